Background: an optimization exercise with open tools, aiming at small area, a short achievable clock period and few clock cycles per item. Do not read the settings as production practice.
At most, simulation tests tie the RTL to the original design; equivalence was not proved.
The runs stand in the order in which they began. Some may have run side by side, so a run need not build on the results above it, and the first need not be the original design.
Some runs may be left out. An edit can pass the tests and still lose a function that they never use.
For runs 4 to 7, only the layout was checked, not whether the RTL still works.
Power figures rest on the tool's default switching activity, not on a simulated workload.

--- design/flow/constraint.sdc ---
create_clock -name core_clock -period 10.0 [get_ports {clk_i}]
set_input_delay 2.0000 -clock core_clock [delete_from_list [all_inputs] [get_ports {clk_i}]]
set_output_delay 2.0000 -clock core_clock [all_outputs]
set_load 0.01 [all_outputs]
--- design/flow/design.v ---
package modred_pkg;
  typedef logic [32-1:0] word_t;
  typedef enum logic {
    MOD_MERSENNE = 1'b0,   
    MOD_FERMAT   = 1'b1    
  } mod_kind_e;
  typedef enum logic [2:0] {
    IDLE,
    FETCH,
    LOAD,
    FOLD,
    ADJUST,
    STORE,
    DONE
  } eng_state_e;
endpackage
`timescale 1ns/1ns
module modred_shared_mem (
  input  logic                                   clk_i,
  input  logic                                   rst_ni,
  input  logic [3-1:0]                 req_i,
  input  logic [3-1:0]                 we_i,
  input  logic [3-1:0][6-1:0] addr_i,
  input  logic [3-1:0][32-1:0] wdata_i,
  output logic [3-1:0]                 gnt_o,
  output modred_pkg::word_t                      rdata_o,
  output logic [3-1:0]                 rvalid_o
);
  localparam int IDX_W = $clog2(3);
  logic [IDX_W-1:0]       rr_ptr_q;
  logic [IDX_W-1:0]       win_idx;
  logic                   any_gnt;
  modred_pkg::word_t                  mem_q [0:64-1];
  modred_pkg::word_t                  rdata_q;
  logic [3-1:0] rvalid_q;
  always_comb begin
    int cand;
    gnt_o   = '0;
    win_idx = rr_ptr_q;
    any_gnt = 1'b0;
    for (int i = 0; i < 3; i++) begin
      cand = (int'(rr_ptr_q) + i) % 3;
      if (!any_gnt && req_i[cand]) begin
        any_gnt = 1'b1;
        win_idx = IDX_W'(cand);
      end
    end
    if (any_gnt) begin
      gnt_o[win_idx] = 1'b1;
    end
  end
  always_ff @(posedge clk_i or negedge rst_ni) begin
    if (!rst_ni) begin
      rr_ptr_q <= '0;
      rvalid_q <= '0;
    end else begin
      if (any_gnt) begin
        rr_ptr_q <= (win_idx == IDX_W'(3 - 1)) ? '0 : win_idx + 1'b1;
      end
      rvalid_q <= (any_gnt && !we_i[win_idx]) ? gnt_o : '0;   
    end
  end
  always_ff @(posedge clk_i) begin
    if (any_gnt) begin
      if (we_i[win_idx]) begin
        mem_q[addr_i[win_idx]] <= wdata_i[win_idx];
      end else begin
        rdata_q <= mem_q[addr_i[win_idx]];
      end
    end
  end
  assign rdata_o  = rdata_q;
  assign rvalid_o = rvalid_q;
endmodule
`timescale 1ns/1ns
module modred_engine (
  input  logic                  clk_i,
  input  logic                  rst_ni,
  input  logic                  start_i,
  input  logic [4:0]            k_i,
  input  modred_pkg::mod_kind_e kind_i,
  input  logic [6-1:0] base_i,
  input  logic [8:0]            count_i,
  output logic                  busy_o,
  output logic                  mem_req_o,
  output logic                  mem_we_o,
  output logic [6-1:0] mem_addr_o,
  output modred_pkg::word_t     mem_wdata_o,
  input  logic                  mem_gnt_i,
  input  logic                  mem_rvalid_i,
  input  modred_pkg::word_t     mem_rdata_i
);
  localparam int ACC_W = 32 + 2;   
  modred_pkg::eng_state_e              state_q;
  modred_pkg::eng_state_e              state_d;
  logic [4:0]              k_q;
  modred_pkg::mod_kind_e               kind_q;
  logic [6-1:0]   addr_q;
  logic [8:0]              remain_q;
  logic [5:0]              pos_q;
  logic [5:0]              pos_next;
  logic                    neg_q;
  modred_pkg::word_t                   shreg_q;
  modred_pkg::word_t                   chunk_mask;
  modred_pkg::word_t                   chunk;
  logic signed [ACC_W-1:0] acc_q;
  logic signed [ACC_W-1:0] chunk_ext;
  logic signed [ACC_W-1:0] pow_k;
  logic signed [ACC_W-1:0] mod_m;
  logic                    fold_last;
  logic                    acc_neg;
  logic                    acc_high;
  assign pow_k = ACC_W'(1) << k_q;
  assign mod_m = (kind_q == modred_pkg::MOD_FERMAT) ? pow_k + ACC_W'(1) : pow_k - ACC_W'(1);
  assign chunk_mask = ~({32{1'b1}} << k_q);
  assign chunk      = shreg_q & chunk_mask;
  assign chunk_ext  = {{(ACC_W - 32){1'b0}}, chunk};
  assign pos_next  = pos_q + 6'(k_q);
  assign fold_last = pos_next >= 6'(32);   
  assign acc_neg  = acc_q[ACC_W-1];
  assign acc_high = !acc_neg && (acc_q >= mod_m);
  always_comb begin
    state_d = state_q;
    case (state_q)
      modred_pkg::IDLE: begin
        if (start_i) begin
          state_d = (count_i == '0) ? modred_pkg::DONE : modred_pkg::FETCH;
        end
      end
      modred_pkg::FETCH: begin
        if (mem_gnt_i) begin
          state_d = modred_pkg::LOAD;
        end
      end
      modred_pkg::LOAD: begin
        if (mem_rvalid_i) begin
          state_d = modred_pkg::FOLD;
        end
      end
      modred_pkg::FOLD: begin
        if (fold_last) begin
          state_d = modred_pkg::ADJUST;
        end
      end
      modred_pkg::ADJUST: begin
        if (!acc_neg && !acc_high) begin
          state_d = modred_pkg::STORE;
        end
      end
      modred_pkg::STORE: begin
        if (mem_gnt_i) begin
          state_d = (remain_q == 9'd1) ? modred_pkg::DONE : modred_pkg::FETCH;
        end
      end
      modred_pkg::DONE: begin
        state_d = modred_pkg::IDLE;
      end
      default: begin
        state_d = modred_pkg::IDLE;
      end
    endcase
  end
  always_ff @(posedge clk_i or negedge rst_ni) begin
    if (!rst_ni) begin
      state_q  <= modred_pkg::IDLE;
      k_q      <= '0;
      kind_q   <= modred_pkg::MOD_MERSENNE;
      addr_q   <= '0;
      remain_q <= '0;
      pos_q    <= '0;
      neg_q    <= 1'b0;
    end else begin
      state_q <= state_d;
      if (state_q == modred_pkg::IDLE && start_i) begin
        k_q      <= k_i;
        kind_q   <= kind_i;
        addr_q   <= base_i;
        remain_q <= count_i;
      end
      if (state_q == modred_pkg::LOAD) begin
        pos_q <= '0;
        neg_q <= 1'b0;
      end
      if (state_q == modred_pkg::FOLD) begin
        pos_q <= pos_next;
        if (kind_q == modred_pkg::MOD_FERMAT) begin
          neg_q <= ~neg_q;   
        end
      end
      if (state_q == modred_pkg::STORE && mem_gnt_i) begin
        addr_q   <= addr_q + 1'b1;
        remain_q <= remain_q - 1'b1;
      end
    end
  end
  always_ff @(posedge clk_i) begin
    case (state_q)
      modred_pkg::LOAD: begin
        if (mem_rvalid_i) begin
          shreg_q <= mem_rdata_i;
          acc_q   <= '0;
        end
      end
      modred_pkg::FOLD: begin
        shreg_q <= shreg_q >> k_q;
        acc_q   <= neg_q ? acc_q - chunk_ext : acc_q + chunk_ext;
      end
      modred_pkg::ADJUST: begin
        if (acc_neg) begin
          acc_q <= acc_q + mod_m;
        end else if (acc_high) begin
          acc_q <= acc_q - mod_m;
        end
      end
      default: begin
      end
    endcase
  end
  assign busy_o      = (state_q != modred_pkg::IDLE);
  assign mem_req_o   = (state_q == modred_pkg::FETCH) || (state_q == modred_pkg::STORE);
  assign mem_we_o    = (state_q == modred_pkg::STORE);
  assign mem_addr_o  = addr_q;
  assign mem_wdata_o = acc_q[32-1:0];   
endmodule
`timescale 1ns/1ns
module modred_apb_regs (
  input  logic                  clk_i,
  input  logic                  rst_ni,
  input  logic                  psel_i,
  input  logic                  penable_i,
  input  logic                  pwrite_i,
  input  logic [11:0]           paddr_i,
  input  modred_pkg::word_t     pwdata_i,
  output modred_pkg::word_t     prdata_o,
  output logic                  pready_o,
  output logic                  pslverr_o,
  output logic                  mem_req_o,
  output logic                  mem_we_o,
  output logic [6-1:0] mem_addr_o,
  output modred_pkg::word_t     mem_wdata_o,
  input  logic                  mem_gnt_i,
  input  logic                  mem_rvalid_i,
  input  modred_pkg::word_t     mem_rdata_i,
  output logic                  eng0_start_o,
  output logic [4:0]            eng0_k_o,
  output modred_pkg::mod_kind_e eng0_kind_o,
  output logic [6-1:0] eng0_base_o,
  output logic [8:0]            eng0_count_o,
  input  logic                  eng0_busy_i,
  output logic                  eng1_start_o,
  output logic [4:0]            eng1_k_o,
  output modred_pkg::mod_kind_e eng1_kind_o,
  output logic [6-1:0] eng1_base_o,
  output logic [8:0]            eng1_count_o,
  input  logic                  eng1_busy_i
);
  localparam int         NUM_ENG   = 3 - 1;
  localparam logic [1:0] REG_CFG   = 2'd0;
  localparam logic [1:0] REG_BASE  = 2'd1;
  localparam logic [1:0] REG_COUNT = 2'd2;
  localparam logic [1:0] REG_CTRL  = 2'd3;
  typedef enum logic [1:0] {SETUP, WAIT_GNT, WAIT_DATA} apb_state_e;
  apb_state_e            state_q;
  apb_state_e            state_d;
  logic                  access;
  logic                  is_mem;
  logic                  is_reg;
  logic                  eng_sel;
  logic                  reg_err;
  logic                  reg_wr;
  logic [11:0]           reg_off;
  logic [11:0]           eng_idx;
  logic [1:0]            reg_sel;
  logic [4:0]            wr_k;
  modred_pkg::word_t                 reg_rdata;
  logic [4:0]            k_q     [0:NUM_ENG-1];
  modred_pkg::mod_kind_e             kind_q  [0:NUM_ENG-1];
  logic [6-1:0] base_q  [0:NUM_ENG-1];
  logic [8:0]            count_q [0:NUM_ENG-1];
  logic [NUM_ENG-1:0]    done_q;
  logic [NUM_ENG-1:0]    busy_q;
  logic [NUM_ENG-1:0]    busy;
  logic [NUM_ENG-1:0]    start;
  assign access  = psel_i & penable_i;
  assign reg_off = paddr_i - 12'('h400);
  assign eng_idx = reg_off / 12'('h10);
  assign is_mem  = paddr_i < 12'('h400);
  assign is_reg  = !is_mem && (eng_idx < 12'(NUM_ENG));
  assign eng_sel = eng_idx[0];
  assign reg_sel = reg_off[3:2];
  assign wr_k    = pwdata_i[4:0];
  assign busy    = {eng1_busy_i, eng0_busy_i};
  always_comb begin
    reg_err = 1'b0;
    if (!is_reg) begin
      reg_err = 1'b1;   
    end else if (pwrite_i && busy[eng_sel]) begin
      reg_err = 1'b1;
    end else if (pwrite_i && reg_sel == REG_CFG) begin
      reg_err = (wr_k < 5'(2)) || (wr_k > 5'(16)) ||
                (|pwdata_i[32-1:9]) || (|pwdata_i[7:5]);
    end
  end
  assign reg_wr = access && !is_mem && pwrite_i && !reg_err;
  always_comb begin
    for (int e = 0; e < NUM_ENG; e++) begin
      start[e] = reg_wr && (reg_sel == REG_CTRL) && pwdata_i[0] && (eng_sel == 1'(e));
    end
  end
  always_comb begin
    reg_rdata = '0;
    if (is_reg) begin
      case (reg_sel)
        REG_CFG:   reg_rdata = modred_pkg::word_t'({kind_q[eng_sel], 3'd0, k_q[eng_sel]});
        REG_BASE:  reg_rdata = modred_pkg::word_t'(base_q[eng_sel]);
        REG_COUNT: reg_rdata = modred_pkg::word_t'(count_q[eng_sel]);
        default:   reg_rdata = modred_pkg::word_t'({done_q[eng_sel] | (busy_q[eng_sel] & !busy[eng_sel]),
                                        busy[eng_sel]});   
      endcase
    end
  end
  always_comb begin
    state_d   = state_q;
    pready_o  = 1'b0;
    pslverr_o = 1'b0;
    prdata_o  = '0;
    mem_req_o = 1'b0;
    if (access && !is_mem) begin
      pready_o  = 1'b1;
      pslverr_o = reg_err;
      prdata_o  = pwrite_i ? '0 : reg_rdata;
    end else if (access) begin
      case (state_q)
        SETUP, WAIT_GNT: begin
          mem_req_o = 1'b1;
          if (mem_gnt_i) begin
            pready_o = pwrite_i;   
            state_d  = pwrite_i ? SETUP : WAIT_DATA;
          end else begin
            state_d = WAIT_GNT;
          end
        end
        WAIT_DATA: begin
          pready_o = mem_rvalid_i;
          prdata_o = mem_rdata_i;
          if (mem_rvalid_i) begin
            state_d = SETUP;
          end
        end
        default: begin
          state_d = SETUP;
        end
      endcase
    end
  end
  assign mem_we_o    = pwrite_i;
  assign mem_addr_o  = paddr_i[6+1:2];
  assign mem_wdata_o = pwdata_i;
  always_ff @(posedge clk_i or negedge rst_ni) begin
    if (!rst_ni) begin
      state_q <= SETUP;
      busy_q  <= '0;
      done_q  <= '0;
      for (int e = 0; e < NUM_ENG; e++) begin
        k_q[e]     <= '0;
        kind_q[e]  <= modred_pkg::MOD_MERSENNE;
        base_q[e]  <= '0;
        count_q[e] <= '0;
      end
    end else begin
      state_q <= state_d;
      busy_q  <= busy;
      for (int e = 0; e < NUM_ENG; e++) begin
        if (start[e]) begin
          done_q[e] <= 1'b0;
        end else if (busy_q[e] && !busy[e]) begin
          done_q[e] <= 1'b1;   
        end
        if (reg_wr && eng_sel == 1'(e)) begin
          case (reg_sel)
            REG_CFG: begin
              k_q[e]    <= wr_k;
              kind_q[e] <= modred_pkg::mod_kind_e'(pwdata_i[8]);
            end
            REG_BASE:  base_q[e]  <= pwdata_i[6-1:0];
            REG_COUNT: count_q[e] <= pwdata_i[8:0];
            default: begin
            end
          endcase
        end
      end
    end
  end
  assign eng0_start_o = start[0];
  assign eng0_k_o     = k_q[0];
  assign eng0_kind_o  = kind_q[0];
  assign eng0_base_o  = base_q[0];
  assign eng0_count_o = count_q[0];
  assign eng1_start_o = start[1];
  assign eng1_k_o     = k_q[1];
  assign eng1_kind_o  = kind_q[1];
  assign eng1_base_o  = base_q[1];
  assign eng1_count_o = count_q[1];
endmodule
`timescale 1ns/1ns
module modred_top (
  input  logic              clk_i,
  input  logic              rst_ni,
  input  logic              psel_i,
  input  logic              penable_i,
  input  logic              pwrite_i,
  input  logic [11:0]       paddr_i,
  input  modred_pkg::word_t pwdata_i,
  output modred_pkg::word_t prdata_o,
  output logic              pready_o,
  output logic              pslverr_o
);
  logic [3-1:0]                 req;
  logic [3-1:0]                 we;
  logic [3-1:0][6-1:0] addr;
  logic [3-1:0][32-1:0]         wdata;
  logic [3-1:0]                 gnt;
  logic [3-1:0]                 rvalid;
  modred_pkg::word_t                                  rdata;
  logic                  eng0_start, eng1_start;
  logic [4:0]            eng0_k, eng1_k;
  modred_pkg::mod_kind_e eng0_kind, eng1_kind;
  logic [6-1:0] eng0_base, eng1_base;
  logic [8:0]            eng0_count, eng1_count;
  logic                  eng0_busy, eng1_busy;
  modred_apb_regs u_regs (
    .clk_i        (clk_i),
    .rst_ni       (rst_ni),
    .psel_i       (psel_i),
    .penable_i    (penable_i),
    .pwrite_i     (pwrite_i),
    .paddr_i      (paddr_i),
    .pwdata_i     (pwdata_i),
    .prdata_o     (prdata_o),
    .pready_o     (pready_o),
    .pslverr_o    (pslverr_o),
    .mem_req_o    (req[0]),
    .mem_we_o     (we[0]),
    .mem_addr_o   (addr[0]),
    .mem_wdata_o  (wdata[0]),
    .mem_gnt_i    (gnt[0]),
    .mem_rvalid_i (rvalid[0]),
    .mem_rdata_i  (rdata),
    .eng0_start_o (eng0_start),
    .eng0_k_o     (eng0_k),
    .eng0_kind_o  (eng0_kind),
    .eng0_base_o  (eng0_base),
    .eng0_count_o (eng0_count),
    .eng0_busy_i  (eng0_busy),
    .eng1_start_o (eng1_start),
    .eng1_k_o     (eng1_k),
    .eng1_kind_o  (eng1_kind),
    .eng1_base_o  (eng1_base),
    .eng1_count_o (eng1_count),
    .eng1_busy_i  (eng1_busy)
  );
  modred_engine u_eng0 (
    .clk_i        (clk_i),
    .rst_ni       (rst_ni),
    .start_i      (eng0_start),
    .k_i          (eng0_k),
    .kind_i       (eng0_kind),
    .base_i       (eng0_base),
    .count_i      (eng0_count),
    .busy_o       (eng0_busy),
    .mem_req_o    (req[1]),
    .mem_we_o     (we[1]),
    .mem_addr_o   (addr[1]),
    .mem_wdata_o  (wdata[1]),
    .mem_gnt_i    (gnt[1]),
    .mem_rvalid_i (rvalid[1]),
    .mem_rdata_i  (rdata)
  );
  modred_engine u_eng1 (
    .clk_i        (clk_i),
    .rst_ni       (rst_ni),
    .start_i      (eng1_start),
    .k_i          (eng1_k),
    .kind_i       (eng1_kind),
    .base_i       (eng1_base),
    .count_i      (eng1_count),
    .busy_o       (eng1_busy),
    .mem_req_o    (req[2]),
    .mem_we_o     (we[2]),
    .mem_addr_o   (addr[2]),
    .mem_wdata_o  (wdata[2]),
    .mem_gnt_i    (gnt[2]),
    .mem_rvalid_i (rvalid[2]),
    .mem_rdata_i  (rdata)
  );
  modred_shared_mem u_mem (
    .clk_i    (clk_i),
    .rst_ni   (rst_ni),
    .req_i    (req),
    .we_i     (we),
    .addr_i   (addr),
    .wdata_i  (wdata),
    .gnt_o    (gnt),
    .rdata_o  (rdata),
    .rvalid_o (rvalid)
  );
endmodule
--- design/flow/config.mk ---
export PLATFORM = sky130hd
export DESIGN_NAME = modred_top
export DESIGN_NICKNAME = modred_top
export VERILOG_FILES = /design/flow/design.v
export SDC_FILE = /design/flow/constraint.sdc
export NUM_CORES = 4
export LEC_CHECK = 0
export CAP_MARGIN = 20
export CORE_MARGIN = 2
export CORE_UTILIZATION = 40
export SLEW_MARGIN = 20
--- design/flow/run.sh ---
#!/bin/bash
# synth_recipe.tcl (not shown) runs the flow's synth.tcl, then flattens the netlist and writes it again
# the make line also repeats each setting of config.mk as NAME=value (left out here)
make -C /OpenROAD-flow-scripts/flow DESIGN_CONFIG=/design/flow/config.mk WORK_HOME=/design/flow/orfs CLKGATE_MAP_FILE= SYNTH_SCRIPT=/design/flow/synth_recipe.tcl finish
==> results.toml, run 1 <==
[status]
status = "finished clean"

[cts]
htreeDepth = 4
ctsResizeCount = 0
cts_made_buffers = 231
postCtsHoldBufs = 0
clock_sinks = 2327
tritoncts = "done"
clk_latency_ns = 0.92
cts_setup_buffers = 0
cts-root-buf = "clkbuf_16"
clk_pin_slew_ns = 0.06
clockBufferDepth = 3

[routing]
dr.pass1.iters = 11
ant_nets = 0
first_iter_violations = 11090
drcViolationCount = 0
routed_wl_um = 380600
via_count = 76530
routedWlPerCell_um = 31.50
viasPerCell = 6.333

[layout]
final_common_cell = "edfxtp_1"
regArea_um2 = 69310
multi_input_area_um2 = 35660
syn2layout_area_growth_pct = 13.74
final_cell_mix = "2,212 x edfxtp_1, 585 x nand2_1, 526 x a21oi_1"
nets = 8672
drive_above_1_share_pct = 11.39
nFillCells = 23680
stdcell_area_um2 = 122100

[critical_path]
r2r_end = "u_eng0.acc_q[23]$_SDFFCE_PN0P_"
critPathMaxStageDelay_ns = 0.68
cp.arrival_ns = 8.94
crit_buf_inv = 5
worst-r2r-cell-count = 29
crit_family = "compound AO/OA/AOI/OAI gates"
crit_required_ns = 10.47
end_kind = "flip-flop"
cp_slowest_cell = "a2111oi_0"
cp_max_fo = 33
start_kind = "flip-flop"
reg2reg_from = "u_eng0.k_q[0]$_DFFE_PN0P_"
crit_type = "flip-flop to flip-flop"
r2r_slack_ns = 1.54

[yosys]
synth-async-reset-ratio_pct = 4.942
synth-edff-count = 2212
yosysWarningCount = 7
syn_inst = 8172
syn_area_per_cell_um2 = 13.14
synth_flop_cell = "edfxtp_1"
syn_area_um2 = 107400
yosysSeqAreaShare_pct = 64.55
ys_ff_latch = 2327
ys_types = 99
synth_nets = 8525

[timing]
hold_viol_final = 0
min_period_ns = 8.463
report.final.slew_viol_count = 0
skew_ns = 0.1038
rsz0062_at_grt = "no"
maxSlewHeadroom_pct = 17.60
fin_crit_sh_pct = 84.63
fin_setup_tns_ns = 0
worstMarginPinSlew_ns = 1.229
setup_viol = 0
max_freq_mhz = 118.2

[min_path]
min_from = "u_eng0.pos_q[0]$_DFFE_PN0P_"
min_to = "u_eng0.pos_q[0]$_DFFE_PN0P_"
hold_depth = 2
hold_path_class = "flip-flop to flip-flop"

[placement]
dpl_cell_area_um2 = 114000
dp_hpwl_um = 239900
gp_congestion = 0.9326
io_buffers = 80

[global_route]
antenna_found_initial = 24
grt_use_total_pct = 27.14
grt_pass1_vias = 72060
overflow = 0
grt_pass1_wl_um = 534100
grt_max_degree = 105

[run]
maxCapViolCount = 0

[floorplanning]
die_w_um = 522.1
die_h_um = 522.1
core_area_um2 = 267400
rows = 190
dieArea_um2 = 272500
initial_core_util_pct = 40.14
ioPinCount = 83
cell usage after synthesis (20+ instances only):
cell type  count  area, um^2
edfxtp_1    2212       66420
nand2_1      588        2207
a21oi_1      526        2633
nor2_1       525        1971
o21ai_0      419        2097
ha_1         294        3679
a221oi_1     290        2540
clkbuf_1     266       998.5
inv_1        255       957.2
a22oi_1      209        1569
a222oi_1     186        1862
a22o_1       162        1419
buf_2        149       745.7
xnor2_1      140        1226
nand3_1      125       625.6
nor3_1       119       595.6
dfrtp_1      115        2878
xor2_1        95       832.1
a21o_1        80       600.6
a31oi_1       76       475.5
buf_1         73       274.0
a211oi_1      71       533.0
o22ai_1       70       437.9
mux2i_1       68       680.7
mux2_2        67       754.5
a221o_1       66       660.6
o21a_1        61       457.9
nor2b_1       57       356.6
o211ai_1      57       427.9
o21bai_1      54       405.4
nand2b_1      50       312.8
and2_1        45       281.5
or3_1         38       237.7
nand4_1       35       219.0
o31ai_1       35       262.8
mux4_2        32       720.7
nor4_1        32       200.2
o21ai_1       32       160.2
and3_1        30       187.7
a21boi_0      27       202.7
o2111ai_1     20       175.2
logic make-up (layout without fill, tap and decap cells):
family                     after synthesis  count (layout)  synth area share [%]
buffers and inverters                  755            1106                 2.836
other                                    0               9                     0
adders and majority gates              304             304                 3.613
xor gates and xnor gates               235             235                 1.917
AOI/OAI and AO/OA                     2656            2656                 17.71
and+or+nand+nor                       1728            1728                 7.365
DFF                                   2327            2327                 64.55
muxes                                  167             167                 2.008
tightest hold or removal path, stage by stage, from the launching register on:
cell and delay, ns:
dfrtp_1 0.35, nand2_1 0.06, nand2_1 0.05
sequential cells by signal, indices dropped and copies added, names as in the netlist, 10 cells and up:
signal and cells:
u_regs.count_q 18, u_mem.rdata_q 32, u_mem.mem_q 2048, u_regs.base_q 12, u_eng0.acc_q 34, u_eng1.shreg_q 32, u_eng1.acc_q 34, u_regs.k_q 10
u_eng0.shreg_q 32
worst max-delay path by stage:
| stage | to | slack (ns) | startpoint | cells after the start |
|---|---|---|---|---|
| floorplan | u_eng0.acc_q[0]$_SDFFCE_PN0P_ | 2.43 | u_eng0.k_q[0]$_DFFE_PN0P_ | 28 |
| global placement | u_eng0.acc_q[30]$_SDFFCE_PN0P_ | 1.68 | u_eng0.k_q[0]$_DFFE_PN0P_ | 29 |
| detailed placement | u_eng0.acc_q[30]$_SDFFCE_PN0P_ | 1.69 | u_eng0.k_q[0]$_DFFE_PN0P_ | 29 |
| CTS | u_eng1.acc_q[15]$_SDFFCE_PN0P_ | 1.66 | u_eng1.k_q[2]$_DFFE_PN0P_ | 26 |
| global route | u_eng0.acc_q[23]$_SDFFCE_PN0P_ | 0.95 | u_eng0.k_q[0]$_DFFE_PN0P_ | 29 |
| finish | u_eng0.acc_q[23]$_SDFFCE_PN0P_ | 1.54 | u_eng0.k_q[0]$_DFFE_PN0P_ | 29 |
per-stage QoR:
stage	utilization (%)	instances	hold WS [ns]	worst slack [ns]
2_1_floorplan	-	8172	0.4453	2.430
3_3_place_gp	42.62	11630	0.4580	1.684
3_5_place_dp	42.63	11630	0.4673	1.688
4_1_cts	45.63	12070	0.4814	1.655
5_1_grt	45.65	12080	0.5198	0.9485
6_report	45.66	12080	0.4825	1.537
per-layer routing:
metal / up-vias / track usage, % / wire (um)
met1: 38550 / 36.14 / 147700
met5: - / 0 / 96
met2: 4483 / 41.53 / 170200
li1: 32750 / - / -
met3: 737 / 6.339 / 41140
met4: 11 / 13.66 / 21520
area by class of cell:
cell class | instances | share of cell area [%]
sequential | 2327 | 56.76
multi-input combinational | 5090 | 29.20
clock buffer | 275 | 4.910
tap | 3552 | 3.640
timing repair buffer | 409 | 3.021
clock inverter | 162 | 1.648
inverter | 260 | 0.8003
antenna | 9 | 0.01844
Testbench counts, summed over its fixed seeds: cycles 35,104, words 5,120.
Power of run 1 is not shown: default switching activity piles up to over one toggle a cycle in this logic, so the estimate is an artifact.
==> inputs of run 2 (changes only) <==
==> design/flow/design.v (replaced) <==
package modred_pkg;
  typedef logic [32-1:0] word_t;
  typedef enum logic {
    MOD_MERSENNE = 1'b0,   
    MOD_FERMAT   = 1'b1    
  } mod_kind_e;
endpackage
`timescale 1ns/1ns
module modred_shared_mem #(
  parameter int ROW_W = 4,
  parameter int NROWS = 64 / ROW_W,
  parameter int PTR_W = $clog2(NROWS)
) (
  input  logic                          clk_i,
  input  logic [ROW_W-1:0]              tag_v_i,      
  input  logic [ROW_W-1:0][4:0]         tag_k_i,
  input  logic [ROW_W-1:0]              tag_kind_i,
  input  logic [ROW_W-1:0]              wr_en_i,      
  input  modred_pkg::word_t             wr_data_i,
  output logic [PTR_W-1:0]              ptr_o,
  output logic [ROW_W-1:0][32-1:0] last_row_o  
);
  localparam int FIRST_PLAIN = 5;
  logic [PTR_W-1:0]                    ptr_q;
  logic [ROW_W-1:0][32-1:0]    head_q;
  logic [ROW_W-1:0]                    head_v_q;
  logic [ROW_W-1:0][4:0]               head_k_q;
  logic [ROW_W-1:0]                    head_kind_q;
  logic [ROW_W-1:0][32-1:0]    red;
  logic [ROW_W-1:0][32-1:0]    row_q [FIRST_PLAIN:NROWS-1];
  always_ff @(posedge clk_i) begin
    ptr_q <= ptr_q + 1'b1;
  end
  for (genvar i = 0; i < ROW_W; i++) begin : g_word
    always_ff @(posedge clk_i) begin
      head_q[i]      <= wr_en_i[i] ? wr_data_i : row_q[NROWS-1][i];
      head_v_q[i]    <= tag_v_i[i];
      head_k_q[i]    <= tag_k_i[i];
      head_kind_q[i] <= tag_kind_i[i];
    end
    modred_engine u_red (
      .clk_i  (clk_i),
      .x_i    (head_q[i]),
      .v_i    (head_v_q[i]),
      .k_i    (head_k_q[i]),
      .kind_i (head_kind_q[i]),
      .r_o    (red[i])
    );
  end
  always_ff @(posedge clk_i) begin
    row_q[FIRST_PLAIN] <= red;
    for (int s = FIRST_PLAIN + 1; s < NROWS; s++) begin
      row_q[s] <= row_q[s-1];
    end
  end
  assign ptr_o      = ptr_q;
  assign last_row_o = row_q[NROWS-1];
endmodule
`timescale 1ns/1ns
module modred_engine (
  input  logic        clk_i,
  input  logic [31:0] x_i,
  input  logic        v_i,
  input  logic [4:0]  k_i,
  input  logic        kind_i,
  output logic [31:0] r_o
);
  logic [2:0]  a_sh;      
  logic        a_on;
  always_comb begin
    a_on = v_i;
    a_sh = 3'd0;
    case (k_i)
      5'd2, 5'd4, 5'd8: a_sh = 3'd0;   
      5'd3, 5'd6, 5'd12: a_sh = 3'd4;  
      5'd5, 5'd10: a_sh = 3'd2;        
      5'd7, 5'd14: a_sh = 3'd6;        
      5'd9:  a_sh = 3'd1;              
      5'd11: a_sh = 3'd3;              
      5'd13: a_sh = 3'd5;              
      5'd15: a_sh = 3'd7;              
      default: a_on = 1'b0;            
    endcase
  end
  logic [15:0] a_hi;
  logic [15:0] a_keep;    
  logic [32:0] a_sum;
  logic [31:0] a_v;
  logic        a_c;
  always_comb begin
    a_hi   = a_on ? (x_i[31:16] >> {a_sh, 1'b0}) : 16'd0;
    a_keep = a_on ? ~(16'hFFFF << {a_sh, 1'b0}) : 16'hFFFF;
    a_sum  = {1'b0, x_i[31:16] & a_keep, x_i[15:0]} + {17'd0, a_hi};
    a_c    = a_on ? a_sum[5'd16 + {a_sh, 1'b0}] : 1'b0;
    a_v    = {a_sum[31:16] & a_keep, a_sum[15:0]};
  end
  logic [31:0] s1_v;
  logic        s1_c, s1_on, s1_kind;
  logic [4:0]  s1_k;
  always_ff @(posedge clk_i) begin
    s1_v    <= a_v;
    s1_c    <= a_c;
    s1_on   <= v_i;
    s1_k    <= k_i;
    s1_kind <= kind_i;
  end
  logic [1:0]  b_sh;      
  logic        b_on;
  always_comb begin
    b_on = s1_on;
    b_sh = 2'd0;
    case (s1_k)
      5'd2, 5'd4: b_sh = 2'd0;   
      5'd5:       b_sh = 2'd1;   
      5'd3, 5'd6: b_sh = 2'd2;   
      5'd7:       b_sh = 2'd3;   
      default:    b_on = 1'b0;
    endcase
  end
  logic [13:0] b_hi;
  logic [5:0]  b_keep;
  logic [14:0] b_sum;
  logic [31:0] b_v;
  logic        b_c;
  always_comb begin
    b_hi   = 14'(s1_v[27:8] >> {b_sh, 1'b0});
    b_keep = ~(6'h3F << {b_sh, 1'b0});
    b_sum  = {1'b0, s1_v[13:8] & b_keep, s1_v[7:0]} + {1'b0, b_hi} + {14'd0, s1_c};
    if (b_on) begin
      b_c = b_sum[4'd8 + {b_sh, 1'b0}];
      b_v = {18'd0, b_sum[13:8] & b_keep, b_sum[7:0]};
    end else begin
      b_c = s1_c;
      b_v = s1_v;
    end
  end
  logic [31:0] s2_v;
  logic        s2_c, s2_on, s2_kind;
  logic [4:0]  s2_k;
  always_ff @(posedge clk_i) begin
    s2_v    <= b_v;
    s2_c    <= b_c;
    s2_on   <= s1_on;
    s2_k    <= s1_k;
    s2_kind <= s1_kind;
  end
  logic        c_on, c_six;
  logic [5:0]  c_hi;
  logic [5:0]  c_lo;
  logic [6:0]  c_sum;
  logic [31:0] c_v;
  logic        c_c;
  always_comb begin
    c_six = (s2_k == 5'd3);
    c_on  = s2_on && (s2_k == 5'd2 || s2_k == 5'd3);
    c_hi  = c_six ? s2_v[11:6] : {2'b00, s2_v[7:4]};
    c_lo  = c_six ? s2_v[5:0] : {2'b00, s2_v[3:0]};
    c_sum = {1'b0, c_lo} + {1'b0, c_hi} + {6'd0, s2_c};
    if (c_on) begin
      c_c = c_six ? c_sum[6] : c_sum[4];
      c_v = c_six ? {26'd0, c_sum[5:0]} : {28'd0, c_sum[3:0]};
    end else begin
      c_c = s2_c;
      c_v = s2_v;
    end
  end
  logic [31:0] s3_v;
  logic        s3_c, s3_on, s3_kind;
  logic [4:0]  s3_k;
  always_ff @(posedge clk_i) begin
    s3_v    <= c_v;
    s3_c    <= c_c;
    s3_on   <= s2_on;
    s3_k    <= s2_k;
    s3_kind <= s2_kind;
  end
  logic [15:0] d_mask;
  logic [15:0] d_hi;
  logic [15:0] d_lo;
  logic [17:0] d_sum;
  always_comb begin
    d_mask = ~(16'hFFFF << s3_k);
    d_hi   = 16'(s3_v[31:2] >> (s3_k - 5'd2));
    d_lo   = s3_v[15:0] & d_mask;
    d_sum  = {2'b00, d_lo} + ({2'b00, d_hi} ^ {18{s3_kind}}) + {17'd0, s3_kind} + {17'd0, s3_c};
  end
  logic [31:0] s4_v;
  logic        s4_on, s4_kind;
  logic [4:0]  s4_k;
  always_ff @(posedge clk_i) begin
    s4_v    <= s3_on ? {14'd0, d_sum} : s3_v;
    s4_on   <= s3_on;
    s4_k    <= s3_k;
    s4_kind <= s3_kind;
  end
  logic [15:0] e_mask;
  logic [16:0] e_s2;
  logic [16:0] e_pk;      
  logic [16:0] e_m;
  logic [17:0] e_fadd;
  always_comb begin
    e_mask = ~(16'hFFFF << s4_k);
    e_pk   = 17'd1 << s4_k;
    e_s2   = {1'b0, s4_v[15:0] & e_mask} + {16'd0, |(s4_v[16:0] & e_pk)};
    e_fadd = s4_v[17:0] + {1'b0, e_pk} + 18'd1;
    if (!s4_on) begin
      r_o = s4_v;
    end else if (s4_kind) begin
      r_o = s4_v[17] ? {14'd0, e_fadd} : {14'd0, s4_v[17:0]};
    end else begin
      if ((e_s2 & e_pk) != 17'd0) begin
        r_o = 32'd1;                                    
      end else if ((e_s2[15:0] | ~e_mask) == 16'hFFFF) begin
        r_o = 32'd0;                                    
      end else begin
        r_o = {15'd0, e_s2};
      end
    end
  end
endmodule
`timescale 1ns/1ns
module modred_apb_regs #(
  parameter int ROW_W = 4,
  parameter int NROWS = 64 / ROW_W,
  parameter int PTR_W = $clog2(NROWS),
  parameter int WRD_W = $clog2(ROW_W)
) (
  input  logic                             clk_i,
  input  logic                             rst_ni,
  input  logic                             psel_i,
  input  logic                             penable_i,
  input  logic                             pwrite_i,
  input  logic [11:0]                      paddr_i,
  input  modred_pkg::word_t                pwdata_i,
  output modred_pkg::word_t                prdata_o,
  output logic                             pready_o,
  output logic                             pslverr_o,
  input  logic [PTR_W-1:0]                 ptr_i,
  input  logic [ROW_W-1:0][32-1:0] last_row_i,
  output logic [ROW_W-1:0]                 tag_v_o,
  output logic [ROW_W-1:0][4:0]            tag_k_o,
  output logic [ROW_W-1:0]                 tag_kind_o,
  output logic [ROW_W-1:0]                 wr_en_o,
  output modred_pkg::word_t                wr_data_o
);
  localparam logic [1:0] REG_CFG   = 2'd0;
  localparam logic [1:0] REG_BASE  = 2'd1;
  localparam logic [1:0] REG_COUNT = 2'd2;
  localparam logic [1:0] REG_CTRL  = 2'd3;
  logic [4:0]            k_q     [0:1];
  logic                  kind_q  [0:1];
  logic [6-1:0] base_q  [0:1];
  logic [8:0]            count_q [0:1];
  logic [1:0]            busy_q;
  logic [1:0]            done_q;
  logic [PTR_W-1:0]      last_q  [0:1];
  logic                  mem_pend_q;
  logic                  mem_we_q;
  logic [PTR_W-1:0]      mem_row_q;
  logic [WRD_W-1:0]      mem_word_q;
  logic                  pready_q;
  logic                  pslverr_q;
  modred_pkg::word_t     prdata_q;
  logic        setup;
  logic        is_mem;
  logic        is_reg;
  logic        esel;
  logic [1:0]  rsel;
  logic [4:0]  wr_k;
  logic        cfg_ok;
  logic        reg_err;
  logic        reg_wr;
  logic [1:0]  start;
  modred_pkg::word_t reg_rdata;
  assign setup  = psel_i & ~penable_i;
  assign is_mem = (paddr_i[11:10] == 2'b00);
  assign is_reg = (paddr_i[11:5] == 7'b0100000);
  assign esel   = paddr_i[4];
  assign rsel   = paddr_i[3:2];
  assign wr_k   = pwdata_i[4:0];
  assign cfg_ok = (wr_k >= 5'd2) && (wr_k <= 5'd16) &&
                  !(|pwdata_i[31:9]) && !(|pwdata_i[7:5]);
  always_comb begin
    reg_err = 1'b0;
    if (!is_reg) begin
      reg_err = 1'b1;
    end else if (pwrite_i && busy_q[esel]) begin
      reg_err = 1'b1;
    end else if (pwrite_i && rsel == REG_CFG && !cfg_ok) begin
      reg_err = 1'b1;
    end
  end
  assign reg_wr = setup && !is_mem && pwrite_i && !reg_err;
  always_comb begin
    for (int e = 0; e < 2; e++) begin
      start[e] = reg_wr && (rsel == REG_CTRL) && pwdata_i[0] && (esel == 1'(e));
    end
  end
  always_comb begin
    reg_rdata = '0;
    if (is_reg) begin
      case (rsel)
        REG_CFG:   reg_rdata = {23'd0, kind_q[esel], 3'd0, k_q[esel]};
        REG_BASE:  reg_rdata = {26'd0, base_q[esel]};
        REG_COUNT: reg_rdata = {23'd0, count_q[esel]};
        default:   reg_rdata = {30'd0, done_q[esel], busy_q[esel]};
      endcase
    end
  end
  logic [PTR_W-1:0] entry_row;
  logic             hit;
  assign entry_row = ptr_i + 1'b1;
  assign hit       = mem_pend_q && (mem_row_q == entry_row);
  always_comb begin
    for (int i = 0; i < ROW_W; i++) begin
      wr_en_o[i] = hit && mem_we_q && (mem_word_q == WRD_W'(i));
    end
  end
  assign wr_data_o = pwdata_i;
  always_ff @(posedge clk_i or negedge rst_ni) begin
    if (!rst_ni) begin
      mem_pend_q <= 1'b0;
      mem_we_q   <= 1'b0;
      mem_row_q  <= '0;
      mem_word_q <= '0;
      pready_q   <= 1'b0;
      pslverr_q  <= 1'b0;
      prdata_q   <= '0;
    end else begin
      if (setup) begin
        mem_pend_q <= is_mem;
        mem_we_q   <= pwrite_i;
        mem_row_q  <= paddr_i[6+1:2+WRD_W];
        mem_word_q <= paddr_i[1+WRD_W:2];
        pready_q   <= !is_mem;
        pslverr_q  <= !is_mem && reg_err;
        prdata_q   <= pwrite_i ? '0 : reg_rdata;
      end else if (hit) begin
        mem_pend_q <= 1'b0;
        pready_q   <= 1'b1;
        if (!mem_we_q) begin
          prdata_q <= last_row_i[mem_word_q];
        end
      end
    end
  end
  assign prdata_o  = prdata_q;
  assign pready_o  = pready_q;
  assign pslverr_o = pslverr_q;
  logic [PTR_W-1:0] first_row;    
  assign first_row = ptr_i + 2'd2;
  function automatic logic [PTR_W-1:0] last_row_of(input logic [6-1:0] base,
                                                   input logic [8:0] count,
                                                   input logic [PTR_W-1:0] h);
    logic [6:0]       cnt;
    logic [6:0]       span;       
    logic [PTR_W-1:0] f;
    logic [PTR_W-1:0] l;
    logic             full;
    logic             inr;
    cnt  = (count > 9'd64) ? 7'd64 : count[6:0];
    span = (7'(base[WRD_W-1:0]) + cnt - 7'd1) >> WRD_W;
    full = span >= 7'(NROWS - 1);
    f    = base[6-1:WRD_W];
    l    = f + PTR_W'(span);
    inr  = 7'(PTR_W'(h - f)) <= span;
    if (full || (inr && h != f)) begin
      last_row_of = h - 1'b1;
    end else begin
      last_row_of = l;
    end
  endfunction
  always_ff @(posedge clk_i or negedge rst_ni) begin
    if (!rst_ni) begin
      busy_q <= '0;
      done_q <= '0;
      for (int e = 0; e < 2; e++) begin
        k_q[e]     <= '0;
        kind_q[e]  <= 1'b0;
        base_q[e]  <= '0;
        count_q[e] <= '0;
        last_q[e]  <= '0;
      end
    end else begin
      for (int e = 0; e < 2; e++) begin
        if (start[e]) begin
          busy_q[e] <= (count_q[e] != 9'd0);
          done_q[e] <= (count_q[e] == 9'd0);
          last_q[e] <= last_row_of(base_q[e], count_q[e], first_row);
        end else if (busy_q[e] && entry_row == last_q[e]) begin
          busy_q[e] <= 1'b0;
          done_q[e] <= 1'b1;
        end
        if (reg_wr && esel == 1'(e)) begin
          case (rsel)
            REG_CFG: begin
              k_q[e]    <= wr_k;
              kind_q[e] <= pwdata_i[8];
            end
            REG_BASE:  base_q[e]  <= pwdata_i[6-1:0];
            REG_COUNT: count_q[e] <= pwdata_i[8:0];
            default: begin
            end
          endcase
        end
      end
    end
  end
  always_comb begin
    logic [6-1:0] w;
    logic [6-1:0] d0;
    logic [6-1:0] d1;
    logic                  in0;
    logic                  in1;
    for (int i = 0; i < ROW_W; i++) begin
      w   = {entry_row, WRD_W'(i)};
      d0  = w - base_q[0];
      d1  = w - base_q[1];
      in0 = busy_q[0] && ((count_q[0][8:6] != 3'd0) || (d0 < count_q[0][5:0]));
      in1 = busy_q[1] && ((count_q[1][8:6] != 3'd0) || (d1 < count_q[1][5:0]));
      tag_v_o[i]    = in0 || in1;
      tag_k_o[i]    = in0 ? k_q[0] : k_q[1];
      tag_kind_o[i] = in0 ? kind_q[0] : kind_q[1];
    end
  end
endmodule
`timescale 1ns/1ns
module modred_top (
  input  logic              clk_i,
  input  logic              rst_ni,
  input  logic              psel_i,
  input  logic              penable_i,
  input  logic              pwrite_i,
  input  logic [11:0]       paddr_i,
  input  modred_pkg::word_t pwdata_i,
  output modred_pkg::word_t prdata_o,
  output logic              pready_o,
  output logic              pslverr_o
);
  localparam int ROW_W = 4;
  localparam int NROWS = 64 / ROW_W;
  localparam int PTR_W = $clog2(NROWS);
  logic [PTR_W-1:0]                 ptr;
  logic [ROW_W-1:0][32-1:0] last_row;
  logic [ROW_W-1:0]                 tag_v;
  logic [ROW_W-1:0][4:0]            tag_k;
  logic [ROW_W-1:0]                 tag_kind;
  logic [ROW_W-1:0]                 wr_en;
  modred_pkg::word_t                wr_data;
  modred_apb_regs #(
    .ROW_W (ROW_W),
    .NROWS (NROWS)
  ) u_regs (
    .clk_i      (clk_i),
    .rst_ni     (rst_ni),
    .psel_i     (psel_i),
    .penable_i  (penable_i),
    .pwrite_i   (pwrite_i),
    .paddr_i    (paddr_i),
    .pwdata_i   (pwdata_i),
    .prdata_o   (prdata_o),
    .pready_o   (pready_o),
    .pslverr_o  (pslverr_o),
    .ptr_i      (ptr),
    .last_row_i (last_row),
    .tag_v_o    (tag_v),
    .tag_k_o    (tag_k),
    .tag_kind_o (tag_kind),
    .wr_en_o    (wr_en),
    .wr_data_o  (wr_data)
  );
  modred_shared_mem #(
    .ROW_W (ROW_W),
    .NROWS (NROWS)
  ) u_mem (
    .clk_i      (clk_i),
    .tag_v_i    (tag_v),
    .tag_k_i    (tag_k),
    .tag_kind_i (tag_kind),
    .wr_en_i    (wr_en),
    .wr_data_i  (wr_data),
    .ptr_o      (ptr),
    .last_row_o (last_row)
  );
endmodule
==> run 2 against run 1 <==
Against the previous run: still clean; routed wire length down 35%; final area fell by 16%; core utilization is essentially flat; synthesized area is 15% lower; via count down 18%; fmax grew 22%; die area down 15%; critical path type unchanged; critical endpoint is now u_mem.g_word[0].u_red.s4_v[14]$_DFF_P_; largest cell class unchanged.
==> results.toml, run 2 <==
[floorplanning]
rows = 174
dieArea_um2 = 230600
initial_core_util_pct = 40.30
die_w_um = 480.2
core_area_um2 = 225100
die_h_um = 480.2
ioPinCount = 83

[layout]
final_common_cell = "dfxtp_1"
largest_register_ffs = 1408
syn2layout_area_growth_pct = 13.26
nets = 9218
regArea_um2 = 46530
final_cell_mix = "2,199 x dfxtp_1, 711 x nand2_1, 561 x nor2_1"
multi_input_area_um2 = 41840
nFillCells = 20870
drive_above_1_share_pct = 11.08

[timing]
setup_viol = 0
rsz0062_at_grt = "no"
fin_setup_tns_ns = 0
hold_slack_ns = 0.2698
worstMarginPinSlew_ns = 1.127
skew_ns = 0.09170
hold_viol_final = 0
maxSlewHeadroom_pct = 24.53
fin_crit_sh_pct = 69.58
min_period_ns = 6.958
report.final.slew_viol_count = 0
max_freq_mhz = 143.7

[pwr]
p_clk_share_pct = 48.7
p_seq_share_pct = 49.9
p_leak_nw = 42.44
p_switching_w = 0.003869
power.internal_w = 0.01464
power.density_nw_per_um2 = 180.1
ir_drop_uv = 178.0
p_sw_share_pct = 20.91
combPwrFrac_pct = 1.4

[cts]
clk_pin_slew_ns = 0.07
ctsResizeCount = 0
cts_made_buffers = 220
cts_setup_buffers = 0
clockBufferDepth = 3
clk_latency_ns = 0.90
cts-root-buf = "clkbuf_16"
htreeDepth = 4
clock_sinks = 2300
tritoncts = "done"
postCtsHoldBufs = 0

[yosys]
synth_nets = 9193
synth.largest_area_cell = "dfxtp_1"
synth-edff-count = 0
ys_types = 98
yosysSeqAreaShare_pct = 51.28
ys_ff_latch = 2300
syn_area_per_cell_um2 = 10.49
yosysTopAreaCellShare_pct = 48.63
synth_common_cells = "2,204 x dfxtp_1, 712 x nand2_1, 561 x nor2_1"
synth_flop_cell = "dfxtp_1"
synth_area_leaders = "dfxtp_1 49%, ha_1 6.3%, mux2_2 3.8%, nand2_1 2.9%, xnor2_1 2.9%"
yosysMostFrequentCell = "dfxtp_1"
yosysWarningCount = 9
synth-async-reset-ratio_pct = 4.174
syn_area_um2 = 90720
syn_inst = 8648

[placement]
gp_congestion = 0.9233
dp_hpwl_um = 183000
io_buffers = 80

[routing]
dr.pass1.iters = 6
routed_wl_um = 248000
drcViolationCount = 0
ant_nets = 0
via_count = 62520
first_iter_violations = 4938
routedWlPerCell_um = 20.89
viasPerCell = 5.266

[critical_path]
crit_type = "flip-flop to flip-flop"
start_kind = "flip-flop"
end_kind = "flip-flop"
cp_max_fo = 39
crit_required_ns = 10.76
cp.arrival_ns = 7.72

[status]
status = "finished clean"

[global_route]
grt_use_total_pct = 21.03
antenna_found_initial = 29
grt_pass1_wl_um = 375200
grt_max_degree = 66
grt_pass1_vias = 60720
overflow = 0

[run]
maxCapViolCount = 0

[min_path]
hold_path_class = "flip-flop to flip-flop"
run 2: power by group through the flow:
stage | combinational (W) | sequential [W] | clock, W
detailed placement | 0.000255 | 0.00943 | 0
finish | 0.000259 | 0.00923 | 0.00902
global placement | 0.000253 | 0.00943 | 0
global route | 0.000277 | 0.00923 | 0.00958
floorplan | 0.000142 | 0.00942 | 0
CTS | 0.000257 | 0.00923 | 0.00922
run 2: final timing paths:
check,end,depth (start not counted),slack (ns),from
worst max-delay path,u_mem.g_word[0].u_red.s4_v[14]$_DFF_P_,22,3.04,u_mem.g_word[0].u_red.s3_k[1]$_DFF_P_
worst min-delay path,u_mem.row_q[15][47]$_DFF_P_,0,0.27,u_mem.row_q[14][47]$_DFF_P_
worst max register to register,u_mem.g_word[0].u_red.s4_v[14]$_DFF_P_,22,3.04,u_mem.g_word[0].u_red.s3_k[1]$_DFF_P_
worst min register to register,u_mem.row_q[15][47]$_DFF_P_,0,0.27,u_mem.row_q[14][47]$_DFF_P_
max in group asynchronous,u_regs.mem_word_q[0]$_DFFE_PN0P_,2,7.56,rst_ni
min in group asynchronous,u_regs.base_q[0][2]$_DFFE_PN0P_,1,1.02,rst_ni
run 2: critical path: stages (launching register included):
cell and delay (ns):
dfxtp_1 0.31, buf_4 0.42, clkinv_1 0.57, ha_1 0.42
ha_1 0.83, inv_1 0.28, and2_1 0.22, o31a_1 0.29
xor2_1 0.17, fa_1 0.49, inv_1 0.04, ha_1 0.20
inv_1 0.09, fa_1 0.21, nor2b_1 0.05, o21ai_0 0.23
a21boi_0 0.20, o41ai_1 0.47, o21ai_0 0.22, o21ai_0 0.54
o21bai_1 0.13, a211oi_1 0.25, o22ai_1 0.11
run 2: stage by stage:
| stage | cells | power [W] | worst slack, ns | util (%) | cell area (um^2) |
|---|---|---|---|---|---|
| after floorplan | 8648 | 0.009564 | 3.998 | - | 90720 |
| after global placement | 11440 | 0.009687 | 3.224 | 41.99 | 94530 |
| after detailed placement | 11440 | 0.009689 | 3.123 | 41.99 | 94530 |
| after CTS | 11860 | 0.01870 | 3.048 | 45.62 | 102700 |
| after global routing | 11860 | 0.01909 | 2.581 | 45.64 | 102700 |
| final | 11870 | 0.01851 | 3.042 | 45.65 | 102800 |
run 2: area by class of cell:
cell class | count | share of cell area (%)
Clock buffer | 279 | 5.917
Tap cell | 2992 | 3.643
Sequential cell | 2300 | 45.28
Clock inverter | 138 | 2.021
Antenna cell | 13 | 0.03166
Multi-Input combinational cell | 5712 | 40.71
Inverter | 277 | 1.012
Timing Repair Buffer | 162 | 1.376
run 2: cells by family (layout without fill, tap and decap cells):
kind of cell | Yosys count | in the layout | synth area share, %
adder cells (fa/ha/maj) | 498 | 498 | 7.210
AND/OR/NAND/NOR | 2479 | 2479 | 13.50
AO/OA/AOI/OAI | 1616 | 1616 | 11.64
buffers and inverters | 636 | 856 | 2.681
flip-flops | 2300 | 2300 | 51.28
multiplexers | 649 | 649 | 9.150
XOR/XNOR | 470 | 470 | 4.537
other | 0 | 13 | 0
run 2: per-layer routing:
metal	wire, um	global-route usage [%]	up-vias	part of all wire, %
met5	43	0	-	0.017
met4	9205	7.889	6	3.7
met3	11970	2.958	398	4.8
met2	112900	33.75	1648	46
met1	113900	28.68	30170	46
li1	-	-	30300	-
Testbench counts for the RTL of run 2, summed over its fixed seeds: cycles 4,486, words 5,120.
==> inputs of run 3 (changes only) <==
--- a/design/flow/design.v
+++ b/design/flow/design.v
@@ -11,3 +11,4 @@
   parameter int NROWS = 64 / ROW_W,
-  parameter int PTR_W = $clog2(NROWS)
+  parameter int PTR_W = $clog2(NROWS),
+  parameter int IO_ST = 0      
 ) (
@@ -15,3 +16,3 @@
   input  logic [ROW_W-1:0]              tag_v_i,      
-  input  logic [ROW_W-1:0][4:0]         tag_k_i,
+  input  logic [ROW_W-1:0][3:0]         tag_k_i,
   input  logic [ROW_W-1:0]              tag_kind_i,
@@ -22,3 +23,3 @@
 );
-  localparam int FIRST_PLAIN = 5;
+  localparam int FIRST_PLAIN = 6;
   logic [PTR_W-1:0]                    ptr_q;
@@ -26,3 +27,3 @@
   logic [ROW_W-1:0]                    head_v_q;
-  logic [ROW_W-1:0][4:0]               head_k_q;
+  logic [ROW_W-1:0][3:0]               head_k_q;
   logic [ROW_W-1:0]                    head_kind_q;
@@ -35,3 +36,7 @@
     always_ff @(posedge clk_i) begin
-      head_q[i]      <= wr_en_i[i] ? wr_data_i : row_q[NROWS-1][i];
+      if (IO_ST == 0) begin
+        head_q[i] <= wr_en_i[i] ? wr_data_i : row_q[NROWS-1][i];
+      end else begin
+        head_q[i] <= row_q[NROWS-1][i];
+      end
       head_v_q[i]    <= tag_v_i[i];
@@ -44,3 +49,3 @@
       .v_i    (head_v_q[i]),
-      .k_i    (head_k_q[i]),
+      .kc_i   (head_k_q[i]),
       .kind_i (head_kind_q[i]),
@@ -53,2 +58,9 @@
       row_q[s] <= row_q[s-1];
+      if (s == IO_ST) begin
+        for (int i = 0; i < ROW_W; i++) begin
+          if (wr_en_i[i]) begin
+            row_q[s][i] <= wr_data_i;
+          end
+        end
+      end
     end
@@ -56,5 +68,41 @@
   assign ptr_o      = ptr_q;
-  assign last_row_o = row_q[NROWS-1];
+  assign last_row_o = (IO_ST == 0) ? row_q[NROWS-1] : row_q[(IO_ST == 0) ? NROWS-1 : IO_ST-1];
 endmodule
 `timescale 1ns/1ns
+module modred_add #(
+  parameter int W = 16
+) (
+  input  logic [W-1:0] a_i,
+  input  logic [W-1:0] b_i,
+  input  logic         ci_i,
+  output logic [W-1:0] s_o,
+  output logic         co_o
+);
+  localparam int L = $clog2(W);
+  logic [L:0][W-1:0] g;
+  logic [L:0][W-1:0] p;
+  logic [W-1:0]      x;
+  always_comb begin
+    x    = a_i ^ b_i;
+    g[0] = a_i & b_i;
+    p[0] = x;
+    g[0][0] = (a_i[0] & b_i[0]) | (x[0] & ci_i);
+    for (int l = 0; l < L; l++) begin
+      for (int i = 0; i < W; i++) begin
+        if (((i >> l) & 1) == 1) begin
+          g[l+1][i] = g[l][i] | (p[l][i] & g[l][((i >> l) << l) - 1]);
+          p[l+1][i] = p[l][i] & p[l][((i >> l) << l) - 1];
+        end else begin
+          g[l+1][i] = g[l][i];
+          p[l+1][i] = p[l][i];
+        end
+      end
+    end
+    s_o[0] = x[0] ^ ci_i;
+    for (int i = 1; i < W; i++) begin
+      s_o[i] = x[i] ^ g[L][i-1];
+    end
+    co_o = g[L][W-1];
+  end
+endmodule
 module modred_engine (
@@ -63,3 +111,3 @@
   input  logic        v_i,
-  input  logic [4:0]  k_i,
+  input  logic [3:0]  kc_i,
   input  logic        kind_i,
@@ -67,82 +115,141 @@
 );
-  logic [2:0]  a_sh;      
-  logic        a_on;
-  always_comb begin
-    a_on = v_i;
-    a_sh = 3'd0;
-    case (k_i)
-      5'd2, 5'd4, 5'd8: a_sh = 3'd0;   
-      5'd3, 5'd6, 5'd12: a_sh = 3'd4;  
-      5'd5, 5'd10: a_sh = 3'd2;        
-      5'd7, 5'd14: a_sh = 3'd6;        
-      5'd9:  a_sh = 3'd1;              
-      5'd11: a_sh = 3'd3;              
-      5'd13: a_sh = 3'd5;              
-      5'd15: a_sh = 3'd7;              
-      default: a_on = 1'b0;            
+  function automatic logic [2:0] a_shift(input logic [3:0] kc);
+    case (kc)
+      4'd3, 4'd6, 4'd12: a_shift = 3'd4;   
+      4'd5, 4'd10:       a_shift = 3'd2;   
+      4'd7, 4'd14:       a_shift = 3'd6;   
+      4'd9:              a_shift = 3'd1;   
+      4'd11:             a_shift = 3'd3;   
+      4'd13:             a_shift = 3'd5;   
+      4'd15:             a_shift = 3'd7;   
+      default:           a_shift = 3'd0;   
     endcase
-  end
+  endfunction
+  function automatic logic [15:0] therm2(input logic [2:0] sh);
+    for (int j = 0; j < 16; j++) begin
+      therm2[j] = (j < 2 * sh);
+    end
+  endfunction
+  logic        a_on;
+  logic [2:0]  a_sh;
+  logic [15:0] a_keep;
+  logic [15:0] a_t1;
+  logic [15:0] a_t2;
   logic [15:0] a_hi;
-  logic [15:0] a_keep;    
-  logic [32:0] a_sum;
-  logic [31:0] a_v;
-  logic        a_c;
-  always_comb begin
-    a_hi   = a_on ? (x_i[31:16] >> {a_sh, 1'b0}) : 16'd0;
-    a_keep = a_on ? ~(16'hFFFF << {a_sh, 1'b0}) : 16'hFFFF;
-    a_sum  = {1'b0, x_i[31:16] & a_keep, x_i[15:0]} + {17'd0, a_hi};
-    a_c    = a_on ? a_sum[5'd16 + {a_sh, 1'b0}] : 1'b0;
-    a_v    = {a_sum[31:16] & a_keep, a_sum[15:0]};
-  end
-  logic [31:0] s1_v;
-  logic        s1_c, s1_on, s1_kind;
-  logic [4:0]  s1_k;
+  logic [15:0] a_slo;
+  logic        a_c16;
+  assign a_on   = v_i && (kc_i != 4'd0);
+  assign a_sh   = a_shift(kc_i);
+  assign a_keep = a_on ? therm2(a_sh) : 16'hFFFF;
+  assign a_t1   = a_sh[0] ? {2'b00, x_i[31:18]} : x_i[31:16];
+  assign a_t2   = a_sh[1] ? {4'h0, a_t1[15:4]} : a_t1;
+  assign a_hi   = a_on ? (a_sh[2] ? {8'h00, a_t2[15:8]} : a_t2) : 16'h0000;
+  modred_add #(.W(16)) u_add_a (
+    .a_i (x_i[15:0]),
+    .b_i (a_hi),
+    .ci_i(1'b0),
+    .s_o (a_slo),
+    .co_o(a_c16)
+  );
+  logic [15:0] s1_u;
+  logic [15:0] s1_lo;
+  logic        s1_c16;
+  logic        s1_v;
+  logic [3:0]  s1_kc;
+  logic        s1_kind;
   always_ff @(posedge clk_i) begin
-    s1_v    <= a_v;
-    s1_c    <= a_c;
-    s1_on   <= v_i;
-    s1_k    <= k_i;
+    s1_u    <= x_i[31:16] & a_keep;
+    s1_lo   <= a_slo;
+    s1_c16  <= a_c16;
+    s1_v    <= v_i;
+    s1_kc   <= kc_i;
     s1_kind <= kind_i;
   end
-  logic [1:0]  b_sh;      
-  logic        b_on;
-  always_comb begin
-    b_on = s1_on;
-    b_sh = 2'd0;
-    case (s1_k)
-      5'd2, 5'd4: b_sh = 2'd0;   
-      5'd5:       b_sh = 2'd1;   
-      5'd3, 5'd6: b_sh = 2'd2;   
-      5'd7:       b_sh = 2'd3;   
-      default:    b_on = 1'b0;
-    endcase
+  logic        a2_on;
+  logic [2:0]  a2_sh;
+  logic [15:0] a2_keep;
+  logic [15:0] a2_inc;
+  logic        a2_c;
+  assign a2_on   = s1_v && (s1_kc != 4'd0);
+  assign a2_sh   = a_shift(s1_kc);
+  assign a2_keep = a2_on ? therm2(a2_sh) : 16'hFFFF;
+  logic        a2_co;
+  modred_add #(.W(16)) u_inc_a (
+    .a_i (s1_u),
+    .b_i (16'd0),
+    .ci_i(s1_c16),
+    .s_o (a2_inc),
+    .co_o(a2_co)
+  );
+  assign a2_c = a2_on && a2_inc[{a2_sh, 1'b0}];
+  logic [31:0] s2_v;
+  logic        s2_c;
+  logic        s2_v_on;
+  logic [3:0]  s2_kc;
+  logic        s2_kind;
+  always_ff @(posedge clk_i) begin
+    s2_v    <= {a2_inc & a2_keep, s1_lo};
+    s2_c    <= a2_c;
+    s2_v_on <= s1_v;
+    s2_kc   <= s1_kc;
+    s2_kind <= s1_kind;
   end
-  logic [13:0] b_hi;
+  logic        b_on;
+  logic [1:0]  b_sh;
   logic [5:0]  b_keep;
-  logic [14:0] b_sum;
-  logic [31:0] b_v;
+  logic [19:0] b_t1;
+  logic [19:0] b_t2;
+  logic [13:0] b_hi;
+  logic [13:0] b_lo;
+  logic [13:0] b_s;
+  logic        b_co;
   logic        b_c;
   always_comb begin
-    b_hi   = 14'(s1_v[27:8] >> {b_sh, 1'b0});
-    b_keep = ~(6'h3F << {b_sh, 1'b0});
-    b_sum  = {1'b0, s1_v[13:8] & b_keep, s1_v[7:0]} + {1'b0, b_hi} + {14'd0, s1_c};
-    if (b_on) begin
-      b_c = b_sum[4'd8 + {b_sh, 1'b0}];
-      b_v = {18'd0, b_sum[13:8] & b_keep, b_sum[7:0]};
-    end else begin
-      b_c = s1_c;
-      b_v = s1_v;
-    end
+    b_on = s2_v_on;
+    case (s2_kc)
+      4'd2, 4'd4: b_sh = 2'd0;   
+      4'd5:       b_sh = 2'd1;   
+      4'd3, 4'd6: b_sh = 2'd2;   
+      4'd7:       b_sh = 2'd3;   
+      default: begin
+        b_sh = 2'd0;
+        b_on = 1'b0;
+      end
+    endcase
+    b_keep = b_on ? ~(6'h3F << {b_sh, 1'b0}) : 6'h3F;
+    b_t1   = b_sh[0] ? {2'b00, s2_v[27:10]} : s2_v[27:8];
+    b_t2   = b_sh[1] ? {4'h0, b_t1[19:4]} : b_t1;
+    b_hi   = b_on ? b_t2[13:0] : 14'd0;
+    b_lo   = {s2_v[13:8] & b_keep, s2_v[7:0]};
+  end
+  modred_add #(.W(14)) u_add_b (
+    .a_i (b_lo),
+    .b_i (b_hi),
+    .ci_i(b_on & s2_c),
+    .s_o (b_s),
+    .co_o(b_co)
+  );
+  always_comb begin
+    case (b_sh)
+      2'd0: b_c = b_s[8];
+      2'd1: b_c = b_s[10];
+      2'd2: b_c = b_s[12];
+      default: b_c = b_co;
+    endcase
+    b_c = b_on ? b_c : s2_c;
   end
-  logic [31:0] s2_v;
-  logic        s2_c, s2_on, s2_kind;
-  logic [4:0]  s2_k;
+  logic [31:0] s3_v;
+  logic        s3_c;
+  logic        s3_v_on;
+  logic [3:0]  s3_kc;
+  logic        s3_kind;
   always_ff @(posedge clk_i) begin
-    s2_v    <= b_v;
-    s2_c    <= b_c;
-    s2_on   <= s1_on;
-    s2_k    <= s1_k;
-    s2_kind <= s1_kind;
+    s3_v    <= {s2_v[31:14] & {18{!b_on}}, b_s[13:8] & b_keep, b_s[7:0]};
+    s3_c    <= b_c;
+    s3_v_on <= s2_v_on;
+    s3_kc   <= s2_kc;
+    s3_kind <= s2_kind;
   end
-  logic        c_on, c_six;
+  logic        c_on;
+  logic        c_six;
   logic [5:0]  c_hi;
@@ -153,7 +260,7 @@
   always_comb begin
-    c_six = (s2_k == 5'd3);
-    c_on  = s2_on && (s2_k == 5'd2 || s2_k == 5'd3);
-    c_hi  = c_six ? s2_v[11:6] : {2'b00, s2_v[7:4]};
-    c_lo  = c_six ? s2_v[5:0] : {2'b00, s2_v[3:0]};
-    c_sum = {1'b0, c_lo} + {1'b0, c_hi} + {6'd0, s2_c};
+    c_six = (s3_kc == 4'd3);
+    c_on  = s3_v_on && (s3_kc == 4'd2 || s3_kc == 4'd3);
+    c_hi  = c_six ? s3_v[11:6] : {2'b00, s3_v[7:4]};
+    c_lo  = c_six ? s3_v[5:0] : {2'b00, s3_v[3:0]};
+    c_sum = {1'b0, c_lo} + {1'b0, c_hi} + {6'd0, s3_c};
     if (c_on) begin
@@ -162,57 +269,91 @@
     end else begin
-      c_c = s2_c;
-      c_v = s2_v;
+      c_c = s3_c;
+      c_v = s3_v;
     end
   end
-  logic [31:0] s3_v;
-  logic        s3_c, s3_on, s3_kind;
-  logic [4:0]  s3_k;
-  always_ff @(posedge clk_i) begin
-    s3_v    <= c_v;
-    s3_c    <= c_c;
-    s3_on   <= s2_on;
-    s3_k    <= s2_k;
-    s3_kind <= s2_kind;
-  end
+  logic [3:0]  d_kc;
+  logic [3:0]  d_sh;      
   logic [15:0] d_mask;
+  logic [29:0] d_t1;
+  logic [29:0] d_t2;
+  logic [29:0] d_t3;
   logic [15:0] d_hi;
-  logic [15:0] d_lo;
-  logic [17:0] d_sum;
   always_comb begin
-    d_mask = ~(16'hFFFF << s3_k);
-    d_hi   = 16'(s3_v[31:2] >> (s3_k - 5'd2));
-    d_lo   = s3_v[15:0] & d_mask;
-    d_sum  = {2'b00, d_lo} + ({2'b00, d_hi} ^ {18{s3_kind}}) + {17'd0, s3_kind} + {17'd0, s3_c};
-  end
-  logic [31:0] s4_v;
-  logic        s4_on, s4_kind;
-  logic [4:0]  s4_k;
+    d_kc   = s3_v_on ? s3_kc : 4'd0;
+    d_sh   = d_kc - 4'd2;            
+    for (int j = 0; j < 16; j++) begin
+      d_mask[j] = (d_kc == 4'd0) || (j < d_kc);
+    end
+    d_t1 = d_sh[0] ? {1'b0, c_v[31:3]} : c_v[31:2];
+    d_t2 = d_sh[1] ? {2'b00, d_t1[29:2]} : d_t1;
+    d_t3 = d_sh[2] ? {4'h0, d_t2[29:4]} : d_t2;
+    d_hi = d_sh[3] ? d_t3[23:8] : d_t3[15:0];
+  end
+  logic [15:0] d_lo;
+  logic [15:0] d_loi;
+  logic        d_loco;
+  assign d_lo = c_v[15:0] & d_mask;
+  modred_add #(.W(16)) u_inc_d (
+    .a_i (d_lo),
+    .b_i (16'd0),
+    .ci_i(c_c),
+    .s_o (d_loi),
+    .co_o(d_loco)
+  );
+  logic [15:0] s4_hi;
+  logic [16:0] s4_lo;    
+  logic        s4_v_on;
+  logic [3:0]  s4_kc;
+  logic        s4_kind;
   always_ff @(posedge clk_i) begin
-    s4_v    <= s3_on ? {14'd0, d_sum} : s3_v;
-    s4_on   <= s3_on;
-    s4_k    <= s3_k;
+    s4_hi   <= d_hi;
+    s4_lo   <= {d_loco, d_loi};
+    s4_v_on <= s3_v_on;
+    s4_kc   <= s3_kc;
     s4_kind <= s3_kind;
   end
+  logic [17:0] d2_s;
+  logic        d2_co;
+  modred_add #(.W(18)) u_add_d (
+    .a_i ({1'b0, s4_lo}),
+    .b_i ({2'b00, s4_hi} ^ {18{s4_kind}}),
+    .ci_i(s4_kind),
+    .s_o (d2_s),
+    .co_o(d2_co)
+  );
+  logic [31:0] s5_v;
+  logic        s5_v_on;
+  logic [3:0]  s5_kc;
+  logic        s5_kind;
+  always_ff @(posedge clk_i) begin
+    s5_v    <= s4_v_on ? {14'd0, d2_s} : {s4_hi, s4_lo[15:0]};
+    s5_v_on <= s4_v_on;
+    s5_kc   <= s4_kc;
+    s5_kind <= s4_kind;
+  end
   logic [15:0] e_mask;
-  logic [16:0] e_s2;
-  logic [16:0] e_pk;      
-  logic [16:0] e_m;
-  logic [17:0] e_fadd;
-  always_comb begin
-    e_mask = ~(16'hFFFF << s4_k);
-    e_pk   = 17'd1 << s4_k;
-    e_s2   = {1'b0, s4_v[15:0] & e_mask} + {16'd0, |(s4_v[16:0] & e_pk)};
-    e_fadd = s4_v[17:0] + {1'b0, e_pk} + 18'd1;
-    if (!s4_on) begin
-      r_o = s4_v;
-    end else if (s4_kind) begin
-      r_o = s4_v[17] ? {14'd0, e_fadd} : {14'd0, s4_v[17:0]};
+  logic [15:0] e_a;
+  logic        e_all1;
+  logic        e_ink;     
+  logic        e_inc;
+  logic [16:0] e_y;
+  always_comb begin
+    for (int j = 0; j < 16; j++) begin
+      e_mask[j] = (s5_kc == 4'd0) || (j < s5_kc);
+    end
+    e_a    = s5_v[15:0] & e_mask;
+    e_all1 = &(s5_v[15:0] | ~e_mask);
+    e_ink  = (s5_kc == 4'd0) ? s5_v[16] : s5_v[s5_kc];
+    e_inc  = s5_kind ? s5_v[17] : e_ink;
+    e_y    = {1'b0, e_a} + {16'd0, e_inc};
+    if (!s5_v_on) begin
+      r_o = s5_v;
+    end else if (s5_kind) begin
+      r_o = s5_v[17] ? {15'd0, e_y} : {15'd0, s5_v[16:0]};
+    end else if (e_all1 && e_inc) begin
+      r_o = 32'd1;                           
+    end else if (e_all1 || (e_inc && e_y[15:0] == e_mask)) begin
+      r_o = 32'd0;                           
     end else begin
-      if ((e_s2 & e_pk) != 17'd0) begin
-        r_o = 32'd1;                                    
-      end else if ((e_s2[15:0] | ~e_mask) == 16'hFFFF) begin
-        r_o = 32'd0;                                    
-      end else begin
-        r_o = {15'd0, e_s2};
-      end
+      r_o = {15'd0, e_y};
     end
@@ -225,3 +366,4 @@
   parameter int PTR_W = $clog2(NROWS),
-  parameter int WRD_W = $clog2(ROW_W)
+  parameter int WRD_W = $clog2(ROW_W),
+  parameter int IO_ST = 0
 ) (
@@ -240,3 +382,3 @@
   output logic [ROW_W-1:0]                 tag_v_o,
-  output logic [ROW_W-1:0][4:0]            tag_k_o,
+  output logic [ROW_W-1:0][3:0]            tag_k_o,
   output logic [ROW_W-1:0]                 tag_kind_o,
@@ -310,5 +452,7 @@
   logic [PTR_W-1:0] entry_row;
+  logic [PTR_W-1:0] io_row;
   logic             hit;
   assign entry_row = ptr_i + 1'b1;
-  assign hit       = mem_pend_q && (mem_row_q == entry_row);
+  assign io_row    = ptr_i + PTR_W'(NROWS + 1 - IO_ST);
+  assign hit       = mem_pend_q && (mem_row_q == io_row);
   always_comb begin
@@ -421,3 +565,3 @@
       tag_v_o[i]    = in0 || in1;
-      tag_k_o[i]    = in0 ? k_q[0] : k_q[1];
+      tag_k_o[i]    = in0 ? k_q[0][3:0] : k_q[1][3:0];
       tag_kind_o[i] = in0 ? kind_q[0] : kind_q[1];
@@ -442,2 +586,3 @@
   localparam int PTR_W = $clog2(NROWS);
+  localparam int IO_ST = 0;
   logic [PTR_W-1:0]                 ptr;
@@ -445,3 +590,3 @@
   logic [ROW_W-1:0]                 tag_v;
-  logic [ROW_W-1:0][4:0]            tag_k;
+  logic [ROW_W-1:0][3:0]            tag_k;
   logic [ROW_W-1:0]                 tag_kind;
@@ -451,3 +596,4 @@
     .ROW_W (ROW_W),
-    .NROWS (NROWS)
+    .NROWS (NROWS),
+    .IO_ST (IO_ST)
   ) u_regs (
@@ -473,3 +619,4 @@
     .ROW_W (ROW_W),
-    .NROWS (NROWS)
+    .NROWS (NROWS),
+    .IO_ST (IO_ST)
   ) u_mem (
--- a/design/flow/config.mk
+++ b/design/flow/config.mk
@@ -9,3 +9,5 @@
 export CORE_MARGIN = 2
-export CORE_UTILIZATION = 40
+export CORE_UTILIZATION = 55
+export CTS_BUF_LIST = sky130_fd_sc_hd__clkbuf_8
+export PLACE_DENSITY = 0.65
 export SLEW_MARGIN = 20
==> run 3 against run 2 <==
Against the previous run: worst hold slack gained 0.0072 ns; die area shrank 32%; global-route usage grew 6.5 points; first-iteration DRC count shrank 11%; clock power shrank 12%; still clean; setup slack gained 0.59 ns; highest routed layer unchanged; clock-buffer cell count grew 180; synthesized area shrank 6.3%.
==> results.toml, run 3 <==
[status]
status = "finished clean"

[yosys]
syn_area_um2 = 85050
synth.largest_area_cell = "dfxtp_1"
synth_fa_ha_area_share_pct = 6.609
synth_common_cells = "2,236 x dfxtp_1, 564 x nand2_1, 395 x nor2_1"
synth_xor_area_share_pct = 3.985
ys_types = 110
yosysMostFrequentCell = "dfxtp_1"
synth_comb_area_leader = "simple AND/OR/NAND/NOR gates"
yosysWarningCount = 12
synth-async-reset-ratio_pct = 4.117
synth_area_leaders = "dfxtp_1 53%, ha_1 4.9%, mux2_2 3.6%, mux2i_1 3.4%, dfrtp_1 2.8%"
ys_ff_latch = 2332
synth_flop_cell = "dfxtp_1"
syn_inst = 7714
yosysSeqAreaShare_pct = 55.46
synth-compound-area-share_pct = 10.61
synth-edff-count = 0
syn_area_per_cell_um2 = 11.02
yosysTopAreaCellShare_pct = 52.63
synth_nets = 8167
synth.area.mux_share_pct = 8.668
yosys.area_share.simple_pct = 11.89

[timing]
report.final.slew_viol_count = 0
max_freq_mhz = 157.0
setup_viol = 0
hold_viol_final = 0
hold_slack_ns = 0.2770
fin_setup_tns_ns = 0
worstMarginPinSlew_ns = 1.119
rsz0062_at_grt = "no"
skew_ns = 0.06073
maxSlewHeadroom_pct = 24.87
finalWorstSetupSlack_ns = 3.632
min_period_ns = 6.368
fin_crit_sh_pct = 63.68

[critical_path]
cp.arrival_ns = 7.22
end_kind = "flip-flop"
critPathMaxStageDelay_ns = 0.89
crit_family = "compound AO/OA/AOI/OAI gates"
cp_max_fo = 20
crit_buf_inv = 2
start_kind = "flip-flop"
reg2reg_from = "u_mem.g_word[0].u_red.s5_kc[0]$_DFF_P_"
path_cells = "or4_1 -> nor2_1 -> a2111oi_0 -> a311oi_1 -> inv_1 -> ha_1 -> ha_1 -> inv_1 -> maj3_1 -> a2bb2oi_1 -> or4_1 -> a2111oi_0 -> nand4_1 -> o31ai_2 -> nor2_1 -> a32o_1"
crit_required_ns = 10.85
crit_type = "flip-flop to flip-flop"
critPathLaunch = "u_mem.g_word[0].u_red.s5_kc[0]$_DFF_P_"
cp_slowest_cell = "or4_1"

[routing]
wl_met2_um = 95240
viasPerCell = 5.564
ant_nets = 0
dr.pass1.iters = 10
routed_wl_um = 219300
first_iter_violations = 4409
wl_met1_um = 100700
routedWlPerCell_um = 21.53
wl_met3_um = 16540
via_count = 56690
drcViolationCount = 0
top_layer_used = "met5"

[layout]
nets = 8334
drive_above_1_share_pct = 12.72
finalCoreUtilization_pct = 61.77
final_common_cell = "dfxtp_1"
largest_register_ffs = 1280
stdcell_area_um2 = 95050
final_cell_mix = "2,233 x dfxtp_1, 564 x nand2_1, 459 x clkbuf_8"
syn2layout_area_growth_pct = 11.76

[global_route]
grt_use_total_pct = 27.54
grt_pass1_wl_um = 332600
grt_pass1_vias = 55740
overflow = 0
grt_max_degree = 51
antenna_found_initial = 29

[placement]
gp_congestion = 0.9168
dpl_cell_area_um2 = 87590
dp_slack_ns = 3.733
io_buffers = 80
dp_hpwl_um = 160300

[cts]
clockBufferDepth = 4
postCtsHoldBufs = 0
tritoncts = "done"
clk_pin_slew_ns = 0.06
ctsResizeCount = 0
clock_sinks = 2332
cts-root-buf = "clkbuf_8"
cts_made_buffers = 364
clk_latency_ns = 1.00
htreeDepth = 5
cts_setup_buffers = 0

[min_path]
hold_path_class = "flip-flop to flip-flop"
min_from = "u_mem.row_q[11][113]$_DFF_P_"

[run]
maxCapViolCount = 0

[floorplanning]
core_area_um2 = 153900
die_w_um = 397.2
die_h_um = 397.2
ioPinCount = 83
initial_core_util_pct = 55.27
dieArea_um2 = 157800
rows = 144

[pwr]
power.density_nw_per_um2 = 185.2
ir_drop_uv = 154.7
p_leak_nw = 41.04
[run 3: logic make-up (layout without fill, tap and decap cells)]
| logic type | Yosys count | after routing |
|---|---|---|
| DFF | 2332 | 2332 |
| and+or+nand+nor | 1989 | 1989 |
| AOI/OAI and AO/OA | 1373 | 1373 |
| muxes | 625 | 625 |
| buffers and inverters | 603 | 1024 |
| adders and majority gates | 405 | 405 |
| xor gates and xnor gates | 387 | 387 |
| other | 0 | 9 |
[run 3: area by class of cell]
type                    instances  area [um^2]
diodes                          9        22.52
fillers                     12650        58820
clock inverters               161         1081
flip-flops and latches       2332        47170
multi-input cells            4779        35630
inverters                     255        957.2
clock buffers                 459         6317
repair buffers                149         1318
well taps                    2044         2557
[run 3: metrics by stage]
stage | instances | power (W)
2_1_floorplan | 7714 | 0.009716
3_3_place_gp | 9557 | 0.009838
4_1_cts | 10180 | 0.01779
6_report | 10190 | 0.01760
5_1_grt | 10180 | 0.01822
3_5_place_dp | 9558 | 0.009841
[run 3: path summary, 6_finish.rpt]
path / slack [ns] / endpoint / cells after the start
worst max-delay path: 3.63 / u_mem.row_q[6][7]$_DFF_P_ / 16
worst min-delay path: 0.28 / u_mem.row_q[12][113]$_DFF_P_ / 0
worst max register to register: 3.63 / u_mem.row_q[6][7]$_DFF_P_ / 16
worst min register to register: 0.28 / u_mem.row_q[12][113]$_DFF_P_ / 0
max in group asynchronous: 7.77 / u_regs.mem_word_q[0]$_DFFE_PN0P_ / 2
min in group asynchronous: 1.01 / u_regs.prdata_q[20]$_DFFE_PN0P_ / 1
[run 3: layer usage]
layer / global-route usage [%] / vias up
li1: - / 27140
met2: 41.53 / 1886
met3: 6.197 / 451
met4: 9.341 / 26
met1: 39.06 / 27180
met5: 0 / -
[run 3: where the power goes]
part	internal (W)	switching, W	total [W]	leakage [nW]
Sequential	0.00936	0.0000406	0.00940	19.3
Clock	0.00447	0.00349	0.00796	4.18
Combinational	0.0000978	0.000144	0.000242	17.6
Testbench counts for the RTL of run 3, summed over its fixed seeds: cycles 4,486, words 5,120.
==> inputs of run 4 (changes only) <==
--- a/design/flow/design.v
+++ b/design/flow/design.v
@@ -256,14 +256,21 @@
   logic [5:0]  c_lo;
-  logic [6:0]  c_sum;
+  logic [5:0]  c_s;
+  logic        c_co;
   logic [31:0] c_v;
   logic        c_c;
+  assign c_six = (s3_kc == 4'd3);
+  assign c_on  = s3_v_on && (s3_kc == 4'd2 || s3_kc == 4'd3);
+  assign c_hi  = c_six ? s3_v[11:6] : {2'b00, s3_v[7:4]};
+  assign c_lo  = c_six ? s3_v[5:0] : {2'b00, s3_v[3:0]};
+  modred_add #(.W(6)) u_add_c (
+    .a_i (c_lo),
+    .b_i (c_hi),
+    .ci_i(s3_c),
+    .s_o (c_s),
+    .co_o(c_co)
+  );
   always_comb begin
-    c_six = (s3_kc == 4'd3);
-    c_on  = s3_v_on && (s3_kc == 4'd2 || s3_kc == 4'd3);
-    c_hi  = c_six ? s3_v[11:6] : {2'b00, s3_v[7:4]};
-    c_lo  = c_six ? s3_v[5:0] : {2'b00, s3_v[3:0]};
-    c_sum = {1'b0, c_lo} + {1'b0, c_hi} + {6'd0, s3_c};
     if (c_on) begin
-      c_c = c_six ? c_sum[6] : c_sum[4];
-      c_v = c_six ? {26'd0, c_sum[5:0]} : {28'd0, c_sum[3:0]};
+      c_c = c_six ? c_co : c_s[4];
+      c_v = c_six ? {26'd0, c_s} : {28'd0, c_s[3:0]};
     end else begin
@@ -335,6 +342,8 @@
   logic [15:0] e_a;
-  logic        e_all1;
+  logic        e_all1;    
+  logic        e_all1h;   
   logic        e_ink;     
   logic        e_inc;
-  logic [16:0] e_y;
+  logic [15:0] e_y;
+  logic        e_yco;
   always_comb begin
@@ -343,7 +352,16 @@
     end
-    e_a    = s5_v[15:0] & e_mask;
-    e_all1 = &(s5_v[15:0] | ~e_mask);
-    e_ink  = (s5_kc == 4'd0) ? s5_v[16] : s5_v[s5_kc];
-    e_inc  = s5_kind ? s5_v[17] : e_ink;
-    e_y    = {1'b0, e_a} + {16'd0, e_inc};
+    e_a     = s5_v[15:0] & e_mask;
+    e_all1h = &(s5_v[15:1] | ~e_mask[15:1]);
+    e_all1  = e_all1h & s5_v[0];
+    e_ink   = (s5_kc == 4'd0) ? s5_v[16] : s5_v[s5_kc];
+    e_inc   = s5_kind ? s5_v[17] : e_ink;
+  end
+  modred_add #(.W(16)) u_inc_e (
+    .a_i (e_a),
+    .b_i (16'd0),
+    .ci_i(e_inc),
+    .s_o (e_y),
+    .co_o(e_yco)
+  );
+  always_comb begin
     if (!s5_v_on) begin
@@ -351,9 +369,9 @@
     end else if (s5_kind) begin
-      r_o = s5_v[17] ? {15'd0, e_y} : {15'd0, s5_v[16:0]};
-    end else if (e_all1 && e_inc) begin
-      r_o = 32'd1;                           
-    end else if (e_all1 || (e_inc && e_y[15:0] == e_mask)) begin
+      r_o = s5_v[17] ? {15'd0, e_yco, e_y} : {15'd0, s5_v[16:0]};
+    end else if (e_all1) begin
+      r_o = {31'd0, e_inc};                  
+    end else if (e_inc && e_all1h) begin
       r_o = 32'd0;                           
     end else begin
-      r_o = {15'd0, e_y};
+      r_o = {15'd0, e_yco, e_y};
     end
@@ -416,2 +434,4 @@
   modred_pkg::word_t reg_rdata;
+  logic [1:0]  ending;      
+  logic [1:0]  done_vis;
   assign setup  = psel_i & ~penable_i;
@@ -447,3 +467,3 @@
         REG_COUNT: reg_rdata = {23'd0, count_q[esel]};
-        default:   reg_rdata = {30'd0, done_q[esel], busy_q[esel]};
+        default:   reg_rdata = {30'd0, done_vis[esel], busy_q[esel] & ~ending[esel]};
       endcase
@@ -469,5 +489,2 @@
       mem_word_q <= '0;
-      pready_q   <= 1'b0;
-      pslverr_q  <= 1'b0;
-      prdata_q   <= '0;
     end else begin
@@ -478,11 +495,4 @@
         mem_word_q <= paddr_i[1+WRD_W:2];
-        pready_q   <= !is_mem;
-        pslverr_q  <= !is_mem && reg_err;
-        prdata_q   <= pwrite_i ? '0 : reg_rdata;
       end else if (hit) begin
         mem_pend_q <= 1'b0;
-        pready_q   <= 1'b1;
-        if (!mem_we_q) begin
-          prdata_q <= last_row_i[mem_word_q];
-        end
       end
@@ -490,2 +500,7 @@
   end
+  always_ff @(posedge clk_i) begin
+    pready_q  <= setup ? !is_mem : hit;
+    pslverr_q <= setup && !is_mem && reg_err;
+    prdata_q  <= setup ? reg_rdata : last_row_i[mem_word_q];
+  end
   assign prdata_o  = prdata_q;
@@ -494,3 +509,3 @@
   logic [PTR_W-1:0] first_row;    
-  assign first_row = ptr_i + 2'd2;
+  assign first_row = ptr_i + 1'b1;
   function automatic logic [PTR_W-1:0] last_row_of(input logic [6-1:0] base,
@@ -553,13 +568,25 @@
   always_comb begin
+    for (int e = 0; e < 2; e++) begin
+      ending[e]   = busy_q[e] && (last_q[e] == entry_row || last_q[e] == PTR_W'(entry_row + 1'b1));
+      done_vis[e] = done_q[e] || ending[e];
+    end
+  end
+  logic [ROW_W-1:0] pre_in0_q;
+  logic [ROW_W-1:0] pre_in1_q;
+  always_ff @(posedge clk_i) begin
     logic [6-1:0] w;
-    logic [6-1:0] d0;
-    logic [6-1:0] d1;
-    logic                  in0;
-    logic                  in1;
     for (int i = 0; i < ROW_W; i++) begin
-      w   = {entry_row, WRD_W'(i)};
-      d0  = w - base_q[0];
-      d1  = w - base_q[1];
-      in0 = busy_q[0] && ((count_q[0][8:6] != 3'd0) || (d0 < count_q[0][5:0]));
-      in1 = busy_q[1] && ((count_q[1][8:6] != 3'd0) || (d1 < count_q[1][5:0]));
+      w = {PTR_W'(ptr_i + 2'd2), WRD_W'(i)};
+      pre_in0_q[i] <= (count_q[0][8:6] != 3'd0) ||
+                      (6'(w - base_q[0]) < count_q[0][5:0]);
+      pre_in1_q[i] <= (count_q[1][8:6] != 3'd0) ||
+                      (6'(w - base_q[1]) < count_q[1][5:0]);
+    end
+  end
+  always_comb begin
+    logic in0;
+    logic in1;
+    for (int i = 0; i < ROW_W; i++) begin
+      in0 = (busy_q[0] || start[0]) && pre_in0_q[i];
+      in1 = (busy_q[1] || start[1]) && pre_in1_q[i];
       tag_v_o[i]    = in0 || in1;
--- a/design/flow/config.mk
+++ b/design/flow/config.mk
@@ -7,2 +7,3 @@
 export LEC_CHECK = 0
+export ABC_CLOCK_PERIOD_IN_PS = 3500
 export CAP_MARGIN = 20
@@ -10,3 +11,2 @@
 export CORE_UTILIZATION = 55
-export CTS_BUF_LIST = sky130_fd_sc_hd__clkbuf_8
 export PLACE_DENSITY = 0.65
==> run 4 against run 3 <==
Against the previous run: register-to-register slack improved by 0.80 ns; critical endpoint is now u_mem.g_word[1].u_red.s4_lo[14]$_DFF_P_; global-route usage shrank 1.1 points; synthesized area is 1.4% lower; largest power group unchanged; combinational power rose by 66%; fmax up 14%; die area shrank 1.4%; final area down 0.63%; critical path type unchanged; via count down 5.1%; sequential share of layout area is 0.30 points higher; routed wire length down 4.9%; still clean on timing, DRC and antenna; highest routed layer unchanged; critical path depth rose by 3.
==> results.toml, run 4 <==
[status]
status = "finished clean"

[timing]
max_freq_mhz = 179.7
rsz0062_at_grt = "no"
skew_ns = 0.05903
fin_crit_sh_pct = 55.64
report.final.slew_viol_count = 0
maxSlewHeadroom_pct = 29.56
worstMarginPinSlew_ns = 1.043
hold_viol_final = 0
hold_slack_ns = 0.2764
finalWorstSetupSlack_ns = 4.436
fin_setup_tns_ns = 0
min_period_ns = 5.564
setup_viol = 0

[cts]
cts_made_buffers = 219
ctsResizeCount = 0
htreeDepth = 4
clk_latency_ns = 0.85
cts-root-buf = "clkbuf_16"
clock_sinks = 2340
clockBufferDepth = 3
tritoncts = "done"
clk_pin_slew_ns = 0.06
postCtsHoldBufs = 0
cts_setup_buffers = 0

[critical_path]
end_kind = "flip-flop"
crit_required_ns = 10.72
start_kind = "flip-flop"
cp.arrival_ns = 6.29
crit_type = "flip-flop to flip-flop"
cp_max_fo = 19

[yosys]
ys_types = 103
synth.largest_area_cell = "dfxtp_1"
synth-async-reset-ratio_pct = 2.650
synth_common_cells = "2,278 x dfxtp_1, 495 x nand2_1, 378 x nor2_1"
yosysMostFrequentCell = "dfxtp_1"
syn_area_per_cell_um2 = 11.18
yosysTopAreaCellShare_pct = 54.41
synth_area_leaders = "dfxtp_1 54%, ha_1 5.0%, mux2_2 3.5%, mux2i_1 3.4%, nand2_1 2.2%"
yosysWarningCount = 13
ys_ff_latch = 2340
yosysSeqAreaShare_pct = 56.26
synth_nets = 7962
syn_inst = 7494
synth_flop_cell = "dfxtp_1"
synth-edff-count = 0
syn_area_um2 = 83810

[pwr]
ir_drop_uv = 220.1
power.internal_w = 0.01495
p_leak_nw = 39.80
p_clk_share_pct = 46.9
p_seq_share_pct = 51.0
combPwrFrac_pct = 2.1
power.density_nw_per_um2 = 200.8
p_switching_w = 0.004012
p_sw_share_pct = 21.15

[routing]
viasPerCell = 5.516
ant_nets = 0
dr.pass1.iters = 6
first_iter_violations = 4817
drcViolationCount = 0
via_count = 53770
routed_wl_um = 208500
routedWlPerCell_um = 21.39

[min_path]
hold_path_class = "flip-flop to flip-flop"

[floorplanning]
die_h_um = 394.4
dieArea_um2 = 155500
rows = 143
initial_core_util_pct = 55.31
ioPinCount = 83
die_w_um = 394.4
core_area_um2 = 151500

[placement]
dp_hpwl_um = 152300
dp_slack_ns = 4.057
io_buffers = 80
gp_congestion = 0.8986
dp.cells = 9341
dpl_cell_area_um2 = 86360

[global_route]
grt_pass1_vias = 52690
antenna_found_initial = 22
overflow = 0
grt_pass1_wl_um = 318700
grt_max_degree = 63
grt_use_total_pct = 26.49

[layout]
final_cell_mix = "2,276 x dfxtp_1, 495 x nand2_1, 378 x nor2_1"
nFillCells = 12090
drive_above_1_share_pct = 10.99
largest_register_ffs = 1280
final_common_cell = "dfxtp_1"
syn2layout_area_growth_pct = 12.69
multi_input_area_um2 = 34580
regArea_um2 = 47160
nets = 8001
stdcell_area_um2 = 94450
stdcell_count = 9748

[run]
maxCapViolCount = 0
## run 4: power by group through the flow
| stage | clock, W | combinational [W] | sequential, W |
|---|---|---|---|
| 2_1_floorplan | 0 | 0.000269 | 0.00980 |
| 3_3_place_gp | 0 | 0.000390 | 0.00988 |
| 3_5_place_dp | 0 | 0.000393 | 0.00988 |
| 4_1_cts | 0.00903 | 0.000398 | 0.00968 |
| 5_1_grt | 0.00942 | 0.000437 | 0.00969 |
| 6_report | 0.00889 | 0.000402 | 0.00968 |
## run 4: layer usage
metal | vias to the layer above | global-route usage, % | routed length [um]
li1 | 26030 | - | -
met1 | 25820 | 38.73 | 99320
met2 | 1561 | 39.94 | 90060
met3 | 349 | 4.480 | 13040
met4 | 8 | 8.438 | 5977
met5 | - | 0 | 60
## run 4: final timing paths
check / from / slack, ns / to / cells after the start
min in group asynchronous: rst_ni / 1.35 / u_regs.last_q[1][0]$_DFFE_PN0P_ / 2
worst min-delay path: u_mem.row_q[11][29]$_DFF_P_ / 0.28 / u_mem.row_q[12][29]$_DFF_P_ / 0
worst max-delay path: u_mem.g_word[1].u_red.s3_kc[0]$_DFF_P_ / 4.44 / u_mem.g_word[1].u_red.s4_lo[14]$_DFF_P_ / 19
worst max register to register: u_mem.g_word[1].u_red.s3_kc[0]$_DFF_P_ / 4.44 / u_mem.g_word[1].u_red.s4_lo[14]$_DFF_P_ / 19
worst min register to register: u_mem.row_q[11][29]$_DFF_P_ / 0.28 / u_mem.row_q[12][29]$_DFF_P_ / 0
max in group asynchronous: rst_ni / 8.01 / u_regs.mem_word_q[0]$_DFFE_PN0P_ / 2
## run 4: area by class of cell
cell class,instances,area share (%)
Antenna cell,3,0.007948
Tap cell,2030,2.689
Clock buffer,294,6.589
Multi-Input combinational cell,4587,36.61
Timing Repair Buffer,132,1.264
Sequential cell,2340,49.93
Clock inverter,109,1.902
Inverter,253,1.005
## run 4: cells by family (layout without fill, tap and decap cells)
group                      Yosys count  count (layout)  share of synthesized area (%)
buffers and inverters              567             788                          2.611
AOI/OAI and AO/OA                 1326            1326                          10.17
muxes                              617             617                          8.782
DFF                               2340            2340                          56.26
other                                0               3                              0
xor gates and xnor gates           373             373                          3.949
and+or+nand+nor                   1852            1852                          11.24
adders and majority gates          419             419                          6.989
## run 4: per-stage QoR
stage,utilization (%),power (W)
final,62.33,0.01896
after global routing,62.32,0.01955
after CTS,62.28,0.01911
after detailed placement,56.99,0.01027
after global placement,56.99,0.01027
after floorplan,-,0.01007
## run 4: worst max-delay path, cell delays in order, from the launching register on
cell and delay [ns]:
dfxtp_1 0.70, nor4bb_1 0.36, buf_4 0.22, mux2i_1 0.23
fa_1 0.19, inv_1 0.05, fa_1 0.38, a21o_1 0.19
a21o_1 0.19, fa_1 0.51, o221ai_1 0.12, o21ai_0 0.14
ha_1 0.20, ha_1 0.16, o311ai_0 0.13, a211oi_1 0.47
nand3_1 0.18, or4_4 0.58, nor2_1 0.12, mux2_1 0.32
==> inputs of run 5 (changes only) <==
--- a/design/flow/design.v
+++ b/design/flow/design.v
@@ -510,21 +510,27 @@
   assign first_row = ptr_i + 1'b1;
-  function automatic logic [PTR_W-1:0] last_row_of(input logic [6-1:0] base,
-                                                   input logic [8:0] count,
+  logic [PTR_W-1:0] rf    [0:1];
+  logic [PTR_W:0]   rspan [0:1];
+  logic [WRD_W-1:0] fb    [0:1];
+  logic [WRD_W-1:0] lw    [0:1];
+  always_comb begin
+    logic [6:0] cnt;
+    logic [6:0] endw;
+    for (int e = 0; e < 2; e++) begin
+      cnt      = (count_q[e][8:6] != 3'd0) ? 7'd64 : {1'b0, count_q[e][5:0]};
+      endw     = 7'(base_q[e][WRD_W-1:0]) + cnt - 7'd1;
+      rf[e]    = base_q[e][6-1:WRD_W];
+      fb[e]    = base_q[e][WRD_W-1:0];
+      lw[e]    = endw[WRD_W-1:0];
+      rspan[e] = endw[WRD_W+PTR_W:WRD_W];
+    end
+  end
+  function automatic logic [PTR_W-1:0] last_row_of(input logic [PTR_W-1:0] f,
+                                                   input logic [PTR_W:0] span,
                                                    input logic [PTR_W-1:0] h);
-    logic [6:0]       cnt;
-    logic [6:0]       span;       
-    logic [PTR_W-1:0] f;
-    logic [PTR_W-1:0] l;
-    logic             full;
-    logic             inr;
-    cnt  = (count > 9'd64) ? 7'd64 : count[6:0];
-    span = (7'(base[WRD_W-1:0]) + cnt - 7'd1) >> WRD_W;
-    full = span >= 7'(NROWS - 1);
-    f    = base[6-1:WRD_W];
-    l    = f + PTR_W'(span);
-    inr  = 7'(PTR_W'(h - f)) <= span;
-    if (full || (inr && h != f)) begin
+    logic [PTR_W-1:0] off;
+    off = h - f;
+    if (span >= (PTR_W+1)'(NROWS - 1) || ((PTR_W+1)'(off) <= span && off != '0)) begin
       last_row_of = h - 1'b1;
     end else begin
-      last_row_of = l;
+      last_row_of = f + PTR_W'(span);
     end
@@ -547,3 +553,3 @@
           done_q[e] <= (count_q[e] == 9'd0);
-          last_q[e] <= last_row_of(base_q[e], count_q[e], first_row);
+          last_q[e] <= last_row_of(rf[e], rspan[e], first_row);
         end else if (busy_q[e] && entry_row == last_q[e]) begin
@@ -575,12 +581,31 @@
   logic [ROW_W-1:0] pre_in1_q;
-  always_ff @(posedge clk_i) begin
-    logic [6-1:0] w;
-    for (int i = 0; i < ROW_W; i++) begin
-      w = {PTR_W'(ptr_i + 2'd2), WRD_W'(i)};
-      pre_in0_q[i] <= (count_q[0][8:6] != 3'd0) ||
-                      (6'(w - base_q[0]) < count_q[0][5:0]);
-      pre_in1_q[i] <= (count_q[1][8:6] != 3'd0) ||
-                      (6'(w - base_q[1]) < count_q[1][5:0]);
+  logic [ROW_W-1:0] pre_in_d [0:1];
+  always_comb begin
+    logic [PTR_W-1:0] roff;
+    logic             in_rows;
+    logic             is_first;
+    logic             is_last;
+    for (int e = 0; e < 2; e++) begin
+      roff     = PTR_W'(ptr_i + 2'd2) - rf[e];
+      in_rows  = (PTR_W+1)'(roff) <= rspan[e];
+      is_first = (roff == '0);
+      is_last  = ((PTR_W+1)'(roff) == rspan[e]);
+      if (count_q[e] == 9'd0) begin
+        pre_in_d[e] = '0;
+      end else if (rspan[e] == (PTR_W+1)'(NROWS)) begin
+        for (int i = 0; i < ROW_W; i++) begin
+          pre_in_d[e][i] = !is_first || (WRD_W'(i) >= fb[e]) || (WRD_W'(i) <= lw[e]);
+        end
+      end else begin
+        for (int i = 0; i < ROW_W; i++) begin
+          pre_in_d[e][i] = in_rows && (!is_first || WRD_W'(i) >= fb[e]) &&
+                           (!is_last || WRD_W'(i) <= lw[e]);
+        end
+      end
     end
   end
+  always_ff @(posedge clk_i) begin
+    pre_in0_q <= pre_in_d[0];
+    pre_in1_q <= pre_in_d[1];
+  end
   always_comb begin
--- a/design/flow/config.mk
+++ b/design/flow/config.mk
@@ -7,7 +7,8 @@
 export LEC_CHECK = 0
-export ABC_CLOCK_PERIOD_IN_PS = 3500
+export ABC_CLOCK_PERIOD_IN_PS = 3000
 export CAP_MARGIN = 20
 export CORE_MARGIN = 2
-export CORE_UTILIZATION = 55
-export PLACE_DENSITY = 0.65
+export CORE_UTILIZATION = 60
+export CTS_CLUSTER_SIZE = 30
+export PLACE_DENSITY = 0.7
 export SLEW_MARGIN = 20
==> run 5 against run 4 <==
Against the previous run: highest routed layer unchanged; critical endpoint is now u_mem.g_word[0].u_red.s4_lo[15]$_DFF_P_; flip-flop and latch count unchanged; critical path depth up 1; cell count down 4.8%; synthesized cell count down 3.0%; still clean; sequential share of layout area up 1.3 points; largest power group unchanged; global-route usage up 2.2 points; first-iteration DRC count down 2.0%; core utilization up 5.5 points.
==> results.toml, run 5 <==
[placement]
dp_hpwl_um = 145600
dp_slack_ns = 4.363
dp.cells = 8877
io_buffers = 80
gp_congestion = 0.9207

[timing]
hold_viol_final = 0
worstMarginPinSlew_ns = 1.057
report.final.slew_viol_count = 0
max_freq_mhz = 177.0
setup_viol = 0
finalWorstSetupSlack_ns = 4.350
min_period_ns = 5.650
rsz0062_at_grt = "no"
fin_crit_sh_pct = 56.50
fin_setup_tns_ns = 0
skew_ns = 0.02903
maxSlewHeadroom_pct = 29.45

[global_route]
antenna_found_initial = 34
grt_use_total_pct = 28.71
overflow = 0
grt_pass1_wl_um = 307100
grt_pass1_vias = 50590
grt_max_degree = 63

[routing]
routedWlPerCell_um = 21.82
viasPerCell = 5.659
via_count = 52510
drcViolationCount = 0
dr.pass1.iters = 6
ant_nets = 0
routed_wl_um = 202400
first_iter_violations = 4719

[floorplanning]
dieArea_um2 = 140000
ioPinCount = 83
die_w_um = 374.1
die_h_um = 374.1
initial_core_util_pct = 60.60
rows = 135
core_area_um2 = 135600

[run]
maxCapViolCount = 0

[critical_path]
r2r_end = "u_mem.g_word[0].u_red.s4_lo[15]$_DFF_P_"
cpMostUsedCell = "fa_1"
start_kind = "flip-flop"
r2r_slack_ns = 4.35
reg2reg_from = "u_mem.g_word[0].u_red.s3_kc[0]$_DFF_P_"
crit_end = "u_mem.g_word[0].u_red.s4_lo[15]$_DFF_P_"
critPathLaunch = "u_mem.g_word[0].u_red.s3_kc[0]$_DFF_P_"
cp.arrival_ns = 6.36
path_cells = "nor4bb_1 -> buf_4 -> mux2i_1 -> fa_1 -> inv_1 -> fa_1 -> a21o_1 -> a21o_1 -> fa_1 -> o221ai_1 -> o21ai_0 -> ha_1 -> ha_1 -> o311ai_0 -> a211oi_2 -> nand3_2 -> nor4_4 -> nand4_1 -> or3_1 -> xor2_1"
worst-r2r-cell-count = 20
crit_family = "simple AND/OR/NAND/NOR gates"
crit_cells = 20
cp_max_fo = 19
crit_required_ns = 10.71
crit_buf_inv = 2
end_kind = "flip-flop"
crit_type = "flip-flop to flip-flop"
cp_slowest_cell = "dfxtp_1"
critPathMaxStageDelay_ns = 0.77

[pwr]
power_w = 0.01802
p_leak_nw = 39.01
ir_drop_uv = 188.1
power.density_nw_per_um2 = 195.8

[layout]
stdcell_count = 9279
finalCoreUtilization_pct = 67.84
nets = 7738
final_cell_mix = "2,276 x dfxtp_1, 495 x nand2_1, 371 x nor2_1"
syn2layout_area_growth_pct = 11.96
largest_register_ffs = 1280
nFillCells = 9998
drive_above_1_share_pct = 11.27
final_common_cell = "dfxtp_1"

[yosys]
syn_inst = 7266
ys_ff_latch = 2340
syn_area_um2 = 82190
synth-async-reset-ratio_pct = 2.650
yosysSeqAreaShare_pct = 57.37
synth.largest_area_cell = "dfxtp_1"
synth_nets = 7695
synth-edff-count = 0
yosysWarningCount = 18
synth_area_leaders = "dfxtp_1 55%, ha_1 4.6%, mux2_2 3.9%, mux2i_1 3.5%, nand2_1 2.3%"
synth_flop_cell = "dfxtp_1"
syn_area_per_cell_um2 = 11.31
yosysMostFrequentCell = "dfxtp_1"
ys_types = 101
yosysTopAreaCellShare_pct = 55.48
synth_common_cells = "2,278 x dfxtp_1, 495 x nand2_1, 371 x nor2_1"

[cts]
clock_sinks = 2340
cts_made_buffers = 211
postCtsHoldBufs = 0
cts_setup_buffers = 0
clockBufferDepth = 3
clk_pin_slew_ns = 0.07
clk_latency_ns = 0.85
htreeDepth = 4
tritoncts = "done"
ctsResizeCount = 0
cts-root-buf = "clkbuf_16"

[min_path]
hold_path_class = "flip-flop to flip-flop"

[status]
status = "finished clean"
## run 5: cell count changes in the layout (fill, tap and decap cells not counted), moves of 16 or more
cell	previous run	this run
a211oi_1	72	88
a21o_1	61	41
a21oi_1	291	265
a22oi_1	24	7
and2_1	205	189
ha_1	336	297
mux2_2	263	282
nand3_1	92	115
o21ai_0	329	293
## run 5: kinds of logic (layout without fill, tap and decap cells)
family	Yosys count	in the layout	synth area share, %
simple gates	1829	1829	11.25
mux	643	643	9.428
flops	2340	2340	57.37
fa+ha+maj	381	381	6.528
compound gates	1179	1179	9.123
buf+inv	539	759	2.509
other cells	0	12	0
xor+xnor	355	355	3.792
## run 5: final cells by class
class	count	area [um^2]	share of cell area, %
antenna	12	30.03	0.03263
clock buffer	283	6027	6.550
clock inverter	107	1418	1.541
inverter	241	904.6	0.9831
multi-input combinational	4387	33100	35.97
sequential	2340	47160	51.25
tap	1781	2228	2.422
timing repair buffer	128	1156	1.256
## run 5: worst min path at each step
stage / startpoint / to / slack [ns] / cells past startpoint
3_5_place_dp: u_mem.row_q[6][103]$_DFF_P_ / u_mem.row_q[7][103]$_DFF_P_ / 0.31 / 0
4_1_cts: u_mem.row_q[9][110]$_DFF_P_ / u_mem.row_q[10][110]$_DFF_P_ / 0.31 / 0
5_1_grt: u_mem.row_q[14][60]$_DFF_P_ / u_mem.row_q[15][60]$_DFF_P_ / 0.31 / 0
2_1_floorplan: u_mem.head_kind_q[0]$_DFF_P_ / u_mem.g_word[0].u_red.s1_kind$_DFF_P_ / 0.31 / 0
6_report: u_mem.row_q[14][99]$_DFF_P_ / u_mem.row_q[15][99]$_DFF_P_ / 0.31 / 0
3_3_place_gp: u_mem.row_q[7][57]$_DFF_P_ / u_mem.row_q[8][57]$_DFF_P_ / 0.31 / 0
## run 5: where the power goes
| part | leakage, nW | internal [W] | switching, W |
|---|---|---|---|
| registers | 19.2 | 0.00937 | 0.0000330 |
| clock network | 3.63 | 0.00491 | 0.00351 |
| logic | 16.2 | 0.0000755 | 0.000115 |
## run 5: metal layers
metal  share of wire, %  global-route usage (%)  wire [um]
met4                2.9                   8.892       5921
met2                 44                   43.48      88110
met5               0.11                  0.5489        229
met1                 46                   41.08      93850
met3                7.1                   6.160      14320
## run 5: metrics by stage
stage                     hold slack (ns)  cell area (um^2)
after floorplan                    0.3096             82190
after global placement             0.3100             84510
after detailed placement           0.3121             84510
after CTS                          0.3116             91950
after global routing               0.3136             91990
final                              0.3143             92020
==> inputs of run 6 (changes only) <==
--- a/design/flow/design.v
+++ b/design/flow/design.v
@@ -23,3 +23,3 @@
 );
-  localparam int FIRST_PLAIN = 6;
+  localparam int FIRST_PLAIN = 8;
   logic [PTR_W-1:0]                    ptr_q;
@@ -127,2 +127,13 @@
   endfunction
+  function automatic logic [1:0] b_shift(input logic [3:0] kc);
+    case (kc)
+      4'd5:       b_shift = 2'd1;   
+      4'd3, 4'd6: b_shift = 2'd2;   
+      4'd7:       b_shift = 2'd3;   
+      default:    b_shift = 2'd0;   
+    endcase
+  endfunction
+  function automatic logic b_used(input logic [3:0] kc);
+    b_used = (kc >= 4'd2) && (kc <= 4'd7);
+  endfunction
   function automatic logic [15:0] therm2(input logic [2:0] sh);
@@ -132,2 +143,7 @@
   endfunction
+  function automatic logic [15:0] kmask(input logic [3:0] kc);
+    for (int j = 0; j < 16; j++) begin
+      kmask[j] = (kc == 4'd0) || (j < kc);
+    end
+  endfunction
   logic        a_on;
@@ -171,2 +187,3 @@
   logic [15:0] a2_inc;
+  logic        a2_co;
   logic        a2_c;
@@ -175,3 +192,2 @@
   assign a2_keep = a2_on ? therm2(a2_sh) : 16'hFFFF;
-  logic        a2_co;
   modred_add #(.W(16)) u_inc_a (
@@ -184,5 +200,5 @@
   assign a2_c = a2_on && a2_inc[{a2_sh, 1'b0}];
-  logic [31:0] s2_v;
+  logic [31:0] s2_x;
   logic        s2_c;
-  logic        s2_v_on;
+  logic        s2_v;
   logic [3:0]  s2_kc;
@@ -190,5 +206,5 @@
   always_ff @(posedge clk_i) begin
-    s2_v    <= {a2_inc & a2_keep, s1_lo};
+    s2_x    <= {a2_inc & a2_keep, s1_lo};
     s2_c    <= a2_c;
-    s2_v_on <= s1_v;
+    s2_v    <= s1_v;
     s2_kc   <= s1_kc;
@@ -201,52 +217,54 @@
   logic [19:0] b_t2;
-  logic [13:0] b_hi;
-  logic [13:0] b_lo;
-  logic [13:0] b_s;
-  logic        b_co;
-  logic        b_c;
-  always_comb begin
-    b_on = s2_v_on;
-    case (s2_kc)
-      4'd2, 4'd4: b_sh = 2'd0;   
-      4'd5:       b_sh = 2'd1;   
-      4'd3, 4'd6: b_sh = 2'd2;   
-      4'd7:       b_sh = 2'd3;   
-      default: begin
-        b_sh = 2'd0;
-        b_on = 1'b0;
-      end
-    endcase
-    b_keep = b_on ? ~(6'h3F << {b_sh, 1'b0}) : 6'h3F;
-    b_t1   = b_sh[0] ? {2'b00, s2_v[27:10]} : s2_v[27:8];
-    b_t2   = b_sh[1] ? {4'h0, b_t1[19:4]} : b_t1;
-    b_hi   = b_on ? b_t2[13:0] : 14'd0;
-    b_lo   = {s2_v[13:8] & b_keep, s2_v[7:0]};
+  assign b_on   = s2_v && b_used(s2_kc);
+  assign b_sh   = b_shift(s2_kc);
+  assign b_keep = ~(6'h3F << {b_sh, 1'b0});
+  assign b_t1   = b_sh[0] ? {2'b00, s2_x[27:10]} : s2_x[27:8];
+  assign b_t2   = b_sh[1] ? {4'h0, b_t1[19:4]} : b_t1;
+  logic [31:0] s3_x;
+  logic        s3_c;
+  logic        s3_v;
+  logic [3:0]  s3_kc;
+  logic        s3_kind;
+  always_ff @(posedge clk_i) begin
+    s3_x    <= b_on ? {4'h0, b_t2[13:0], s2_x[13:8] & b_keep, s2_x[7:0]} : s2_x;
+    s3_c    <= s2_c;
+    s3_v    <= s2_v;
+    s3_kc   <= s2_kc;
+    s3_kind <= s2_kind;
   end
+  logic        b2_on;
+  logic [1:0]  b2_sh;
+  logic [5:0]  b2_keep;
+  logic [13:0] b2_s;
+  logic        b2_co;
+  logic        b2_c;
+  assign b2_on   = s3_v && b_used(s3_kc);
+  assign b2_sh   = b_shift(s3_kc);
+  assign b2_keep = ~(6'h3F << {b2_sh, 1'b0});
   modred_add #(.W(14)) u_add_b (
-    .a_i (b_lo),
-    .b_i (b_hi),
-    .ci_i(b_on & s2_c),
-    .s_o (b_s),
-    .co_o(b_co)
+    .a_i (s3_x[13:0]),
+    .b_i (s3_x[27:14]),
+    .ci_i(s3_c),
+    .s_o (b2_s),
+    .co_o(b2_co)
   );
   always_comb begin
-    case (b_sh)
-      2'd0: b_c = b_s[8];
-      2'd1: b_c = b_s[10];
-      2'd2: b_c = b_s[12];
-      default: b_c = b_co;
+    case (b2_sh)
+      2'd0:    b2_c = b2_s[8];
+      2'd1:    b2_c = b2_s[10];
+      2'd2:    b2_c = b2_s[12];
+      default: b2_c = b2_co;
     endcase
-    b_c = b_on ? b_c : s2_c;
   end
-  logic [31:0] s3_v;
-  logic        s3_c;
-  logic        s3_v_on;
-  logic [3:0]  s3_kc;
-  logic        s3_kind;
+  logic [31:0] s4_x;
+  logic        s4_c;
+  logic        s4_v;
+  logic [3:0]  s4_kc;
+  logic        s4_kind;
   always_ff @(posedge clk_i) begin
-    s3_v    <= {s2_v[31:14] & {18{!b_on}}, b_s[13:8] & b_keep, b_s[7:0]};
-    s3_c    <= b_c;
-    s3_v_on <= s2_v_on;
-    s3_kc   <= s2_kc;
-    s3_kind <= s2_kind;
+    s4_x    <= b2_on ? {18'd0, b2_s[13:8] & b2_keep, b2_s[7:0]} : s3_x;
+    s4_c    <= b2_on ? b2_c : s3_c;
+    s4_v    <= s3_v;
+    s4_kc   <= s3_kc;
+    s4_kind <= s3_kind;
   end
@@ -258,8 +276,6 @@
   logic        c_co;
-  logic [31:0] c_v;
-  logic        c_c;
-  assign c_six = (s3_kc == 4'd3);
-  assign c_on  = s3_v_on && (s3_kc == 4'd2 || s3_kc == 4'd3);
-  assign c_hi  = c_six ? s3_v[11:6] : {2'b00, s3_v[7:4]};
-  assign c_lo  = c_six ? s3_v[5:0] : {2'b00, s3_v[3:0]};
+  assign c_six = (s4_kc == 4'd3);
+  assign c_on  = s4_v && (s4_kc == 4'd2 || s4_kc == 4'd3);
+  assign c_hi  = c_six ? s4_x[11:6] : {2'b00, s4_x[7:4]};
+  assign c_lo  = c_six ? s4_x[5:0] : {2'b00, s4_x[3:0]};
   modred_add #(.W(6)) u_add_c (
@@ -267,3 +283,3 @@
     .b_i (c_hi),
-    .ci_i(s3_c),
+    .ci_i(s4_c),
     .s_o (c_s),
@@ -271,14 +287,21 @@
   );
-  always_comb begin
+  logic [31:0] s5_x;
+  logic        s5_c;
+  logic        s5_v;
+  logic [3:0]  s5_kc;
+  logic        s5_kind;
+  always_ff @(posedge clk_i) begin
     if (c_on) begin
-      c_c = c_six ? c_co : c_s[4];
-      c_v = c_six ? {26'd0, c_s} : {28'd0, c_s[3:0]};
+      s5_x <= c_six ? {26'd0, c_s} : {28'd0, c_s[3:0]};
+      s5_c <= c_six ? c_co : c_s[4];
     end else begin
-      c_c = s3_c;
-      c_v = s3_v;
+      s5_x <= s4_x;
+      s5_c <= s4_c;
     end
+    s5_v    <= s4_v;
+    s5_kc   <= s4_kc;
+    s5_kind <= s4_kind;
   end
   logic [3:0]  d_kc;
-  logic [3:0]  d_sh;      
-  logic [15:0] d_mask;
+  logic [3:0]  d_sh;
   logic [29:0] d_t1;
@@ -287,13 +310,2 @@
   logic [15:0] d_hi;
-  always_comb begin
-    d_kc   = s3_v_on ? s3_kc : 4'd0;
-    d_sh   = d_kc - 4'd2;            
-    for (int j = 0; j < 16; j++) begin
-      d_mask[j] = (d_kc == 4'd0) || (j < d_kc);
-    end
-    d_t1 = d_sh[0] ? {1'b0, c_v[31:3]} : c_v[31:2];
-    d_t2 = d_sh[1] ? {2'b00, d_t1[29:2]} : d_t1;
-    d_t3 = d_sh[2] ? {4'h0, d_t2[29:4]} : d_t2;
-    d_hi = d_sh[3] ? d_t3[23:8] : d_t3[15:0];
-  end
   logic [15:0] d_lo;
@@ -301,3 +313,9 @@
   logic        d_loco;
-  assign d_lo = c_v[15:0] & d_mask;
+  assign d_kc = s5_v ? s5_kc : 4'd0;
+  assign d_sh = d_kc - 4'd2;            
+  assign d_t1 = d_sh[0] ? {1'b0, s5_x[31:3]} : s5_x[31:2];
+  assign d_t2 = d_sh[1] ? {2'b00, d_t1[29:2]} : d_t1;
+  assign d_t3 = d_sh[2] ? {4'h0, d_t2[29:4]} : d_t2;
+  assign d_hi = d_sh[3] ? d_t3[23:8] : d_t3[15:0];
+  assign d_lo = s5_x[15:0] & kmask(d_kc);
   modred_add #(.W(16)) u_inc_d (
@@ -305,3 +323,3 @@
     .b_i (16'd0),
-    .ci_i(c_c),
+    .ci_i(s5_c),
     .s_o (d_loi),
@@ -309,13 +327,13 @@
   );
-  logic [15:0] s4_hi;
-  logic [16:0] s4_lo;    
-  logic        s4_v_on;
-  logic [3:0]  s4_kc;
-  logic        s4_kind;
+  logic [15:0] s6_hi;
+  logic [16:0] s6_lo;    
+  logic        s6_v;
+  logic [3:0]  s6_kc;
+  logic        s6_kind;
   always_ff @(posedge clk_i) begin
-    s4_hi   <= d_hi;
-    s4_lo   <= {d_loco, d_loi};
-    s4_v_on <= s3_v_on;
-    s4_kc   <= s3_kc;
-    s4_kind <= s3_kind;
+    s6_hi   <= d_hi;
+    s6_lo   <= {d_loco, d_loi};
+    s6_v    <= s5_v;
+    s6_kc   <= s5_kc;
+    s6_kind <= s5_kind;
   end
@@ -324,5 +342,5 @@
   modred_add #(.W(18)) u_add_d (
-    .a_i ({1'b0, s4_lo}),
-    .b_i ({2'b00, s4_hi} ^ {18{s4_kind}}),
-    .ci_i(s4_kind),
+    .a_i ({1'b0, s6_lo}),
+    .b_i ({2'b00, s6_hi} ^ {18{s6_kind}}),
+    .ci_i(s6_kind),
     .s_o (d2_s),
@@ -330,11 +348,11 @@
   );
-  logic [31:0] s5_v;
-  logic        s5_v_on;
-  logic [3:0]  s5_kc;
-  logic        s5_kind;
+  logic [31:0] s7_x;
+  logic        s7_v;
+  logic [3:0]  s7_kc;
+  logic        s7_kind;
   always_ff @(posedge clk_i) begin
-    s5_v    <= s4_v_on ? {14'd0, d2_s} : {s4_hi, s4_lo[15:0]};
-    s5_v_on <= s4_v_on;
-    s5_kc   <= s4_kc;
-    s5_kind <= s4_kind;
+    s7_x    <= s6_v ? {14'd0, d2_s} : {s6_hi, s6_lo[15:0]};
+    s7_v    <= s6_v;
+    s7_kc   <= s6_kc;
+    s7_kind <= s6_kind;
   end
@@ -342,2 +360,4 @@
   logic [15:0] e_a;
+  logic [15:0] e_a1;
+  logic        e_a1co;
   logic        e_all1;    
@@ -346,14 +366,9 @@
   logic        e_inc;
-  logic [15:0] e_y;
-  logic        e_yco;
-  always_comb begin
-    for (int j = 0; j < 16; j++) begin
-      e_mask[j] = (s5_kc == 4'd0) || (j < s5_kc);
-    end
-    e_a     = s5_v[15:0] & e_mask;
-    e_all1h = &(s5_v[15:1] | ~e_mask[15:1]);
-    e_all1  = e_all1h & s5_v[0];
-    e_ink   = (s5_kc == 4'd0) ? s5_v[16] : s5_v[s5_kc];
-    e_inc   = s5_kind ? s5_v[17] : e_ink;
-  end
+  logic [16:0] e_y;
+  assign e_mask  = kmask(s7_kc);
+  assign e_a     = s7_x[15:0] & e_mask;
+  assign e_all1h = &(s7_x[15:1] | ~e_mask[15:1]);
+  assign e_all1  = e_all1h & s7_x[0];
+  assign e_ink   = (s7_kc == 4'd0) ? s7_x[16] : s7_x[s7_kc];
+  assign e_inc   = s7_kind ? s7_x[17] : e_ink;
   modred_add #(.W(16)) u_inc_e (
@@ -361,11 +376,12 @@
     .b_i (16'd0),
-    .ci_i(e_inc),
-    .s_o (e_y),
-    .co_o(e_yco)
+    .ci_i(1'b1),
+    .s_o (e_a1),
+    .co_o(e_a1co)
   );
+  assign e_y = e_inc ? {e_a1co, e_a1} : {1'b0, e_a};
   always_comb begin
-    if (!s5_v_on) begin
-      r_o = s5_v;
-    end else if (s5_kind) begin
-      r_o = s5_v[17] ? {15'd0, e_yco, e_y} : {15'd0, s5_v[16:0]};
+    if (!s7_v) begin
+      r_o = s7_x;
+    end else if (s7_kind) begin
+      r_o = s7_x[17] ? {15'd0, e_y} : {15'd0, s7_x[16:0]};
     end else if (e_all1) begin
@@ -375,3 +391,3 @@
     end else begin
-      r_o = {15'd0, e_yco, e_y};
+      r_o = {15'd0, e_y};
     end
@@ -431,3 +447,2 @@
   logic        reg_err;
-  logic        reg_wr;
   logic [1:0]  start;
@@ -454,6 +469,13 @@
   end
-  assign reg_wr = setup && !is_mem && pwrite_i && !reg_err;
+  logic [1:0] wr_sel;       
+  logic [1:0] cfg_we;
+  logic [1:0] base_we;
+  logic [1:0] count_we;
   always_comb begin
     for (int e = 0; e < 2; e++) begin
-      start[e] = reg_wr && (rsel == REG_CTRL) && pwdata_i[0] && (esel == 1'(e));
+      wr_sel[e]   = setup && pwrite_i && is_reg && (esel == 1'(e)) && !busy_q[e];
+      cfg_we[e]   = wr_sel[e] && (rsel == REG_CFG) && cfg_ok;
+      base_we[e]  = wr_sel[e] && (rsel == REG_BASE);
+      count_we[e] = wr_sel[e] && (rsel == REG_COUNT);
+      start[e]    = wr_sel[e] && (rsel == REG_CTRL) && pwdata_i[0];
     end
@@ -558,13 +580,11 @@
         end
-        if (reg_wr && esel == 1'(e)) begin
-          case (rsel)
-            REG_CFG: begin
-              k_q[e]    <= wr_k;
-              kind_q[e] <= pwdata_i[8];
-            end
-            REG_BASE:  base_q[e]  <= pwdata_i[6-1:0];
-            REG_COUNT: count_q[e] <= pwdata_i[8:0];
-            default: begin
-            end
-          endcase
+        if (cfg_we[e]) begin
+          k_q[e]    <= wr_k;
+          kind_q[e] <= pwdata_i[8];
+        end
+        if (base_we[e]) begin
+          base_q[e] <= pwdata_i[6-1:0];
+        end
+        if (count_we[e]) begin
+          count_q[e] <= pwdata_i[8:0];
         end
--- a/design/flow/config.mk
+++ b/design/flow/config.mk
@@ -7,3 +7,3 @@
 export LEC_CHECK = 0
-export ABC_CLOCK_PERIOD_IN_PS = 3000
+export ABC_CLOCK_PERIOD_IN_PS = 3500
 export CAP_MARGIN = 20
@@ -11,3 +11,2 @@
 export CORE_UTILIZATION = 60
-export CTS_CLUSTER_SIZE = 30
 export PLACE_DENSITY = 0.7
==> run 6 against run 5 <==
Against the previous run: still clean on timing, DRC and antenna; sequential share of layout area fell by 0.71 points; clock skew is 0.0036 ns higher; flip-flop and latch count is 56 higher; global-route usage is 0.27 points lower; clock power grew 4.3%; worst hold slack worse by 0.0025 ns; synthesized cell count increased by 3.9%; critical path type is now input pin to flip-flop; highest routed layer unchanged.
==> results.toml, run 6 <==
[layout]
nets = 8018
syn2layout_area_growth_pct = 12.19
nFillCells = 10720
final_common_cell = "dfxtp_1"
regArea_um2 = 48280
stdcell_area_um2 = 95520
multi_input_area_um2 = 34920
drive_above_1_share_pct = 11.03
final_cell_mix = "2,334 x dfxtp_1, 490 x nand2_1, 433 x mux2i_1"
largest_register_ffs = 1024

[yosys]
synth.area.mux_share_pct = 10.37
synth_fa_ha_area_share_pct = 6.078
synth_common_cells = "2,334 x dfxtp_1, 490 x nand2_1, 433 x mux2i_1"
synth_nets = 7962
synth.largest_area_cell = "dfxtp_1"
yosys.area_share.simple_pct = 11.38
synth_comb_area_leader = "simple AND/OR/NAND/NOR gates"
ys_types = 98
synth_xor_area_share_pct = 3.606
ys_ff_latch = 2396
yosysTopAreaCellShare_pct = 54.88
syn_area_um2 = 85150
synth_flop_cell = "dfxtp_1"
syn_area_per_cell_um2 = 11.28
synth-compound-area-share_pct = 9.449
yosysMostFrequentCell = "dfxtp_1"
synth_area_leaders = "dfxtp_1 55%, mux2i_1 5.1%, ha_1 4.2%, mux2_2 3.5%, and2_1 2.3%"
yosysSeqAreaShare_pct = 56.70
yosysWarningCount = 18
syn_inst = 7551
synth-edff-count = 0
synth-async-reset-ratio_pct = 2.588

[critical_path]
cp_max_fo = 10
crit_required_ns = 10.74
reg2reg_from = "u_regs.count_q[0][7]$_DFFE_PN0P_"
critPathLaunch = "psel_i"
end_kind = "flip-flop"
cp.arrival_ns = 5.76
crit_type = "input pin to flip-flop"
start_kind = "input pin"

[placement]
dpl_cell_area_um2 = 87620
gp_congestion = 0.9452
dp_hpwl_um = 150400
io_buffers = 80

[global_route]
grt_use_total_pct = 28.44
grt_pass1_wl_um = 318100
grt_max_degree = 63
overflow = 0
antenna_found_initial = 30
grt_pass1_vias = 52830

[routing]
dr.pass1.iters = 6
ant_nets = 0
via_count = 54240
routedWlPerCell_um = 21.43
viasPerCell = 5.592
drcViolationCount = 0
first_iter_violations = 4042
routed_wl_um = 207900

[floorplanning]
die_w_um = 380.7
initial_core_util_pct = 60.28
die_h_um = 380.7
dieArea_um2 = 144900
ioPinCount = 83
rows = 138
core_area_um2 = 141200

[cts]
clk_pin_slew_ns = 0.07
cts_setup_buffers = 0
htreeDepth = 4
tritoncts = "done"
ctsResizeCount = 0
clockBufferDepth = 3
postCtsHoldBufs = 0
clock_sinks = 2396
cts_made_buffers = 219
clk_latency_ns = 0.83
cts-root-buf = "clkbuf_16"

[pwr]
ir_drop_uv = 157.1
p_leak_nw = 41.01
combPwrFrac_pct = 0.8
power.internal_w = 0.01481
power.density_nw_per_um2 = 194.3
p_switching_w = 0.003752
p_seq_share_pct = 51.8
p_sw_share_pct = 20.21
p_clk_share_pct = 47.4

[timing]
worstMarginPinSlew_ns = 1.061
skew_ns = 0.03263
fin_setup_tns_ns = 0
min_period_ns = 5.021
setup_viol = 0
max_freq_mhz = 199.2
hold_viol_final = 0
rsz0062_at_grt = "no"
report.final.slew_viol_count = 0
maxSlewHeadroom_pct = 29.19
hold_slack_ns = 0.3118
fin_crit_sh_pct = 50.21

[min_path]
min_from = "u_mem.row_q[8][126]$_SDFF_PP0_"
hold_path_class = "flip-flop to flip-flop"

[status]
status = "finished clean"

[run]
maxCapViolCount = 0
run 6: through the flow:
step,instances,total power (W),setup WS [ns],util [%]
4_1_cts,9686,0.01870,5.012,67.58
3_5_place_dp,9276,0.009978,4.283,62.04
3_3_place_gp,9276,0.009976,4.325,62.03
6_report,9698,0.01856,4.979,67.63
5_1_grt,9686,0.01911,4.594,67.61
2_1_floorplan,7551,0.009894,5.479,-
run 6: worst max-delay path, stage by stage:
cell and delay (ns):
clkdlybuf4s50_1 0.47, nor2b_1 0.57, nand3_1 0.46, or4b_2 0.75
nor2_2 0.47, o21ai_2 0.30, mux2i_1 0.42, nand2_1 0.12
a22oi_1 0.18
run 6: area by class of cell:
type,instances,area share [%]
clock buffers,287,6.590
multi-input cells,4617,36.56
clock inverters,123,1.609
repair buffers,133,1.250
diodes,12,0.03144
flip-flops and latches,2396,50.54
inverters,240,0.9431
well taps,1890,2.476
run 6: power by group through the flow:
stage / clock, W / sequential, W / combinational, W
2_1_floorplan: 0 / 0.00981 / 0.0000858
3_3_place_gp: 0 / 0.00983 / 0.000150
4_1_cts: 0.00893 / 0.00961 / 0.000152
6_report: 0.00879 / 0.00961 / 0.000155
3_5_place_dp: 0 / 0.00983 / 0.000151
5_1_grt: 0.00933 / 0.00961 / 0.000164
run 6: worst paths after layout:
kind	endpoint	slack (ns)	depth (start not counted)
max	u_mem.g_word[2].u_red.a_sh[2]$_DFF_P_	4.98	9
min	u_mem.row_q[9][126]$_DFF_P_	0.31	0
max reg2reg	u_regs.last_q[0][0]$_DFFE_PN0P_	5.03	20
min reg2reg	u_mem.row_q[9][126]$_DFF_P_	0.31	0
max in group asynchronous	u_regs.mem_word_q[1]$_DFFE_PN0P_	8.04	2
min in group asynchronous	u_regs.mem_row_q[0]$_DFFE_PN0P_	1.35	2
run 6: metal layers:
layer  part of all wire (%)  routed length, um  GRT usage (%)
met1                     47              96950          40.95
met2                     44              91370          43.43
met3                    7.2              15000          6.480
met4                    2.1               4321          6.983
met5                   0.10                214              0
run 6: cell families (layout without fill, tap and decap cells):
kind of cell / count (synthesis) / after routing
xor+xnor: 348 / 348
buf+inv: 538 / 783
fa+ha+maj: 368 / 368
other cells: 0 / 12
flops: 2396 / 2396
mux: 764 / 764
compound gates: 1254 / 1254
simple gates: 1883 / 1883
==> inputs of run 7 (changes only) <==
--- a/design/flow/config.mk
+++ b/design/flow/config.mk
@@ -11,3 +11,5 @@
 export CORE_UTILIZATION = 60
+export CTS_CLUSTER_SIZE = 30
 export PLACE_DENSITY = 0.7
+export SETUP_SLACK_MARGIN = 5
 export SLEW_MARGIN = 20
==> run 7 against run 6 <==
Against the previous run: synthesized cell count did not move; flip-flop and latch count did not move; sequential power barely moved; routed wire length barely moved; register-to-register slack improved by 0.44 ns; highest routed layer unchanged; core utilization barely moved; non-clock buffer count rose by 1; still clean; largest cell class unchanged; fmax rose by 5.1%.
==> results.toml, run 7 <==
[status]
status = "finished clean"

[floorplanning]
initial_core_util_pct = 60.28
rows = 138
dieArea_um2 = 144900
die_w_um = 380.7
ioPinCount = 83
die_h_um = 380.7
core_area_um2 = 141200

[yosys]
yosysMostFrequentCell = "dfxtp_1"
synth-edff-count = 0
syn_inst = 7551
syn_area_um2 = 85150
synth_flop_cell = "dfxtp_1"
synth_nets = 7962
yosysWarningCount = 18
yosysSeqAreaShare_pct = 56.70
syn_area_per_cell_um2 = 11.28
ys_ff_latch = 2396
synth_area_leaders = "dfxtp_1 55%, mux2i_1 5.1%, ha_1 4.2%, mux2_2 3.5%, and2_1 2.3%"
ys_types = 98
synth_common_cells = "2,334 x dfxtp_1, 490 x nand2_1, 433 x mux2i_1"
yosysTopAreaCellShare_pct = 54.88
synth.largest_area_cell = "dfxtp_1"
synth-async-reset-ratio_pct = 2.588

[routing]
dr.pass1.iters = 7
routedWlPerCell_um = 21.44
drcViolationCount = 0
wl_met3_um = 14350
routed_wl_um = 207900
first_iter_violations = 4280
wl_met2_um = 91310
ant_nets = 0
viasPerCell = 5.585
wl_met1_um = 97610
top_layer_used = "met5"
via_count = 54170

[cts]
clockBufferDepth = 3
postCtsHoldBufs = 0
cts_made_buffers = 219
clk_latency_ns = 0.83
clock_sinks = 2396
cts-root-buf = "clkbuf_16"
clk_pin_slew_ns = 0.07
htreeDepth = 4
tritoncts = "done"

[critical_path]
end_kind = "flip-flop"
start_kind = "input pin"
r2r_slack_ns = 5.47
crit_required_ns = 10.74
cp_max_fo = 10
cp.arrival_ns = 5.52
crit_type = "input pin to flip-flop"

[global_route]
antenna_found_initial = 30
grt_pass1_vias = 52830
grt_pass1_wl_um = 318100
grt_use_total_pct = 28.44
overflow = 0
grt_max_degree = 63

[min_path]
hold_path_class = "flip-flop to flip-flop"

[layout]
largest_register_ffs = 1024
final_common_cell = "dfxtp_1"
final_cell_mix = "2,334 x dfxtp_1, 490 x nand2_1, 433 x mux2i_1"
nets = 8019
syn2layout_area_growth_pct = 12.21
stdcell_count = 9698
drive_above_1_share_pct = 11.08
nFillCells = 10720

[timing]
skew_ns = 0.03265
hold_slack_ns = 0.3112
fin_setup_tns_ns = 0
min_period_ns = 4.779
setup_viol = 0
worstMarginPinSlew_ns = 1.080
report.final.slew_viol_count = 0
rsz0062_at_grt = "no"
max_freq_mhz = 209.2
maxSlewHeadroom_pct = 27.48
fin_crit_sh_pct = 47.79
hold_viol_final = 0

[placement]
io_buffers = 80
gp_congestion = 0.9452
dp.cells = 9276
dp_hpwl_um = 150400

[pwr]
ir_drop_uv = 157.3
power.density_nw_per_um2 = 194.3
p_leak_nw = 41.03

[run]
maxCapViolCount = 0
run 7: cell counts after synthesis:
No cell type changed its count.
run 7: layout make-up:
cell class	instances	area, um^2	share of cell area [%]
Timing Repair Buffer	134	1201	1.257
Multi-Input combinational cell	4617	34940	36.57
Antenna cell	11	27.53	0.02881
Clock buffer	287	6295	6.588
Tap cell	1890	2365	2.475
Inverter	240	900.9	0.9429
Sequential cell	2396	48280	50.53
Clock inverter	123	1536	1.608
run 7: final timing paths:
| kind | endpoint | depth (start not counted) | startpoint |
|---|---|---|---|
| max in group asynchronous | u_regs.mem_word_q[1]$_DFFE_PN0P_ | 2 | rst_ni |
| setup reg to reg | u_regs.pre_in1_q[1]$_SDFF_PN0_ | 16 | u_regs.count_q[1][8]$_DFFE_PN0P_ |
| hold reg to reg | u_mem.row_q[9][126]$_DFF_P_ | 0 | u_mem.row_q[8][126]$_SDFF_PP0_ |
| min in group asynchronous | u_regs.mem_row_q[0]$_DFFE_PN0P_ | 2 | rst_ni |
| hold / removal | u_mem.row_q[9][126]$_DFF_P_ | 0 | u_mem.row_q[8][126]$_SDFF_PP0_ |
| setup / recovery | u_mem.g_word[2].u_red.a_sh[2]$_DFF_P_ | 9 | psel_i |
run 7: per-stage QoR:
stage / setup WS [ns] / cell area (um^2) / util [%] / power (W)
floorplan: 5.479 / 85150 / - / 0.009894
global placement: 4.325 / 87610 / 62.03 / 0.009976
detailed placement: 4.283 / 87620 / 62.04 / 0.009978
CTS: 5.012 / 95450 / 67.58 / 0.01870
global route: 5.036 / 95520 / 67.63 / 0.01911
finish: 5.221 / 95550 / 67.65 / 0.01856
run 7: logic make-up after synthesis:
group / synth area share, %
muxes: 10.37
xor gates and xnor gates: 3.606
adders and majority gates: 6.078
AOI/OAI and AO/OA: 9.449
buffers and inverters: 2.422
DFF: 56.70
and+or+nand+nor: 11.38
run 7: what timing repair did:
| item | in CTS | in global routing |
|---|---|---|
| resized for setup | 0 | 4 |
| setup buffers | 0 | 1 |
| endpoints found under the hold margin | 0 | 0 |
| setup endpoints to repair | 0 | 20 |
run 7: layer usage:
metal | track usage, % | vias to the layer above
met1 | 40.95 | 26200
met4 | 6.983 | 32
met5 | 0 | -
met3 | 6.480 | 307
li1 | - | 26210
met2 | 43.43 | 1420
run 7: power breakdown:
part	switching, W	total, W	internal, W
clock network	0.00363	0.00879	0.00516
logic	0.0000909	0.000156	0.0000649
registers	0.0000318	0.00961	0.00958
total	0.00375	0.0186	0.0148
run 7: critical path: stages:
cell             delay [ns]
clkdlybuf4s50_1        0.48
nor2b_2                0.41
nand3_1                0.39
or4b_2                 0.74
nor2_2                 0.46
o21ai_2                0.30
mux2i_1                0.43
nand2_1                0.13
a22oi_1                0.18
==> inputs of run 8 (changes only) <==
--- a/design/flow/design.v
+++ b/design/flow/design.v
@@ -530,4 +530,3 @@
   assign pslverr_o = pslverr_q;
-  logic [PTR_W-1:0] first_row;    
-  assign first_row = ptr_i + 1'b1;
+  logic [PTR_W-1:0] last_pre_q [0:1];
   logic [PTR_W-1:0] rf    [0:1];
@@ -537,7 +536,7 @@
   always_comb begin
-    logic [6:0] cnt;
-    logic [6:0] endw;
+    logic [5:0] cm1;      
+    logic [6:0] endw;     
     for (int e = 0; e < 2; e++) begin
-      cnt      = (count_q[e][8:6] != 3'd0) ? 7'd64 : {1'b0, count_q[e][5:0]};
-      endw     = 7'(base_q[e][WRD_W-1:0]) + cnt - 7'd1;
+      cm1      = (count_q[e][8:6] != 3'd0) ? 6'd63 : (count_q[e][5:0] - 6'd1);
+      endw     = {1'b0, cm1} + 7'(base_q[e][WRD_W-1:0]);
       rf[e]    = base_q[e][6-1:WRD_W];
@@ -575,3 +574,3 @@
           done_q[e] <= (count_q[e] == 9'd0);
-          last_q[e] <= last_row_of(rf[e], rspan[e], first_row);
+          last_q[e] <= last_pre_q[e];
         end else if (busy_q[e] && entry_row == last_q[e]) begin
@@ -629,12 +628,14 @@
     pre_in1_q <= pre_in_d[1];
+    for (int e = 0; e < 2; e++) begin
+      last_pre_q[e] <= last_row_of(rf[e], rspan[e], PTR_W'(ptr_i + 2'd2));
+    end
   end
   always_comb begin
-    logic in0;
-    logic in1;
+    logic sel0;
     for (int i = 0; i < ROW_W; i++) begin
-      in0 = (busy_q[0] || start[0]) && pre_in0_q[i];
-      in1 = (busy_q[1] || start[1]) && pre_in1_q[i];
-      tag_v_o[i]    = in0 || in1;
-      tag_k_o[i]    = in0 ? k_q[0][3:0] : k_q[1][3:0];
-      tag_kind_o[i] = in0 ? kind_q[0] : kind_q[1];
+      sel0          = pre_in0_q[i] && (!pre_in1_q[i] || busy_q[0] || (!busy_q[1] && !esel));
+      tag_v_o[i]    = (pre_in0_q[i] && (busy_q[0] || start[0])) ||
+                      (pre_in1_q[i] && (busy_q[1] || start[1]));
+      tag_k_o[i]    = sel0 ? k_q[0][3:0] : k_q[1][3:0];
+      tag_kind_o[i] = sel0 ? kind_q[0] : kind_q[1];
     end
==> run 8 against run 7 <==
Against the previous run: clock skew fell by 0.0093 ns; global-route usage barely moved; sequential share of layout area rose by 0.18 points; still clean; flip-flop and latch count rose by 8; total power barely moved; critical endpoint is now u_regs.k_q[0][1]$_DFFE_PN0P_; core utilization fell by 0.10 points; first-iteration DRC count rose by 6.0%.
==> results.toml, run 8 <==
[status]
status = "finished clean"

[timing]
min_period_ns = 4.626
rsz0062_at_grt = "no"
setup_viol = 0
fin_setup_tns_ns = 0
skew_ns = 0.02331
maxSlewHeadroom_pct = 23.00
report.final.slew_viol_count = 0
fin_crit_sh_pct = 46.26
max_freq_mhz = 216.2
hold_viol_final = 0
worstMarginPinSlew_ns = 1.146

[routing]
first_iter_violations = 4536
routedWlPerCell_um = 21.57
via_count = 54220
routed_wl_um = 208900
ant_nets = 0
viasPerCell = 5.597
drcViolationCount = 0
dr.pass1.iters = 6

[yosys]
syn_inst = 7550
synth-async-reset-ratio_pct = 2.579
synth_flop_cell = "dfxtp_1"
synth_nets = 7950
synth-edff-count = 0
ys_types = 121
ys_ff_latch = 2404
yosysMostFrequentCell = "dfxtp_1"
yosysTopAreaCellShare_pct = 54.97
syn_area_um2 = 85300
yosysWarningCount = 19
yosysSeqAreaShare_pct = 56.78
synth_common_cells = "2,342 x dfxtp_1, 523 x nand2_1, 402 x mux2i_1"
synth.largest_area_cell = "dfxtp_1"
syn_area_per_cell_um2 = 11.30
synth_area_leaders = "dfxtp_1 55%, mux2i_1 4.7%, ha_1 4.0%, mux2_2 3.6%, and2_1 2.4%"

[global_route]
overflow = 0
antenna_found_initial = 19
grt_pass1_wl_um = 317700
grt_use_total_pct = 28.45
grt_max_degree = 63
grt_pass1_vias = 52550

[floorplanning]
die_h_um = 381.0
ioPinCount = 83
die_w_um = 381.0
initial_core_util_pct = 60.32
rows = 138
core_area_um2 = 141400
dieArea_um2 = 145200

[run]
maxCapViolCount = 0

[cts]
ctsResizeCount = 0
clk_pin_slew_ns = 0.06
cts_setup_buffers = 0
htreeDepth = 4
cts_made_buffers = 219
tritoncts = "done"
clockBufferDepth = 3
clock_sinks = 2404
clk_latency_ns = 0.83
cts-root-buf = "clkbuf_16"
postCtsHoldBufs = 0

[layout]
stdcell_count = 9687
final_cell_mix = "2,340 x dfxtp_1, 523 x nand2_1, 402 x mux2i_1"
final_common_cell = "dfxtp_1"
drive_above_1_share_pct = 11.19
largest_register_ffs = 1024
syn2layout_area_growth_pct = 11.98
nets = 7998

[placement]
io_buffers = 80
dp.cells = 9267
dp_hpwl_um = 152100
gp_congestion = 0.9748

[pwr]
power.density_nw_per_um2 = 194.4
power.internal_w = 0.01484
p_switching_w = 0.003731
p_seq_share_pct = 51.9
ir_drop_uv = 158.2
combPwrFrac_pct = 0.9
p_clk_share_pct = 47.2
p_leak_nw = 40.48
p_sw_share_pct = 20.09

[min_path]
hold_path_class = "flip-flop to flip-flop"

[critical_path]
cp_max_fo = 7
crit_required_ns = 10.70
start_kind = "input pin"
end_kind = "flip-flop"
crit_type = "input pin to flip-flop"
cp.arrival_ns = 5.33
run 8: cell types whose count changed after synthesis, sizes merged, moves of 14 or more:
cell,delta
o21ai,-45
a21oi,+16
buf,+14
a221o,+37
nor2b,-21
o221ai,+15
a22oi,-32
nand2,+36
o31ai,+19
mux2i,-31
run 8: logic make-up (layout without fill, tap and decap cells):
group | Yosys count | after routing | synth area share [%]
flops | 2404 | 2404 | 56.78
buf+inv | 530 | 764 | 2.464
compound gates | 1252 | 1252 | 9.694
other cells | 0 | 13 | 0
simple gates | 1940 | 1940 | 11.84
fa+ha+maj | 356 | 356 | 5.894
mux | 735 | 735 | 9.892
xor+xnor | 333 | 333 | 3.428
run 8: critical path: stages:
cell and delay (ns):
clkdlybuf4s50_1 0.98, nor4_1 0.49, nand3_1 0.11, nor3_1 0.92
and2_1 0.27, nand2b_1 0.20, mux2_2 0.34
run 8: power groups by stage:
stage | registers (W) | logic [W] | clock network, W
global placement | 0.00985 | 0.000156 | 0
finish | 0.00964 | 0.000161 | 0.00877
floorplan | 0.00984 | 0.0000785 | 0
CTS | 0.00964 | 0.000159 | 0.00891
detailed placement | 0.00985 | 0.000157 | 0
global route | 0.00964 | 0.000169 | 0.00930
run 8: path summary, 6_finish.rpt:
check / start / end / slack, ns / cells after the start
setup / recovery: pwdata_i[6] / u_regs.k_q[0][1]$_DFFE_PN0P_ / 5.37 / 7
hold / removal: u_mem.row_q[12][68]$_DFF_P_ / u_mem.row_q[13][68]$_DFF_P_ / 0.31 / 0
setup reg to reg: u_regs.count_q[1][8]$_DFFE_PN0P_ / u_regs.last_pre_q[1][0]$_DFF_P_ / 5.41 / 16
hold reg to reg: u_mem.row_q[12][68]$_DFF_P_ / u_mem.row_q[13][68]$_DFF_P_ / 0.31 / 0
max in group asynchronous: rst_ni / u_regs.mem_word_q[0]$_DFFE_PN0P_ / 8.03 / 2
min in group asynchronous: rst_ni / u_regs.last_q[0][1]$_DFFE_PN0P_ / 1.35 / 2
run 8: per-stage QoR:
step	hold WS (ns)	cell area, um^2	utilization (%)	worst slack (ns)	power (W)
after floorplan	0.3096	85300	-	5.823	0.009920
after global placement	0.3097	87640	61.98	4.556	0.01001
after detailed placement	0.3121	87660	61.99	4.598	0.01001
after CTS	0.3043	95420	67.48	5.412	0.01870
after global routing	0.3156	95500	67.53	5.101	0.01911
final	0.3104	95520	67.55	5.374	0.01857
run 8: cell type report:
type / count / area, um^2
timing repair buffer: 127 / 1156
sequential: 2404 / 48440
clock buffer: 292 / 6157
fill: 10570 / 45890
antenna: 13 / 32.53
clock inverter: 115 / 1604
inverter: 230 / 863.3
tap: 1890 / 2365
multi-input combinational: 4616 / 34900
run 8: per-layer routing:
metal | share of wire, % | track usage (%) | vias to the layer above
met5 | 0.021 | 0 | -
met1 | 46 | 39.84 | 26190
met3 | 5.8 | 4.609 | 301
li1 | - | - | 26200
met2 | 46 | 45.05 | 1527
met4 | 2.9 | 9.332 | 8
Testbench counts for the RTL of run 8, summed over its fixed seeds: cycles 3,884, words 5,120.
==> inputs of run 9 (changes only) <==
==> design/flow/flow/run.sh (new file) <==
#!/bin/bash
# Own layout flow: the standard ORFS flow (standard.sh, so the standard
# synthesis unchanged) with three differences in how the layout is made:
#  - timing repair aims for setup slack of SETUP_SLACK_MARGIN ns beyond the
#    10 ns constraint, so cells on the longest paths get sized up;
#  - ports are buffered with sky130_fd_sc_hd__buf_2 rather than the smallest
#    buffer ORFS picks (a delay cell);
#  - clock tree synthesis adds no dummy loads for balancing.
# The clock period, SDC and all checks are the design's. make's output goes to
# flow_make.log here; each ORFS step writes its own full log under orfs/logs/.
set -euo pipefail
export SETUP_SLACK_MARGIN=6.8
export BUFFER_PORTS_ARGS="-buffer_cell sky130_fd_sc_hd__buf_2"
export CTS_ARGS="-sink_clustering_enable -repair_clock_nets -dont_use_dummy_load -sink_clustering_size 30"
bash standard.sh finish > flow_make.log 2>&1
==> design/flow/standard.sh (new file) <==
#!/bin/bash
# synth_recipe.tcl (not shown) runs the flow's synth.tcl, then flattens the netlist and writes it again
# the make line also repeats each setting of config.mk as NAME=value (left out here)
make -C /OpenROAD-flow-scripts/flow DESIGN_CONFIG=/design/flow/config.mk WORK_HOME=/design/flow/orfs CLKGATE_MAP_FILE= SYNTH_SCRIPT=/design/flow/synth_recipe.tcl "${@:-finish}"
--- a/design/flow/config.mk
+++ b/design/flow/config.mk
@@ -11,5 +11,3 @@
 export CORE_UTILIZATION = 60
-export CTS_CLUSTER_SIZE = 30
 export PLACE_DENSITY = 0.7
-export SETUP_SLACK_MARGIN = 5
 export SLEW_MARGIN = 20
removed: design/flow/run.sh
==> run 9 against run 8 <==
Against the previous run: routed wire length grew 3.0%; clock skew rose by 0.045 ns; global-route usage is 0.61 points higher; worst hold slack lost 0.038 ns; non-clock buffer count grew 143; critical path type is now flip-flop to flip-flop; critical path depth up 9; register-to-register slack improved by 1.1 ns; clock-buffer cell count shrank 75.
==> results.toml, run 9 <==
[timing]
finalWorstSetupSlack_ns = 6.492
fin_crit_sh_pct = 35.08
max_freq_mhz = 285.1
hold_viol_final = 0
rsz0062_at_grt = "yes"
setup_viol = 0
fin_setup_tns_ns = 0
report.final.slew_viol_count = 0
skew_ns = 0.06863
maxSlewHeadroom_pct = 29.55
worstMarginPinSlew_ns = 1.054
min_period_ns = 3.508
hold_slack_ns = 0.2720

[pwr]
p_sw_share_pct = 19.54
power.density_nw_per_um2 = 175.1
power_w = 0.01671
p_switching_w = 0.003264
power.internal_w = 0.01344
p_seq_share_pct = 57.7
p_leak_nw = 40.42
combPwrFrac_pct = 0.9
ir_drop_uv = 159.1
p_clk_share_pct = 41.4

[yosys]
synth.area.mux_share_pct = 9.892
synth_fa_ha_area_share_pct = 5.894
synth-async-reset-ratio_pct = 2.579
synth_flop_cell = "dfxtp_1"
yosysWarningCount = 19
synth_comb_area_leader = "simple AND/OR/NAND/NOR gates"
synth_nets = 7950
yosysSeqAreaShare_pct = 56.78
yosys.area_share.simple_pct = 11.84
yosysTopAreaCellShare_pct = 54.97
yosysMostFrequentCell = "dfxtp_1"
synth_area_leaders = "dfxtp_1 55%, mux2i_1 4.7%, ha_1 4.0%, mux2_2 3.6%, and2_1 2.4%"
ys_ff_latch = 2404
synth_xor_area_share_pct = 3.428
synth.largest_area_cell = "dfxtp_1"
synth_common_cells = "2,342 x dfxtp_1, 523 x nand2_1, 402 x mux2i_1"
syn_inst = 7550
ys_types = 121
syn_area_per_cell_um2 = 11.30
syn_area_um2 = 85300
synth-edff-count = 0
synth-compound-area-share_pct = 9.694

[status]
status = "finished clean"

[layout]
syn2layout_area_growth_pct = 11.89
largest_register_ffs = 1024
drive_above_1_share_pct = 15.45
finalCoreUtilization_pct = 67.49
final_cell_mix = "2,282 x dfxtp_1, 513 x nand2_1, 394 x mux2i_1"
nets = 8139
final_common_cell = "dfxtp_1"

[placement]
dp_slack_ns = 5.495
dp_hpwl_um = 155200
io_buffers = 80
gp_congestion = 0.9532

[cts]
postCtsHoldBufs = 0
clock_sinks = 2404
cts-root-buf = "clkbuf_16"
cts_made_buffers = 217
clk_pin_slew_ns = 0.06
htreeDepth = 4
clockBufferDepth = 3
clk_latency_ns = 0.82
tritoncts = "done"

[critical_path]
crit_family = "compound AO/OA/AOI/OAI gates"
cp_slowest_cell = "dfrtp_1"
crit_buf_inv = 1
start_kind = "flip-flop"
cp_max_fo = 4
critPathMaxStageDelay_ns = 0.40
crit_required_ns = 10.67
cp.arrival_ns = 4.18
end_kind = "flip-flop"
crit_type = "flip-flop to flip-flop"
path_cells = "nor3_4 -> buf_6 -> nand2_4 -> ha_4 -> a21o_1 -> nor2_1 -> or3_4 -> o221ai_4 -> ha_4 -> nor2b_4 -> o21a_1 -> o21a_1 -> and2_4 -> o21ai_4 -> a211o_4 -> mux2_4"

[floorplanning]
die_w_um = 381.0
initial_core_util_pct = 60.32
ioPinCount = 83
core_area_um2 = 141400
die_h_um = 381.0
rows = 138
dieArea_um2 = 145200

[routing]
ant_nets = 0
drcViolationCount = 0
dr.pass1.iters = 6
via_count = 54790
viasPerCell = 5.686
routed_wl_um = 215100
routedWlPerCell_um = 22.32
first_iter_violations = 4618

[global_route]
antenna_found_initial = 42
grt_use_total_pct = 29.06
overflow = 0
grt_pass1_vias = 53300
grt_pass1_wl_um = 323800
grt_max_degree = 63

[run]
maxCapViolCount = 0

[min_path]
hold_path_class = "flip-flop to flip-flop"
[run 9: cell types whose count changed in the layout (fill, tap and decap cells not counted), sizes merged]
cell           before  now
clkbuf            292  218
diode              13    9
clkinv             56    3
inv               241  225
clkdlybuf4s50      79    0
bufinv             31    0
buf                48  269
clkinvlp           17    2
[run 9: path summary, 6_finish.rpt]
| path | from | endpoint | cells after the start | slack (ns) |
|---|---|---|---|---|
| setup / recovery | u_regs.count_q[1][6]$_DFFE_PN0P_ | u_regs.last_pre_q[1][1]$_DFF_P_ | 16 | 6.49 |
| hold / removal | u_mem.row_q[9][3]$_DFF_P_ | u_mem.row_q[10][3]$_DFF_P_ | 0 | 0.27 |
| setup reg to reg | u_regs.count_q[1][6]$_DFFE_PN0P_ | u_regs.last_pre_q[1][1]$_DFF_P_ | 16 | 6.49 |
| hold reg to reg | u_mem.row_q[9][3]$_DFF_P_ | u_mem.row_q[10][3]$_DFF_P_ | 0 | 0.27 |
| max in group asynchronous | rst_ni | u_regs.count_q[0][1]$_DFFE_PN0P_ | 2 | 7.96 |
| min in group asynchronous | rst_ni | u_regs.last_q[1][3]$_DFFE_PN0P_ | 2 | 1.40 |
[run 9: per-stage QoR]
stage / cells / instance area (um^2)
after floorplan: 7550 / 85640
after global placement: 9261 / 87420
after detailed placement: 9261 / 87450
after CTS: 9550 / 94160
after global routing: 9628 / 95420
final: 9636 / 95440
[run 9: layout make-up]
type,instances,area (um^2)
well taps,1890,2365
flip-flops and latches,2404,48560
fillers,10630,45980
diodes,9,22.52
repair buffers,270,2036
multi-input cells,4616,36140
clock buffers,217,5430
inverters,230,879.6
[run 9: cells by family after synthesis]
| logic type | count (synthesis) |
|---|---|
| flops | 2404 |
| mux | 735 |
| compound gates | 1252 |
| buf+inv | 530 |
| xor+xnor | 333 |
| fa+ha+maj | 356 |
| simple gates | 1940 |
[run 9: power groups by stage]
stage               combinational [W]  clock, W  sequential, W
finish                       0.000156   0.00691        0.00964
global route                 0.000165   0.00740        0.00963
CTS                          0.000152   0.00704        0.00964
detailed placement           0.000149         0        0.00985
global placement             0.000149         0        0.00985
floorplan                   0.0000792         0        0.00984
[run 9: what timing repair did]
action,CTS,global route
resized for setup,182,172
setup buffers,72,77
pin swaps,48,92
setup endpoints to repair,410,287
endpoints found under the hold margin,0,0
[run 9: routing by layer]
metal / track usage, % / vias up / part of all wire [%]
li1: - / 26260 / -
met1: 41.80 / 26460 / 46
met2: 44.72 / 1670 / 44
met3: 4.591 / 387 / 6.2
met4: 9.735 / 10 / 3.4
met5: 0 / - / 0.033
==> inputs of run 10 (changes only) <==
--- a/design/flow/design.v
+++ b/design/flow/design.v
@@ -432,2 +432,3 @@
   logic [PTR_W-1:0]      last_q  [0:1];
+  logic [5:0]            cm1_q   [0:1];    
   logic                  mem_pend_q;
@@ -536,7 +537,5 @@
   always_comb begin
-    logic [5:0] cm1;      
     logic [6:0] endw;     
     for (int e = 0; e < 2; e++) begin
-      cm1      = (count_q[e][8:6] != 3'd0) ? 6'd63 : (count_q[e][5:0] - 6'd1);
-      endw     = {1'b0, cm1} + 7'(base_q[e][WRD_W-1:0]);
+      endw     = {1'b0, cm1_q[e]} + 7'(base_q[e][WRD_W-1:0]);
       rf[e]    = base_q[e][6-1:WRD_W];
@@ -568,2 +567,3 @@
         last_q[e]  <= '0;
+        cm1_q[e]   <= '0;
       end
@@ -588,2 +588,3 @@
           count_q[e] <= pwdata_i[8:0];
+          cm1_q[e]   <= (pwdata_i[8:6] != 3'd0) ? 6'd63 : (pwdata_i[5:0] - 6'd1);
         end
==> run 10 against run 9 <==
Against the previous run: critical path depth fell by 3; first-iteration DRC count decreased by 7.9%; worst hold slack better by 0.0087 ns; clock power grew 1%; synthesized cell count up 0.11%; fmax fell by 0.85%; setup slack lost 0.030 ns; core utilization up 0.68 points; synthesized area grew 0.14%; clock skew is 0.019 ns lower; routed wire length is 0.98% lower; highest routed layer unchanged.
==> results.toml, run 10 <==
[status]
status = "finished clean"

[critical_path]
worst-r2r-cell-count = 13
crit_family = "compound AO/OA/AOI/OAI gates"
reg2reg_from = "u_mem.g_word[2].u_red.a_sh[0]$_SDFF_PN0_"
end_kind = "flip-flop"
crit_required_ns = 10.67
critPathLaunch = "u_mem.g_word[2].u_red.a_sh[0]$_SDFF_PN0_"
crit_buf_inv = 0
cp.arrival_ns = 4.21
cp_slowest_cell = "mux4_2"
r2r_end = "u_mem.g_word[2].u_red.s1_c16$_DFF_P_"
critPathMaxStageDelay_ns = 0.50
crit_cells = 13
start_kind = "flip-flop"
cp_max_fo = 7
path_cells = "mux4_2 -> mux2i_1 -> nor2_1 -> ha_2 -> fa_2 -> a21o_1 -> a21o_1 -> a2111oi_4 -> o21bai_1 -> a41o_1 -> o41a_1 -> a311oi_2 -> o21bai_1"
r2r_slack_ns = 6.46
crit_end = "u_mem.g_word[2].u_red.s1_c16$_DFF_P_"
crit_type = "flip-flop to flip-flop"

[global_route]
grt_pass1_vias = 53510
grt-busiest-layer = "met2"
grt_max_degree = 75
gr-usage-met2_pct = 43.01
grt_pass1_wl_um = 320700
use_met3_pct = 6.664
grt_use_total_pct = 28.70
grtUsageMet1_pct = 41.35
overflow = 0
antenna_found_initial = 41

[routing]
via_count = 55010
ant_nets = 0
drcViolationCount = 0
dr.pass1.iters = 5
routed_wl_um = 213000
viasPerCell = 5.686
routedWlPerCell_um = 22.02
first_iter_violations = 4251

[timing]
skew_ns = 0.04998
rsz0062_at_grt = "yes"
hold_viol_final = 0
setup_viol = 0
max_freq_mhz = 282.6
maxSlewHeadroom_pct = 33.20
fin_crit_sh_pct = 35.38
finalWorstSetupSlack_ns = 6.462
worstMarginPinSlew_ns = 0.9996
min_period_ns = 3.538
report.final.slew_viol_count = 0
fin_setup_tns_ns = 0

[yosys]
synth_flop_cell = "dfxtp_1"
yosysMostFrequentCell = "dfxtp_1"
ys_ff_latch = 2416
synth_nets = 7960
syn_area_per_cell_um2 = 11.30
synth-edff-count = 0
synth_area_leaders = "dfxtp_1 55%, mux2i_1 4.8%, ha_1 4.0%, mux2_2 3.6%, and2_1 2.3%"
yosysSeqAreaShare_pct = 57.06
synth_common_cells = "2,342 x dfxtp_1, 515 x nand2_1, 406 x mux2i_1"
synth-async-reset-ratio_pct = 3.063
ys_types = 101
yosysTopAreaCellShare_pct = 54.89
yosysWarningCount = 20
synth.largest_area_cell = "dfxtp_1"
syn_inst = 7558
syn_area_um2 = 85420

[cts]
clock_sinks = 2416
clockBufferDepth = 3
cts_made_buffers = 220
tritoncts = "done"
htreeDepth = 4
clk_pin_slew_ns = 0.06
cts-root-buf = "clkbuf_16"
clk_latency_ns = 0.81

[pwr]
p_sw_share_pct = 19.52
ir_drop_uv = 166.6
p_switching_w = 0.003286
p_leak_nw = 41.13
p_seq_share_pct = 57.6
p_clk_share_pct = 41.4
power.internal_w = 0.01355
combPwrFrac_pct = 1.0
power.density_nw_per_um2 = 174.7

[layout]
nets = 8172
final_common_cell = "dfxtp_1"
stdcell_area_um2 = 96390
largest_register_ffs = 1024
syn2layout_area_growth_pct = 12.85
final_cell_mix = "2,281 x dfxtp_1, 502 x nand2_1, 388 x mux2i_1"
nFillCells = 10580
multi_input_area_um2 = 36250
drive_above_1_share_pct = 15.55
regArea_um2 = 48880

[placement]
dp_slack_ns = 5.132
gp_congestion = 0.9649
dp_hpwl_um = 152300
dpl_cell_area_um2 = 87770
io_buffers = 80

[floorplanning]
initial_core_util_pct = 60.40
die_w_um = 381.3
ioPinCount = 83
core_area_um2 = 141400
rows = 138
die_h_um = 381.3
dieArea_um2 = 145400

[run]
maxCapViolCount = 0

[min_path]
hold_path_class = "flip-flop to flip-flop"
-- run 10: cell count changes after synthesis, moves of 12 or more --
| cell | before | now |
|---|---|---|
| dfrtp_1 | 62 | 74 |
| clkbuf_1 | 218 | 242 |
| nor3_1 | 94 | 76 |
| a21oi_1 | 281 | 255 |
| a22oi_1 | 32 | 65 |
| xnor2_1 | 164 | 189 |
| a221o_1 | 42 | 16 |
| inv_1 | 217 | 245 |
-- run 10: area by class of cell --
type / count / area share [%]
tap: 1890 / 2.453
clock buffer: 220 / 5.711
multi-input combinational: 4598 / 37.61
inverter: 252 / 0.9930
sequential: 2416 / 50.70
antenna: 16 / 0.04154
timing repair buffer: 282 / 2.490
-- run 10: cells by family (layout without fill, tap and decap cells) --
logic type | after synthesis | count (layout) | share of synthesized area (%)
AO/OA/AOI/OAI | 1229 | 1229 | 9.360
XOR/XNOR | 357 | 357 | 3.661
adder cells (fa/ha/maj) | 356 | 356 | 5.892
buffers and inverters | 546 | 754 | 2.443
flip-flops | 2416 | 2416 | 57.06
multiplexers | 750 | 750 | 10.12
other | 0 | 16 | 0
AND/OR/NAND/NOR | 1904 | 1906 | 11.46
-- run 10: worst min path at each step --
stage | start | end | slack, ns | cells after the start
after floorplan | u_mem.g_word[3].u_red.s5_kind$_DFF_P_ | u_mem.g_word[3].u_red.s6_kind$_DFF_P_ | 0.31 | 0
after global placement | u_mem.row_q[14][20]$_DFF_P_ | u_mem.row_q[15][20]$_DFF_P_ | 0.31 | 0
after detailed placement | u_mem.g_word[1].u_red.s4_kind$_DFF_P_ | u_mem.g_word[1].u_red.s5_kind$_DFF_P_ | 0.31 | 0
after CTS | u_mem.row_q[9][93]$_DFF_P_ | u_mem.row_q[10][93]$_DFF_P_ | 0.28 | 0
after global routing | u_mem.row_q[10][117]$_DFF_P_ | u_mem.row_q[11][117]$_DFF_P_ | 0.29 | 0
final | u_mem.row_q[9][93]$_DFF_P_ | u_mem.row_q[10][93]$_DFF_P_ | 0.28 | 0
-- run 10: what timing repair did --
item	in CTS	in global routing
hold endpoints to repair	0	0
endpoints found under the setup margin	341	260
setup buffers	87	71
gates cloned	4	1
pin swaps	72	96
resized for setup	192	241
hold buffers	0	0
-- run 10: power groups by stage --
stage	Sequential (W)	Clock [W]	Combinational [W]
global route	0.00969	0.00746	0.000177
CTS	0.00969	0.00711	0.000161
detailed placement	0.00990	0	0.000157
floorplan	0.00989	0	0.0000885
finish	0.00969	0.00698	0.000168
global placement	0.00990	0	0.000155
-- run 10: per-layer routing --
layer	up-vias	wire, um
li1	26250	-
met1	26550	97470
met2	1746	92430
met3	429	16830
met4	34	6036
met5	-	221
-- run 10: through the flow --
stage	hold slack [ns]	util, %	power [W]	std cells
3_5_place_dp	0.3121	62.07	0.01006	9273
3_3_place_gp	0.3103	62.06	0.01006	9273
6_report	0.2807	68.16	0.01684	9674
4_1_cts	0.2788	67.03	0.01696	9584
5_1_grt	0.2877	68.14	0.01733	9659
2_1_floorplan	0.3095	-	0.009982	7558
-- run 10: worst reg2reg max path: cells and delay by family (launching register included) --
family / cells / cell delay [ns]
compound gates: 8 / 1.77
mux: 2 / 0.64
flops: 1 / 0.43
simple gates: 1 / 0.07
fa+ha+maj: 2 / 0.53
Testbench counts for the RTL of run 10, summed over its fixed seeds: cycles 3,884, words 5,120.
==> inputs of run 11 (changes only) <==
--- a/design/flow/design.v
+++ b/design/flow/design.v
@@ -451,2 +451,3 @@
   logic [1:0]  ending;      
+  logic [1:0]  wr_busy;     
   logic [1:0]  done_vis;
@@ -464,3 +465,3 @@
       reg_err = 1'b1;
-    end else if (pwrite_i && busy_q[esel]) begin
+    end else if (pwrite_i && wr_busy[esel]) begin
       reg_err = 1'b1;
@@ -476,3 +477,3 @@
     for (int e = 0; e < 2; e++) begin
-      wr_sel[e]   = setup && pwrite_i && is_reg && (esel == 1'(e)) && !busy_q[e];
+      wr_sel[e]   = setup && pwrite_i && is_reg && (esel == 1'(e)) && !wr_busy[e];
       cfg_we[e]   = wr_sel[e] && (rsel == REG_CFG) && cfg_ok;
@@ -595,3 +596,5 @@
     for (int e = 0; e < 2; e++) begin
-      ending[e]   = busy_q[e] && (last_q[e] == entry_row || last_q[e] == PTR_W'(entry_row + 1'b1));
+      ending[e]   = busy_q[e] && (last_q[e] == entry_row || last_q[e] == PTR_W'(entry_row + 1'b1) ||
+                                  last_q[e] == PTR_W'(entry_row + 2'd2));
+      wr_busy[e]  = busy_q[e] && (last_q[e] != entry_row);
       done_vis[e] = done_q[e] || ending[e];
--- a/design/flow/flow/run.sh
+++ b/design/flow/flow/run.sh
@@ -11,3 +11,3 @@
 set -euo pipefail
-export SETUP_SLACK_MARGIN=6.8
+export SETUP_SLACK_MARGIN=7.0
 export BUFFER_PORTS_ARGS="-buffer_cell sky130_fd_sc_hd__buf_2"
==> run 11 against run 10 <==
Against the previous run: highest routed layer unchanged; via count up 0.73%; routed wire length up 0.42%; clock power about the same; die area about the same; final area up 1.4%; flip-flop and latch count unchanged; sequential share of layout area down 0.64 points; critical path depth down 4; critical path type is now input pin to flip-flop; still clean on timing, DRC and antenna; register-to-register slack better by 0.30 ns; critical endpoint is now u_regs.k_q[0][3]$_DFFE_PN0P_; synthesized area about the same; core utilization up 0.96 points; largest cell class unchanged.
==> results.toml, run 11 <==
[timing]
finalWorstSetupSlack_ns = 6.571
maxSlewHeadroom_pct = 29.12
fin_setup_tns_ns = 0
setup_viol = 0
hold_viol_final = 0
min_period_ns = 3.429
rsz0062_at_grt = "yes"
skew_ns = 0.09832
fin_crit_sh_pct = 34.29
max_freq_mhz = 291.6
hold_slack_ns = 0.2832
worstMarginPinSlew_ns = 1.062
report.final.slew_viol_count = 0

[yosys]
syn_area_per_cell_um2 = 11.36
synth_flop_cell = "dfxtp_1"
synth_common_cells = "2,342 x dfxtp_1, 497 x nand2_1, 386 x mux2i_1"
synth_nets = 7929
syn_area_um2 = 85490
ys_ff_latch = 2416
syn_inst = 7527
yosysWarningCount = 20
yosysTopAreaCellShare_pct = 54.84
synth_area_leaders = "dfxtp_1 55%, mux2i_1 4.5%, ha_1 4.0%, mux2_2 3.6%, and2_1 2.3%"
synth-edff-count = 0
synth-async-reset-ratio_pct = 3.063
synth.largest_area_cell = "dfxtp_1"
yosysSeqAreaShare_pct = 57.01
yosysMostFrequentCell = "dfxtp_1"
ys_types = 105

[cts]
htreeDepth = 4
clock_sinks = 2416
clk_latency_ns = 0.85
postCtsHoldBufs = 0
clockBufferDepth = 3
clk_pin_slew_ns = 0.06
tritoncts = "done"
cts_made_buffers = 220
cts-root-buf = "clkbuf_16"

[critical_path]
crit_type = "input pin to flip-flop"
crit_required_ns = 10.64
crit_cells = 9
worst-r2r-cell-count = 14
crit_family = "simple AND/OR/NAND/NOR gates"
end_kind = "flip-flop"
cp_max_fo = 8
cp.arrival_ns = 4.07
crit_buf_inv = 3
r2r_slack_ns = 6.76
cp_slowest_cell = "or4b_4"
critPathMaxStageDelay_ns = 0.54
cpMostUsedCell = "buf_6"
path_cells = "buf_6 -> or4b_4 -> nor4_4 -> and2_4 -> buf_4 -> and4_4 -> buf_6 -> nand2_8 -> mux2_2"
start_kind = "input pin"

[layout]
regArea_um2 = 48940
drive_above_1_share_pct = 18.28
nets = 8226
final_common_cell = "dfxtp_1"
largest_register_ffs = 1024
nFillCells = 10260
multi_input_area_um2 = 36920
syn2layout_area_growth_pct = 14.34
final_cell_mix = "2,254 x dfxtp_1, 464 x nand2_1, 364 x mux2i_1"
stdcell_area_um2 = 97750

[global_route]
grt_max_degree = 75
grt_use_total_pct = 28.77
grt_pass1_vias = 53920
antenna_found_initial = 39
grt_pass1_wl_um = 322200
overflow = 0

[placement]
io_buffers = 80
dp_slack_ns = 5.013
dp_hpwl_um = 152300
dpl_cell_area_um2 = 88090
gp_congestion = 0.9369

[floorplanning]
ioPinCount = 83
dieArea_um2 = 145500
rows = 138
die_w_um = 381.5
core_area_um2 = 141400
initial_core_util_pct = 60.45
die_h_um = 381.5

[min_path]
hold_path_class = "flip-flop to flip-flop"
hold_depth = 0

[pwr]
ir_drop_uv = 167.1
p_leak_nw = 41.61
power.density_nw_per_um2 = 172.4

[routing]
dr.pass1.iters = 6
first_iter_violations = 4457
via_count = 55410
viasPerCell = 5.694
routedWlPerCell_um = 21.98
ant_nets = 0
drcViolationCount = 0
routed_wl_um = 213900

[run]
maxCapViolCount = 0

[status]
status = "finished clean"
==> run 11: final timing paths <==
path,startpoint,to
max,paddr_i[7],u_regs.k_q[0][3]$_DFFE_PN0P_
min,u_mem.row_q[9][107]$_DFF_P_,u_mem.row_q[10][107]$_DFF_P_
max reg2reg,u_mem.g_word[0].u_red.a_sh[0]$_SDFF_PN0_,u_mem.g_word[0].u_red.s1_lo[8]$_DFF_P_
min reg2reg,u_mem.row_q[9][107]$_DFF_P_,u_mem.row_q[10][107]$_DFF_P_
max in group asynchronous,rst_ni,u_regs.base_q[0][1]$_DFFE_PN0P_
min in group asynchronous,rst_ni,u_regs.mem_row_q[2]$_DFFE_PN0P_
==> run 11: through the flow <==
| stage | std cells | power, W | util, % |
|---|---|---|---|
| after floorplan | 7527 | 0.009976 | - |
| after global placement | 9250 | 0.01004 | 62.29 |
| after detailed placement | 9250 | 0.01005 | 62.29 |
| after CTS | 9607 | 0.01698 | 67.66 |
| after global routing | 9712 | 0.01737 | 69.09 |
| final | 9731 | 0.01685 | 69.13 |
==> run 11: kinds of logic after synthesis <==
logic type | synth area share, %
AO/OA/AOI/OAI | 9.393
XOR/XNOR | 3.700
adder cells (fa/ha/maj) | 5.875
buffers and inverters | 2.495
flip-flops | 57.01
multiplexers | 10.21
AND/OR/NAND/NOR | 11.32
==> run 11: repair_timing <==
| item | CTS | global route |
|---|---|---|
| hold endpoints to repair | 0 | 0 |
| setup buffers | 135 | 101 |
| setup endpoints to repair | 384 | 310 |
| pin swaps | 85 | 124 |
| gates cloned | 2 | 4 |
| resized for setup | 283 | 295 |
==> run 11: cell type report <==
class                      instances  share of cell area, %
inverter                         265                  1.085
multi-input combinational       4562                  37.77
clock buffer                     220                  5.632
sequential                      2416                  50.06
antenna                           19                0.04864
tap                             1890                  2.419
timing repair buffer             359                  2.985
==> run 11: metal layers <==
layer	track usage (%)	share of wire, %
met4	11.06	3.9
met3	5.301	6.1
met1	39.76	45
met5	0	0.073
met2	44.94	45
==> run 11: where the power goes <==
group          leakage, nW  internal [W]  switching (W)
Clock                 2.71       0.00382        0.00319
Combinational         19.0     0.0000543       0.000103
Sequential            19.9       0.00966      0.0000225
Testbench counts for the RTL of run 11, summed over its fixed seeds: cycles 3,722, words 5,120.
==> inputs of run 12 (changes only) <==
--- a/design/flow/flow/run.sh
+++ b/design/flow/flow/run.sh
@@ -11,3 +11,3 @@
 set -euo pipefail
-export SETUP_SLACK_MARGIN=7.0
+export SETUP_SLACK_MARGIN=6.8
 export BUFFER_PORTS_ARGS="-buffer_cell sky130_fd_sc_hd__buf_2"
==> run 12 against run 11 <==
Against the previous run: largest power group unchanged; largest cell class unchanged; synthesized area stayed put; clock power about the same; via count is 0.96% lower; register-to-register slack got worse by 0.05 ns; still clean; routed wire length fell by 2.0%; non-clock buffer count fell by 77.
==> results.toml, run 12 <==
[status]
status = "finished clean"

[layout]
syn2layout_area_growth_pct = 12.70
final_common_cell = "dfxtp_1"
regArea_um2 = 48900
nFillCells = 10550
nets = 8148
multi_input_area_um2 = 36160
largest_register_ffs = 1024
drive_above_1_share_pct = 15.79
stdcell_area_um2 = 96350
final_cell_mix = "2,282 x dfxtp_1, 470 x nand2_1, 369 x mux2i_1"

[timing]
worstMarginPinSlew_ns = 1.004
skew_ns = 0.08134
report.final.slew_viol_count = 0
maxSlewHeadroom_pct = 32.79
min_period_ns = 3.472
hold_viol_final = 0
fin_crit_sh_pct = 34.72
fin_setup_tns_ns = 0
rsz0062_at_grt = "yes"
hold_slack_ns = 0.2812
setup_viol = 0
max_freq_mhz = 288.0

[pwr]
power.internal_w = 0.01356
p_sw_share_pct = 19.57
p_clk_share_pct = 41.6
combPwrFrac_pct = 0.9
p_switching_w = 0.003298
power_w = 0.01685
p_leak_nw = 40.98
ir_drop_uv = 204.9
power.density_nw_per_um2 = 174.9
p_seq_share_pct = 57.4

[cts]
clk_pin_slew_ns = 0.06
clk_latency_ns = 0.84
postCtsHoldBufs = 0
tritoncts = "done"
cts_made_buffers = 221
cts-root-buf = "clkbuf_16"
clockBufferDepth = 3
htreeDepth = 4
clock_sinks = 2416

[critical_path]
end_kind = "flip-flop"
crit_required_ns = 10.70
path_cells = "buf_6 -> or4b_4 -> nor4_4 -> buf_4 -> and2_4 -> nand4_1 -> buf_6 -> nor3_4 -> buf_6 -> buf_8 -> mux2_4"
cp.arrival_ns = 4.17
crit_type = "input pin to flip-flop"
start_kind = "input pin"
cp_slowest_cell = "or4b_4"
cpMostUsedCell = "buf_6"
cp_max_fo = 5
critPathMaxStageDelay_ns = 0.54

[yosys]
synth_nets = 7929
synth.largest_area_cell = "dfxtp_1"
syn_inst = 7527
syn_area_per_cell_um2 = 11.36
yosysSeqAreaShare_pct = 57.01
syn_area_um2 = 85490
synth_common_cells = "2,342 x dfxtp_1, 497 x nand2_1, 386 x mux2i_1"
synth-async-reset-ratio_pct = 3.063
synth_flop_cell = "dfxtp_1"
yosysTopAreaCellShare_pct = 54.84
yosysWarningCount = 20
synth_area_leaders = "dfxtp_1 55%, mux2i_1 4.5%, ha_1 4.0%, mux2_2 3.6%, and2_1 2.3%"
ys_ff_latch = 2416
yosysMostFrequentCell = "dfxtp_1"
ys_types = 105
synth-edff-count = 0

[routing]
routed_wl_um = 209600
ant_nets = 0
routedWlPerCell_um = 21.72
viasPerCell = 5.685
dr.pass1.iters = 12
via_count = 54880
drcViolationCount = 0
first_iter_violations = 4201

[run]
maxCapViolCount = 0

[global_route]
grt_use_total_pct = 28.38
grt_pass1_wl_um = 317800
antenna_found_initial = 47
use_met3_pct = 5.129
grt-busiest-layer = "met2"
grt_max_degree = 48
gr-usage-met2_pct = 44.79
grtUsageMet1_pct = 39.64
overflow = 0
grt_pass1_vias = 53440

[min_path]
hold_path_class = "flip-flop to flip-flop"

[placement]
gp_congestion = 0.9343
dp_hpwl_um = 152100
io_buffers = 80
dpl_cell_area_um2 = 87940

[floorplanning]
die_h_um = 381.5
dieArea_um2 = 145500
ioPinCount = 83
rows = 138
initial_core_util_pct = 60.45
core_area_um2 = 141400
die_w_um = 381.5
run 12: cell counts after synthesis:
Identical to the previous run, type by type.
run 12: timing repair:
item,CTS,global route
gates cloned,3,1
pin swaps,55,82
setup buffers,85,66
setup endpoints to repair,305,276
resized for setup,227,206
run 12: final cells by class:
type	instances	share of cell area, %
Tap cell	1890	2.454
Multi-Input combinational cell	4560	37.53
Sequential cell	2416	50.75
Antenna cell	18	0.04675
Timing Repair Buffer	282	2.414
Clock buffer	221	5.740
Inverter	265	1.070
run 12: logic make-up (layout without fill, tap and decap cells):
group	after synthesis	after routing	share of synthesized area, %
simple gates	1867	1869	11.32
compound gates	1241	1241	9.393
other cells	0	18	0
xor+xnor	358	358	3.700
flops	2416	2416	57.01
mux	737	737	10.21
fa+ha+maj	355	355	5.875
buf+inv	553	768	2.495
run 12: per-stage QoR:
stage,util (%),std cells,setup WS [ns]
2_1_floorplan,-,7527,6.032
3_3_place_gp,62.19,9257,5.398
3_5_place_dp,62.19,9257,5.340
4_1_cts,67.14,9566,6.536
5_1_grt,68.11,9637,6.501
6_report,68.13,9652,6.528
run 12: power by group through the flow:
stage          sequential (W)  clock [W]  combinational, W
4_1_cts               0.00968    0.00715          0.000152
3_5_place_dp          0.00990          0          0.000148
6_report              0.00968    0.00702          0.000156
2_1_floorplan         0.00989          0         0.0000834
3_3_place_gp          0.00990          0          0.000146
5_1_grt               0.00968    0.00751          0.000166
run 12: per-layer routing:
| layer | vias up | share of wire, % |
|---|---|---|
| met3 | 413 | 7.4 |
| met5 | - | 0.084 |
| li1 | 26280 | - |
| met2 | 1727 | 45 |
| met1 | 26430 | 44 |
| met4 | 28 | 3.0 |
run 12: critical path, delay by kind of cell:
kind / cells / cell delay (ns)
buffers and inverters: 5 / 0.74
and+or+nand+nor: 5 / 1.12
muxes: 1 / 0.29
run 12: worst paths after layout:
path / start / to / slack, ns / cells after the start
worst max-delay path: paddr_i[9] / u_regs.count_q[1][5]$_DFFE_PN0P_ / 6.53 / 11
worst max register to register: u_mem.g_word[1].u_red.a_sh[0]$_SDFF_PN0_ / u_mem.g_word[1].u_red.s1_lo[14]$_DFF_P_ / 6.71 / 15
min in group asynchronous: rst_ni / u_regs.mem_pend_q$_DFFE_PN0P_ / 1.11 / 1
worst min register to register: u_mem.row_q[12][64]$_DFF_P_ / u_mem.row_q[13][64]$_DFF_P_ / 0.28 / 0
worst min-delay path: u_mem.row_q[12][64]$_DFF_P_ / u_mem.row_q[13][64]$_DFF_P_ / 0.28 / 0
max in group asynchronous: rst_ni / u_regs.base_q[0][0]$_DFFE_PN0P_ / 7.89 / 2
==> inputs of run 13 (changes only) <==
--- a/design/flow/design.v
+++ b/design/flow/design.v
@@ -23,3 +23,3 @@
 );
-  localparam int FIRST_PLAIN = 8;
+  localparam int FIRST_PLAIN = 7;
   logic [PTR_W-1:0]                    ptr_q;
@@ -200,14 +200,4 @@
   assign a2_c = a2_on && a2_inc[{a2_sh, 1'b0}];
-  logic [31:0] s2_x;
-  logic        s2_c;
-  logic        s2_v;
-  logic [3:0]  s2_kc;
-  logic        s2_kind;
-  always_ff @(posedge clk_i) begin
-    s2_x    <= {a2_inc & a2_keep, s1_lo};
-    s2_c    <= a2_c;
-    s2_v    <= s1_v;
-    s2_kc   <= s1_kc;
-    s2_kind <= s1_kind;
-  end
+  logic [31:0] a2_x;
+  assign a2_x = {a2_inc & a2_keep, s1_lo};
   logic        b_on;
@@ -217,6 +207,6 @@
   logic [19:0] b_t2;
-  assign b_on   = s2_v && b_used(s2_kc);
-  assign b_sh   = b_shift(s2_kc);
+  assign b_on   = s1_v && b_used(s1_kc);
+  assign b_sh   = b_shift(s1_kc);
   assign b_keep = ~(6'h3F << {b_sh, 1'b0});
-  assign b_t1   = b_sh[0] ? {2'b00, s2_x[27:10]} : s2_x[27:8];
+  assign b_t1   = b_sh[0] ? {2'b00, a2_x[27:10]} : a2_x[27:8];
   assign b_t2   = b_sh[1] ? {4'h0, b_t1[19:4]} : b_t1;
@@ -228,7 +218,7 @@
   always_ff @(posedge clk_i) begin
-    s3_x    <= b_on ? {4'h0, b_t2[13:0], s2_x[13:8] & b_keep, s2_x[7:0]} : s2_x;
-    s3_c    <= s2_c;
-    s3_v    <= s2_v;
-    s3_kc   <= s2_kc;
-    s3_kind <= s2_kind;
+    s3_x    <= b_on ? {4'h0, b_t2[13:0], a2_x[13:8] & b_keep, a2_x[7:0]} : a2_x;
+    s3_c    <= a2_c;
+    s3_v    <= s1_v;
+    s3_kc   <= s1_kc;
+    s3_kind <= s1_kind;
   end
==> run 13 against run 12 <==
Against the previous run: core utilization about the same; register-to-register slack worse by 0.08 ns; die area down 0.59%; synthesized cell count up 1.0%; final area down 0.22%; routed wire length up 1.3%; non-clock buffer count up 20; cell count up 0.89%; global-route usage up 0.31 points; total power down 0.68%; fmax up 0.32%; sequential power down 1%.
==> results.toml, run 13 <==
[cts]
clk_pin_slew_ns = 0.06
htreeDepth = 4
cts-root-buf = "clkbuf_16"
cts_made_buffers = 221
tritoncts = "done"
clockBufferDepth = 3
postCtsHoldBufs = 0
clock_sinks = 2388
clk_latency_ns = 0.84

[layout]
nets = 8239
syn2layout_area_growth_pct = 13.13
multi_input_area_um2 = 36540
final_cell_mix = "2,249 x dfxtp_1, 531 x nand2_1, 377 x nor2_1"
final_common_cell = "dfxtp_1"
nFillCells = 10620
drive_above_1_share_pct = 15.74
regArea_um2 = 48330
largest_register_ffs = 1152

[global_route]
grt_pass1_wl_um = 319500
antenna_found_initial = 39
grt_max_degree = 75
grt_pass1_vias = 53320
grt_use_total_pct = 28.69
overflow = 0

[pwr]
p_leak_nw = 40.97
ir_drop_uv = 204.2
power_w = 0.01674
power.density_nw_per_um2 = 174.1

[yosys]
yosysSeqAreaShare_pct = 56.69
synth.largest_area_cell = "dfxtp_1"
synth_area_leaders = "dfxtp_1 55%, mux2i_1 4.5%, ha_1 4.0%, mux2_2 3.4%, nand2_1 2.5%"
syn_inst = 7602
syn_area_per_cell_um2 = 11.18
synth-async-reset-ratio_pct = 3.099
yosysWarningCount = 20
ys_types = 101
synth_nets = 8004
syn_area_um2 = 84980
yosysTopAreaCellShare_pct = 54.51
synth-edff-count = 0
yosysMostFrequentCell = "dfxtp_1"
ys_ff_latch = 2388
synth_common_cells = "2,314 x dfxtp_1, 555 x nand2_1, 391 x nor2_1"
synth_flop_cell = "dfxtp_1"

[timing]
fin_crit_sh_pct = 34.61
setup_viol = 0
worstMarginPinSlew_ns = 1.121
report.final.slew_viol_count = 0
hold_viol_final = 0
max_freq_mhz = 288.9
rsz0062_at_grt = "yes"
maxSlewHeadroom_pct = 25.18
min_period_ns = 3.461
skew_ns = 0.08992
hold_slack_ns = 0.2773
fin_setup_tns_ns = 0

[routing]
first_iter_violations = 4091
viasPerCell = 5.636
ant_nets = 0
drcViolationCount = 0
routedWlPerCell_um = 21.81
via_count = 54890
dr.pass1.iters = 6
routed_wl_um = 212400

[floorplanning]
die_h_um = 380.3
rows = 138
ioPinCount = 83
die_w_um = 380.3
dieArea_um2 = 144700
initial_core_util_pct = 60.24
core_area_um2 = 141100

[critical_path]
start_kind = "input pin"
crit_type = "input pin to flip-flop"
crit_required_ns = 10.64
cp_max_fo = 6
cp.arrival_ns = 4.10
end_kind = "flip-flop"

[placement]
gp_congestion = 0.9838
io_buffers = 80
dp_hpwl_um = 153000

[run]
maxCapViolCount = 0

[min_path]
hold_path_class = "flip-flop to flip-flop"

[status]
status = "finished clean"
run 13: cell types whose count changed after synthesis, moves of 18 or more:
cell      before   now
and3_1        41    65
clkbuf_1     234   216
inv_1        256   226
xor2_1       156   187
dfxtp_1     2342  2314
nor2b_1      264   226
a21boi_0      54    29
nand2_1      497   555
a22oi_1       53    18
o211ai_1      29    49
nor2_1       330   391
nand3_1       73    95
a21oi_1      273   309
run 13: path summary, 6_finish.rpt:
kind                                                       start                            endpoint  slack [ns]  cells past startpoint
min reg2reg                          u_mem.row_q[14][80]$_DFF_P_         u_mem.row_q[15][80]$_DFF_P_        0.28                      0
max reg2reg                u_mem.g_word[2].u_red.s3_x[0]$_DFF_P_  u_mem.g_word[2].u_red.s4_c$_DFF_P_        6.63                     12
min                                  u_mem.row_q[14][80]$_DFF_P_         u_mem.row_q[15][80]$_DFF_P_        0.28                      0
min in group asynchronous                                 rst_ni        u_regs.busy_q[1]$_DFFE_PN0P_        1.47                      2
max                                                   paddr_i[7]     u_regs.last_q[0][1]$_DFFE_PN0P_        6.54                      8
max in group asynchronous                                 rst_ni    u_regs.mem_word_q[0]$_DFFE_PN0P_        7.78                      2
run 13: per-stage QoR:
step                std cells  utilization [%]  worst slack, ns  cell area (um^2)
global placement         9310            61.83            4.963             87220
global route             9732            68.14            6.466             96120
CTS                      9637            66.88            6.604             94340
detailed placement       9310            61.84            4.898             87230
finish                   9738            68.15            6.539             96140
floorplan                7602                -            5.979             85550
run 13: cell type report:
type	instances	share of cell area (%)
diodes	13	0.03384
clock buffers	221	5.752
inverters	234	0.9344
multi-input cells	4690	38.00
flip-flops and latches	2388	50.27
well taps	1890	2.460
repair buffers	302	2.547
run 13: kinds of logic (layout without fill, tap and decap cells):
| logic type | after synthesis | in the layout | synth area share, % |
|---|---|---|---|
| fa+ha+maj | 357 | 357 | 5.934 |
| mux | 705 | 705 | 9.673 |
| flops | 2388 | 2388 | 56.69 |
| compound gates | 1255 | 1255 | 9.413 |
| other cells | 0 | 13 | 0 |
| simple gates | 1991 | 1996 | 11.90 |
| buf+inv | 529 | 757 | 2.453 |
| xor+xnor | 377 | 377 | 3.934 |
run 13: timing repair:
| action | in CTS | in global routing |
|---|---|---|
| hold endpoints to repair | 0 | 0 |
| cloned | 2 | 3 |
| setup buffers | 104 | 84 |
| pin swaps | 58 | 101 |
| resized for setup | 205 | 253 |
| setup endpoints to repair | 282 | 223 |
run 13: critical path, cell delays in order:
cell and delay [ns]:
buf_6 0.09, or4b_4 0.54, nor4_4 0.27, nand2_2 0.17, nor4b_4 0.38, buf_4 0.20
nand3_4 0.14, mux2_2 0.31
run 13: layer usage:
metal  routed length [um]  GRT usage, %  vias to the layer above  share of wire (%)
li1                     -             -                    26470                  -
met1                96710         40.72                    26380                 46
met2                92540         43.11                     1608                 44
met3                16920         7.532                      394                8.0
met4                 6020         8.377                       34                2.8
met5                  215             0                        -               0.10
run 13: power by group:
group / internal, W / switching (W)
combinational: 0.0000627 / 0.000115
clock: 0.00384 / 0.00314
sequential: 0.00955 / 0.0000256
Testbench counts for the RTL of run 13, summed over its fixed seeds: cycles 3,722, words 5,120.
==> inputs of run 14 (changes only) <==
--- a/design/flow/flow/run.sh
+++ b/design/flow/flow/run.sh
@@ -11,3 +11,3 @@
 set -euo pipefail
-export SETUP_SLACK_MARGIN=6.8
+export SETUP_SLACK_MARGIN=6.5
 export BUFFER_PORTS_ARGS="-buffer_cell sky130_fd_sc_hd__buf_2"
==> run 14 against run 13 <==
Against the previous run: still clean; worst hold slack gained 0.0099 ns; clock skew shrank 0.015 ns; via count shrank 0.22%; largest power group unchanged.
==> results.toml, run 14 <==
[timing]
worstMarginPinSlew_ns = 1.101
report.final.slew_viol_count = 0
rsz0062_at_grt = "yes"
hold_viol_final = 0
maxSlewHeadroom_pct = 26.56
fin_crit_sh_pct = 35.60
skew_ns = 0.07540
fin_setup_tns_ns = 0
hold_slack_ns = 0.2871
min_period_ns = 3.560
max_freq_mhz = 280.9
setup_viol = 0

[yosys]
synth.largest_area_cell = "dfxtp_1"
syn_inst = 7602
yosys.area_share.simple_pct = 11.90
ys_ff_latch = 2388
yosysSeqAreaShare_pct = 56.69
syn_area_per_cell_um2 = 11.18
synth-async-reset-ratio_pct = 3.099
synth_nets = 8004
synth_common_cells = "2,314 x dfxtp_1, 555 x nand2_1, 391 x nor2_1"
yosysTopAreaCellShare_pct = 54.51
syn_area_um2 = 84980
ys_types = 101
synth-compound-area-share_pct = 9.413
synth-edff-count = 0
synth_fa_ha_area_share_pct = 5.934
synth_area_leaders = "dfxtp_1 55%, mux2i_1 4.5%, ha_1 4.0%, mux2_2 3.4%, nand2_1 2.5%"
yosysMostFrequentCell = "dfxtp_1"
synth.area.mux_share_pct = 9.673
synth_flop_cell = "dfxtp_1"
synth_xor_area_share_pct = 3.934
synth_comb_area_leader = "simple AND/OR/NAND/NOR gates"
yosysWarningCount = 20

[critical_path]
crit_type = "input pin to flip-flop"
path_cells = "buf_6 -> or4b_4 -> nor4_4 -> nand2_2 -> inv_2 -> nand4_1 -> buf_4 -> nor2_4 -> buf_8 -> mux2_2"
critPathMaxStageDelay_ns = 0.54
crit_family = "simple AND/OR/NAND/NOR gates"
start_kind = "input pin"
cp_slowest_cell = "or4b_4"
crit_buf_inv = 4
cp_max_fo = 7
cp.arrival_ns = 4.23
crit_required_ns = 10.67
end_kind = "flip-flop"

[cts]
cts_made_buffers = 218
tritoncts = "done"
postCtsHoldBufs = 0
htreeDepth = 4
clk_pin_slew_ns = 0.06
clockBufferDepth = 3
clock_sinks = 2388
clk_latency_ns = 0.82
cts-root-buf = "clkbuf_16"

[layout]
nets = 8120
largest_register_ffs = 1152
finalCoreUtilization_pct = 66.54
syn2layout_area_growth_pct = 10.47
final_cell_mix = "2,286 x dfxtp_1, 548 x nand2_1, 387 x nor2_1"
final_common_cell = "dfxtp_1"
drive_above_1_share_pct = 12.31

[pwr]
power.density_nw_per_um2 = 177.7
power_w = 0.01668
p_leak_nw = 40.22
ir_drop_uv = 171.9

[routing]
drcViolationCount = 0
routedWlPerCell_um = 21.86
first_iter_violations = 4758
viasPerCell = 5.690
routed_wl_um = 210400
ant_nets = 0
dr.pass1.iters = 8
via_count = 54770

[global_route]
grt_pass1_wl_um = 317900
grt_pass1_vias = 52820
overflow = 0
grt_max_degree = 75
grt_use_total_pct = 28.50
antenna_found_initial = 41

[placement]
io_buffers = 80
dp_hpwl_um = 153500
gp_congestion = 0.9303

[floorplanning]
rows = 138
core_area_um2 = 141100
die_h_um = 380.3
ioPinCount = 83
die_w_um = 380.3
initial_core_util_pct = 60.24
dieArea_um2 = 144700

[status]
status = "finished clean"

[min_path]
hold_path_class = "flip-flop to flip-flop"

[run]
maxCapViolCount = 0
run 14: changes by cell type in the layout (fill, tap and decap cells not counted), sizes merged:
cell	change
nor2	-1
clkinv	-1
nand2	-3
buf	-108
clkinvlp	-1
clkbuf	-7
inv	+2
diode	+7
run 14: cell type report:
class                           count  area [um^2]
Antenna cell                       20        50.05
Sequential cell                  2388        48250
Timing Repair Buffer              190         1301
Tap cell                         1890         2365
Clock buffer                      218         5455
Inverter                          234        885.9
Multi-Input combinational cell   4686        35570
Fill cell                       10820        47200
run 14: metal layers:
layer / routed length, um / up-vias / track usage [%]
met4: 6560 / 30 / 9.303
met5: 194 / - / 0.1323
met2: 89040 / 1728 / 41.73
li1: - / 26230 / -
met1: 98460 / 26390 / 41.76
met3: 16160 / 384 / 6.293
run 14: worst paths after layout:
check | endpoint | slack (ns) | start | depth (start not counted)
max | u_regs.count_q[1][8]$_DFFE_PN0P_ | 6.44 | paddr_i[7] | 10
max in group asynchronous | u_regs.mem_word_q[0]$_DFFE_PN0P_ | 7.82 | rst_ni | 2
min in group asynchronous | u_regs.last_q[0][1]$_DFFE_PN0P_ | 1.44 | rst_ni | 2
min reg2reg | u_mem.row_q[9][57]$_DFF_P_ | 0.29 | u_mem.row_q[8][57]$_DFF_P_ | 0
min | u_mem.row_q[9][57]$_DFF_P_ | 0.29 | u_mem.row_q[8][57]$_DFF_P_ | 0
max reg2reg | u_mem.g_word[0].u_red.s1_c16$_DFF_P_ | 6.60 | u_mem.g_word[0].u_red.a_sh[0]$_SDFF_PN0_ | 14
run 14: power by group:
part           switching, W  internal [W]
combinational      0.000114     0.0000583
clock               0.00314       0.00379
sequential        0.0000251       0.00956
total               0.00328        0.0134
run 14: repair_timing:
item | 4_1_cts | 5_1_grt
endpoints found under the setup margin | 134 | 136
setup buffers | 20 | 50
gates resized for setup | 62 | 131
pin swaps | 7 | 41
gates cloned | 1 | 0
run 14: logic make-up (layout without fill, tap and decap cells):
logic type,after synthesis,in the layout
other,0,20
AOI/OAI and AO/OA,1255,1255
xor gates and xnor gates,377,377
and+or+nand+nor,1991,1992
muxes,705,705
adders and majority gates,357,357
DFF,2388,2388
buffers and inverters,529,642
run 14: through the flow:
step | cells | area (um^2) | worst slack, ns
6_report | 9626 | 93870 | 6.440
5_1_grt | 9611 | 93840 | 6.370
4_1_cts | 9556 | 92880 | 6.401
3_5_place_dp | 9317 | 87060 | 4.886
3_3_place_gp | 9316 | 87040 | 4.895
2_1_floorplan | 7602 | 85230 | 5.972
==> inputs of run 15 (changes only) <==
--- a/design/flow/design.v
+++ b/design/flow/design.v
@@ -23,3 +23,3 @@
 );
-  localparam int FIRST_PLAIN = 7;
+  localparam int FIRST_PLAIN = 6;
   logic [PTR_W-1:0]                    ptr_q;
@@ -277,19 +277,10 @@
   );
-  logic [31:0] s5_x;
-  logic        s5_c;
-  logic        s5_v;
-  logic [3:0]  s5_kc;
-  logic        s5_kind;
-  always_ff @(posedge clk_i) begin
-    if (c_on) begin
-      s5_x <= c_six ? {26'd0, c_s} : {28'd0, c_s[3:0]};
-      s5_c <= c_six ? c_co : c_s[4];
-    end else begin
-      s5_x <= s4_x;
-      s5_c <= s4_c;
-    end
-    s5_v    <= s4_v;
-    s5_kc   <= s4_kc;
-    s5_kind <= s4_kind;
-  end
+  logic [5:0]  c_v;
+  logic        c_c;
+  logic [2:0]  c_shi;
+  logic [3:0]  c_slo;
+  assign c_v   = c_six ? c_s : {2'b00, c_s[3:0]};
+  assign c_c   = c_six ? c_co : c_s[4];
+  assign c_shi = c_six ? c_v[5:3] : {1'b0, c_v[3:2]};
+  assign c_slo = (c_six ? {1'b0, c_v[2:0]} : {2'b00, c_v[1:0]}) + {3'd0, c_c};
   logic [3:0]  d_kc;
@@ -303,5 +294,5 @@
   logic        d_loco;
-  assign d_kc = s5_v ? s5_kc : 4'd0;
+  assign d_kc = s4_v ? s4_kc : 4'd0;
   assign d_sh = d_kc - 4'd2;            
-  assign d_t1 = d_sh[0] ? {1'b0, s5_x[31:3]} : s5_x[31:2];
+  assign d_t1 = d_sh[0] ? {1'b0, s4_x[31:3]} : s4_x[31:2];
   assign d_t2 = d_sh[1] ? {2'b00, d_t1[29:2]} : d_t1;
@@ -309,3 +300,3 @@
   assign d_hi = d_sh[3] ? d_t3[23:8] : d_t3[15:0];
-  assign d_lo = s5_x[15:0] & kmask(d_kc);
+  assign d_lo = s4_x[15:0] & kmask(d_kc);
   modred_add #(.W(16)) u_inc_d (
@@ -313,3 +304,3 @@
     .b_i (16'd0),
-    .ci_i(s5_c),
+    .ci_i(s4_c),
     .s_o (d_loi),
@@ -323,7 +314,7 @@
   always_ff @(posedge clk_i) begin
-    s6_hi   <= d_hi;
-    s6_lo   <= {d_loco, d_loi};
-    s6_v    <= s5_v;
-    s6_kc   <= s5_kc;
-    s6_kind <= s5_kind;
+    s6_hi   <= c_on ? {13'd0, c_shi} : d_hi;
+    s6_lo   <= c_on ? {13'd0, c_slo} : {d_loco, d_loi};
+    s6_v    <= s4_v;
+    s6_kc   <= s4_kc;
+    s6_kind <= s4_kind;
   end
--- a/design/flow/flow/run.sh
+++ b/design/flow/flow/run.sh
@@ -11,3 +11,3 @@
 set -euo pipefail
-export SETUP_SLACK_MARGIN=6.5
+export SETUP_SLACK_MARGIN=6.8
 export BUFFER_PORTS_ARGS="-buffer_cell sky130_fd_sc_hd__buf_2"
==> run 15 against run 14 <==
Against the previous run: still clean; sequential power down 1%; clock skew down 0.0020 ns; flip-flop and latch count down 28; global-route usage up 0.76 points; synthesized cell count down 0.51%; clock power down 1%; sequential share of layout area down 1.2 points; die area down 0.84%; worst hold slack worse by 0.020 ns; critical endpoint is now u_mem.g_word[0].u_red.s1_lo[15]$_DFF_P_.
==> results.toml, run 15 <==
[timing]
maxSlewHeadroom_pct = 31.24
max_freq_mhz = 291.0
fin_setup_tns_ns = 0
skew_ns = 0.07339
min_period_ns = 3.437
setup_viol = 0
report.final.slew_viol_count = 0
hold_viol_final = 0
fin_crit_sh_pct = 34.37
worstMarginPinSlew_ns = 1.028
rsz0062_at_grt = "yes"

[routing]
ant_nets = 0
dr.pass1.iters = 6
via_count = 55250
routedWlPerCell_um = 22.02
viasPerCell = 5.700
first_iter_violations = 4341
routed_wl_um = 213400
drcViolationCount = 0

[yosys]
synth.largest_area_cell = "dfxtp_1"
yosysTopAreaCellShare_pct = 54.31
syn_area_per_cell_um2 = 11.14
synth_flop_cell = "dfxtp_1"
synth_area_leaders = "dfxtp_1 54%, ha_1 4.2%, mux2i_1 3.8%, mux2_2 3.5%, nand2_1 2.6%"
yosysSeqAreaShare_pct = 56.51
syn_area_um2 = 84260
yosysMostFrequentCell = "dfxtp_1"
ys_types = 103
synth-async-reset-ratio_pct = 3.136
synth_nets = 7974
syn_inst = 7563
yosysWarningCount = 20
synth-edff-count = 0
synth_common_cells = "2,286 x dfxtp_1, 573 x nand2_1, 431 x nor2_1"
ys_ff_latch = 2360

[global_route]
grt_pass1_vias = 53530
grt_pass1_wl_um = 317800
grt_use_total_pct = 29.25
antenna_found_initial = 48
grt_max_degree = 75
overflow = 0

[pwr]
power.density_nw_per_um2 = 172.8
ir_drop_uv = 131.6
p_leak_nw = 40.84
p_seq_share_pct = 57.5
p_clk_share_pct = 41.5
power.internal_w = 0.01323
combPwrFrac_pct = 1.0
power_w = 0.01645
p_sw_share_pct = 19.57
p_switching_w = 0.003219

[critical_path]
critPathMaxStageDelay_ns = 0.52
cp_max_fo = 6
crit_required_ns = 10.74
start_kind = "flip-flop"
end_kind = "flip-flop"
crit_family = "compound AO/OA/AOI/OAI gates"
crit_buf_inv = 1
cpMostUsedCell = "a21o_1"
cp.arrival_ns = 4.18
crit_type = "flip-flop to flip-flop"
cp_slowest_cell = "mux4_2"
r2r_slack_ns = 6.56
path_cells = "mux4_2 -> mux2i_2 -> nor2_1 -> ha_2 -> fa_2 -> a21o_1 -> a21o_1 -> a2111oi_4 -> o31ai_2 -> o211ai_1 -> buf_4 -> a21boi_4 -> a21oi_2 -> xnor2_1"

[floorplanning]
dieArea_um2 = 143400
die_h_um = 378.7
rows = 137
initial_core_util_pct = 60.39
ioPinCount = 83
die_w_um = 378.7
core_area_um2 = 139500

[layout]
finalCoreUtilization_pct = 68.23
regArea_um2 = 47820
largest_register_ffs = 1280
nets = 8210
multi_input_area_um2 = 36060
syn2layout_area_growth_pct = 12.99
drive_above_1_share_pct = 16.34
nFillCells = 10480
final_cell_mix = "2,211 x dfxtp_1, 562 x nand2_1, 404 x nor2_1"
final_common_cell = "dfxtp_1"

[placement]
io_buffers = 80
dp_hpwl_um = 152100
gp_congestion = 0.9328

[cts]
clk_latency_ns = 0.84
tritoncts = "done"
clockBufferDepth = 3
clock_sinks = 2360
htreeDepth = 4
postCtsHoldBufs = 0
cts-root-buf = "clkbuf_16"
clk_pin_slew_ns = 0.06
cts_made_buffers = 215

[run]
maxCapViolCount = 0

[min_path]
hold_path_class = "flip-flop to flip-flop"

[status]
status = "finished clean"
-- run 15: worst reg2reg max path, stage by stage (launching register included) --
cell	delay, ns
dfxtp_4	0.41
mux4_2	0.53
mux2i_2	0.19
nor2_1	0.08
ha_2	0.18
fa_2	0.37
a21o_1	0.16
a21o_1	0.18
a2111oi_4	0.41
o31ai_2	0.13
o211ai_1	0.17
buf_4	0.17
a21boi_4	0.07
a21oi_2	0.18
xnor2_1	0.13
-- run 15: routing by layer --
| layer | part of all wire (%) | GRT usage [%] | routed length, um |
|---|---|---|---|
| met1 | 46 | 41.20 | 98110 |
| met2 | 44 | 44.54 | 92890 |
| met3 | 7.7 | 7.408 | 16390 |
| met4 | 2.7 | 8.296 | 5692 |
| met5 | 0.14 | 0.6518 | 307 |
-- run 15: layout make-up --
type / instances / area share [%]
clock buffers: 215 / 5.651
diodes: 19 / 0.04994
well taps: 1876 / 2.466
inverters: 264 / 1.059
flip-flops and latches: 2360 / 50.24
multi-input cells: 4642 / 37.88
repair buffers: 316 / 2.660
-- run 15: worst paths after layout --
check	from	end	depth (start not counted)
max in group asynchronous	rst_ni	u_regs.mem_word_q[0]$_DFFE_PN0P_	1
min reg2reg	u_mem.row_q[8][2]$_DFF_P_	u_mem.row_q[9][2]$_DFF_P_	0
max reg2reg	u_mem.g_word[0].u_red.a_sh[0]$_SDFF_PN0_	u_mem.g_word[0].u_red.s1_lo[15]$_DFF_P_	14
max	u_mem.g_word[0].u_red.a_sh[0]$_SDFF_PN0_	u_mem.g_word[0].u_red.s1_lo[15]$_DFF_P_	14
min in group asynchronous	rst_ni	u_regs.mem_row_q[3]$_DFFE_PN0P_	1
min	u_mem.row_q[8][2]$_DFF_P_	u_mem.row_q[9][2]$_DFF_P_	0
-- run 15: logic make-up (layout without fill, tap and decap cells) --
logic type                 Yosys count  in the layout  share of synthesized area, %
AOI/OAI and AO/OA                 1323           1323                         10.22
xor gates and xnor gates           363            363                         3.806
adders and majority gates          364            364                         6.094
buffers and inverters              563            795                         2.611
DFF                               2360           2360                         56.51
muxes                              659            659                         9.358
other                                0             19                             0
and+or+nand+nor                   1931           1933                         11.40
-- run 15: through the flow --
| step | cells | setup WS (ns) | hold slack [ns] | instance area [um^2] |
|---|---|---|---|---|
| floorplan | 7563 | 6.423 | 0.3095 | 85120 |
| global placement | 9263 | 5.463 | 0.3099 | 86620 |
| detailed placement | 9263 | 5.416 | 0.3121 | 86620 |
| CTS | 9630 | 6.602 | 0.2792 | 93940 |
| global route | 9680 | 6.446 | 0.2868 | 95170 |
| finish | 9692 | 6.563 | 0.2675 | 95200 |
-- run 15: power groups by stage --
stage / clock [W] / combinational [W] / sequential, W
2_1_floorplan: 0 / 0.0000887 / 0.00966
5_1_grt: 0.00730 / 0.000178 / 0.00946
4_1_cts: 0.00695 / 0.000161 / 0.00946
3_5_place_dp: 0 / 0.000156 / 0.00968
6_report: 0.00683 / 0.000166 / 0.00946
3_3_place_gp: 0 / 0.000155 / 0.00967
-- run 15: repair_timing --
| action | CTS | global route |
|---|---|---|
| setup buffers | 151 | 41 |
| endpoints found under the setup margin | 462 | 277 |
| cloned | 1 | 2 |
| endpoints found under the hold margin | 0 | 0 |
| pin swaps | 93 | 112 |
| resized for setup | 223 | 214 |
Testbench counts for the RTL of run 15, summed over its fixed seeds: cycles 3,722, words 5,120.
==> inputs of run 16 (changes only) <==
--- a/design/flow/config.mk
+++ b/design/flow/config.mk
@@ -7,3 +7,3 @@
 export LEC_CHECK = 0
-export ABC_CLOCK_PERIOD_IN_PS = 3500
+export ABC_CLOCK_PERIOD_IN_PS = 6000
 export CAP_MARGIN = 20
==> run 16 against run 15 <==
Against the previous run: first-iteration DRC count is the same; non-clock buffer count is the same; largest cell class unchanged; synthesized cell count is the same; critical endpoint unchanged.
==> results.toml, run 16 <==
[status]
status = "finished clean"

[floorplanning]
dieArea_um2 = 143400
die_h_um = 378.7
initial_core_util_pct = 60.39
rows = 137
die_w_um = 378.7
core_area_um2 = 139500
ioPinCount = 83

[placement]
gp_congestion = 0.9328
io_buffers = 80
dp_hpwl_um = 152100

[critical_path]
start_kind = "flip-flop"
crit_required_ns = 10.74
cp_slowest_cell = "mux4_2"
cp.arrival_ns = 4.18
crit_type = "flip-flop to flip-flop"
cpMostUsedCell = "a21o_1"
cp_max_fo = 6
crit_family = "compound AO/OA/AOI/OAI gates"
critPathMaxStageDelay_ns = 0.52
path_cells = "mux4_2 -> mux2i_2 -> nor2_1 -> ha_2 -> fa_2 -> a21o_1 -> a21o_1 -> a2111oi_4 -> o31ai_2 -> o211ai_1 -> buf_4 -> a21boi_4 -> a21oi_2 -> xnor2_1"
crit_buf_inv = 1
end_kind = "flip-flop"

[cts]
clock_sinks = 2360
tritoncts = "done"
cts_made_buffers = 215
htreeDepth = 4
clockBufferDepth = 3
cts-root-buf = "clkbuf_16"
postCtsHoldBufs = 0
clk_pin_slew_ns = 0.06
clk_latency_ns = 0.84

[routing]
viasPerCell = 5.700
routed_wl_um = 213400
drcViolationCount = 0
ant_nets = 0
first_iter_violations = 4341
dr.pass1.iters = 6
routedWlPerCell_um = 22.02
via_count = 55250

[yosys]
synth_area_leaders = "dfxtp_1 54%, ha_1 4.2%, mux2i_1 3.8%, mux2_2 3.5%, nand2_1 2.6%"
synth_nets = 7974
syn_inst = 7563
syn_area_per_cell_um2 = 11.14
yosysSeqAreaShare_pct = 56.51
syn_area_um2 = 84260
synth_common_cells = "2,286 x dfxtp_1, 573 x nand2_1, 431 x nor2_1"
synth-edff-count = 0
yosysTopAreaCellShare_pct = 54.31
ys_ff_latch = 2360
yosysMostFrequentCell = "dfxtp_1"
synth-async-reset-ratio_pct = 3.136
synth.largest_area_cell = "dfxtp_1"
ys_types = 103
yosysWarningCount = 20
synth_flop_cell = "dfxtp_1"

[global_route]
grt_max_degree = 75
gr-usage-met2_pct = 44.54
grt_pass1_vias = 53530
antenna_found_initial = 48
grt-busiest-layer = "met2"
grt_pass1_wl_um = 317800
grtUsageMet1_pct = 41.20
grt_use_total_pct = 29.25
use_met3_pct = 7.408
overflow = 0

[min_path]
hold_path_class = "flip-flop to flip-flop"

[timing]
setup_viol = 0
hold_slack_ns = 0.2675
report.final.slew_viol_count = 0
maxSlewHeadroom_pct = 31.24
fin_setup_tns_ns = 0
min_period_ns = 3.437
hold_viol_final = 0
max_freq_mhz = 291.0
fin_crit_sh_pct = 34.37
skew_ns = 0.07339
rsz0062_at_grt = "yes"
worstMarginPinSlew_ns = 1.028

[layout]
largest_register_ffs = 1280
drive_above_1_share_pct = 16.34
final_common_cell = "dfxtp_1"
nets = 8210
final_cell_mix = "2,211 x dfxtp_1, 562 x nand2_1, 404 x nor2_1"
syn2layout_area_growth_pct = 12.99

[pwr]
p_leak_nw = 40.84
power.density_nw_per_um2 = 172.8
ir_drop_uv = 131.6

[run]
maxCapViolCount = 0
## run 16: cell counts in the layout (fill, tap and decap cells not counted)
No cell type changed its count.
## run 16: cell families (layout without fill, tap and decap cells)
logic type      after synthesis  after routing  share of synthesized area (%)
compound gates             1323           1323                          10.22
xor+xnor                    363            363                          3.806
fa+ha+maj                   364            364                          6.094
buf+inv                     563            795                          2.611
flops                      2360           2360                          56.51
mux                         659            659                          9.358
other cells                   0             19                              0
simple gates               1931           1933                          11.40
## run 16: area by class of cell
class	instances	area, um^2
Multi-Input combinational cell	4642	36060
Timing Repair Buffer	316	2532
Sequential cell	2360	47820
Clock buffer	215	5380
Tap cell	1876	2347
Inverter	264	1008
Antenna cell	19	47.55
Fill cell	10480	44330
## run 16: final timing paths
path | depth (start not counted) | end | slack [ns] | startpoint
max reg2reg | 14 | u_mem.g_word[0].u_red.s1_lo[15]$_DFF_P_ | 6.56 | u_mem.g_word[0].u_red.a_sh[0]$_SDFF_PN0_
max | 14 | u_mem.g_word[0].u_red.s1_lo[15]$_DFF_P_ | 6.56 | u_mem.g_word[0].u_red.a_sh[0]$_SDFF_PN0_
min | 0 | u_mem.row_q[9][2]$_DFF_P_ | 0.27 | u_mem.row_q[8][2]$_DFF_P_
max in group asynchronous | 1 | u_regs.mem_word_q[0]$_DFFE_PN0P_ | 7.93 | rst_ni
min reg2reg | 0 | u_mem.row_q[9][2]$_DFF_P_ | 0.27 | u_mem.row_q[8][2]$_DFF_P_
min in group asynchronous | 1 | u_regs.mem_row_q[3]$_DFFE_PN0P_ | 1.30 | rst_ni
## run 16: power breakdown
| part | leakage, nW | internal, W | switching, W |
|---|---|---|---|
| Clock | 2.65 | 0.00374 | 0.00309 |
| Combinational | 18.7 | 0.0000572 | 0.000109 |
| Sequential | 19.5 | 0.00944 | 0.0000244 |
| Total | 40.8 | 0.0132 | 0.00322 |
## run 16: routing by layer
metal  vias up  share of wire, %
met5         -              0.14
met2      1726                44
li1      26430                 -
met1     26710                46
met3       354               7.7
met4        28               2.7
## run 16: what timing repair did
action                                  4_1_cts  5_1_grt
pin swaps                                    93      112
gates cloned                                  1        2
resized for setup                           223      214
endpoints found under the setup margin      462      277
setup buffers                               151       41
## run 16: metrics by stage
step	utilization [%]	area (um^2)	std cells	setup WS, ns	total power (W)
6_report	68.23	95200	9692	6.563	0.01645
3_3_place_gp	62.08	86620	9263	5.463	0.009830
5_1_grt	68.21	95170	9680	6.446	0.01693
4_1_cts	67.32	93940	9630	6.602	0.01657
2_1_floorplan	-	85120	7563	6.423	0.009753
3_5_place_dp	62.08	86620	9263	5.416	0.009831
==> inputs of run 17 (changes only) <==
--- a/design/flow/config.mk
+++ b/design/flow/config.mk
@@ -7,7 +7,7 @@
 export LEC_CHECK = 0
-export ABC_CLOCK_PERIOD_IN_PS = 6000
+export ABC_CLOCK_PERIOD_IN_PS = 3500
 export CAP_MARGIN = 20
 export CORE_MARGIN = 2
-export CORE_UTILIZATION = 60
-export PLACE_DENSITY = 0.7
+export CORE_UTILIZATION = 66
+export PLACE_DENSITY = 0.75
 export SLEW_MARGIN = 20
==> run 17 against run 16 <==
Against the previous run: still clean on timing, DRC and antenna; global-route usage is 3.3 points higher; clock-buffer cell count fell by 6; sequential power about the same; setup slack got worse by 0.086 ns; non-clock buffer count down 7; clock skew up 0.0083 ns; largest power group unchanged.
==> results.toml, run 17 <==
[layout]
drive_above_1_share_pct = 16.20
syn2layout_area_growth_pct = 12.41
multi_input_area_um2 = 36000
nets = 8196
final_common_cell = "dfxtp_1"
nFillCells = 8480
largest_register_ffs = 1280
stdcell_count = 9454
final_cell_mix = "2,200 x dfxtp_1, 558 x nand2_1, 406 x nor2_1"
regArea_um2 = 47840

[timing]
setup_viol = 0
maxSlewHeadroom_pct = 31.66
fin_setup_tns_ns = 0
worstMarginPinSlew_ns = 1.023
skew_ns = 0.08166
hold_viol_final = 0
rsz0062_at_grt = "yes"
min_period_ns = 3.523
report.final.slew_viol_count = 0
fin_crit_sh_pct = 35.23
max_freq_mhz = 283.8

[critical_path]
cp_slowest_cell = "mux4_2"
crit_buf_inv = 0
crit_required_ns = 10.62
cp.arrival_ns = 4.14
critPathMaxStageDelay_ns = 0.53
end_kind = "flip-flop"
cp_max_fo = 8
worst-r2r-cell-count = 13
start_kind = "flip-flop"
crit_type = "flip-flop to flip-flop"
crit_family = "compound AO/OA/AOI/OAI gates"
crit_cells = 13
cpMostUsedCell = "a21o_1"
path_cells = "mux4_2 -> mux2i_2 -> nor2_1 -> ha_2 -> fa_2 -> a21o_1 -> a21o_1 -> a2111oi_4 -> o31ai_2 -> o21ai_1 -> a211o_1 -> o31ai_4 -> xor2_1"

[min_path]
hold_path_class = "flip-flop to flip-flop"
hold_depth = 0

[placement]
io_buffers = 80
gp_congestion = 0.9623
dp.cells = 9048
dp_hpwl_um = 150900

[global_route]
grt_pass1_wl_um = 325900
grt_max_degree = 75
grt_use_total_pct = 32.60
overflow = 0
antenna_found_initial = 54
grt_pass1_vias = 54820

[floorplanning]
initial_core_util_pct = 66.24
ioPinCount = 83
core_area_um2 = 127200
die_h_um = 361.3
rows = 131
dieArea_um2 = 130500
die_w_um = 361.3

[cts]
cts_made_buffers = 209
cts-root-buf = "clkbuf_16"
postCtsHoldBufs = 0
clock_sinks = 2360
clk_pin_slew_ns = 0.07
tritoncts = "done"
clk_latency_ns = 0.82
clockBufferDepth = 3
htreeDepth = 4

[yosys]
syn_area_um2 = 84260
synth-edff-count = 0
yosysMostFrequentCell = "dfxtp_1"
yosysSeqAreaShare_pct = 56.51
ys_types = 103
synth-async-reset-ratio_pct = 3.136
synth_flop_cell = "dfxtp_1"
yosysWarningCount = 20
ys_ff_latch = 2360
synth_nets = 7974
synth.largest_area_cell = "dfxtp_1"
synth_area_leaders = "dfxtp_1 54%, ha_1 4.2%, mux2i_1 3.8%, mux2_2 3.5%, nand2_1 2.6%"
syn_inst = 7563
synth_common_cells = "2,286 x dfxtp_1, 573 x nand2_1, 431 x nor2_1"
yosysTopAreaCellShare_pct = 54.31
syn_area_per_cell_um2 = 11.14

[pwr]
p_leak_nw = 40.74
power.density_nw_per_um2 = 172.8
power_w = 0.01637
ir_drop_uv = 203.4

[routing]
viasPerCell = 5.970
ant_nets = 0
drcViolationCount = 0
via_count = 56440
routed_wl_um = 217500
routedWlPerCell_um = 23.00
dr.pass1.iters = 6
first_iter_violations = 5523

[run]
maxCapViolCount = 0

[status]
status = "finished clean"
run 17: cell counts after synthesis:
No cell type changed its count.
run 17: path summary, 6_finish.rpt:
path                                                          start                                       to  slack (ns)
max                        u_mem.g_word[1].u_red.a_sh[0]$_SDFF_PN0_  u_mem.g_word[1].u_red.s1_lo[15]$_DFF_P_        6.48
min                                      u_mem.row_q[8][17]$_DFF_P_               u_mem.row_q[9][17]$_DFF_P_        0.28
max reg2reg                u_mem.g_word[1].u_red.a_sh[0]$_SDFF_PN0_  u_mem.g_word[1].u_red.s1_lo[15]$_DFF_P_        6.48
min reg2reg                              u_mem.row_q[8][17]$_DFF_P_               u_mem.row_q[9][17]$_DFF_P_        0.28
max in group asynchronous                                    rst_ni         u_regs.mem_word_q[0]$_DFFE_PN0P_        7.81
min in group asynchronous                                    rst_ni          u_regs.mem_row_q[3]$_DFFE_PN0P_        1.44
run 17: metal layers:
layer,track usage (%),vias up,part of all wire [%]
met1,45.47,27370,44
li1,-,26360,-
met4,10.73,50,3.3
met5,0,-,0.15
met3,7.849,493,8.4
met2,50.09,2172,45
run 17: worst register-to-register path: stages (launching register included):
cell and delay [ns]:
dfxtp_4 0.42, mux4_2 0.53, mux2i_2 0.19, nor2_1 0.09
ha_2 0.19, fa_2 0.36, a21o_1 0.20, a21o_1 0.20
a2111oi_4 0.35, o31ai_2 0.13, o21ai_1 0.21, a211o_1 0.30
o31ai_4 0.09, xor2_1 0.16
run 17: final cells by class:
| cell class | instances | share of cell area, % |
|---|---|---|
| Inverter | 264 | 1.059 |
| Clock buffer | 209 | 5.522 |
| Multi-Input combinational cell | 4641 | 38.01 |
| Sequential cell | 2360 | 50.51 |
| Antenna cell | 9 | 0.02378 |
| Tap cell | 1662 | 2.196 |
| Timing Repair Buffer | 309 | 2.683 |
run 17: through the flow:
stage                     util [%]  hold slack [ns]  setup WS (ns)  area, um^2
after floorplan                  -           0.3095          6.423       85120
after global placement       67.88           0.3099          5.370       86330
after detailed placement     67.90           0.3121          5.253       86360
after CTS                    73.43           0.2811          6.545       93390
after global routing         74.45           0.2927          6.361       94700
final                        74.46           0.2844          6.477       94710
run 17: cells by family (layout without fill, tap and decap cells):
kind of cell / Yosys count / after routing / share of synthesized area [%]
other: 0 / 9 / 0
AO/OA/AOI/OAI: 1323 / 1323 / 10.22
buffers and inverters: 563 / 782 / 2.611
AND/OR/NAND/NOR: 1931 / 1932 / 11.40
flip-flops: 2360 / 2360 / 56.51
multiplexers: 659 / 659 / 9.358
XOR/XNOR: 363 / 363 / 3.806
adder cells (fa/ha/maj): 364 / 364 / 6.094
run 17: power breakdown:
part	internal [W]	total, W	switching (W)
clock	0.00364	0.00674	0.00310
combinational	0.0000569	0.000157	0.000100
sequential	0.00943	0.00947	0.0000354
total	0.0131	0.0164	0.00324
run 17: repair_timing:
item | 4_1_cts | 5_1_grt
pin swaps | 87 | 110
setup buffers | 132 | 54
cloned | 1 | 1
setup endpoints to repair | 423 | 269
resized for setup | 229 | 211
==> inputs of run 18 (changes only) <==
--- a/design/flow/flow/run.sh
+++ b/design/flow/flow/run.sh
@@ -13,3 +13,3 @@
 export BUFFER_PORTS_ARGS="-buffer_cell sky130_fd_sc_hd__buf_2"
-export CTS_ARGS="-sink_clustering_enable -repair_clock_nets -dont_use_dummy_load -sink_clustering_size 30"
+export CTS_ARGS="-sink_clustering_enable -repair_clock_nets -dont_use_dummy_load -sink_clustering_size 35"
 bash standard.sh finish > flow_make.log 2>&1
--- a/design/flow/config.mk
+++ b/design/flow/config.mk
@@ -10,4 +10,4 @@
 export CORE_MARGIN = 2
-export CORE_UTILIZATION = 66
-export PLACE_DENSITY = 0.75
+export CORE_UTILIZATION = 60
+export PLACE_DENSITY = 0.7
 export SLEW_MARGIN = 20
==> run 18 against run 17 <==
Against the previous run: final area increased by 0.52%; via count decreased by 2.1%; still clean on timing, DRC and antenna; core utilization decreased by 6.2 points; critical path depth rose by 1; highest routed layer unchanged; sequential power about the same; first-iteration DRC count down 21%; routed wire length is 1.9% lower; worst hold slack lost 0.017 ns; die area up 9.9%.
==> results.toml, run 18 <==
[pwr]
power.density_nw_per_um2 = 172.8
p_leak_nw = 40.84
power_w = 0.01645
ir_drop_uv = 131.6

[critical_path]
cp_max_fo = 6
start_kind = "flip-flop"
r2r_end = "u_mem.g_word[0].u_red.s1_lo[15]$_DFF_P_"
reg2reg_from = "u_mem.g_word[0].u_red.a_sh[0]$_SDFF_PN0_"
worst-r2r-cell-count = 14
r2r_slack_ns = 6.56
crit_required_ns = 10.74
crit_type = "flip-flop to flip-flop"
cp.arrival_ns = 4.18
end_kind = "flip-flop"

[layout]
nFillCells = 10480
nets = 8210
syn2layout_area_growth_pct = 12.99
largest_register_ffs = 1280
stdcell_count = 9692
finalCoreUtilization_pct = 68.23
final_common_cell = "dfxtp_1"
drive_above_1_share_pct = 16.34
final_cell_mix = "2,211 x dfxtp_1, 562 x nand2_1, 404 x nor2_1"

[cts]
cts-root-buf = "clkbuf_16"
clk_pin_slew_ns = 0.06
htreeDepth = 4
clock_sinks = 2360
tritoncts = "done"
postCtsHoldBufs = 0
clk_latency_ns = 0.84
cts_made_buffers = 215
clockBufferDepth = 3

[min_path]
hold_depth = 0
hold_path_class = "flip-flop to flip-flop"
min_to = "u_mem.row_q[9][2]$_DFF_P_"
min_from = "u_mem.row_q[8][2]$_DFF_P_"

[yosys]
synth_common_cells = "2,286 x dfxtp_1, 573 x nand2_1, 431 x nor2_1"
ys_ff_latch = 2360
synth.largest_area_cell = "dfxtp_1"
syn_area_per_cell_um2 = 11.14
synth_flop_cell = "dfxtp_1"
ys_types = 103
synth-async-reset-ratio_pct = 3.136
syn_area_um2 = 84260
synth-edff-count = 0
synth_nets = 7974
syn_inst = 7563
yosysWarningCount = 20
yosysSeqAreaShare_pct = 56.51
yosysMostFrequentCell = "dfxtp_1"
yosysTopAreaCellShare_pct = 54.31
synth_area_leaders = "dfxtp_1 54%, ha_1 4.2%, mux2i_1 3.8%, mux2_2 3.5%, nand2_1 2.6%"

[global_route]
overflow = 0
antenna_found_initial = 48
grt_pass1_vias = 53530
grt_max_degree = 75
grt_use_total_pct = 29.25
grt_pass1_wl_um = 317800

[routing]
dr.pass1.iters = 6
viasPerCell = 5.700
first_iter_violations = 4341
drcViolationCount = 0
routedWlPerCell_um = 22.02
routed_wl_um = 213400
ant_nets = 0
via_count = 55250

[timing]
rsz0062_at_grt = "yes"
worstMarginPinSlew_ns = 1.028
max_freq_mhz = 291.0
setup_viol = 0
finalWorstSetupSlack_ns = 6.563
hold_viol_final = 0
maxSlewHeadroom_pct = 31.24
skew_ns = 0.07339
report.final.slew_viol_count = 0
fin_crit_sh_pct = 34.37
min_period_ns = 3.437
fin_setup_tns_ns = 0

[floorplanning]
die_h_um = 378.7
dieArea_um2 = 143400
ioPinCount = 83
rows = 137
initial_core_util_pct = 60.39
core_area_um2 = 139500
die_w_um = 378.7

[placement]
gp_congestion = 0.9328
dp.cells = 9263
dp_hpwl_um = 152100
dp_slack_ns = 5.416
io_buffers = 80

[status]
status = "finished clean"

[run]
maxCapViolCount = 0
-- run 18: worst max-delay path: stages, from the launching register on --
cell and delay (ns):
dfxtp_4 0.41, mux4_2 0.52, mux2i_2 0.19, nor2_1 0.08
ha_2 0.18, fa_2 0.37, a21o_1 0.16, a21o_1 0.18
a2111oi_4 0.41, o31ai_2 0.13, o211ai_1 0.17, buf_4 0.16
a21boi_4 0.07, a21oi_2 0.18, xnor2_1 0.13
-- run 18: layout make-up --
class | instances | area (um^2) | area share, %
sequential | 2360 | 47820 | 50.24
multi-input combinational | 4642 | 36060 | 37.88
clock buffer | 215 | 5380 | 5.651
timing repair buffer | 316 | 2532 | 2.660
tap | 1876 | 2347 | 2.466
inverter | 264 | 1008 | 1.059
antenna | 19 | 47.55 | 0.04994
-- run 18: routing by layer --
layer	up-vias	track usage (%)	share of wire (%)
li1	26430	-	-
met1	26710	41.20	46
met2	1726	44.54	44
met3	354	7.408	7.7
met4	28	8.296	2.7
met5	-	0.6518	0.14
-- run 18: cells by family (layout without fill, tap and decap cells) --
logic type	count (synthesis)	after routing	share of synthesized area, %
multiplexers	659	659	9.358
AND/OR/NAND/NOR	1931	1933	11.40
flip-flops	2360	2360	56.51
XOR/XNOR	363	363	3.806
AO/OA/AOI/OAI	1323	1323	10.22
other	0	19	0
buffers and inverters	563	795	2.611
adder cells (fa/ha/maj)	364	364	6.094
-- run 18: worst max path at each step --
stage | start | end | slack, ns | cells past startpoint
floorplan | paddr_i[11] | u_regs.count_q[1][0]$_DFFE_PN0P_ | 6.42 | 7
global placement | paddr_i[11] | u_regs.count_q[1][8]$_DFFE_PN0P_ | 5.46 | 7
detailed placement | paddr_i[11] | u_regs.count_q[1][8]$_DFFE_PN0P_ | 5.42 | 7
finish | u_mem.g_word[0].u_red.a_sh[0]$_SDFF_PN0_ | u_mem.g_word[0].u_red.s1_lo[15]$_DFF_P_ | 6.56 | 14
global route | u_mem.g_word[0].u_red.a_sh[0]$_SDFF_PN0_ | u_mem.g_word[0].u_red.s1_lo[15]$_DFF_P_ | 6.45 | 16
CTS | u_mem.g_word[3].u_red.s4_kc[1]$_DFF_P_ | u_mem.g_word[3].u_red.s6_lo[2]$_DFF_P_ | 6.60 | 14
-- run 18: timing repair --
| item | CTS | global route |
|---|---|---|
| resized for setup | 223 | 214 |
| gates cloned | 1 | 2 |
| pin swaps | 93 | 112 |
| setup endpoints to repair | 462 | 277 |
| setup buffers | 151 | 41 |
-- run 18: where the power goes --
group | leakage (nW) | internal [W] | total, W | switching [W]
Combinational | 18.7 | 0.0000572 | 0.000166 | 0.000109
Sequential | 19.5 | 0.00944 | 0.00946 | 0.0000244
Clock | 2.65 | 0.00374 | 0.00683 | 0.00309
Total | 40.8 | 0.0132 | 0.0165 | 0.00322
-- run 18: stage by stage --
step,hold WS (ns),area [um^2]
after floorplan,0.3095,85120
after global placement,0.3099,86620
after detailed placement,0.3121,86620
after CTS,0.2792,93940
after global routing,0.2868,95170
final,0.2675,95200
==> inputs of run 19 (changes only) <==
--- a/design/flow/flow/run.sh
+++ b/design/flow/flow/run.sh
@@ -11,5 +11,5 @@
 set -euo pipefail
-export SETUP_SLACK_MARGIN=6.8
+export SETUP_SLACK_MARGIN=7.2
 export BUFFER_PORTS_ARGS="-buffer_cell sky130_fd_sc_hd__buf_2"
-export CTS_ARGS="-sink_clustering_enable -repair_clock_nets -dont_use_dummy_load -sink_clustering_size 35"
+export CTS_ARGS="-sink_clustering_enable -repair_clock_nets -dont_use_dummy_load -sink_clustering_size 30"
 bash standard.sh finish > flow_make.log 2>&1
==> run 19 against run 18 <==
Against the previous run: still clean; critical path depth stayed put; synthesized cell count stayed put; final area is 4.8% higher; critical endpoint is now u_mem.g_word[0].u_red.s1_c16$_DFF_P_; highest routed layer unchanged.
==> results.toml, run 19 <==
[timing]
worstMarginPinSlew_ns = 1.172
maxSlewHeadroom_pct = 21.03
min_period_ns = 3.495
fin_setup_tns_ns = 0
rsz0062_at_grt = "yes"
skew_ns = 0.06607
hold_viol_final = 0
report.final.slew_viol_count = 0
max_freq_mhz = 286.1
setup_viol = 0
fin_crit_sh_pct = 34.95

[routing]
first_iter_violations = 4535
drcViolationCount = 0
via_count = 56920
dr.pass1.iters = 8
viasPerCell = 5.744
ant_nets = 0
routed_wl_um = 223700
routedWlPerCell_um = 22.58

[global_route]
grt_pass1_wl_um = 328500
grt_max_degree = 75
grt_pass1_vias = 54660
antenna_found_initial = 42
grt_use_total_pct = 30.10
overflow = 0

[yosys]
synth_common_cells = "2,286 x dfxtp_1, 573 x nand2_1, 431 x nor2_1"
synth_area_leaders = "dfxtp_1 54%, ha_1 4.2%, mux2i_1 3.8%, mux2_2 3.5%, nand2_1 2.6%"
yosysSeqAreaShare_pct = 56.51
synth_nets = 7974
synth-edff-count = 0
syn_area_per_cell_um2 = 11.14
yosysWarningCount = 20
synth.largest_area_cell = "dfxtp_1"
yosysMostFrequentCell = "dfxtp_1"
synth-async-reset-ratio_pct = 3.136
ys_types = 103
syn_area_um2 = 84260
syn_inst = 7563
ys_ff_latch = 2360
synth_flop_cell = "dfxtp_1"
yosysTopAreaCellShare_pct = 54.31

[layout]
nFillCells = 9918
final_cell_mix = "2,192 x dfxtp_1, 535 x nand2_1, 386 x nor2_1"
syn2layout_area_growth_pct = 18.41
stdcell_count = 9909
final_common_cell = "dfxtp_1"
nets = 8438
drive_above_1_share_pct = 22.32
largest_register_ffs = 1280

[cts]
cts-root-buf = "clkbuf_16"
cts_made_buffers = 214
htreeDepth = 4
tritoncts = "done"
clock_sinks = 2360
clockBufferDepth = 3
clk_latency_ns = 0.82
clk_pin_slew_ns = 0.06
postCtsHoldBufs = 0

[critical_path]
end_kind = "flip-flop"
crit_required_ns = 10.65
worst-r2r-cell-count = 14
cpMostUsedCell = "a21o_1"
start_kind = "flip-flop"
critPathMaxStageDelay_ns = 0.51
reg2reg_from = "u_mem.g_word[0].u_red.a_sh[0]$_SDFF_PN0_"
cp_max_fo = 6
cp_slowest_cell = "mux4_2"
path_cells = "mux4_2 -> mux2i_1 -> nor2_1 -> ha_2 -> fa_2 -> a21o_1 -> a21o_1 -> a2111oi_4 -> o31ai_4 -> o211ai_1 -> buf_4 -> a21boi_4 -> a21oi_2 -> o21bai_1"
r2r_slack_ns = 6.50
crit_type = "flip-flop to flip-flop"
r2r_end = "u_mem.g_word[0].u_red.s1_c16$_DFF_P_"
cp.arrival_ns = 4.14

[floorplanning]
die_w_um = 378.7
ioPinCount = 83
die_h_um = 378.7
dieArea_um2 = 143400
core_area_um2 = 139500
rows = 137
initial_core_util_pct = 60.39

[run]
maxCapViolCount = 0

[pwr]
p_leak_nw = 42.72
power.density_nw_per_um2 = 165.1
ir_drop_uv = 142.5

[min_path]
min_to = "u_mem.row_q[14][0]$_DFF_P_"
hold_depth = 0
hold_path_class = "flip-flop to flip-flop"
min_from = "u_mem.row_q[13][0]$_DFF_P_"

[placement]
gp_congestion = 0.9242
io_buffers = 80
dp_hpwl_um = 151900
dp.cells = 9259

[status]
status = "finished clean"
[run 19: timing repair]
action / CTS / global route
setup buffers: 269 / 145
setup endpoints to repair: 551 / 374
resized for setup: 496 / 438
pin swaps: 202 / 218
gates cloned: 5 / 9
[run 19: kinds of logic after synthesis]
| family | share of synthesized area, % |
|---|---|
| flops | 56.51 |
| simple gates | 11.40 |
| mux | 9.358 |
| compound gates | 10.22 |
| fa+ha+maj | 6.094 |
| xor+xnor | 3.806 |
| buf+inv | 2.611 |
[run 19: where the power goes]
part / switching, W / total (W) / internal (W)
combinational: 0.000117 / 0.000188 / 0.0000708
clock: 0.00310 / 0.00682 / 0.00372
sequential: 0.0000256 / 0.00946 / 0.00943
total: 0.00324 / 0.0165 / 0.0132
[run 19: worst max-delay path by stage]
stage                                                         from                                 endpoint  slack (ns)  depth (start not counted)
after global routing      u_mem.g_word[2].u_red.a_sh[0]$_SDFF_PN0_  u_mem.g_word[2].u_red.s1_lo[14]$_DFF_P_        6.38                         15
after floorplan                                        paddr_i[11]         u_regs.count_q[1][0]$_DFFE_PN0P_        6.42                          7
after CTS                   u_mem.g_word[1].u_red.s4_kc[2]$_DFF_P_   u_mem.g_word[1].u_red.s6_lo[1]$_DFF_P_        6.58                         13
after global placement                                 paddr_i[11]         u_regs.count_q[1][8]$_DFFE_PN0P_        5.55                          7
final                     u_mem.g_word[0].u_red.a_sh[0]$_SDFF_PN0_     u_mem.g_word[0].u_red.s1_c16$_DFF_P_        6.50                         14
after detailed placement                                paddr_i[6]         u_regs.count_q[1][8]$_DFFE_PN0P_        5.51                          7
[run 19: worst max-delay path: cells and delay by family (launching register included)]
kind,cells,cell delay (ns)
AOI/OAI and AO/OA,8,1.47
adders and majority gates,2,0.55
buffers and inverters,1,0.17
DFF,1,0.40
muxes,2,0.72
and+or+nand+nor,1,0.08
[run 19: layout make-up]
class                           count  area [um^2]  area share (%)
Inverter                          264         1036           1.038
Antenna cell                        8        20.02         0.02007
Multi-Input combinational cell   4648        38230           38.32
Clock buffer                      214         5355           5.368
Sequential cell                  2360        47860           47.97
Timing Repair Buffer              539         4920           4.931
Tap cell                         1876         2347           2.353
[run 19: layer usage]
metal,routed length [um],GRT usage (%),vias to the layer above
met2,99370,46.26,2035
li1,-,-,26870
met3,17460,7.299,453
met1,100500,42.32,27520
met5,260,0,-
met4,6150,8.468,42
[run 19: through the flow]
step / setup slack (ns) / hold WS [ns] / util (%) / power [W] / area, um^2
after floorplan: 6.423 / 0.3095 / - / 0.009756 / 85670
after global placement: 5.547 / 0.3099 / 62.31 / 0.009829 / 86950
after detailed placement: 5.511 / 0.3121 / 62.31 / 0.009830 / 86950
after CTS: 6.577 / 0.2811 / 69.14 / 0.01656 / 96470
after global routing: 6.377 / 0.2865 / 71.49 / 0.01695 / 99760
final: 6.505 / 0.2876 / 71.50 / 0.01647 / 99770
==> inputs of run 20 (changes only) <==
--- a/design/flow/flow/run.sh
+++ b/design/flow/flow/run.sh
@@ -11,3 +11,3 @@
 set -euo pipefail
-export SETUP_SLACK_MARGIN=7.2
+export SETUP_SLACK_MARGIN=6.8
 export BUFFER_PORTS_ARGS="-buffer_cell sky130_fd_sc_hd__buf_2"
--- a/design/flow/config.mk
+++ b/design/flow/config.mk
@@ -10,4 +10,4 @@
 export CORE_MARGIN = 2
-export CORE_UTILIZATION = 60
-export PLACE_DENSITY = 0.7
+export CORE_UTILIZATION = 55
+export PLACE_DENSITY = 0.65
 export SLEW_MARGIN = 20
==> run 20 against run 19 <==
Against the previous run: critical path depth did not move; total power up 0.32%; still clean; cell count down 0.47%; non-clock buffer count down 197; setup slack got worse by 0.011 ns; clock skew fell by 0.019 ns; flip-flop and latch count did not move; highest routed layer unchanged; die area up 9.0%; core utilization is 8.6 points lower.
==> results.toml, run 20 <==
[floorplanning]
dieArea_um2 = 156300
rows = 143
ioPinCount = 83
initial_core_util_pct = 55.40
core_area_um2 = 152100
die_h_um = 395.4
die_w_um = 395.4

[timing]
hold_viol_final = 0
setup_viol = 0
report.final.slew_viol_count = 0
skew_ns = 0.04661
fin_setup_tns_ns = 0
worstMarginPinSlew_ns = 0.9999
rsz0062_at_grt = "yes"
min_period_ns = 3.506
maxSlewHeadroom_pct = 33.34
max_freq_mhz = 285.2
fin_crit_sh_pct = 35.06
hold_slack_ns = 0.2853

[yosys]
ys_types = 103
syn_area_um2 = 84260
yosysSeqAreaShare_pct = 56.51
synth_common_cells = "2,286 x dfxtp_1, 573 x nand2_1, 431 x nor2_1"
synth_nets = 7974
synth-edff-count = 0
yosysMostFrequentCell = "dfxtp_1"
yosysTopAreaCellShare_pct = 54.31
syn_inst = 7563
synth_area_leaders = "dfxtp_1 54%, ha_1 4.2%, mux2i_1 3.8%, mux2_2 3.5%, nand2_1 2.6%"
syn_area_per_cell_um2 = 11.14
ys_ff_latch = 2360
synth.largest_area_cell = "dfxtp_1"
synth-async-reset-ratio_pct = 3.136
yosysWarningCount = 20
synth_flop_cell = "dfxtp_1"

[cts]
clk_pin_slew_ns = 0.06
clockBufferDepth = 3
htreeDepth = 4
cts-root-buf = "clkbuf_16"
tritoncts = "done"
clk_latency_ns = 0.83
clock_sinks = 2360
cts_made_buffers = 217
postCtsHoldBufs = 0

[placement]
dp_hpwl_um = 155800
io_buffers = 80
dpl_cell_area_um2 = 86830
gp_congestion = 0.9274

[global_route]
grt_max_degree = 75
grt_use_total_pct = 27.15
overflow = 0
antenna_found_initial = 38
grt_pass1_wl_um = 323900
grt_pass1_vias = 53080

[routing]
dr.pass1.iters = 6
ant_nets = 0
routed_wl_um = 217000
viasPerCell = 5.577
drcViolationCount = 0
first_iter_violations = 3991
via_count = 55000
routedWlPerCell_um = 22.01

[critical_path]
cp_slowest_cell = "mux4_2"
crit_required_ns = 10.67
critPathMaxStageDelay_ns = 0.52
path_cells = "mux4_2 -> mux2i_2 -> nor2_1 -> ha_2 -> fa_2 -> a21o_1 -> a21o_1 -> a2111oi_4 -> o31ai_2 -> o21ai_1 -> a211o_1 -> buf_6 -> buf_6 -> xnor2_2"
cp_max_fo = 6
r2r_slack_ns = 6.49
crit_type = "flip-flop to flip-flop"
r2r_end = "u_mem.g_word[1].u_red.s1_lo[13]$_DFF_P_"
cp.arrival_ns = 4.18
worst-r2r-cell-count = 14
reg2reg_from = "u_mem.g_word[1].u_red.a_sh[0]$_SDFF_PN0_"
start_kind = "flip-flop"
end_kind = "flip-flop"

[status]
status = "finished clean"

[pwr]
ir_drop_uv = 189.1
power.density_nw_per_um2 = 172.7
p_leak_nw = 41.02

[layout]
nets = 8237
final_common_cell = "dfxtp_1"
syn2layout_area_growth_pct = 13.56
final_cell_mix = "2,210 x dfxtp_1, 556 x nand2_1, 410 x nor2_1"
drive_above_1_share_pct = 16.53
nFillCells = 12240
largest_register_ffs = 1280
stdcell_area_um2 = 95680

[min_path]
min_from = "u_mem.row_q[12][0]$_DFF_P_"
hold_path_class = "flip-flop to flip-flop"
hold_depth = 0
min_to = "u_mem.row_q[13][0]$_DFF_P_"

[run]
maxCapViolCount = 0
run 20: cell counts after synthesis:
Identical to the previous run, type by type.
run 20: area by class of cell:
class                   instances  area, um^2  share of cell area, %
flip-flops and latches       2360       47830                  49.99
multi-input cells            4641       36060                  37.69
clock buffers                 217        5430                  5.675
repair buffers                342        2791                  2.917
well taps                    2030        2540                  2.655
inverters                     264        1008                  1.054
diodes                          8       20.02                0.02092
run 20: through the flow:
stage / worst slack, ns / total power, W / utilization (%) / cells
floorplan: 6.423 / 0.009753 / - / 7563
global route: 6.382 / 0.01708 / 62.90 / 9856
finish: 6.494 / 0.01652 / 62.91 / 9862
CTS: 6.550 / 0.01667 / 61.82 / 9771
detailed placement: 5.379 / 0.009832 / 57.10 / 9420
global placement: 5.383 / 0.009831 / 57.10 / 9420
run 20: worst max-delay path by stage:
stage	start	endpoint	slack, ns	depth (start not counted)
floorplan	paddr_i[11]	u_regs.count_q[1][0]$_DFFE_PN0P_	6.42	7
global route	u_mem.g_word[2].u_red.s4_kc[2]$_DFF_P_	u_mem.g_word[2].u_red.s6_lo[2]$_DFF_P_	6.38	14
CTS	u_mem.g_word[2].u_red.s4_kc[2]$_DFF_P_	u_mem.g_word[2].u_red.s6_lo[2]$_DFF_P_	6.55	14
global placement	paddr_i[11]	u_regs.count_q[1][8]$_DFFE_PN0P_	5.38	7
finish	u_mem.g_word[1].u_red.a_sh[0]$_SDFF_PN0_	u_mem.g_word[1].u_red.s1_lo[13]$_DFF_P_	6.49	14
detailed placement	paddr_i[11]	u_regs.count_q[1][8]$_DFFE_PN0P_	5.38	7
run 20: routing by layer:
layer  global-route usage (%)  vias to the layer above  routed length [um]  share of wire [%]
met3                    5.705                      382               14950                6.9
met5                        0                        -                 207              0.095
li1                         -                    26430                   -                  -
met1                    39.65                    26500              102200                 47
met4                    7.863                       32                5995                2.8
met2                    40.53                     1660               93680                 43
run 20: worst max-delay path: cells and delay by family, from the launching register on:
kind / cells / cell delay (ns)
XOR/XNOR: 1 / 0.05
AND/OR/NAND/NOR: 1 / 0.08
multiplexers: 2 / 0.74
buffers and inverters: 2 / 0.21
AO/OA/AOI/OAI: 6 / 1.32
flip-flops: 1 / 0.41
adder cells (fa/ha/maj): 2 / 0.54
run 20: power breakdown:
group	switching [W]	internal [W]	total [W]	leakage, nW
clock	0.00312	0.00377	0.00689	2.67
combinational	0.000109	0.0000610	0.000170	18.9
sequential	0.0000241	0.00944	0.00946	19.5
run 20: cell families after synthesis:
| logic type | after synthesis | share of synthesized area, % |
|---|---|---|
| and+or+nand+nor | 1931 | 11.40 |
| adders and majority gates | 364 | 6.094 |
| buffers and inverters | 563 | 2.611 |
| xor gates and xnor gates | 363 | 3.806 |
| DFF | 2360 | 56.51 |
| muxes | 659 | 9.358 |
| AOI/OAI and AO/OA | 1323 | 10.22 |
run 20: what timing repair did:
item	CTS	global route
gates resized for setup	210	234
pin swaps	91	103
endpoints found under the setup margin	332	255
setup buffers	133	81
cloned	1	2

==> port drivers added, routing unchanged <==
How much do the figures lean on ideal ports? The routed layouts below were timed once more, with nothing changed but the port constraints. Step 1: set_driving_cell puts a clkbuf_16 on clk_i and a buf_2 on each other input, an assumption about the parent block. Step 2 times the ports against the registers' clock, not the clock port: input delays grow and output delays shrink by t, the midpoint of the rising clock arrivals with the driver on. Slacks: no drivers / after step 1 / after step 2; pairs: no drivers / after step 1.
run | t (ns) | slack for setup (ns) | worst slew at a driven data input, ns
run 1 | 0.964 | 1.537 / 1.537 / 1.537 | 0.04
run 2 | 0.947 | 3.042 / 3.042 / 3.042 | 0.20
run 3 | 1.045 | 3.632 / 3.632 / 3.632 | 0.17
run 4 | 0.896 | 4.436 / 4.436 / 3.968 | 0.11
run 5 | 0.905 | 4.350 / 4.350 / 4.095 | 0.17
run 6 | 0.898 | 4.979 / 5.027 / 4.133 | 0.17
run 7 | 0.896 | 5.221 / 5.272 / 4.376 | 0.18
run 8 | 0.895 | 5.374 / 5.410 / 4.524 | 0.16
run 9 | 0.871 | 6.492 / 6.492 / 6.007 | 0.15
run 10 | 0.875 | 6.462 / 6.462 / 5.692 | 0.17
run 11 | 0.877 | 6.571 / 6.614 / 5.736 | 0.17
run 12 | 0.875 | 6.528 / 6.565 / 5.691 | 0.17
run 13 | 0.876 | 6.539 / 6.585 / 5.709 | 0.18
run 14 | 0.857 | 6.440 / 6.471 / 5.621 | 0.18
run 15 | 0.894 | 6.563 / 6.563 / 5.799 | 0.19
run 16 | 0.894 | 6.563 / 6.563 / 5.799 | 0.19
run 17 | 0.861 | 6.477 / 6.477 / 5.982 | 0.17
run 18 | 0.894 | 6.563 / 6.563 / 5.799 | 0.19
run 19 | 0.870 | 6.505 / 6.505 / 6.018 | 0.20
run 20 | 0.887 | 6.494 / 6.494 / 5.855 | 0.21
After both steps every run listed still meets setup and hold. The setup slack of run 8, which loses most, moves by +0.036 ns with the drivers and by -0.850 ns with both steps.
